This is an optimization exercise on Yosys and OpenROAD, whose aim is small area, a short achievable clock period and few clock cycles per item, not a production implementation.
RTL that was checked went through simulation tests only; none was proved equivalent to the original.
Runs are listed by start time; runs that overlapped did not see each other's results, and the first one shown may already differ from the original design.
Not every run is shown, and edits may drop behaviour that the tests do not exercise.
Function not checked in runs 10 to 12: the RTL went through the layout flow alone.
No activity file was given, so power comes from the tool's default toggle rates.

`flow/design.v`:
```
module acr_dma_copy #(
   parameter int ADDR_W     = 32,
   parameter int DATA_W     = 64,
   parameter int BURST_LEN  = 16,
   parameter int FIFO_DEPTH = 32
) (
   input  logic                acr_clk,
   input  logic                acr_rst,
   input  logic                cmd_valid,
   output logic                cmd_ready,
   input  logic [ADDR_W-1:0]   cmd_src,
   input  logic [ADDR_W-1:0]   cmd_dst,
   input  logic [15:0]         cmd_beats,
   output logic                busy,
   output logic                done,
   output logic                err,
   output logic [1:0]          dbg_state,
   output logic [ADDR_W-1:0]   axi_araddr,
   output logic [3:0]          axi_arlen,
   output logic                axi_arvalid,
   input  logic                axi_arready,
   input  logic [DATA_W-1:0]   axi_rdata,
   input  logic [1:0]          axi_rresp,
   input  logic                axi_rlast,
   input  logic                axi_rvalid,
   output logic                axi_rready,
   output logic [ADDR_W-1:0]   axi_awaddr,
   output logic [3:0]          axi_awlen,
   output logic                axi_awvalid,
   input  logic                axi_awready,
   output logic [DATA_W-1:0]   axi_wdata,
   output logic [DATA_W/8-1:0] axi_wstrb,
   output logic                axi_wlast,
   output logic                axi_wvalid,
   input  logic                axi_wready,
   input  logic [1:0]          axi_bresp,
   input  logic                axi_bvalid,
   output logic                axi_bready
);
   logic        busy_q, done_q, err_q;
   logic [28:0] ar_a;           
   logic [12:0] ar_nb;          
   logic [3:0]  ar_el;          
   logic [3:0]  ar_len;
   logic        arv_q, ar_pend;
   logic [2:0]  r_out;          
   logic [28:0] aw_a;           
   logic [12:0] aw_nb;          
   logic [3:0]  aw_el;          
   logic [3:0]  aw_len;
   logic        awv_q, aw_pend;
   logic [2:0]  b_out;          
   logic [3:0]  w_lo;           
   logic        acc, nz, ar_hs, aw_hs, w_hs, b_hs, ar_last, aw_last, r_end, fin;
   logic        ar_one, aw_one;
   logic [16:0] ar_e0, aw_e0;
   logic [2:0]  b_nxt, r_nxt;
   assign acc   = cmd_valid && !busy_q && !done_q;
   assign nz    = (cmd_beats != 16'd0);
   assign ar_e0 = 17'(cmd_beats) + 17'(cmd_src[6:3]) - 17'd1;
   assign aw_e0 = 17'(cmd_beats) + 17'(cmd_dst[6:3]) - 17'd1;
   assign ar_one = (cmd_beats[15:5] == 11'd0) && (6'(cmd_beats[4:0]) + 6'(cmd_src[6:3]) <= 6'd16);
   assign aw_one = (cmd_beats[15:5] == 11'd0) && (6'(cmd_beats[4:0]) + 6'(cmd_dst[6:3]) <= 6'd16);
   assign ar_hs = arv_q && axi_arready;
   assign aw_hs = awv_q && axi_awready;
   assign w_hs  = busy_q && axi_rvalid && axi_wready;
   assign b_hs  = busy_q && axi_bvalid;
   assign ar_last = (ar_nb == 13'd0);
   assign aw_last = (aw_nb == 13'd0);
   assign r_end   = (r_out == 3'd1) && !ar_pend;
   assign b_nxt   = b_out + 3'(aw_hs) - 3'(b_hs);
   assign r_nxt   = r_out + 3'(ar_hs) - 3'(w_hs && axi_rlast);
   assign fin     = b_hs && (b_out == 3'd1) && !aw_pend && !ar_pend && (r_out == 3'd0);
   always_ff @(posedge acr_clk) begin
      if (acr_rst) begin
         busy_q  <= 1'b0;
         done_q  <= 1'b0;
         err_q   <= 1'b0;
         arv_q   <= 1'b0;
         ar_pend <= 1'b0;
         r_out   <= 3'd0;
         awv_q   <= 1'b0;
         aw_pend <= 1'b0;
         b_out   <= 3'd0;
      end else begin
         r_out <= r_nxt;
         b_out <= b_nxt;
         if (acc) begin
            busy_q  <= nz;
            done_q  <= !nz;
            err_q   <= 1'b0;
            arv_q   <= nz;
            ar_pend <= nz;
            awv_q   <= nz;
            aw_pend <= nz;
         end else begin
            if ((w_hs && axi_rresp != 2'b00) || (b_hs && axi_bresp != 2'b00)) err_q <= 1'b1;
            if (ar_hs) begin
               arv_q <= !ar_last && (r_nxt != 3'd7);
               if (ar_last) ar_pend <= 1'b0;
            end else if (!arv_q && ar_pend && r_out != 3'd7) begin
               arv_q <= 1'b1;
            end
            if (aw_hs) begin
               awv_q <= !aw_last && (b_nxt != 3'd7);
               if (aw_last) aw_pend <= 1'b0;
            end else if (!awv_q && aw_pend && b_out != 3'd7) begin
               awv_q <= 1'b1;
            end
            done_q <= fin;
            if (fin) busy_q <= 1'b0;
         end
      end
   end
   always_ff @(posedge acr_clk) begin
      if (acc) begin
         ar_a   <= cmd_src[31:3];
         ar_nb  <= ar_e0[16:4];
         ar_el  <= ar_e0[3:0];
         ar_len <= ar_one ? ar_e0[3:0] - cmd_src[6:3] : ~cmd_src[6:3];
         aw_a   <= cmd_dst[31:3];
         aw_nb  <= aw_e0[16:4];
         aw_el  <= aw_e0[3:0];
         aw_len <= aw_one ? aw_e0[3:0] - cmd_dst[6:3] : ~cmd_dst[6:3];
         w_lo   <= cmd_dst[6:3];
      end else begin
         if (ar_hs) begin
            ar_a   <= {ar_a[28:4] + 25'd1, 4'd0};
            ar_nb  <= ar_nb - 13'd1;
            ar_len <= (ar_nb == 13'd1) ? ar_el : 4'hF;
         end
         if (aw_hs) begin
            aw_a   <= {aw_a[28:4] + 25'd1, 4'd0};
            aw_nb  <= aw_nb - 13'd1;
            aw_len <= (aw_nb == 13'd1) ? aw_el : 4'hF;
         end
         if (w_hs) w_lo <= w_lo + 4'd1;
      end
   end
   assign cmd_ready   = !busy_q && !done_q;
   assign busy        = busy_q;
   assign done        = done_q;
   assign err         = err_q;
   assign dbg_state   = {done_q, busy_q};
   assign axi_araddr  = {ar_a, 3'b000};
   assign axi_arlen   = ar_len;
   assign axi_arvalid = arv_q;
   assign axi_rready  = axi_wready;
   assign axi_awaddr  = {aw_a, 3'b000};
   assign axi_awlen   = aw_len;
   assign axi_awvalid = awv_q;
   assign axi_wdata   = axi_rdata;
   assign axi_wstrb   = '1;
   assign axi_wlast   = (w_lo == 4'hF) || (axi_rlast && r_end);
   assign axi_wvalid  = busy_q && axi_rvalid;
   assign axi_bready  = busy_q;
endmodule
```
`flow/run.sh`:
```
#!/bin/bash
# synth_recipe.tcl (not shown) runs the flow's synth.tcl, then flattens the netlist and writes it again
# the make line also repeats each setting of config.mk as NAME=value (left out here)
make -C /OpenROAD-flow-scripts/flow DESIGN_CONFIG=/design/flow/config.mk WORK_HOME=/design/flow/orfs CLKGATE_MAP_FILE= SYNTH_SCRIPT=/design/flow/synth_recipe.tcl finish
```
`flow/config.mk`:
```
export PLATFORM = sky130hd
export DESIGN_NAME = acr_dma_copy
export DESIGN_NICKNAME = acr_dma_copy
export VERILOG_FILES = /design/flow/design.v
export SDC_FILE = /design/flow/constraint.sdc
export NUM_CORES = 4
export LEC_CHECK = 0
export ABC_CLOCK_PERIOD_IN_PS = 2500
export CAP_MARGIN = 20
export CORE_MARGIN = 2
export CORE_UTILIZATION = 40
export SETUP_SLACK_MARGIN = 3.4
export SLEW_MARGIN = 20
```
`flow/constraint.sdc`:
```
create_clock -name core_clock -period 6.5 [get_ports {acr_clk}]
set_input_delay 1.3000 -clock core_clock [delete_from_list [all_inputs] [get_ports {acr_clk}]]
set_output_delay 1.3000 -clock core_clock [all_outputs]
set_load 0.01 [all_outputs]
```
==> out/summary.txt, run 1 <==
Fmax achieved -> 0.298 GHz
Fraction of layout cells with a size suffix above 1 -> 22.3%
TritonCTS clock tree -> done
CORE AREA -> 22400 um^2
Chip width -> 154 um
Vias in the first global route -> 7020
DRC viols -> 0
Crit path kind -> in -> reg
Yosys top cell by area -> edfxtp_1
FP Rows -> 55
Most Frequent Cell on Critical Path -> ha_4
Multi-input logic area -> 5460 um^2
Worst Tran Pin Value -> 541 ps
Vias/cell -> 5.10
Endpoints failing hold -> 0
CP peak stage delay -> 560 ps
RSZ-0062 raised after global routing -> true
Critical Path AT -> 3510 ps
Root Buffer -> clkbuf_16
Worst-case hold path end point -> aw_pend$_SDFFE_PP0P_
Post-synth EDFFs -> 104
Seq. cell area -> 3380 um^2
Worst Path Max Fanout -> 2
Remaining antenna violation count -> 0
Required time worst endpoint -> 6660 ps
Starting DRC count in detailed routing -> 390
# setup viols final -> 0
Crit end category -> register
WHS Path Cells -> 2
Layout Area Growth over Synthesis -> 33.3%
Reg2reg path depth -> 6
Sink Count -> 117
Crit path max-delay family -> adder cells
Fillers -> 2040
TritonRoute pass-1 iters -> 5
Mapped Avg Cell Area -> 9.19 um^2
Post-synth cell types -> 74
Sequential share of the synthesized area -> 37.4%
H-tree Lvls -> 4
Drt wl/cell -> 16.0 um
Final #Nets -> 1346
Chip height -> 154 um
Clk latency of the worst-skew pair -> 420 ps
Hold Crit Start -> aw_pend$_SDFFE_PP0P_
Cells after Synth -> 985
Post-route clock period utilization -> 51.6%
Initial antenna violation count -> 0
Seq cells post-synth -> 117
Leakage -> 4.52 nW
Max-cap violation count -> 0
Die area -> 23900 um^2
CTS buffer count -> 17
CP cell instances -> buf_12, clkinvlp_4, buf_12, ha_4, inv_2, ha_4, fa_2, ha_4, or3_1, nand2_1, nand3_1, mux2i_1, nor2_1
Placed wire-length estimate -> 16.5 mm
Dominant cells by area after synthesis -> edfxtp_1 34%, ha_1 8.8%, buf_4 7.0%
Max Root-Sink Buffers -> 2
RePlAce Congestion -> 0.833
First-pass GRT wire length -> 36.2 mm
FF-to-FF Start -> ar_nb[9]$_DFFE_PP_
Max_slew headroom -> 63.9%
CP Buf/Inv Count -> 4
Dominant cell by count in the synthesized netlist -> edfxtp_1
Minimum clock period -> 3350 ps
Reg2reg end -> ar_len[2]$_DFFE_PP_
Share of the synthesized area in the top cell type -> 34.5%
Ports -> 313
Grt ovf -> 0
Final count of pins violating max slew -> 0
Top FF cell, synth -> edfxtp_1
Setup ws final -> 3150 ps
Worst vdd ir -> 0.000144 V
Cell Area, Synth -> 9050 um^2
PortBufs -> 164
Hold WC Path Type -> reg -> reg
Global-route usage over all layers -> 19.0%
Setup_tns -> 0 ps
Synth async-reset ratio -> 0%
Power per Cell Area -> 236 nW/um^2
Final wirelength -> 22.7 mm
Crit-path slowest cell -> fa_2
Largest net degree at the start of global routing -> 85
Reg clk slew, reported paths -> 60 ps
Synth top cells by count -> 104 x edfxtp_1, 102 x nand2_1, 84 x buf_4, 77 x inv_1, 70 x nor2_1
Status -> complete, no violations
Pre-CTS setup slack -> 1940 ps
Initial core utilization -> 40.4%
Critical path launch point type -> input pin
# diodes -> 0
Detailed-route via count -> 7225
Flop-to-flop setup slack -> 4050 ps
Skew final -> 15.8 ps
Synth warn -> 1
==> per-layer routing <==
metal / share of wire [%] / GRT usage [%]
met2: 46 / 31.2
met4: 0.85 / 4.63
met3: 4.7 / 4.09
met1: 48 / 25.8
met5: 0 / 0
==> worst max-delay path by stage <==
stage / start / to / slack (ps) / depth (start not counted)
4_1_cts: cmd_beats[1] / aw_len[2]$_DFFE_PP_ / 3080 / 13
2_1_floorplan: cmd_src[4] / ar_len[3]$_DFFE_PP_ / 2930 / 11
3_3_place_gp: cmd_beats[1] / ar_len[3]$_DFFE_PP_ / 2000 / 12
6_report: cmd_beats[1] / aw_len[2]$_DFFE_PP_ / 3150 / 13
5_1_grt: cmd_beats[1] / aw_len[2]$_DFFE_PP_ / 3050 / 13
3_5_place_dp: cmd_beats[1] / ar_len[3]$_DFFE_PP_ / 1940 / 12
==> layout make-up <==
type,count,area share [%]
Tap cell,285,2.95
Inverter,77,2.63
Sequential cell,117,28.0
Clock inverter,14,0.933
Timing Repair Buffer,209,16.7
Clock buffer,18,3.56
Multi-Input combinational cell,696,45.2
==> flip-flops by register name (all words and copies together) (netlist names), 3 cells and up <==
register,count
ar_len,4
aw_el,4
r_out,3
w_lo,4
aw_len,4
aw_nb,13
b_out,3
ar_el,4
aw_a,29
ar_nb,13
ar_a,29
==> logic make-up after synthesis <==
group / Yosys count / synth area share (%)
simple gates: 321 / 17.8
flops: 117 / 37.4
xor+xnor: 95 / 9.19
compound gates: 183 / 12.6
fa+ha+maj: 71 / 10.4
other cells: 2 / 0.0830
buf+inv: 184 / 11.3
mux: 12 / 1.37
==> through the flow <==
stage                     cell area, um^2  hold WS [ps]  util [%]  total power [mW]  cells
final                               12100           479      53.8              2.85   1416
after global routing                12100           519      53.8              3.02   1416
after CTS                           11900           479      52.9              2.84   1403
after detailed placement            10700           470      47.8              1.90   1343
after global placement              10700           465      47.8              1.89   1343
after floorplan                      9420           451         -              1.63    997
==> worst reg2reg max path: stages (launching register included) <==
cell      delay [ps]
edfxtp_1         420
or4_4            560
or3_1            370
nor2_1           220
nand4_1          350
nor2_1           210
a21oi_1           60
==> cell usage in the layout (no fill, tap or decap), types with 22 or more instances in the layout <==
master | Yosys | layout
xor2_1 | 42 | 41
edfxtp_1 | 104 | 104
inv_1 | 77 | 47
xnor2_1 | 53 | 49
nand3_1 | 40 | 38
buf_4 | 84 | 38
nor2_1 | 70 | 65
inv_2 | 0 | 22
ha_1 | 64 | 30
clkdlybuf4s50_1 | 0 | 138
o21ai_0 | 67 | 55
nand2_1 | 102 | 95
ha_4 | 0 | 29
a21oi_1 | 42 | 32
==> report_power, final <==
part | internal [mW] | switching [mW] | total [mW]
logic | 0.450 | 0.452 | 0.902
clock network | 0.520 | 0.345 | 0.865
registers | 0.980 | 0.103 | 1.08
total | 1.95 | 0.900 | 2.85
==> repair_timing <==
action,CTS,global route
hold buffers,0,0
setup endpoints to repair,154,29
pin swaps,45,50
setup buffers,28,13
gates resized for setup,155,44
Testbench counts, summed over its fixed seeds: cycles 47,140, beats 35,812.
==> run 2, diff against run 1 <==
--- a/flow/config.mk
+++ b/flow/config.mk
@@ -7,3 +7,2 @@
 export LEC_CHECK = 0
-export ABC_CLOCK_PERIOD_IN_PS = 2500
 export CAP_MARGIN = 20
==> run 2 against run 1 <==
Total power unchanged. Non-clock buffer count unchanged. Worst setup slack unchanged. Critical path depth unchanged. Fmax unchanged. Register-to-register slack about the same. Global-route usage unchanged. Sequential power about the same. Combinational power about the same. Utilization unchanged. Clock power about the same. Via count unchanged.
==> out/summary.txt, run 2 <==
First-pass GRT wire length -> 36.2 mm
Critical path launch point type -> input pin
Final #Nets -> 1346
Post-synth cell types -> 74
Max-cap violation count -> 0
Commonest non-fill, non-tap cells in the layout -> 138 x clkdlybuf4s50_1, 104 x edfxtp_1, 95 x nand2_1
Dominant cell by count in the synthesized netlist -> edfxtp_1
CP peak stage delay -> 560 ps
Seq cells post-synth -> 117
Detailed-route via count -> 7225
Initial core utilization -> 40.4%
Post-synth EDFFs -> 104
Regs by FF count -> ar_a (29), aw_a (29)
CP cell instances -> buf_12, clkinvlp_4, buf_12, ha_4, inv_2, ha_4, fa_2, ha_4, or3_1, nand2_1, nand3_1, mux2i_1, nor2_1
Max_slew headroom -> 63.9%
Fraction of layout cells with a size suffix above 1 -> 22.3%
Layout Area Growth over Synthesis -> 33.3%
H-tree Lvls -> 4
TritonCTS clock tree -> done
Root Buffer -> clkbuf_16
Share of the synthesized area in the top cell type -> 34.5%
Final wirelength -> 22.7 mm
Hold-fix buffers at CTS -> 0
Sink Count -> 117
Global-route usage over all layers -> 19.0%
CORE AREA -> 22400 um^2
Critical Path AT -> 3510 ps
Hold WC Path Type -> reg -> reg
DRC viols -> 0
Status -> complete, no violations
Most common cell after layout, fill and taps aside -> clkdlybuf4s50_1
Mapped Avg Cell Area -> 9.19 um^2
Dominant cells by area after synthesis -> edfxtp_1 34%, ha_1 8.8%, buf_4 7.0%
Drt wl/cell -> 16.0 um
Endpoints failing hold -> 0
Crit path kind -> in -> reg
Power per Cell Area -> 236 nW/um^2
CTS buffer count -> 17
Worst vdd ir -> 0.000144 V
Starting DRC count in detailed routing -> 390
Crit-path slowest cell -> fa_2
Leakage -> 4.52 nW
Worst Path Max Fanout -> 2
Synth warn -> 1
Initial antenna violation count -> 0
Largest net degree at the start of global routing -> 85
Clk latency of the worst-skew pair -> 420 ps
Final count of pins violating max slew -> 0
Skew final -> 15.8 ps
# setup viols final -> 0
RePlAce Congestion -> 0.833
Vias/cell -> 5.10
Die area -> 23900 um^2
FP Rows -> 55
Remaining antenna violation count -> 0
Fmax achieved -> 0.298 GHz
Yosys top cell by area -> edfxtp_1
Chip width -> 154 um
Synth top cells by count -> 104 x edfxtp_1, 102 x nand2_1, 84 x buf_4, 77 x inv_1, 70 x nor2_1
Max Root-Sink Buffers -> 2
Placed wire-length estimate -> 16.5 mm
Required time worst endpoint -> 6660 ps
Chip height -> 154 um
Hold Worst Slack -> 479 ps
Cells after Synth -> 985
Vias in the first global route -> 7020
Fillers -> 2040
# diodes -> 0
TritonRoute pass-1 iters -> 5
Grt ovf -> 0
Crit end category -> register
Top FF cell, synth -> edfxtp_1
Reg clk slew, reported paths -> 60 ps
Ports -> 313
Synth async-reset ratio -> 0%
RSZ-0062 raised after global routing -> true
PortBufs -> 164
Most Frequent Cell on Critical Path -> ha_4
Worst Tran Pin Value -> 541 ps
Minimum clock period -> 3350 ps
Sequential share of the synthesized area -> 37.4%
Cell Area, Synth -> 9050 um^2
Post-route clock period utilization -> 51.6%
Setup_tns -> 0 ps
[run 2: cell counts after synthesis]
Identical to the previous run, type by type.
[run 2: logic make-up (layout without fill, tap and decap cells)]
group / after synthesis / count (layout) / synth area share, %
simple gates: 321 / 321 / 17.8
buf+inv: 184 / 318 / 11.3
compound gates: 183 / 183 / 12.6
flops: 117 / 117 / 37.4
xor+xnor: 95 / 95 / 9.19
fa+ha+maj: 71 / 71 / 10.4
mux: 12 / 12 / 1.37
other cells: 2 / 14 / 0.0830
[run 2: timing repair]
item                                    4_1_cts  5_1_grt
setup buffers                                28       13
gates resized for setup                     155       44
gates cloned                                  0        0
endpoints found under the setup margin      154       29
pin swaps                                    45       50
[run 2: power by group]
part	internal (mW)	switching (mW)	leakage (nW)	total, mW
Sequential	0.980	0.103	1.11	1.08
Clock	0.520	0.345	0.253	0.865
Combinational	0.450	0.452	3.15	0.902
Total	1.95	0.900	4.52	2.85
[run 2: path summary, 6_finish.rpt]
check        slack [ps]            startpoint              endpoint  cells after the start
max                3150          cmd_beats[1]   aw_len[2]$_DFFE_PP_                     13
min                 480  aw_pend$_SDFFE_PP0P_  aw_pend$_SDFFE_PP0P_                      2
max reg2reg        4050    ar_nb[9]$_DFFE_PP_   ar_len[2]$_DFFE_PP_                      6
min reg2reg         480  aw_pend$_SDFFE_PP0P_  aw_pend$_SDFFE_PP0P_                      2
[run 2: final cells by class]
| cell class | instances | area (um^2) | share of cell area [%] |
|---|---|---|---|
| clock buffers | 18 | 429 | 3.56 |
| clock inverters | 14 | 113 | 0.933 |
| flip-flops and latches | 117 | 3380 | 28.0 |
| well taps | 285 | 357 | 2.95 |
| multi-input cells | 696 | 5460 | 45.2 |
| inverters | 77 | 318 | 2.63 |
| repair buffers | 209 | 2010 | 16.7 |
[run 2: stage by stage]
stage | area, um^2 | setup slack (ps) | util, % | instances | power (mW)
floorplan | 9420 | 2930 | - | 997 | 1.63
global placement | 10700 | 2000 | 47.8 | 1343 | 1.89
detailed placement | 10700 | 1940 | 47.8 | 1343 | 1.90
CTS | 11900 | 3080 | 52.9 | 1403 | 2.84
global route | 12100 | 3050 | 53.8 | 1416 | 3.02
finish | 12100 | 3150 | 53.8 | 1416 | 2.85
[run 2: critical path, delay by kind of cell]
family | cells | cell delay, ps
adder cells (fa/ha/maj) | 4 | 1170
multiplexers | 1 | 150
buffers and inverters | 4 | 360
AND/OR/NAND/NOR | 4 | 530
[run 2: metal layers]
| layer | share of wire [%] | track usage, % | up-vias |
|---|---|---|---|
| li1 | - | - | 3619 |
| met1 | 48 | 25.8 | 3405 |
| met2 | 46 | 31.2 | 187 |
| met3 | 4.7 | 4.09 | 14 |
| met4 | 0.85 | 4.63 | 0 |
| met5 | 0 | 0 | - |
==> run 3, diff against run 2 <==
--- a/flow/design.v
+++ b/flow/design.v
@@ -55,3 +55,4 @@
    logic        ar_one, aw_one;
-   logic [16:0] ar_e0, aw_e0;
+   logic [12:0] ar_nb0, aw_nb0;
+   logic [3:0]  ar_el0, aw_el0, len1;
    logic [2:0]  b_nxt, r_nxt;
@@ -59,6 +60,29 @@
    assign nz    = (cmd_beats != 16'd0);
-   assign ar_e0 = 17'(cmd_beats) + 17'(cmd_src[6:3]) - 17'd1;
-   assign aw_e0 = 17'(cmd_beats) + 17'(cmd_dst[6:3]) - 17'd1;
+   function automatic logic [16:0] first_e(input logic [15:0] b, input logic [3:0] lo);
+      logic [4:0]  s;
+      logic [11:0] h;
+      logic [12:0] up, dn, nb;
+      logic        all1, any1;
+      s = 5'(b[3:0]) + 5'(lo) - 5'd1;    
+      h = b[15:4];
+      all1 = 1'b1;
+      any1 = 1'b0;
+      for (int i = 0; i < 12; i++) begin
+         up[i] = h[i] ^ all1;             
+         dn[i] = h[i] ^ ~any1;            
+         all1  = all1 & h[i];
+         any1  = any1 | h[i];
+      end
+      up[12] = all1;
+      dn[12] = 1'b0;
+      if (b[3:0] == 4'd0 && lo == 4'd0) nb = dn;    
+      else if (s[4]) nb = up;                       
+      else nb = {1'b0, h};
+      first_e = {nb, s[3:0]};
+   endfunction
+   assign {ar_nb0, ar_el0} = first_e(cmd_beats, cmd_src[6:3]);
+   assign {aw_nb0, aw_el0} = first_e(cmd_beats, cmd_dst[6:3]);
    assign ar_one = (cmd_beats[15:5] == 11'd0) && (6'(cmd_beats[4:0]) + 6'(cmd_src[6:3]) <= 6'd16);
    assign aw_one = (cmd_beats[15:5] == 11'd0) && (6'(cmd_beats[4:0]) + 6'(cmd_dst[6:3]) <= 6'd16);
+   assign len1   = cmd_beats[3:0] - 4'd1;
    assign ar_hs = arv_q && axi_arready;
@@ -117,9 +141,9 @@
          ar_a   <= cmd_src[31:3];
-         ar_nb  <= ar_e0[16:4];
-         ar_el  <= ar_e0[3:0];
-         ar_len <= ar_one ? ar_e0[3:0] - cmd_src[6:3] : ~cmd_src[6:3];
+         ar_nb  <= ar_nb0;
+         ar_el  <= ar_el0;
+         ar_len <= ar_one ? len1 : ~cmd_src[6:3];
          aw_a   <= cmd_dst[31:3];
-         aw_nb  <= aw_e0[16:4];
-         aw_el  <= aw_e0[3:0];
-         aw_len <= aw_one ? aw_e0[3:0] - cmd_dst[6:3] : ~cmd_dst[6:3];
+         aw_nb  <= aw_nb0;
+         aw_el  <= aw_el0;
+         aw_len <= aw_one ? len1 : ~cmd_dst[6:3];
          w_lo   <= cmd_dst[6:3];
==> run 3 against run 2 <==
Sequential share of layout area is 2.3 points higher. Cell count decreased by 10%. Via count decreased by 8.0%. Total power shrank 3.0%. Fmax shrank 4.0%. Critical endpoint is now aw_nb[11]$_DFFE_PP_.
==> out/summary.txt, run 3 <==
Placed wire-length estimate -> 15.9 mm
Share of the synthesized area in the top cell type -> 37.4%
Compound-Gate Fraction of Synth Area -> 10.7%
PortBufs -> 164
Non-filler cells, final -> 1274
Simple-gate area share of the yosys netlist -> 15.2%
Setup_tns -> 0 ps
Regs by FF count -> ar_a (29), aw_a (29)
Sequential share of the synthesized area -> 40.5%
Final wirelength -> 22.3 mm
Tot Pwr -> 2.77 mW
Power per Cell Area -> 248 nW/um^2
Status -> complete, no violations
Commonest non-fill, non-tap cells in the layout -> 131 x clkdlybuf4s50_1, 104 x edfxtp_1, 91 x nand2_1
Fillers -> 1844
Die area -> 22100 um^2
Max-cap violation count -> 0
Clk latency of the worst-skew pair -> 420 ps
Crit path kind -> in -> reg
Largest net degree at the start of global routing -> 104
Synth async-reset ratio -> 0%
FF-to-FF Start -> busy_q$_SDFFE_PP0P_
Vias/cell -> 5.22
# setup viols final -> 0
Worst-case hold path end point -> err_q$_SDFFE_PP0P_
Most common cell after layout, fill and taps aside -> clkdlybuf4s50_1
TritonCTS clock tree -> done
Ports -> 313
Layout Area Growth over Synthesis -> 33.5%
Hold Crit Start -> err_q$_SDFFE_PP0P_
Post-synthesis xor/xnor area fraction -> 8.91%
Mapped Avg Cell Area -> 9.50 um^2
Cells after Synth -> 880
Largest family of logic cells by synthesized area -> simple AND/OR/NAND/NOR gates
Flop-to-flop setup slack -> 4060 ps
Vias in the first global route -> 6623
WHS Path Cells -> 2
CTS buffer count -> 17
Worst Path Max Fanout -> 2
Synth warn -> 1
Final count of pins violating max slew -> 0
Fmax achieved -> 0.286 GHz
Final #Nets -> 1209
Reg2reg path depth -> 10
Minimum clock period -> 3490 ps
Grt ovf -> 0
Fraction of layout cells with a size suffix above 1 -> 17.5%
Worst vdd ir -> 0.000178 V
Crit end category -> register
TritonRoute pass-1 iters -> 5
Critical path launch point type -> input pin
Sink Count -> 117
CORE AREA -> 20400 um^2
Max_slew headroom -> 44.1%
Chip height -> 149 um
First-pass GRT wire length -> 34.6 mm
Remaining antenna violation count -> 0
RSZ-0062 raised after global routing -> true
Reg2reg end -> awv_q$_SDFFE_PP0P_
Cell Area, Synth -> 8360 um^2
Critical Path AT -> 3630 ps
Chip width -> 149 um
Global-route usage over all layers -> 20.1%
Hold WC Path Type -> reg -> reg
Endpoints failing hold -> 0
Skew final -> 10.1 ps
Reg clk slew, reported paths -> 50 ps
Initial antenna violation count -> 1
Initial core utilization -> 41.0%
Detailed-route via count -> 6650
Top FF cell, synth -> edfxtp_1
Max Root-Sink Buffers -> 2
H-tree Lvls -> 4
Worst Tran Pin Value -> 838 ps
FP Rows -> 52
Post-route clock period utilization -> 53.7%
Required time worst endpoint -> 6640 ps
Adder-cell share of the synthesized area -> 9.67%
Drt wl/cell -> 17.5 um
Placement Cell Area -> 10200 um^2
Root Buffer -> clkbuf_16
Seq cells post-synth -> 117
Mux contribution to synthesized area -> 3.71%
DRC viols -> 0
Dominant cell by count in the synthesized netlist -> edfxtp_1
Starting DRC count in detailed routing -> 358
Post-synth EDFFs -> 104
Hold Worst Slack -> 475 ps
Post-synth cell types -> 43
Dominant cells by area after synthesis -> edfxtp_1 37%, ha_1 8.2%, buf_4 7.4%
Yosys top cell by area -> edfxtp_1
RePlAce Congestion -> 0.817
Design Area, Final -> 11200 um^2
Hold-fix buffers at CTS -> 0
Placed Cells -> 1224
Synth top cells by count -> 104 x edfxtp_1, 100 x nand2_1, 82 x buf_4, 73 x o21ai_0, 62 x inv_1
Leakage -> 4.05 nW
run 3: cell types whose count changed in the layout (fill, tap and decap cells not counted), sizes merged, moves of 8 or more:
cell and change:
a21o -8, buf -19, ha -9, inv -13, mux2i +22, nor2 -38, nor2b -11, o22ai +12
xor2 -10
run 3: cell type report:
| cell class | count | area (um^2) | area share (%) |
|---|---|---|---|
| timing repair buffer | 186 | 1800 | 16.2 |
| sequential | 117 | 3380 | 30.3 |
| clock buffer | 17 | 425 | 3.81 |
| clock inverter | 14 | 185 | 1.66 |
| tap | 270 | 338 | 3.03 |
| multi-input combinational | 607 | 4770 | 42.7 |
| antenna | 1 | 2.50 | 0.0224 |
| inverter | 62 | 251 | 2.25 |
run 3: power breakdown:
part           internal, mW  leakage, nW  switching, mW
clock                 0.636        0.286          0.358
sequential            0.958         1.12          0.102
combinational         0.359         2.65          0.354
run 3: timing repair:
action                     4_1_cts  5_1_grt
setup endpoints to repair       65       93
pin swaps                       22       19
setup buffers                   17        1
gates resized for setup        147       27
run 3: cells by family after synthesis:
group / count (synthesis)
xor gates and xnor gates: 85
buffers and inverters: 168
DFF: 117
other: 2
and+or+nand+nor: 261
adders and majority gates: 61
muxes: 31
AOI/OAI and AO/OA: 155
run 3: worst max path at each step:
stage                            start                  end
after floorplan           cmd_beats[4]  aw_nb[11]$_DFFE_PP_
after global placement    cmd_beats[4]  aw_nb[11]$_DFFE_PP_
after detailed placement  cmd_beats[4]  aw_nb[11]$_DFFE_PP_
after CTS                 cmd_beats[4]  aw_nb[11]$_DFFE_PP_
after global routing      cmd_beats[4]  aw_nb[11]$_DFFE_PP_
final                     cmd_beats[4]  aw_nb[11]$_DFFE_PP_
run 3: stage by stage:
| stage | utilization [%] | setup slack [ps] |
|---|---|---|
| finish | 54.8 | 3010 |
| global route | 54.8 | 2920 |
| CTS | 54.6 | 3020 |
| detailed placement | 50.3 | 1620 |
| global placement | 50.3 | 1630 |
| floorplan | - | 2710 |
run 3: metal layers:
layer	global-route usage, %	wire, um
met1	25.7	10200
met5	0	0
met4	6.38	294
met3	4.45	1230
met2	34.1	10600
run 3: critical path: stages:
cell and delay [ps]:
buf_12 90, clkinvlp_4 90, ha_4 180, ha_4 160
ha_4 150, ha_4 150, ha_4 150, ha_4 160
ha_4 150, ha_4 160, ha_4 150, ha_4 140
xor2_1 140, or3_1 310, o21ai_1 80, a21oi_1 50
Testbench counts for the RTL of run 3, summed over its fixed seeds: cycles 47,140, beats 35,812.
==> run 4, diff against run 3 <==
--- a/flow/config.mk
+++ b/flow/config.mk
@@ -10,2 +10,3 @@
 export CORE_UTILIZATION = 40
+export CTS_BUF_LIST = sky130_fd_sc_hd__clkbuf_4
 export SETUP_SLACK_MARGIN = 3.4
==> run 4 against run 3 <==
Highest routed layer unchanged. Worst setup slack improved by 100 ps. Still clean. Register-to-register slack improved by 20 ps. Largest power group unchanged. Count of clock-buffer cells in the layout unchanged. Synthesized cell count stayed put. Flip-flop and latch count is the same. Via count is 0.59% lower. Total power decreased by 15%.
==> out/summary.txt, run 4 <==
Synth top cells by count -> 104 x edfxtp_1, 100 x nand2_1, 82 x buf_4, 73 x o21ai_0, 62 x inv_1
Layout Area Growth over Synthesis -> 29.1%
Final #Nets -> 1205
TritonCTS clock tree -> done
Seq cells post-synth -> 117
Max Root-Sink Buffers -> 2
Placed wire-length estimate -> 15.9 mm
Largest net degree at the start of global routing -> 104
Leakage -> 3.93 nW
Top FF cell, synth -> edfxtp_1
Crit end category -> register
Reg clk slew, reported paths -> 100 ps
Placed Cells -> 1224
Chip width -> 149 um
Dominant cells by area after synthesis -> edfxtp_1 37%, ha_1 8.2%, buf_4 7.4%
Ports -> 313
Die area -> 22100 um^2
Chip height -> 149 um
Sequential share of power -> 44.9%
Hold WC Path Type -> reg -> reg
Vias/cell -> 5.21
Worst vdd ir -> 0.000112 V
Clock Power Share -> 25.8%
Commonest non-fill, non-tap cells in the layout -> 134 x clkdlybuf4s50_1, 104 x edfxtp_1, 91 x nand2_1
Max_slew headroom -> 40.5%
Vias in the first global route -> 6495
Worst Path Max Fanout -> 2
Cell internal pwr -> 1.60 mW
Crit path kind -> in -> reg
Sequential share of the synthesized area -> 40.5%
Dominant cell by count in the synthesized netlist -> edfxtp_1
Fillers -> 1878
Fraction of layout cells with a size suffix above 1 -> 15.2%
Synth warn -> 1
TritonRoute pass-1 iters -> 4
Remaining antenna violation count -> 0
Root Buffer -> clkbuf_4
Final wirelength -> 22.0 mm
Initial core utilization -> 41.0%
CORE AREA -> 20400 um^2
Global-route usage over all layers -> 19.6%
PortBufs -> 164
Fmax achieved -> 0.295 GHz
Minimum clock period -> 3390 ps
Worst Tran Pin Value -> 893 ps
P_sw -> 0.752 mW
Switching Fraction -> 32.0%
Status -> complete, no violations
# setup viols final -> 0
Comb power frac -> 29.3%
Post-synth cell types -> 43
Detailed-route via count -> 6611
Initial antenna violation count -> 1
Most common cell after layout, fill and taps aside -> clkdlybuf4s50_1
Final count of pins violating max slew -> 0
Mapped Avg Cell Area -> 9.50 um^2
Cell Area, Synth -> 8360 um^2
Share of the synthesized area in the top cell type -> 37.4%
Power per Cell Area -> 218 nW/um^2
Regs by FF count -> ar_a (29), aw_a (29)
Sink Count -> 117
Synth async-reset ratio -> 0%
Cells after Synth -> 880
Endpoints failing hold -> 0
Yosys top cell by area -> edfxtp_1
CTS buffer count -> 17
Clk latency of the worst-skew pair -> 540 ps
RePlAce Congestion -> 0.817
Hold-fix buffers at CTS -> 0
FP Rows -> 52
Drt wl/cell -> 17.3 um
Post-synth EDFFs -> 104
Max-cap violation count -> 0
Starting DRC count in detailed routing -> 326
Setup_tns -> 0 ps
Skew final -> 19.3 ps
Post-route clock period utilization -> 52.1%
Critical Path AT -> 3650 ps
Non-filler cells, final -> 1270
First-pass GRT wire length -> 33.8 mm
Critical path launch point type -> input pin
RSZ-0062 raised after global routing -> true
H-tree Lvls -> 4
Grt ovf -> 0
DRC viols -> 0
Required time worst endpoint -> 6760 ps
run 4: routing by layer:
layer	up-vias	share of wire, %	GRT usage, %
li1	3244	-	-
met1	3132	45	25.4
met2	213	47	33.2
met3	22	6.3	4.42
met4	0	1.3	4.95
met5	-	0	0
run 4: path summary, 6_finish.rpt:
path | start | end | slack, ps | cells after the start
setup reg to reg | busy_q$_SDFFE_PP0P_ | arv_q$_SDFFE_PP0P_ | 4080 | 11
setup / recovery | cmd_beats[4] | ar_nb[11]$_DFFE_PP_ | 3110 | 16
hold / removal | err_q$_SDFFE_PP0P_ | err_q$_SDFFE_PP0P_ | 480 | 2
hold reg to reg | err_q$_SDFFE_PP0P_ | err_q$_SDFFE_PP0P_ | 480 | 2
run 4: final cells by class:
class	instances	area [um^2]	area share, %
multi-input cells	607	4700	43.5
flip-flops and latches	117	3380	31.4
repair buffers	182	1800	16.7
well taps	270	338	3.13
inverters	62	253	2.34
clock inverters	14	185	1.72
clock buffers	17	128	1.18
diodes	1	2.50	0.0232
run 4: logic make-up (layout without fill, tap and decap cells):
logic type                 count (synthesis)  in the layout  synth area share (%)
xor gates and xnor gates                  85             85                  8.91
muxes                                     31             31                  3.71
other                                      2             15                0.0899
AOI/OAI and AO/OA                        155            155                  10.7
DFF                                      117            117                  40.5
adders and majority gates                 61             61                  9.67
and+or+nand+nor                          261            261                  15.2
buffers and inverters                    168            275                  11.2
run 4: critical path, cell delays in order:
cell and delay, ps:
buf_12 110, buf_6 110, buf_8 110, ha_4 160, ha_4 160, ha_4 160
ha_4 160, ha_4 160, ha_4 160, ha_4 160, ha_4 160, ha_4 160
ha_4 160, ha_4 210, mux2i_1 150, a21oi_1 80
run 4: through the flow:
step	power [mW]	util (%)	worst slack [ps]	hold slack, ps	instance area (um^2)
finish	2.35	53.0	3110	480	10800
global route	2.47	53.0	3070	545	10800
CTS	2.36	52.6	3150	482	10700
detailed placement	1.73	50.3	1620	466	10200
global placement	1.72	50.3	1630	468	10200
floorplan	1.49	-	2710	483	8930
run 4: power by group through the flow:
stage / Clock, mW / Sequential, mW / Combinational [mW]
after CTS: 0.620 / 1.06 / 0.685
after detailed placement: 0 / 1.07 / 0.657
after floorplan: 0 / 1.07 / 0.412
after global routing: 0.643 / 1.07 / 0.755
final: 0.605 / 1.06 / 0.689
after global placement: 0 / 1.07 / 0.651
run 4: repair_timing:
action / CTS / global route
setup endpoints to repair: 64 / 58
pin swaps: 10 / 11
setup buffers: 10 / 4
resized for setup: 83 / 37
hold endpoints to repair: 0 / 0
==> run 5, diff against run 4 <==
--- a/flow/design.v
+++ b/flow/design.v
@@ -39,5 +39,11 @@
 );
+   function automatic logic [1:0] carry(input logic [3:0] b, input logic [3:0] lo);
+      logic [4:0] s;
+      s = 5'(b) + 5'(lo);
+      carry = {s > 5'd16, s == 5'd0};     
+   endfunction
    logic        busy_q, done_q, err_q;
    logic [28:0] ar_a;           
-   logic [12:0] ar_nb;          
+   logic [11:0] ar_k;           
+   logic        ar_skip, ar_cm;
    logic [3:0]  ar_el;          
@@ -47,3 +53,4 @@
    logic [28:0] aw_a;           
-   logic [12:0] aw_nb;          
+   logic [11:0] aw_k;
+   logic        aw_skip, aw_cm;
    logic [3:0]  aw_el;          
@@ -53,33 +60,11 @@
    logic [3:0]  w_lo;           
-   logic        acc, nz, ar_hs, aw_hs, w_hs, b_hs, ar_last, aw_last, r_end, fin;
-   logic        ar_one, aw_one;
-   logic [12:0] ar_nb0, aw_nb0;
-   logic [3:0]  ar_el0, aw_el0, len1;
+   logic        acc, nz, ar_hs, aw_hs, w_hs, b_hs, ar_last, aw_last, ar_last2, aw_last2;
+   logic        r_end, fin, ar_one, aw_one;
+   logic [1:0]  ar_c, aw_c;
+   logic [3:0]  len1;
    logic [2:0]  b_nxt, r_nxt;
-   assign acc   = cmd_valid && !busy_q && !done_q;
-   assign nz    = (cmd_beats != 16'd0);
-   function automatic logic [16:0] first_e(input logic [15:0] b, input logic [3:0] lo);
-      logic [4:0]  s;
-      logic [11:0] h;
-      logic [12:0] up, dn, nb;
-      logic        all1, any1;
-      s = 5'(b[3:0]) + 5'(lo) - 5'd1;    
-      h = b[15:4];
-      all1 = 1'b1;
-      any1 = 1'b0;
-      for (int i = 0; i < 12; i++) begin
-         up[i] = h[i] ^ all1;             
-         dn[i] = h[i] ^ ~any1;            
-         all1  = all1 & h[i];
-         any1  = any1 | h[i];
-      end
-      up[12] = all1;
-      dn[12] = 1'b0;
-      if (b[3:0] == 4'd0 && lo == 4'd0) nb = dn;    
-      else if (s[4]) nb = up;                       
-      else nb = {1'b0, h};
-      first_e = {nb, s[3:0]};
-   endfunction
-   assign {ar_nb0, ar_el0} = first_e(cmd_beats, cmd_src[6:3]);
-   assign {aw_nb0, aw_el0} = first_e(cmd_beats, cmd_dst[6:3]);
+   assign acc  = cmd_valid && !busy_q && !done_q;
+   assign nz   = (cmd_beats != 16'd0);
+   assign ar_c = carry(cmd_beats[3:0], cmd_src[6:3]);
+   assign aw_c = carry(cmd_beats[3:0], cmd_dst[6:3]);
    assign ar_one = (cmd_beats[15:5] == 11'd0) && (6'(cmd_beats[4:0]) + 6'(cmd_src[6:3]) <= 6'd16);
@@ -91,4 +76,6 @@
    assign b_hs  = busy_q && axi_bvalid;
-   assign ar_last = (ar_nb == 13'd0);
-   assign aw_last = (aw_nb == 13'd0);
+   assign ar_last  = !ar_skip && (ar_k[11:1] == 11'd0) && (!ar_k[0] || ar_cm);
+   assign aw_last  = !aw_skip && (aw_k[11:1] == 11'd0) && (!aw_k[0] || aw_cm);
+   assign ar_last2 = ar_skip ? (ar_k == 12'd0) : (ar_k == 12'd1 || (ar_cm && ar_k == 12'd2));
+   assign aw_last2 = aw_skip ? (aw_k == 12'd0) : (aw_k == 12'd1 || (aw_cm && aw_k == 12'd2));
    assign r_end   = (r_out == 3'd1) && !ar_pend;
@@ -140,21 +127,27 @@
       if (acc) begin
-         ar_a   <= cmd_src[31:3];
-         ar_nb  <= ar_nb0;
-         ar_el  <= ar_el0;
-         ar_len <= ar_one ? len1 : ~cmd_src[6:3];
-         aw_a   <= cmd_dst[31:3];
-         aw_nb  <= aw_nb0;
-         aw_el  <= aw_el0;
-         aw_len <= aw_one ? len1 : ~cmd_dst[6:3];
-         w_lo   <= cmd_dst[6:3];
+         ar_a    <= cmd_src[31:3];
+         ar_k    <= cmd_beats[15:4];
+         ar_skip <= ar_c[1];
+         ar_cm   <= ar_c[0];
+         ar_el   <= cmd_beats[3:0] + cmd_src[6:3] - 4'd1;
+         ar_len  <= ar_one ? len1 : ~cmd_src[6:3];
+         aw_a    <= cmd_dst[31:3];
+         aw_k    <= cmd_beats[15:4];
+         aw_skip <= aw_c[1];
+         aw_cm   <= aw_c[0];
+         aw_el   <= cmd_beats[3:0] + cmd_dst[6:3] - 4'd1;
+         aw_len  <= aw_one ? len1 : ~cmd_dst[6:3];
+         w_lo    <= cmd_dst[6:3];
       end else begin
          if (ar_hs) begin
-            ar_a   <= {ar_a[28:4] + 25'd1, 4'd0};
-            ar_nb  <= ar_nb - 13'd1;
-            ar_len <= (ar_nb == 13'd1) ? ar_el : 4'hF;
+            ar_a    <= {ar_a[28:4] + 25'd1, 4'd0};
+            ar_skip <= 1'b0;
+            if (!ar_skip) ar_k <= ar_k - 12'd1;
+            ar_len  <= ar_last2 ? ar_el : 4'hF;
          end
          if (aw_hs) begin
-            aw_a   <= {aw_a[28:4] + 25'd1, 4'd0};
-            aw_nb  <= aw_nb - 13'd1;
-            aw_len <= (aw_nb == 13'd1) ? aw_el : 4'hF;
+            aw_a    <= {aw_a[28:4] + 25'd1, 4'd0};
+            aw_skip <= 1'b0;
+            if (!aw_skip) aw_k <= aw_k - 12'd1;
+            aw_len  <= aw_last2 ? aw_el : 4'hF;
          end
--- a/flow/config.mk
+++ b/flow/config.mk
@@ -10,3 +10,2 @@
 export CORE_UTILIZATION = 40
-export CTS_BUF_LIST = sky130_fd_sc_hd__clkbuf_4
 export SETUP_SLACK_MARGIN = 3.4
==> run 5 against run 4 <==
Synthesized cell count shrank 12%. Via count shrank 13%. Count of clock-buffer cells in the layout grew 3. Non-clock buffer count shrank 3. Sequential power is essentially flat. Hold slack lost 0.58 ps. Routed wire length shrank 16%.
==> out/summary.txt, run 5 <==
Synth top cells by count -> 106 x edfxtp_1, 93 x nand2_1, 82 x buf_4, 58 x nor2_1, 51 x o21ai_0
CTS buffer count -> 17
Worst Tran Pin Value -> 673 ps
# diodes -> 0
Fmax achieved -> 0.326 GHz
Die area -> 20100 um^2
Required time worst endpoint -> 6740 ps
Regs by FF count -> ar_a (29), aw_a (29)
Worst vdd ir -> 0.000194 V
Initial antenna violation count -> 0
Multi-input logic area -> 3640 um^2
Endpoints failing hold -> 0
FF-to-FF Start -> busy_q$_SDFFE_PP0P_
Cells after Synth -> 771
P_sw -> 0.719 mW
Power per Cell Area -> 261 nW/um^2
Clk latency of the worst-skew pair -> 420 ps
Mux contribution to synthesized area -> 0.263%
Minimum clock period -> 3070 ps
Chip height -> 142 um
Final count of pins violating max slew -> 0
Setup_tns -> 0 ps
Flop-to-flop setup slack -> 4230 ps
Clock Power Share -> 33.8%
RePlAce Congestion -> 0.808
Yosys top cell by area -> edfxtp_1
Switching Fraction -> 28.2%
Drt wl/cell -> 16.4 um
Post-synthesis xor/xnor area fraction -> 8.64%
Placed wire-length estimate -> 12.7 mm
Most common cell after layout, fill and taps aside -> clkdlybuf4s50_1
Synth warn -> 1
Cell Area, Synth -> 7600 um^2
Remaining antenna violation count -> 0
Vias/cell -> 5.12
Largest family of logic cells by synthesized area -> simple AND/OR/NAND/NOR gates
Crit path kind -> in -> reg
Max_slew headroom -> 54.8%
Detailed-route via count -> 5743
Share of the synthesized area in the top cell type -> 41.9%
Reg clk slew, reported paths -> 50 ps
DRC viols -> 0
# setup viols final -> 0
Seq. cell area -> 3440 um^2
Compound-Gate Fraction of Synth Area -> 10.2%
Cell internal pwr -> 1.83 mW
Sequential share of the synthesized area -> 45.3%
Adder-cell share of the synthesized area -> 6.85%
Initial core utilization -> 40.6%
Hold Crit Start -> err_q$_SDFFE_PP0P_
Sink Count -> 119
Worst Path Max Fanout -> 7
Largest net degree at the start of global routing -> 116
Max-cap violation count -> 0
Max Root-Sink Buffers -> 2
PortBufs -> 164
Crit end category -> register
Post-route clock period utilization -> 47.2%
Ports -> 313
Worst-case hold path end point -> err_q$_SDFFE_PP0P_
Reg2reg end -> aw_len[0]$_DFFE_PP_
Fraction of layout cells with a size suffix above 1 -> 11.6%
Post-synth EDFFs -> 106
Reg2reg path depth -> 8
CORE AREA -> 18700 um^2
RSZ-0062 raised after global routing -> true
Layout Area Growth over Synthesis -> 28.7%
Synth async-reset ratio -> 0%
TritonCTS clock tree -> done
Dominant cell by count in the synthesized netlist -> edfxtp_1
Top FF cell, synth -> edfxtp_1
TritonRoute pass-1 iters -> 4
Final wirelength -> 18.4 mm
Commonest non-fill, non-tap cells in the layout -> 148 x clkdlybuf4s50_1, 106 x edfxtp_1, 89 x nand2_1
Global-route usage over all layers -> 17.6%
CP peak stage delay -> 470 ps
Root Buffer -> clkbuf_16
Hold WC Path Type -> reg -> reg
Mapped Avg Cell Area -> 9.86 um^2
Dominant cells by area after synthesis -> edfxtp_1 42%, buf_4 8.1%, ha_1 5.3%
Critical Path AT -> 3310 ps
H-tree Lvls -> 4
Fillers -> 1697
Vias in the first global route -> 5480
Chip width -> 142 um
Sequential share of power -> 42.8%
Leakage -> 3.53 nW
Skew final -> 9.47 ps
Comb power frac -> 23.4%
Simple-gate area share of the yosys netlist -> 17.8%
Post-synth cell types -> 45
Seq cells post-synth -> 119
Hold-fix buffers at CTS -> 0
Final #Nets -> 1073
Status -> complete, no violations
Critical path launch point type -> input pin
First-pass GRT wire length -> 27.7 mm
Tot Pwr -> 2.55 mW
Crit-path slowest cell -> fa_2
Starting DRC count in detailed routing -> 247
WHS Path Cells -> 2
CP cell instances -> dlygate4sd2_1, ha_2, fa_2, nor4_2, mux2i_4, a21o_4, a211oi_1
FP Rows -> 50
Grt ovf -> 0
-- run 5: changes by cell type in the layout (fill, tap and decap cells not counted), moves of 18 or more --
cell | before | now
ha_4 | 32 | 2
mux2i_1 | 30 | 0
nor2_1 | 35 | 58
clkbuf_16 | 0 | 18
clkbuf_4 | 18 | 0
o21ai_0 | 65 | 47
-- run 5: worst max path at each step --
stage / startpoint / endpoint / slack, ps / cells past startpoint
after floorplan: cmd_valid / ar_a[0]$_SDFFCE_PN0P_ / 3380 / 4
after global placement: cmd_valid / ar_len[1]$_DFFE_PP_ / 2430 / 8
after detailed placement: cmd_valid / ar_len[1]$_DFFE_PP_ / 2410 / 8
after CTS: axi_rlast / axi_wlast / 3370 / 4
after global routing: cmd_dst[3] / aw_len[2]$_DFFE_PP_ / 3380 / 7
final: cmd_dst[3] / aw_len[1]$_DFFE_PP_ / 3430 / 7
-- run 5: repair_timing --
action                     4_1_cts  5_1_grt
setup endpoints to repair       78       12
pin swaps                        8       12
setup buffers                    5        3
gates cloned                     0        1
gates resized for setup         68       32
hold endpoints to repair         0        0
-- run 5: area by class of cell --
| class | instances | share of cell area [%] |
|---|---|---|
| Timing Repair Buffer | 179 | 17.9 |
| Inverter | 33 | 1.28 |
| Sequential cell | 119 | 35.2 |
| Multi-Input combinational cell | 528 | 37.3 |
| Clock buffer | 20 | 4.46 |
| Tap cell | 234 | 2.99 |
| Clock inverter | 8 | 0.870 |
-- run 5: critical path, delay by kind of cell --
family,cells,cell delay [ps]
and+or+nand+nor,1,400
buffers and inverters,1,270
muxes,1,190
AOI/OAI and AO/OA,2,460
adders and majority gates,2,680
-- run 5: metrics by stage --
step | utilization, % | std cells | cell area, um^2 | hold WS (ps) | setup slack (ps)
after floorplan | - | 783 | 7650 | 476 | 3380
after global placement | 47.7 | 1084 | 8930 | 475 | 2430
after detailed placement | 47.7 | 1084 | 8930 | 483 | 2410
after CTS | 51.7 | 1117 | 9660 | 488 | 3370
after global routing | 52.3 | 1121 | 9780 | 520 | 3380
final | 52.3 | 1121 | 9780 | 480 | 3430
-- run 5: cells by family (layout without fill, tap and decap cells) --
kind of cell / Yosys count / count (layout)
simple gates: 266 / 266
other cells: 2 / 14
flops: 119 / 119
buf+inv: 136 / 240
xor+xnor: 75 / 75
compound gates: 133 / 133
mux: 2 / 2
fa+ha+maj: 38 / 38
-- run 5: power by group through the flow --
stage / Clock (mW) / Combinational, mW / Sequential (mW)
global route: 0.914 / 0.656 / 1.11
global placement: 0 / 0.554 / 1.10
finish: 0.862 / 0.596 / 1.09
CTS: 0.880 / 0.583 / 1.09
detailed placement: 0 / 0.561 / 1.10
floorplan: 0 / 0.330 / 1.11
-- run 5: per-layer routing --
metal  GRT usage [%]  up-vias  share of wire, %
li1                -     2843                 -
met1            23.6     2696                46
met2            28.1      171                47
met3            3.61       33               5.2
met4            7.00        0               2.0
met5               0        -                 0
Testbench counts for the RTL of run 5, summed over its fixed seeds: cycles 47,140, beats 35,812.
==> run 6, diff against run 5 <==
==> flow/flow/run.sh (new file) <==
#!/bin/bash
set -euo pipefail
cd "$(dirname "$0")/.."
export BUFFER_PORTS_ARGS="-buffer_cell sky130_fd_sc_hd__buf_1"
bash standard.sh > standard_make.log 2>&1
==> flow/standard.sh (new file) <==
#!/bin/bash
# synth_recipe.tcl (not shown) runs the flow's synth.tcl, then flattens the netlist and writes it again
# the make line also repeats each setting of config.mk as NAME=value (left out here)
make -C /OpenROAD-flow-scripts/flow DESIGN_CONFIG=/design/flow/config.mk WORK_HOME=/design/flow/orfs CLKGATE_MAP_FILE= SYNTH_SCRIPT=/design/flow/synth_recipe.tcl "${@:-finish}"
removed: flow/run.sh
==> run 6 against run 5 <==
Register-to-register slack worse by 160 ps. Cell count is 0.45% lower. Critical path depth is 1 higher. Clock power is 16% higher. Die area stayed put. First-iteration DRC count is 18% higher. Largest cell class is now sequential cells.
==> out/summary.txt, run 6 <==
FF-to-FF Start -> busy_q$_SDFFE_PP0P_
Met3 WL -> 955 um
Global-route usage over all layers -> 17.2%
Critical Path AT -> 3250 ps
CTS buffer count -> 17
Worst Path Max Fanout -> 7
Grt ovf -> 0
Final #Nets -> 1064
Initial antenna violation count -> 0
Non-filler cells, final -> 1116
Fillers -> 1831
Remaining antenna violation count -> 0
Status -> complete, no violations
TritonCTS clock tree -> done
Post-synth EDFFs -> 106
Clk latency of the worst-skew pair -> 420 ps
Cell Area, Synth -> 7600 um^2
Synth top cells by count -> 106 x edfxtp_1, 93 x nand2_1, 82 x buf_4, 58 x nor2_1, 51 x o21ai_0
Synth warn -> 1
RePlAce Congestion -> 0.837
Post-layout util -> 45.9%
Regs by FF count -> ar_a (29), aw_a (29)
Layout Area Growth over Synthesis -> 13.0%
Setup ws final -> 3470 ps
Hold-fix buffers at CTS -> 0
Chip width -> 142 um
Hold Crit Start -> err_q$_SDFFE_PP0P_
RSZ-0062 raised after global routing -> true
Max_slew headroom -> 59.5%
Crit end category -> register
Placed wire-length estimate -> 12.6 mm
WL met2 -> 7.87 mm
Vias/cell -> 5.09
H-tree Lvls -> 4
Share of the synthesized area in the top cell type -> 41.9%
Reg clk slew, reported paths -> 60 ps
Hold WC Path Type -> reg -> reg
CP startpoint -> cmd_beats[0]
End of the critical path -> aw_len[3]$_DFFE_PP_
Dominant cell by count in the synthesized netlist -> edfxtp_1
Reg2reg end -> aw_a[22]$_DFFE_PP_
Critical path launch point type -> input pin
Skew final -> 8.14 ps
Flop-to-flop setup slack -> 4070 ps
Hold Worst Slack -> 481 ps
Max Root-Sink Buffers -> 2
Vias in the first global route -> 5292
Root Buffer -> clkbuf_16
Crit path kind -> in -> reg
Sink Count -> 119
Initial core utilization -> 40.6%
TritonRoute pass-1 iters -> 4
Minimum clock period -> 3030 ps
Placed Cells -> 1084
Drt wl/cell -> 15.5 um
Top FF cell, synth -> edfxtp_1
# Post-CTS Setup Buffers -> 0
Worst Tran Pin Value -> 608 ps
Detailed-route via count -> 5679
Endpoints failing hold -> 0
Synth async-reset ratio -> 0%
Dominant cells by area after synthesis -> edfxtp_1 42%, buf_4 8.1%, ha_1 5.3%
Post-synth cell types -> 45
Post-route clock period utilization -> 46.6%
Seq cells post-synth -> 119
# setup viols final -> 0
First-pass GRT wire length -> 27.2 mm
Max-cap violation count -> 0
Final wirelength -> 17.3 mm
Mapped Avg Cell Area -> 9.86 um^2
Chip height -> 142 um
Leakage -> 3.04 nW
Routed met1 length -> 8.12 mm
Die area -> 20100 um^2
Cells after Synth -> 771
Starting DRC count in detailed routing -> 292
Required time worst endpoint -> 6730 ps
Power per Cell Area -> 296 nW/um^2
Largest net degree at the start of global routing -> 69
Ports -> 313
DRC viols -> 0
Fraction of layout cells with a size suffix above 1 -> 6.58%
Reg2reg path depth -> 7
Post-CTS sizing -> 8
Sequential share of the synthesized area -> 45.3%
PortBufs -> 164
FP Rows -> 50
Fmax achieved -> 0.330 GHz
Worst vdd ir -> 0.000183 V
Pre-CTS setup slack -> 2410 ps
Most common cell after layout, fill and taps aside -> buf_1
Yosys top cell by area -> edfxtp_1
Final count of pins violating max slew -> 0
# diodes -> 0
Max layer used -> met4
Commonest non-fill, non-tap cells in the layout -> 161 x buf_1, 106 x edfxtp_1, 92 x nand2_1
CORE AREA -> 18700 um^2
Setup_tns -> 0 ps
run 6: worst min path at each step:
stage / depth (start not counted) / to / slack, ps
2_1_floorplan: 2 / aw_pend$_SDFFE_PP0P_ / 480
3_3_place_gp: 2 / err_q$_SDFFE_PP0P_ / 470
3_5_place_dp: 2 / err_q$_SDFFE_PP0P_ / 470
4_1_cts: 2 / err_q$_SDFFE_PP0P_ / 480
5_1_grt: 2 / err_q$_SDFFE_PP0P_ / 530
6_report: 2 / err_q$_SDFFE_PP0P_ / 480
run 6: per-layer routing:
metal | track usage (%) | up-vias
met4 | 7.00 | 0
met2 | 26.6 | 186
met3 | 3.98 | 36
li1 | - | 2826
met5 | 0 | -
met1 | 23.5 | 2631
run 6: cells by family (layout without fill, tap and decap cells):
family,after synthesis,after routing,synth area share (%)
simple gates,266,266,17.8
buf+inv,136,235,10.8
compound gates,133,133,10.2
flops,119,119,45.3
xor+xnor,75,75,8.64
fa+ha+maj,38,38,6.85
other cells,2,14,0.0988
mux,2,2,0.263
run 6: power breakdown:
group | switching, mW | total (mW) | leakage [nW] | internal, mW
Combinational | 0.279 | 0.454 | 1.62 | 0.176
Sequential | 0.110 | 1.09 | 1.12 | 0.983
Clock | 0.324 | 0.997 | 0.304 | 0.672
run 6: layout make-up:
| class | count | area (um^2) | area share [%] |
|---|---|---|---|
| sequential | 119 | 3440 | 40.1 |
| multi-input combinational | 528 | 3430 | 39.9 |
| timing repair buffer | 170 | 668 | 7.78 |
| clock buffer | 20 | 437 | 5.09 |
| tap | 234 | 293 | 3.41 |
| clock inverter | 12 | 181 | 2.11 |
| inverter | 33 | 136 | 1.59 |
run 6: stage by stage:
stage	total power, mW	area [um^2]
after floorplan	1.44	7650
after global placement	1.55	7910
after detailed placement	1.56	7910
after CTS	2.57	8560
after global routing	2.68	8590
final	2.54	8590
run 6: critical path: stages:
cell      delay [ps]
clkbuf_2         140
ha_1             220
fa_1             400
xor2_1           200
nor4b_2          350
mux2i_4          160
a21o_1           230
a211oi_1         240
==> run 7, diff against run 6 <==
--- a/flow/config.mk
+++ b/flow/config.mk
@@ -10,3 +10,5 @@
 export CORE_UTILIZATION = 40
-export SETUP_SLACK_MARGIN = 3.4
+export CTS_BUF_LIST = sky130_fd_sc_hd__clkbuf_8
+export CTS_CLUSTER_SIZE = 30
+export SETUP_SLACK_MARGIN = 3.55
 export SLEW_MARGIN = 20
==> run 7 against run 6 <==
Still clean. Register-to-register slack better by 200 ps. Worst setup slack better by 87 ps. Count of clock-buffer cells in the layout is 3 lower. Via count barely moved. First-iteration DRC count is 5.8% higher. Largest cell class is now multi-input gates. Highest routed layer unchanged.
==> out/summary.txt, run 7 <==
FF-to-FF Start -> busy_q$_SDFFE_PP0P_
Seq cells post-synth -> 119
Crit end category -> primary output
Cells after Synth -> 771
Chip height -> 142 um
Fraction of layout cells with a size suffix above 1 -> 8.81%
Final wirelength -> 17.5 mm
Endpoints failing hold -> 0
Post-layout util -> 45.6%
Power per Cell Area -> 274 nW/um^2
Dominant cells by area after synthesis -> edfxtp_1 42%, buf_4 8.1%, ha_1 5.3%
Final count of pins violating max slew -> 0
Mux contribution to synthesized area -> 0.263%
WHS Path Cells -> 2
Vias in the first global route -> 5412
Minimum clock period -> 2940 ps
Drt wl/cell -> 15.6 um
Starting DRC count in detailed routing -> 309
Dominant cell by count in the synthesized netlist -> edfxtp_1
Clk latency of the worst-skew pair -> 440 ps
RSZ-0062 raised after global routing -> true
Detailed-route via count -> 5675
Reg clk slew, reported paths -> 60 ps
CTS buffer count -> 17
Top FF cell, synth -> edfxtp_1
CORE AREA -> 18700 um^2
Sequential share of power -> 46.5%
Post-synth EDFFs -> 106
Flop-to-flop setup slack -> 4270 ps
Vias/cell -> 5.07
Post-synth cell types -> 45
Hold WC Path Type -> reg -> reg
Commonest non-fill, non-tap cells in the layout -> 157 x buf_1, 106 x edfxtp_1, 92 x nand2_1
DRC viols -> 0
Leakage -> 3.02 nW
Worst vdd ir -> 0.000119 V
Cell internal pwr -> 1.65 mW
Simple-gate area share of the yosys netlist -> 17.8%
Switching Fraction -> 29.6%
Grt ovf -> 0
Regs by FF count -> ar_a (29), aw_a (29)
Critical Path AT -> 1640 ps
Largest net degree at the start of global routing -> 68
Placed wire-length estimate -> 12.6 mm
Skew final -> 10.7 ps
Status -> complete, no violations
# setup viols final -> 0
Fmax achieved -> 0.340 GHz
Comb power frac -> 19.9%
Max-cap violation count -> 0
# diodes -> 0
RePlAce Congestion -> 0.818
Post-synthesis xor/xnor area fraction -> 8.64%
Die area -> 20100 um^2
Crit path kind -> in -> out
Critical path launch point type -> input pin
Sequential share of the synthesized area -> 45.3%
Remaining antenna violation count -> 0
Root Buffer -> clkbuf_8
TritonRoute pass-1 iters -> 6
Chip width -> 142 um
Hold-fix buffers at CTS -> 0
Worst Path Max Fanout -> 4
Cell Area, Synth -> 7600 um^2
Share of the synthesized area in the top cell type -> 41.9%
Setup_tns -> 0 ps
PortBufs -> 164
Initial antenna violation count -> 0
Largest family of logic cells by synthesized area -> simple AND/OR/NAND/NOR gates
Layout Area Growth over Synthesis -> 12.2%
Synth async-reset ratio -> 0%
Initial core utilization -> 40.6%
Synth top cells by count -> 106 x edfxtp_1, 93 x nand2_1, 82 x buf_4, 58 x nor2_1, 51 x o21ai_0
Max_slew headroom -> 50.9%
Synth warn -> 1
Ports -> 313
Worst Tran Pin Value -> 736 ps
Required time worst endpoint -> 5200 ps
Reg2reg end -> arv_q$_SDFFE_PP0P_
Final #Nets -> 1068
Sink Count -> 119
Post-route clock period utilization -> 45.2%
Global-route usage over all layers -> 17.3%
Clock Power Share -> 33.6%
Compound-Gate Fraction of Synth Area -> 10.2%
Worst-case hold path end point -> err_q$_SDFFE_PP0P_
Reg2reg path depth -> 10
Mapped Avg Cell Area -> 9.86 um^2
P_sw -> 0.692 mW
Fillers -> 1820
Max Root-Sink Buffers -> 2
Adder-cell share of the synthesized area -> 6.85%
FP Rows -> 50
Most common cell after layout, fill and taps aside -> buf_1
H-tree Lvls -> 4
Hold Crit Start -> err_q$_SDFFE_PP0P_
Yosys top cell by area -> edfxtp_1
TritonCTS clock tree -> done
First-pass GRT wire length -> 27.3 mm
-- run 7: routing by layer --
layer | global-route usage, % | part of all wire, % | vias up
met5 | 0 | 0 | -
met3 | 4.22 | 5.4 | 28
li1 | - | - | 2833
met1 | 22.7 | 46 | 2633
met2 | 27.6 | 46 | 181
met4 | 6.58 | 2.1 | 0
-- run 7: final cells by class --
cell class                 instances  area, um^2  area share, %
multi-input combinational        528        3510           41.1
sequential                       119        3440           40.4
timing repair buffer             174         714           8.37
tap                              234         293           3.43
clock buffer                      17         234           2.74
clock inverter                    14         213           2.49
inverter                          33         125           1.47
-- run 7: how the worst max path moves through the flow --
stage          slack (ps)  cells after the start          from                    end
6_report             3560                      3    axi_rvalid             axi_wvalid
5_1_grt              3530                      8  cmd_beats[0]    aw_len[1]$_DFFE_PP_
4_1_cts              3480                      7    cmd_dst[3]    aw_len[2]$_DFFE_PP_
3_5_place_dp         2770                      8  cmd_beats[1]    aw_len[2]$_DFFE_PP_
3_3_place_gp         2850                      8  cmd_beats[1]    aw_len[2]$_DFFE_PP_
2_1_floorplan        3380                      4     cmd_valid  ar_a[0]$_SDFFCE_PN0P_
-- run 7: worst max-delay path, stage by stage --
cell	delay (ps)
buf_1	70
and2_4	160
buf_6	110
-- run 7: cells by family (layout without fill, tap and decap cells) --
kind of cell | count (synthesis) | count (layout)
and+or+nand+nor | 266 | 266
buffers and inverters | 136 | 238
AOI/OAI and AO/OA | 133 | 133
DFF | 119 | 119
xor gates and xnor gates | 75 | 75
adders and majority gates | 38 | 38
other | 2 | 14
muxes | 2 | 2
-- run 7: timing repair --
| item | CTS | global route |
|---|---|---|
| setup buffers | 0 | 3 |
| setup endpoints to repair | 12 | 10 |
| pin swaps | 0 | 5 |
| resized for setup | 9 | 17 |
-- run 7: power by group through the flow --
stage | clock network (mW) | logic, mW | registers [mW]
finish | 0.785 | 0.465 | 1.09
global route | 0.836 | 0.527 | 1.11
CTS | 0.807 | 0.460 | 1.09
detailed placement | 0 | 0.454 | 1.11
global placement | 0 | 0.445 | 1.10
floorplan | 0 | 0.331 | 1.11
-- run 7: stage by stage --
step	setup WS [ps]	hold WS [ps]	total power [mW]	cell area (um^2)	instances
global route	3530	509	2.47	8530	1119
finish	3560	484	2.34	8530	1119
global placement	2850	479	1.55	7950	1085
detailed placement	2770	480	1.56	7950	1085
floorplan	3380	476	1.44	7680	783
CTS	3480	490	2.36	8420	1116
==> run 8, diff against run 7 <==
==> flow/flow/run.sh (replaced) <==
#!/bin/bash
set -euo pipefail
cd "$(dirname "$0")/.."
export BUFFER_PORTS_ARGS="-buffer_cell sky130_fd_sc_hd__buf_1"
export CTS_ARGS="-sink_clustering_enable -repair_clock_nets -dont_use_dummy_load -buf_list sky130_fd_sc_hd__clkbuf_8"
bash standard.sh > standard_make.log 2>&1
--- a/flow/config.mk
+++ b/flow/config.mk
@@ -10,4 +10,2 @@
 export CORE_UTILIZATION = 40
-export CTS_BUF_LIST = sky130_fd_sc_hd__clkbuf_8
-export CTS_CLUSTER_SIZE = 30
 export SETUP_SLACK_MARGIN = 3.55
==> run 8 against run 7 <==
Critical endpoint unchanged. Synthesized cell count unchanged. Critical path type unchanged. Count of clock-buffer cells in the layout unchanged. Sequential share of layout area up 0.93 points. Critical path depth unchanged. Global-route usage down 0.15 points. Final area down 2.3%. Fmax about the same. Via count down 0.56%. Flip-flop and latch count unchanged.
==> out/summary.txt, run 8 <==
Status -> complete, no violations
Root Buffer -> clkbuf_8
Tot Pwr -> 2.05 mW
Critical Path AT -> 1640 ps
Max Root-Sink Buffers -> 2
Final wirelength -> 17.3 mm
Endpoints failing hold -> 0
Chip height -> 142 um
Sink Count -> 119
H-tree Lvls -> 4
Largest net degree at the start of global routing -> 68
Placed Cells -> 1085
TritonCTS clock tree -> done
Multi-input logic area -> 3530 um^2
Yosys top cell by area -> edfxtp_1
Crit end category -> primary output
Starting DRC count in detailed routing -> 306
Post-synth cell types -> 45
Top Usage Layer GRT -> met2
Skew final -> 20.9 ps
Chip width -> 142 um
Initial antenna violation count -> 0
Most common cell after layout, fill and taps aside -> buf_1
Crit path kind -> in -> out
Commonest non-fill, non-tap cells in the layout -> 157 x buf_1, 106 x edfxtp_1, 92 x nand2_1
Final count of pins violating max slew -> 0
FP Rows -> 50
CP cell instances -> buf_1, and2_4, buf_6
Flop-to-flop setup slack -> 4270 ps
Fraction of layout cells with a size suffix above 1 -> 8.27%
Placement Cell Area -> 7950 um^2
Leakage -> 2.92 nW
Post-synth EDFFs -> 106
Fillers -> 1834
Worst Path Max Fanout -> 4
Placed wire-length estimate -> 12.6 mm
Hold WC Path Type -> reg -> reg
Synth top cells by count -> 106 x edfxtp_1, 93 x nand2_1, 82 x buf_4, 58 x nor2_1, 51 x o21ai_0
M1 GR Usage -> 22.7%
Die area -> 20100 um^2
Ports -> 313
Global-route usage over all layers -> 17.1%
Mapped Avg Cell Area -> 9.86 um^2
Clk latency of the worst-skew pair -> 440 ps
Dominant cells by area after synthesis -> edfxtp_1 42%, buf_4 8.1%, ha_1 5.3%
Synth async-reset ratio -> 0%
CORE AREA -> 18700 um^2
Seq cells post-synth -> 119
Detailed-route via count -> 5643
Initial core utilization -> 40.6%
Grt ovf -> 0
Max_slew headroom -> 50.8%
Minimum clock period -> 2940 ps
First-pass GRT wire length -> 27.1 mm
TritonRoute pass-1 iters -> 4
Met2 Usage GRT -> 27.4%
Sequential share of the synthesized area -> 45.3%
Top FF cell, synth -> edfxtp_1
Synth warn -> 1
Remaining antenna violation count -> 0
Hold Worst Slack -> 483 ps
Non-filler cells, final -> 1105
Crit-path slowest cell -> and2_4
Worst Tran Pin Value -> 738 ps
Fmax achieved -> 0.340 GHz
# diodes -> 0
Regs by FF count -> ar_a (29), aw_a (29)
Post-route clock period utilization -> 45.2%
Required time worst endpoint -> 5200 ps
Critical path launch point type -> input pin
Share of the synthesized area in the top cell type -> 41.9%
Max-cap violation count -> 0
GRT met3 Usage -> 3.61%
Power per Cell Area -> 246 nW/um^2
Design Area, Final -> 8340 um^2
PortBufs -> 164
Vias/cell -> 5.11
Seq. cell area -> 3440 um^2
Setup_tns -> 0 ps
Worst vdd ir -> 0.000120 V
Layout Area Growth over Synthesis -> 9.70%
Cells after Synth -> 771
CP peak stage delay -> 160 ps
Vias in the first global route -> 5368
CTS buffer count -> 17
Cell Area, Synth -> 7600 um^2
Final #Nets -> 1068
Dominant cell by count in the synthesized netlist -> edfxtp_1
RSZ-0062 raised after global routing -> true
RePlAce Congestion -> 0.818
DRC viols -> 0
Reg clk slew, reported paths -> 50 ps
# setup viols final -> 0
Drt wl/cell -> 15.7 um
run 8: cell count changes in the layout (fill, tap and decap cells not counted), sizes merged:
cell	before	now
clkinv	8	1
inv	33	32
bufinv	6	0
run 8: what timing repair did:
| item | CTS | global route |
|---|---|---|
| setup buffers | 0 | 3 |
| hold buffers | 0 | 0 |
| endpoints found under the setup margin | 14 | 10 |
| pin swaps | 0 | 6 |
| cloned | 0 | 0 |
| resized for setup | 9 | 20 |
run 8: final cells by class:
| class | count | share of cell area (%) |
|---|---|---|
| clock buffers | 17 | 2.81 |
| multi-input cells | 528 | 42.3 |
| inverters | 33 | 1.50 |
| flip-flops and latches | 119 | 41.3 |
| well taps | 234 | 3.51 |
| repair buffers | 174 | 8.57 |
run 8: stage by stage:
stage	worst slack [ps]	utilization, %
2_1_floorplan	3380	-
3_3_place_gp	2850	42.5
3_5_place_dp	2770	42.5
4_1_cts	3470	43.9
5_1_grt	3530	44.6
6_report	3560	44.6
run 8: logic make-up (layout without fill, tap and decap cells):
| family | after synthesis | after routing | share of synthesized area, % |
|---|---|---|---|
| AOI/OAI and AO/OA | 133 | 133 | 10.2 |
| xor gates and xnor gates | 75 | 75 | 8.64 |
| adders and majority gates | 38 | 38 | 6.85 |
| buffers and inverters | 136 | 224 | 10.8 |
| DFF | 119 | 119 | 45.3 |
| muxes | 2 | 2 | 0.263 |
| other | 2 | 14 | 0.0988 |
| and+or+nand+nor | 266 | 266 | 17.8 |
run 8: path summary, 6_finish.rpt:
kind,start,to,cells after the start
hold reg to reg,err_q$_SDFFE_PP0P_,err_q$_SDFFE_PP0P_,2
hold / removal,err_q$_SDFFE_PP0P_,err_q$_SDFFE_PP0P_,2
setup / recovery,axi_rvalid,axi_wvalid,3
setup reg to reg,busy_q$_SDFFE_PP0P_,arv_q$_SDFFE_PP0P_,10
run 8: power breakdown:
| part | switching (mW) | leakage [nW] | total [mW] | internal (mW) |
|---|---|---|---|---|
| Clock | 0.262 | 0.122 | 0.492 | 0.230 |
| Sequential | 0.107 | 1.12 | 1.09 | 0.982 |
| Combinational | 0.284 | 1.67 | 0.467 | 0.184 |
run 8: metal layers:
layer | vias to the layer above | wire [um]
met4 | 0 | 402
met5 | - | 0
met2 | 169 | 7920
li1 | 2824 | -
met3 | 32 | 908
met1 | 2618 | 8080
run 8: critical path: cells and delay by family:
family	cells	cell delay, ps
buffers and inverters	2	180
and+or+nand+nor	1	160
==> run 9, diff against run 8 <==
--- a/flow/config.mk
+++ b/flow/config.mk
@@ -9,3 +9,3 @@
 export CORE_MARGIN = 2
-export CORE_UTILIZATION = 40
+export CORE_UTILIZATION = 65
 export SETUP_SLACK_MARGIN = 3.55
==> run 9 against run 8 <==
Critical path depth grew 5. Still clean on timing, DRC and antenna. Critical endpoint is now ar_len[3]$_DFFE_PP_. Total power grew 0.24%. Synthesized cell count is the same.
==> out/summary.txt, run 9 <==
Layout Area Growth over Synthesis -> 8.25%
Remaining antenna violation count -> 0
Status -> complete, no violations
Yosys top cell by area -> edfxtp_1
Crit end category -> register
Sequential share of the synthesized area -> 45.3%
Worst Path Max Fanout -> 7
Synth warn -> 1
Vias in the first global route -> 5747
Drt wl/cell -> 17.4 um
Post-layout util -> 72.1%
Chip width -> 112 um
Initial antenna violation count -> 0
Seq cells post-synth -> 119
Power per Cell Area -> 250 nW/um^2
Tot Pwr -> 2.05 mW
Vias/cell -> 5.90
Minimum clock period -> 2940 ps
Clk latency of the worst-skew pair -> 440 ps
Top FF cell, synth -> edfxtp_1
Global-route usage over all layers -> 27.2%
Most common cell after layout, fill and taps aside -> buf_1
Worst Tran Pin Value -> 577 ps
Post-synth EDFFs -> 106
# setup viols final -> 0
CORE AREA -> 11400 um^2
Seq. cell area -> 3440 um^2
Max Root-Sink Buffers -> 2
Commonest non-fill, non-tap cells in the layout -> 157 x buf_1, 106 x edfxtp_1, 92 x nand2_1
Post-synth cell types -> 45
Die area -> 12600 um^2
Synth async-reset ratio -> 0%
Leakage -> 2.91 nW
Starting DRC count in detailed routing -> 448
Synth top cells by count -> 106 x edfxtp_1, 93 x nand2_1, 82 x buf_4, 58 x nor2_1, 51 x o21ai_0
Placed wire-length estimate -> 12.8 mm
Multi-input logic area -> 3530 um^2
Final #Nets -> 1067
Hold Worst Slack -> 503 ps
Dominant cells by area after synthesis -> edfxtp_1 42%, buf_4 8.1%, ha_1 5.3%
Crit path kind -> in -> reg
Crit-path slowest cell -> fa_2
Dominant cell by count in the synthesized netlist -> edfxtp_1
Fraction of layout cells with a size suffix above 1 -> 8.28%
Share of the synthesized area in the top cell type -> 41.9%
Chip height -> 112 um
Fmax achieved -> 0.340 GHz
Reg clk slew, reported paths -> 70 ps
CP cell instances -> buf_2, ha_4, fa_2, xor2_2, nor4b_2, mux2i_4, a211oi_1, a211oi_2
RePlAce Congestion -> 0.902
Max-cap violation count -> 0
Initial core utilization -> 66.6%
RSZ-0062 raised after global routing -> true
Critical Path AT -> 3120 ps
H-tree Lvls -> 4
Final wirelength -> 17.7 mm
Sink Count -> 119
FP Rows -> 39
Regs by FF count -> ar_a (29), aw_a (29)
CP Buf/Inv Count -> 1
Detailed-route via count -> 5985
DRC viols -> 0
Post-route clock period utilization -> 45.3%
Ports -> 313
First-pass GRT wire length -> 27.4 mm
Cell Area, Synth -> 7600 um^2
Root Buffer -> clkbuf_8
Critical path launch point type -> input pin
Setup ws final -> 3560 ps
Skew final -> 17.6 ps
Mapped Avg Cell Area -> 9.86 um^2
Final count of pins violating max slew -> 0
Grt ovf -> 0
Hold WC Path Type -> reg -> reg
CP peak stage delay -> 380 ps
TritonRoute pass-1 iters -> 7
Required time worst endpoint -> 6680 ps
CTS buffer count -> 17
PortBufs -> 164
Crit path max-delay family -> adder cells
Largest net degree at the start of global routing -> 70
Cells after Synth -> 771
Pre-CTS setup slack -> 2860 ps
Fillers -> 880
Max_slew headroom -> 61.5%
Endpoints failing hold -> 0
Setup_tns -> 0 ps
TritonCTS clock tree -> done
Worst vdd ir -> 0.000179 V
## run 9: cell counts after synthesis
Identical to the previous run, type by type.
## run 9: final timing paths
kind,from,end,slack (ps),cells past startpoint
setup / recovery,cmd_beats[0],ar_len[3]$_DFFE_PP_,3560,8
hold / removal,err_q$_SDFFE_PP0P_,err_q$_SDFFE_PP0P_,500,2
setup reg to reg,busy_q$_SDFFE_PP0P_,arv_q$_SDFFE_PP0P_,4110,11
hold reg to reg,err_q$_SDFFE_PP0P_,err_q$_SDFFE_PP0P_,500,2
## run 9: per-stage QoR
stage	area (um^2)	std cells
6_report	8230	1015
5_1_grt	8220	1013
4_1_cts	8090	1011
3_5_place_dp	7820	993
3_3_place_gp	7820	993
2_1_floorplan	7680	783
## run 9: cells by family after synthesis
logic type      share of synthesized area, %
xor+xnor                                8.64
flops                                   45.3
buf+inv                                 10.8
simple gates                            17.8
compound gates                          10.2
other cells                           0.0988
mux                                    0.263
fa+ha+maj                               6.85
## run 9: final cells by class
type | count | area share (%)
multi-input combinational | 528 | 43.0
sequential | 119 | 41.8
timing repair buffer | 173 | 8.58
clock buffer | 17 | 2.84
tap | 143 | 2.17
inverter | 33 | 1.54
antenna | 2 | 0.0608
## run 9: repair_timing
action / CTS / global route
hold buffers: 0 / 0
gates resized for setup: 10 / 22
setup buffers: 1 / 2
setup endpoints to repair: 48 / 48
pin swaps: 0 / 5
## run 9: report_power, final
part / switching, mW / total (mW) / leakage (nW) / internal, mW
Sequential: 0.111 / 1.09 / 1.12 / 0.982
Clock: 0.257 / 0.486 / 0.122 / 0.229
Combinational: 0.289 / 0.473 / 1.67 / 0.184
Total: 0.657 / 2.05 / 2.91 / 1.40
## run 9: layer usage
layer / GRT usage, % / routed length [um] / vias to the layer above
met4: 14.6 / 719 / 0
met2: 45.5 / 8860 / 242
met3: 6.48 / 1090 / 108
met1: 32.7 / 7000 / 2815
met5: 0 / 0 / -
li1: - / - / 2820
## run 9: worst reg2reg max path: stages (launching register included)
cell,delay [ps]
dfxtp_1,390
and2_4,190
buf_4,130
and3_1,170
ha_1,270
inv_1,40
ha_1,190
fa_2,360
xnor2_2,150
xnor2_1,130
o21ai_0,170
a21oi_1,90
==> run 10, diff against run 9 <==
--- a/flow/design.v
+++ b/flow/design.v
@@ -49,3 +49,3 @@
    logic [3:0]  ar_el;          
-   logic [3:0]  ar_len;
+   logic        ar_lq;          
    logic        arv_q, ar_pend;
@@ -56,3 +56,3 @@
    logic [3:0]  aw_el;          
-   logic [3:0]  aw_len;
+   logic        aw_lq;          
    logic        awv_q, aw_pend;
@@ -60,6 +60,5 @@
    logic [3:0]  w_lo;           
-   logic        acc, nz, ar_hs, aw_hs, w_hs, b_hs, ar_last, aw_last, ar_last2, aw_last2;
+   logic        acc, nz, ar_hs, aw_hs, w_hs, b_hs, ar_last2, aw_last2;
    logic        r_end, fin, ar_one, aw_one;
    logic [1:0]  ar_c, aw_c;
-   logic [3:0]  len1;
    logic [2:0]  b_nxt, r_nxt;
@@ -71,3 +70,2 @@
    assign aw_one = (cmd_beats[15:5] == 11'd0) && (6'(cmd_beats[4:0]) + 6'(cmd_dst[6:3]) <= 6'd16);
-   assign len1   = cmd_beats[3:0] - 4'd1;
    assign ar_hs = arv_q && axi_arready;
@@ -76,4 +74,2 @@
    assign b_hs  = busy_q && axi_bvalid;
-   assign ar_last  = !ar_skip && (ar_k[11:1] == 11'd0) && (!ar_k[0] || ar_cm);
-   assign aw_last  = !aw_skip && (aw_k[11:1] == 11'd0) && (!aw_k[0] || aw_cm);
    assign ar_last2 = ar_skip ? (ar_k == 12'd0) : (ar_k == 12'd1 || (ar_cm && ar_k == 12'd2));
@@ -109,4 +105,4 @@
             if (ar_hs) begin
-               arv_q <= !ar_last && (r_nxt != 3'd7);
-               if (ar_last) ar_pend <= 1'b0;
+               arv_q <= !ar_lq && (r_nxt != 3'd7);
+               if (ar_lq) ar_pend <= 1'b0;
             end else if (!arv_q && ar_pend && r_out != 3'd7) begin
@@ -115,4 +111,4 @@
             if (aw_hs) begin
-               awv_q <= !aw_last && (b_nxt != 3'd7);
-               if (aw_last) aw_pend <= 1'b0;
+               awv_q <= !aw_lq && (b_nxt != 3'd7);
+               if (aw_lq) aw_pend <= 1'b0;
             end else if (!awv_q && aw_pend && b_out != 3'd7) begin
@@ -132,3 +128,3 @@
          ar_el   <= cmd_beats[3:0] + cmd_src[6:3] - 4'd1;
-         ar_len  <= ar_one ? len1 : ~cmd_src[6:3];
+         ar_lq   <= ar_one;
          aw_a    <= cmd_dst[31:3];
@@ -138,3 +134,3 @@
          aw_el   <= cmd_beats[3:0] + cmd_dst[6:3] - 4'd1;
-         aw_len  <= aw_one ? len1 : ~cmd_dst[6:3];
+         aw_lq   <= aw_one;
          w_lo    <= cmd_dst[6:3];
@@ -145,3 +141,3 @@
             if (!ar_skip) ar_k <= ar_k - 12'd1;
-            ar_len  <= ar_last2 ? ar_el : 4'hF;
+            ar_lq   <= ar_last2;
          end
@@ -151,3 +147,3 @@
             if (!aw_skip) aw_k <= aw_k - 12'd1;
-            aw_len  <= aw_last2 ? aw_el : 4'hF;
+            aw_lq   <= aw_last2;
          end
@@ -162,3 +158,3 @@
    assign axi_araddr  = {ar_a, 3'b000};
-   assign axi_arlen   = ar_len;
+   assign axi_arlen   = (ar_lq ? ar_el : 4'hF) - ar_a[3:0];
    assign axi_arvalid = arv_q;
@@ -166,3 +162,3 @@
    assign axi_awaddr  = {aw_a, 3'b000};
-   assign axi_awlen   = aw_len;
+   assign axi_awlen   = (aw_lq ? aw_el : 4'hF) - aw_a[3:0];
    assign axi_awvalid = awv_q;
--- a/flow/config.mk
+++ b/flow/config.mk
@@ -9,3 +9,3 @@
 export CORE_MARGIN = 2
-export CORE_UTILIZATION = 65
+export CORE_UTILIZATION = 40
 export SETUP_SLACK_MARGIN = 3.55
==> run 10 against run 9 <==
Still clean on timing, DRC and antenna. Worst setup slack got worse by 200 ps. Non-clock buffer count fell by 1. Combinational power rose by 4.9%. Count of clock-buffer cells in the layout did not move. First-iteration DRC count fell by 33%. Total power fell by 2.0%. Synthesized area fell by 3.9%. Utilization fell by 27 points. Hold slack got worse by 5.3 ps. Clock skew rose by 15 ps. Flip-flop and latch count fell by 6. Critical path type is now reg -> out. Critical endpoint is now axi_awlen[3].
==> out/summary.txt, run 10 <==
CP cell instances -> buf_4, nand2b_1, ha_1, a21oi_2, xnor2_1, buf_2
Fmax achieved -> 0.318 GHz
Cell internal pwr -> 1.37 mW
Cells after Synth -> 747
Detailed-route via count -> 5368
Die area -> 19400 um^2
Yosys top cell by area -> edfxtp_1
Fraction of layout cells with a size suffix above 1 -> 8.25%
Sequential share of the synthesized area -> 44.7%
Starting DRC count in detailed routing -> 302
Ports -> 313
Final wirelength -> 16.1 mm
Top FF cell, synth -> edfxtp_1
CTS buffer count -> 17
CORE AREA -> 18000 um^2
Critical path launch point type -> register
Required time worst endpoint -> 5200 ps
Minimum clock period -> 3140 ps
Placed wire-length estimate -> 12.0 mm
TritonCTS clock tree -> done
Share of the synthesized area in the top cell type -> 41.1%
Seq cells post-synth -> 113
Post-synth EDFFs -> 100
First-pass GRT wire length -> 25.8 mm
Status -> complete, no violations
Skew final -> 32.2 ps
Synth top cells by count -> 100 x edfxtp_1, 82 x buf_4, 74 x nand2_1, 54 x nor2_1, 54 x o21ai_0
Dominant cells by area after synthesis -> edfxtp_1 41%, buf_4 8.4%, ha_1 6.3%
Hold Worst Slack -> 498 ps
# diodes -> 0
Post-layout util -> 44.7%
Chip height -> 139 um
CP peak stage delay -> 460 ps
Clock Power Share -> 23.8%
Post-route clock period utilization -> 48.3%
Final #Nets -> 1052
Most common cell after layout, fill and taps aside -> buf_1
FP Rows -> 49
Commonest non-fill, non-tap cells in the layout -> 154 x buf_1, 100 x edfxtp_1, 70 x nand2_1
Critical Path AT -> 1840 ps
Max-cap violation count -> 0
Worst Path Max Fanout -> 3
Max_slew headroom -> 37.3%
Global-route usage over all layers -> 16.8%
Worst Tran Pin Value -> 934 ps
Max Root-Sink Buffers -> 2
RSZ-0062 raised after global routing -> true
Layout Area Growth over Synthesis -> 9.83%
Cell Area, Synth -> 7310 um^2
CP Depth -> 6
Reg clk slew, reported paths -> 70 ps
Initial antenna violation count -> 0
CP Buf/Inv Count -> 2
Crit-path slowest cell -> edfxtp_1
FF-to-FF Start -> busy_q$_SDFFE_PP0P_
Synth warn -> 1
RePlAce Congestion -> 0.791
Tot Pwr -> 2.01 mW
Crit path max-delay family -> flip-flops
Endpoints failing hold -> 0
Mapped Avg Cell Area -> 9.78 um^2
Crit end category -> primary output
Root Buffer -> clkbuf_8
Synth async-reset ratio -> 0%
Post-synth cell types -> 40
P_sw -> 0.642 mW
Setup ws final -> 3360 ps
Fillers -> 1803
Crit path kind -> reg -> out
DRC viols -> 0
Power per Cell Area -> 251 nW/um^2
Comb power frac -> 24.7%
Clk latency of the worst-skew pair -> 450 ps
Worst vdd ir -> 0.000126 V
Pre-CTS setup slack -> 3120 ps
Vias/cell -> 4.98
Grt ovf -> 0
Chip width -> 139 um
PortBufs -> 164
Hold WC Path Type -> reg -> reg
Sink Count -> 113
Dominant cell by count in the synthesized netlist -> edfxtp_1
Remaining antenna violation count -> 0
H-tree Lvls -> 4
Setup_tns -> 0 ps
CP startpoint -> aw_lq$_DFFE_PP_
Drt wl/cell -> 14.9 um
Regs by FF count -> ar_a (29), aw_a (29)
Vias in the first global route -> 5208
TritonRoute pass-1 iters -> 4
Switching Fraction -> 31.9%
Hold Crit Start -> err_q$_SDFFE_PP0P_
Reg2reg path depth -> 11
# setup viols final -> 0
Sequential share of power -> 51.5%
Final count of pins violating max slew -> 0
Leakage -> 2.85 nW
WHS Path Cells -> 2
Largest net degree at the start of global routing -> 80
Initial core utilization -> 40.7%
## run 10: changes by cell type after synthesis, sizes merged, moves of 6 or more
cell / change
a211oi: -15
buf: -10
clkbuf: +7
edfxtp: -6
inv: +15
nand2: -19
nand2b: +7
xnor2: +6
## run 10: layout make-up
cell class | count | area, um^2 | share of cell area (%)
multi-input combinational | 498 | 3340 | 41.6
sequential | 113 | 3260 | 40.7
timing repair buffer | 172 | 722 | 9.00
tap | 229 | 287 | 3.57
clock buffer | 17 | 234 | 2.92
inverter | 48 | 181 | 2.26
## run 10: metrics by stage
step                      area [um^2]  cells
after floorplan                  7390    759
after global placement           7650   1056
after detailed placement         7650   1056
after CTS                        8000   1077
after global routing             8020   1077
final                            8020   1077
## run 10: logic make-up (layout without fill, tap and decap cells)
family	Yosys count	after routing	share of synthesized area [%]
adder cells (fa/ha/maj)	45	45	8.53
other	2	14	0.103
AND/OR/NAND/NOR	238	238	15.6
flip-flops	113	113	44.7
buffers and inverters	148	237	11.8
multiplexers	1	1	0.154
XOR/XNOR	84	84	10.1
AO/OA/AOI/OAI	116	116	9.03
## run 10: worst paths after layout
check	end	slack, ps
min	err_q$_SDFFE_PP0P_	500
max	axi_awlen[3]	3360
max reg2reg	arv_q$_SDFFE_PP0P_	4100
min reg2reg	err_q$_SDFFE_PP0P_	500
## run 10: worst min-delay path: cells and delay by family, from the launching register on
kind	cells	cell delay, ps
buf+inv	1	50
compound gates	1	70
flops	1	320
## run 10: repair_timing
item / CTS / global route
gates resized for setup: 27 / 8
setup buffers: 4 / 0
endpoints found under the setup margin: 9 / 10
pin swaps: 5 / 1
hold buffers: 0 / 0
## run 10: power groups by stage
stage | Clock, mW | Sequential [mW] | Combinational (mW)
2_1_floorplan | 0 | 1.05 | 0.350
3_3_place_gp | 0 | 1.05 | 0.471
3_5_place_dp | 0 | 1.05 | 0.480
4_1_cts | 0.496 | 1.04 | 0.503
5_1_grt | 0.525 | 1.05 | 0.563
6_report | 0.479 | 1.04 | 0.496
## run 10: metal layers
| metal | part of all wire (%) | global-route usage [%] | up-vias | routed length, um |
|---|---|---|---|---|
| met3 | 7.3 | 5.70 | 30 | 1170 |
| met5 | 0 | 0 | - | 0 |
| li1 | - | - | 2675 | - |
| met2 | 47 | 26.6 | 177 | 7490 |
| met4 | 1.8 | 6.38 | 0 | 295 |
| met1 | 44 | 21.3 | 2486 | 7100 |
==> run 11, diff against run 10 <==
--- a/flow/design.v
+++ b/flow/design.v
@@ -48,3 +48,3 @@
    logic        ar_skip, ar_cm;
-   logic [3:0]  ar_el;          
+   logic [3:0]  ar_d;           
    logic        ar_lq;          
@@ -55,3 +55,3 @@
    logic        aw_skip, aw_cm;
-   logic [3:0]  aw_el;          
+   logic [3:0]  aw_d;           
    logic        aw_lq;          
@@ -63,2 +63,3 @@
    logic [1:0]  ar_c, aw_c;
+   logic [3:0]  len1, ar_el, aw_el;
    logic [2:0]  b_nxt, r_nxt;
@@ -70,2 +71,5 @@
    assign aw_one = (cmd_beats[15:5] == 11'd0) && (6'(cmd_beats[4:0]) + 6'(cmd_dst[6:3]) <= 6'd16);
+   assign len1  = cmd_beats[3:0] - 4'd1;
+   assign ar_el = cmd_beats[3:0] + cmd_src[6:3] - 4'd1;
+   assign aw_el = cmd_beats[3:0] + cmd_dst[6:3] - 4'd1;
    assign ar_hs = arv_q && axi_arready;
@@ -127,3 +131,3 @@
          ar_cm   <= ar_c[0];
-         ar_el   <= cmd_beats[3:0] + cmd_src[6:3] - 4'd1;
+         ar_d    <= ar_one ? len1 : ar_el;
          ar_lq   <= ar_one;
@@ -133,3 +137,3 @@
          aw_cm   <= aw_c[0];
-         aw_el   <= cmd_beats[3:0] + cmd_dst[6:3] - 4'd1;
+         aw_d    <= aw_one ? len1 : aw_el;
          aw_lq   <= aw_one;
@@ -158,3 +162,3 @@
    assign axi_araddr  = {ar_a, 3'b000};
-   assign axi_arlen   = (ar_lq ? ar_el : 4'hF) - ar_a[3:0];
+   assign axi_arlen   = ar_lq ? ar_d : ~ar_a[3:0];
    assign axi_arvalid = arv_q;
@@ -162,3 +166,3 @@
    assign axi_awaddr  = {aw_a, 3'b000};
-   assign axi_awlen   = (aw_lq ? aw_el : 4'hF) - aw_a[3:0];
+   assign axi_awlen   = aw_lq ? aw_d : ~aw_a[3:0];
    assign axi_awvalid = awv_q;
==> run 11 against run 10 <==
Cell count shrank 0.84%. Count of clock-buffer cells in the layout unchanged. Critical endpoint is now axi_wvalid. Largest power group unchanged. Clock power decreased by 0.8%. Routed wire length decreased by 0.52%. Worst setup slack improved by 190 ps.
==> out/summary.txt, run 11 <==
Vias/cell -> 4.98
WL met2 -> 7.39 mm
First-pass GRT wire length -> 25.0 mm
Initial core utilization -> 40.7%
Setup_tns -> 0 ps
Initial antenna violation count -> 0
# setup viols final -> 0
Synth top cells by count -> 100 x edfxtp_1, 87 x nand2_1, 82 x buf_4, 59 x o21ai_0, 57 x xnor2_1
Mapped Avg Cell Area -> 9.78 um^2
RSZ-0062 raised after global routing -> true
Max_slew headroom -> 43.1%
Max layer used -> met4
Post-synth EDFFs -> 100
H-tree Lvls -> 4
Critical path launch point type -> input pin
DRC viols -> 0
Dominant cells by area after synthesis -> edfxtp_1 41%, buf_4 8.4%, xnor2_1 6.9%
Cell Area, Synth -> 7290 um^2
Crit end category -> primary output
Final #Nets -> 1036
Grt ovf -> 0
Fmax achieved -> 0.339 GHz
Leakage -> 2.80 nW
CTS buffer count -> 17
Max-cap violation count -> 0
Status -> complete, no violations
Sink Count -> 113
TritonCTS clock tree -> done
Synth warn -> 1
Skew final -> 22.0 ps
CORE AREA -> 17900 um^2
Worst vdd ir -> 0.000115 V
TritonRoute pass-1 iters -> 4
Seq cells post-synth -> 113
Vias in the first global route -> 5015
Routed met1 length -> 7.57 mm
Fillers -> 1807
Power per Cell Area -> 247 nW/um^2
Sequential share of the synthesized area -> 44.8%
Root Buffer -> clkbuf_8
Most common cell after layout, fill and taps aside -> buf_1
Endpoints failing hold -> 0
Post-synth cell types -> 49
Crit path kind -> in -> out
Crit-path slowest cell -> and2_4
Critical Path AT -> 1650 ps
Top FF cell, synth -> edfxtp_1
Tot Pwr -> 1.98 mW
Starting DRC count in detailed routing -> 227
Fraction of layout cells with a size suffix above 1 -> 8.58%
Worst Path Max Fanout -> 4
Chip width -> 139 um
Cells after Synth -> 745
Final wirelength -> 16.0 mm
Detailed-route via count -> 5319
Drt wl/cell -> 15.0 um
Post-route clock period utilization -> 45.4%
Clk latency of the worst-skew pair -> 430 ps
FP Rows -> 49
Remaining antenna violation count -> 0
Ports -> 313
Regs by FF count -> ar_a (29), aw_a (29)
Dominant cell by count in the synthesized netlist -> edfxtp_1
Final count of pins violating max slew -> 0
Worst Tran Pin Value -> 851 ps
Met3 WL -> 810 um
Synth async-reset ratio -> 0%
RePlAce Congestion -> 0.786
Chip height -> 139 um
Share of the synthesized area in the top cell type -> 41.2%
Required time worst endpoint -> 5200 ps
# diodes -> 0
Placed wire-length estimate -> 11.8 mm
Hold WC Path Type -> reg -> reg
Die area -> 19300 um^2
Max Root-Sink Buffers -> 2
Largest net degree at the start of global routing -> 69
Yosys top cell by area -> edfxtp_1
Layout Area Growth over Synthesis -> 10.4%
PortBufs -> 164
Commonest non-fill, non-tap cells in the layout -> 154 x buf_1, 100 x edfxtp_1, 83 x nand2_1
CP cell instances -> buf_1, and2_4, buf_6
Global-route usage over all layers -> 16.3%
CP peak stage delay -> 160 ps
Reg clk slew, reported paths -> 60 ps
Minimum clock period -> 2950 ps
==> run 11: changes by cell type in the layout (fill, tap and decap cells not counted), sizes merged, moves of 11 or more <==
cell | before | now
xor2 | 41 | 20
nand2 | 74 | 87
inv | 47 | 33
xnor2 | 43 | 57
nor3 | 15 | 28
nand3 | 38 | 27
nor2 | 54 | 43
==> run 11: layout make-up <==
cell class | count | area [um^2] | share of cell area (%)
Multi-Input combinational cell | 501 | 3400 | 42.2
Sequential cell | 113 | 3260 | 40.6
Timing Repair Buffer | 173 | 724 | 9.01
Tap cell | 229 | 287 | 3.56
Clock buffer | 17 | 234 | 2.91
Inverter | 35 | 139 | 1.73
==> run 11: metal layers <==
| layer | global-route usage, % | vias to the layer above |
|---|---|---|
| met5 | 0 | - |
| met4 | 5.79 | 0 |
| met3 | 3.45 | 16 |
| met2 | 26.4 | 152 |
| met1 | 21.7 | 2461 |
| li1 | - | 2690 |
==> run 11: what timing repair did <==
item                       in CTS  in global routing
setup endpoints to repair      12                 77
hold buffers                    0                  0
setup buffers                   0                  4
pin swaps                       0                 11
gates resized for setup         8                 20
==> run 11: report_power, final <==
part           switching [mW]  internal, mW
clock                   0.246         0.229
combinational           0.279         0.194
sequential             0.0998         0.937
==> run 11: per-stage QoR <==
stage / hold WS (ps) / cells / util (%) / setup WS (ps) / cell area (um^2)
after global routing: 501 / 1068 / 44.9 / 3490 / 8040
after detailed placement: 475 / 1047 / 43.0 / 2780 / 7700
after global placement: 465 / 1047 / 43.0 / 2840 / 7700
after floorplan: 462 / 757 / - / 3370 / 7490
final: 478 / 1068 / 44.9 / 3550 / 8040
after CTS: 485 / 1064 / 44.5 / 3530 / 7960
==> run 11: final timing paths <==
path | start | endpoint | slack (ps) | depth (start not counted)
max | axi_rvalid | axi_wvalid | 3550 | 3
min reg2reg | err_q$_SDFFE_PP0P_ | err_q$_SDFFE_PP0P_ | 480 | 2
max reg2reg | busy_q$_SDFFE_PP0P_ | ar_a[5]$_DFFE_PP_ | 4000 | 4
min | err_q$_SDFFE_PP0P_ | err_q$_SDFFE_PP0P_ | 480 | 2
==> run 11: cells by family after synthesis <==
kind of cell / Yosys count / share of synthesized area (%)
and+or+nand+nor: 242 / 15.8
buffers and inverters: 143 / 11.8
AOI/OAI and AO/OA: 121 / 9.67
DFF: 113 / 44.8
xor gates and xnor gates: 78 / 9.57
adders and majority gates: 38 / 7.14
muxes: 8 / 1.10
other: 2 / 0.103
==> run 11: critical path: cells and delay by family <==
family | cells | cell delay, ps
buffers and inverters | 2 | 190
and+or+nand+nor | 1 | 160
==> run 12, diff against run 11 <==
--- a/flow/config.mk
+++ b/flow/config.mk
@@ -10,3 +10,3 @@
 export CORE_UTILIZATION = 40
-export SETUP_SLACK_MARGIN = 3.55
+export SETUP_SLACK_MARGIN = 3.75
 export SLEW_MARGIN = 20
==> run 12 against run 11 <==
Global-route usage grew 0.36 points. Via count grew 4.0%. Clock power grew 1%. Hold slack lost 1.6 ps. Synthesized cell count is the same. Count of clock-buffer cells in the layout is the same. Still clean. Fmax grew 0.13%. Non-clock buffer count grew 25. Worst setup slack gained 3.9 ps. Largest cell class unchanged. Clock skew grew 3.3 ps. Sequential power is essentially flat. Critical path type unchanged. Die area is the same.
==> out/summary.txt, run 12 <==
Status -> complete, no violations
Largest family of logic cells by synthesized area -> simple AND/OR/NAND/NOR gates
Crit end category -> primary output
Design Area, Final -> 8430 um^2
Vias in the first global route -> 5208
DRC viols -> 0
Post-route clock period utilization -> 45.3%
Critical Path AT -> 1650 ps
FP Rows -> 49
CP startpoint -> axi_rvalid
Adder-cell share of the synthesized area -> 7.14%
Hold Worst Slack -> 477 ps
Grt ovf -> 0
Commonest non-fill, non-tap cells in the layout -> 151 x buf_1, 100 x edfxtp_1, 81 x nand2_1
Worst Path Max Fanout -> 4
Leakage -> 2.97 nW
# setup viols final -> 0
Setup ws final -> 3550 ps
Reg2reg path depth -> 11
Worst Tran Pin Value -> 851 ps
First-pass GRT wire length -> 25.9 mm
TritonRoute pass-1 iters -> 5
Root Buffer -> clkbuf_8
Synth async-reset ratio -> 0%
Worst vdd ir -> 0.000132 V
CP Buf/Inv Count -> 2
Fraction of layout cells with a size suffix above 1 -> 13.9%
CP peak stage delay -> 160 ps
Cells after Synth -> 745
Seq cells post-synth -> 113
Compound-Gate Fraction of Synth Area -> 9.67%
Placement Cell Area -> 7690 um^2
Mapped Avg Cell Area -> 9.78 um^2
Post-layout util -> 47.1%
Die area -> 19300 um^2
Simple-gate area share of the yosys netlist -> 15.8%
Placed wire-length estimate -> 11.7 mm
Endpoints failing hold -> 0
Most common cell after layout, fill and taps aside -> buf_1
Post-synth EDFFs -> 100
Pre-CTS setup slack -> 2800 ps
Crit path kind -> in -> out
Setup_tns -> 0 ps
Largest net degree at the start of global routing -> 91
Initial core utilization -> 40.7%
Hold Crit Start -> err_q$_SDFFE_PP0P_
Clk latency of the worst-skew pair -> 440 ps
Reg2reg end -> arv_q$_SDFFE_PP0P_
Worst-case hold path end point -> err_q$_SDFFE_PP0P_
Flop-to-flop setup slack -> 4150 ps
# diodes -> 0
Chip height -> 139 um
Power per Cell Area -> 241 nW/um^2
Starting DRC count in detailed routing -> 268
Initial antenna violation count -> 0
Crit-path slowest cell -> and2_4
Max-cap violation count -> 0
Dominant cell by count in the synthesized netlist -> edfxtp_1
Max_slew headroom -> 43.1%
Placed Cells -> 1044
Top FF cell, synth -> edfxtp_1
Global-route usage over all layers -> 16.7%
Tot Pwr -> 2.03 mW
Skew final -> 25.3 ps
Layout Area Growth over Synthesis -> 15.7%
H-tree Lvls -> 4
Non-filler cells, final -> 1093
Sink Count -> 113
WHS Path Cells -> 2
Detailed-route via count -> 5531
Regs by FF count -> ar_a (29), aw_a (29)
FF-to-FF Start -> busy_q$_SDFFE_PP0P_
Fmax achieved -> 0.339 GHz
Remaining antenna violation count -> 0
Reg clk slew, reported paths -> 60 ps
Mux contribution to synthesized area -> 1.10%
Final wirelength -> 16.7 mm
CORE AREA -> 17900 um^2
Vias/cell -> 5.06
TritonCTS clock tree -> done
Final count of pins violating max slew -> 0
Drt wl/cell -> 15.3 um
Cell Area, Synth -> 7290 um^2
Dominant cells by area after synthesis -> edfxtp_1 41%, buf_4 8.4%, xnor2_1 6.9%
Final #Nets -> 1061
Synth top cells by count -> 100 x edfxtp_1, 87 x nand2_1, 82 x buf_4, 59 x o21ai_0, 57 x xnor2_1
PortBufs -> 164
RePlAce Congestion -> 0.773
CP cell instances -> buf_1, and2_4, buf_6
Synth warn -> 1
Critical path launch point type -> input pin
Hold WC Path Type -> reg -> reg
Post-synth cell types -> 49
Required time worst endpoint -> 5200 ps
Sequential share of the synthesized area -> 44.8%
CTS buffer count -> 17
Max Root-Sink Buffers -> 2
Yosys top cell by area -> edfxtp_1
Share of the synthesized area in the top cell type -> 41.2%
RSZ-0062 raised after global routing -> true
Crit path max-delay family -> buffers and inverters
Minimum clock period -> 2950 ps
Post-synthesis xor/xnor area fraction -> 9.57%
Chip width -> 139 um
Ports -> 313
==> run 12: cell counts after synthesis <==
No cell type changed its count.
==> run 12: worst max-delay path by stage <==
stage | end | cells after the start
final | axi_wvalid | 3
after global routing | arv_q$_SDFFE_PP0P_ | 12
after CTS | axi_wvalid | 3
after detailed placement | aw_d[0]$_DFFE_PP_ | 8
after global placement | aw_d[0]$_DFFE_PP_ | 8
after floorplan | arv_q$_SDFFE_PP0P_ | 11
==> run 12: kinds of logic (layout without fill, tap and decap cells) <==
kind of cell             count (synthesis)  in the layout
AND/OR/NAND/NOR                        242            242
buffers and inverters                  143            250
AO/OA/AOI/OAI                          121            121
flip-flops                             113            113
XOR/XNOR                                78             78
adder cells (fa/ha/maj)                 38             38
multiplexers                             8              8
other                                    2             14
==> run 12: worst reg2reg max path, cell delays in order (launching register included) <==
cell,delay (ps)
dfxtp_1,450
and2_4,220
and3_4,200
ha_4,130
inv_2,30
ha_4,140
fa_2,330
xor2_1,160
xnor2_1,200
a31oi_1,110
o21ai_1,160
a211oi_2,80
==> run 12: cell type report <==
| cell class | count | area (um^2) |
|---|---|---|
| inverters | 35 | 158 |
| multi-input cells | 501 | 3510 |
| fillers | 1727 | 9470 |
| repair buffers | 198 | 972 |
| well taps | 229 | 287 |
| flip-flops and latches | 113 | 3260 |
| clock buffers | 17 | 234 |
==> run 12: power breakdown <==
| group | total, mW | internal, mW | switching (mW) | leakage, nW |
|---|---|---|---|---|
| registers | 1.03 | 0.936 | 0.0970 | 1.08 |
| clock network | 0.480 | 0.229 | 0.251 | 0.122 |
| logic | 0.515 | 0.220 | 0.295 | 1.77 |
==> run 12: repair_timing <==
item,CTS,global route
hold buffers,0,0
gates resized for setup,38,40
setup buffers,17,15
pin swaps,23,27
endpoints found under the setup margin,67,103
==> run 12: per-layer routing <==
| metal | vias up | track usage (%) | part of all wire (%) |
|---|---|---|---|
| met5 | - | 0 | 0 |
| met4 | 0 | 4.89 | 0.74 |
| met3 | 19 | 5.25 | 6.1 |
| met2 | 168 | 26.5 | 48 |
| met1 | 2609 | 21.9 | 46 |
| li1 | 2735 | - | - |
==> run 13, diff against run 12 <==
--- a/flow/design.v
+++ b/flow/design.v
@@ -39,6 +39,10 @@
 );
-   function automatic logic [1:0] carry(input logic [3:0] b, input logic [3:0] lo);
+   function automatic logic [6:0] first(input logic [15:0] b, input logic [3:0] lo);
       logic [4:0] s;
-      s = 5'(b) + 5'(lo);
-      carry = {s > 5'd16, s == 5'd0};     
+      logic       cp, cm, one;
+      s   = 5'(b[3:0]) + 5'(lo);
+      cp  = (s > 5'd16);
+      cm  = (s == 5'd0);
+      one = (b[15:5] == 11'd0) && (b[4] ? cm : !cp);
+      first = {cp, cm, one, one ? b[3:0] - 4'd1 : s[3:0] - 4'd1};
    endfunction
@@ -62,4 +66,4 @@
    logic        r_end, fin, ar_one, aw_one;
-   logic [1:0]  ar_c, aw_c;
-   logic [3:0]  len1, ar_el, aw_el;
+   logic [3:0]  ar_d0, aw_d0;
+   logic        ar_cp, ar_cm0, aw_cp, aw_cm0;
    logic [2:0]  b_nxt, r_nxt;
@@ -67,9 +71,4 @@
    assign nz   = (cmd_beats != 16'd0);
-   assign ar_c = carry(cmd_beats[3:0], cmd_src[6:3]);
-   assign aw_c = carry(cmd_beats[3:0], cmd_dst[6:3]);
-   assign ar_one = (cmd_beats[15:5] == 11'd0) && (6'(cmd_beats[4:0]) + 6'(cmd_src[6:3]) <= 6'd16);
-   assign aw_one = (cmd_beats[15:5] == 11'd0) && (6'(cmd_beats[4:0]) + 6'(cmd_dst[6:3]) <= 6'd16);
-   assign len1  = cmd_beats[3:0] - 4'd1;
-   assign ar_el = cmd_beats[3:0] + cmd_src[6:3] - 4'd1;
-   assign aw_el = cmd_beats[3:0] + cmd_dst[6:3] - 4'd1;
+   assign {ar_cp, ar_cm0, ar_one, ar_d0} = first(cmd_beats, cmd_src[6:3]);
+   assign {aw_cp, aw_cm0, aw_one, aw_d0} = first(cmd_beats, cmd_dst[6:3]);
    assign ar_hs = arv_q && axi_arready;
@@ -109,3 +108,3 @@
             if (ar_hs) begin
-               arv_q <= !ar_lq && (r_nxt != 3'd7);
+               arv_q <= !ar_lq && (r_out < 3'd6);
                if (ar_lq) ar_pend <= 1'b0;
@@ -115,3 +114,3 @@
             if (aw_hs) begin
-               awv_q <= !aw_lq && (b_nxt != 3'd7);
+               awv_q <= !aw_lq && (b_out < 3'd6);
                if (aw_lq) aw_pend <= 1'b0;
@@ -129,5 +128,5 @@
          ar_k    <= cmd_beats[15:4];
-         ar_skip <= ar_c[1];
-         ar_cm   <= ar_c[0];
-         ar_d    <= ar_one ? len1 : ar_el;
+         ar_skip <= ar_cp;
+         ar_cm   <= ar_cm0;
+         ar_d    <= ar_d0;
          ar_lq   <= ar_one;
@@ -135,5 +134,5 @@
          aw_k    <= cmd_beats[15:4];
-         aw_skip <= aw_c[1];
-         aw_cm   <= aw_c[0];
-         aw_d    <= aw_one ? len1 : aw_el;
+         aw_skip <= aw_cp;
+         aw_cm   <= aw_cm0;
+         aw_d    <= aw_d0;
          aw_lq   <= aw_one;
--- a/flow/config.mk
+++ b/flow/config.mk
@@ -7,2 +7,3 @@
 export LEC_CHECK = 0
+export ABC_AREA = 1
 export CAP_MARGIN = 20
@@ -10,3 +11,3 @@
 export CORE_UTILIZATION = 40
-export SETUP_SLACK_MARGIN = 3.75
+export SETUP_SLACK_MARGIN = 3.55
 export SLEW_MARGIN = 20
==> run 13 against run 12 <==
Still clean on timing, DRC and antenna. Clock skew decreased by 5.9 ps. Utilization decreased by 3.5 points. Sequential share of layout area decreased by 1.5 points. Register-to-register slack improved by 180 ps. Global-route usage increased by 1.6 points. Largest cell class unchanged. Highest routed layer unchanged.
==> out/summary.txt, run 13 <==
Post-route clock period utilization -> 47.3%
Setup_tns -> 0 ps
Dominant cell by count in the synthesized netlist -> nand2_1
Cells after Synth -> 1033
Worst Tran Pin Value -> 944 ps
Commonest non-fill, non-tap cells in the layout -> 288 x nand2_1, 158 x buf_1, 104 x nor2_1
Design Area, Final -> 8760 um^2
Crit-path slowest cell -> buf_2
Final wirelength -> 19.5 mm
Cell Area, Synth -> 8120 um^2
Placed wire-length estimate -> 14.4 mm
TritonRoute pass-1 iters -> 5
Post-synth cell types -> 40
Drt wl/cell -> 13.9 um
Root Buffer -> clkbuf_8
CP cell instances -> buf_6, nand4_1, o21ai_2, buf_2
Pre-CTS setup slack -> 3050 ps
Status -> complete, no violations
Share of the synthesized area in the top cell type -> 37.0%
Flop-to-flop setup slack -> 4330 ps
Fmax achieved -> 0.325 GHz
Starting DRC count in detailed routing -> 308
Final count of pins violating max slew -> 0
CP peak stage delay -> 160 ps
Sequential share of the synthesized area -> 40.2%
Max_slew headroom -> 37.0%
Vias/cell -> 4.84
Mapped Avg Cell Area -> 7.86 um^2
Post-layout util -> 43.6%
Hold-fix buffers at CTS -> 0
Final #Nets -> 1326
Setup ws final -> 3430 ps
Remaining antenna violation count -> 0
Synth warn -> 1
Initial antenna violation count -> 0
Most common cell after layout, fill and taps aside -> nand2_1
Skew final -> 19.4 ps
Max-cap violation count -> 0
Worst Path Max Fanout -> 2
Max Root-Sink Buffers -> 2
# diodes -> 0
Chip width -> 147 um
RePlAce Congestion -> 0.854
CORE AREA -> 20100 um^2
Synth top cells by count -> 288 x nand2_1, 105 x inv_1, 104 x nor2_1, 100 x edfxtp_1, 84 x buf_4
Crit path kind -> in -> out
Placed Cells -> 1382
# setup viols final -> 0
Minimum clock period -> 3070 ps
TritonCTS clock tree -> done
Non-filler cells, final -> 1403
Worst vdd ir -> 0.0000958 V
Ports -> 313
Vias in the first global route -> 6474
First-pass GRT wire length -> 31.4 mm
Required time worst endpoint -> 5200 ps
Reg clk slew, reported paths -> 60 ps
Clk latency of the worst-skew pair -> 430 ps
Yosys top cell by area -> edfxtp_1
Post-synth EDFFs -> 100
Critical path launch point type -> input pin
Regs by FF count -> ar_a (29), aw_a (29)
Endpoints failing hold -> 0
Critical Path AT -> 1770 ps
Leakage -> 3.69 nW
Dominant cells by area after synthesis -> edfxtp_1 37%, nand2_1 13%, buf_4 7.8%
Fraction of layout cells with a size suffix above 1 -> 8.38%
Initial core utilization -> 40.4%
Largest net degree at the start of global routing -> 89
Seq cells post-synth -> 113
Top FF cell, synth -> edfxtp_1
CTS buffer count -> 17
Chip height -> 147 um
FP Rows -> 52
Grt ovf -> 0
Hold WC Path Type -> reg -> reg
Crit end category -> primary output
Layout Area Growth over Synthesis -> 7.81%
Die area -> 21500 um^2
Global-route usage over all layers -> 18.3%
PortBufs -> 164
Placement Cell Area -> 8470 um^2
Detailed-route via count -> 6792
DRC viols -> 0
Synth async-reset ratio -> 0%
H-tree Lvls -> 4
RSZ-0062 raised after global routing -> true
Sink Count -> 113
Power per Cell Area -> 240 nW/um^2
run 13: report_power, final:
part           internal [mW]  total, mW  switching [mW]
clock network          0.230      0.489           0.259
logic                  0.193      0.564           0.370
registers              0.942       1.05           0.104
run 13: cell families after synthesis:
family          after synthesis  synth area share [%]
other cells                   2                0.0925
xor+xnor                     36                  3.88
fa+ha+maj                    34                  5.61
compound gates              102                  7.13
simple gates                531                  29.0
buf+inv                     215                  14.1
flops                       113                  40.2
run 13: repair_timing:
action / in CTS / in global routing
setup buffers: 0 / 4
resized for setup: 6 / 6
setup endpoints to repair: 7 / 10
pin swaps: 1 / 2
hold endpoints to repair: 0 / 0
run 13: metal layers:
metal  vias up  routed length, um  share of wire [%]  global-route usage, %
li1       3456                  -                  -                      -
met1      3078               8640                 44                   22.9
met2       230               9300                 48                   30.8
met3        28               1190                6.1                   3.78
met4         0                364                1.9                   7.38
met5         -                  0                  0                      0
run 13: final cells by class:
| class | count | area (um^2) |
|---|---|---|
| clock buffer | 17 | 234 |
| timing repair buffer | 174 | 704 |
| multi-input combinational | 717 | 3800 |
| tap | 270 | 338 |
| fill | 2026 | 11300 |
| inverter | 112 | 422 |
| sequential | 113 | 3260 |
run 13: final timing paths:
path                          endpoint            startpoint  cells past startpoint
hold / removal    ar_pend$_SDFFE_PP0P_  ar_pend$_SDFFE_PP0P_                      2
setup / recovery             axi_wlast             axi_rlast                      4
setup reg to reg     w_lo[2]$_DFFE_PP_   busy_q$_SDFFE_PP0P_                      5
hold reg to reg   ar_pend$_SDFFE_PP0P_  ar_pend$_SDFFE_PP0P_                      2
run 13: critical path: cells and delay by family:
kind,cells,cell delay [ps]
buffers and inverters,2,230
AO/OA/AOI/OAI,1,110
AND/OR/NAND/NOR,1,130
run 13: through the flow:
step | hold WS (ps) | total power, mW
floorplan | 457 | 1.48
global placement | 475 | 1.62
detailed placement | 476 | 1.63
CTS | 487 | 2.13
global route | 517 | 2.24
finish | 488 | 2.10
Testbench counts for the RTL of run 13, summed over its fixed seeds: cycles 47,140, beats 35,812.
==> run 14, diff against run 13 <==
--- a/flow/config.mk
+++ b/flow/config.mk
@@ -7,3 +7,2 @@
 export LEC_CHECK = 0
-export ABC_AREA = 1
 export CAP_MARGIN = 20
==> run 14 against run 13 <==
Final area is 9.4% lower. Flip-flop and latch count is the same. Synthesized cell count decreased by 29%. Clock skew is 3.7 ps higher. Sequential power is essentially flat. Non-clock buffer count rose by 1. Via count fell by 21%. Count of clock-buffer cells in the layout did not move.
==> out/summary.txt, run 14 <==
Status -> complete, no violations
Non-filler cells, final -> 1063
FP Rows -> 49
Mapped Avg Cell Area -> 9.84 um^2
Critical path launch point type -> input pin
Ports -> 313
Hold Crit Start -> aw_pend$_SDFFE_PP0P_
Vias/cell -> 5.02
Power per Cell Area -> 249 nW/um^2
Sequential share of the synthesized area -> 45.2%
Post-synth EDFFs -> 100
Final count of pins violating max slew -> 0
Post-layout util -> 44.5%
Worst Tran Pin Value -> 728 ps
Starting DRC count in detailed routing -> 270
TritonRoute pass-1 iters -> 5
Chip height -> 138 um
Crit path kind -> in -> out
Global-route usage over all layers -> 16.6%
Grt ovf -> 0
Cells after Synth -> 734
Setup_tns -> 0 ps
Initial core utilization -> 40.5%
TritonCTS clock tree -> done
RSZ-0062 raised after global routing -> true
Placement Cell Area -> 7540 um^2
Synth async-reset ratio -> 0%
Remaining antenna violation count -> 0
Leakage -> 2.82 nW
Endpoints failing hold -> 0
Max Root-Sink Buffers -> 2
Initial antenna violation count -> 0
Skew final -> 23.1 ps
# diodes -> 0
Design Area, Final -> 7940 um^2
Critical Path AT -> 1650 ps
Regs by FF count -> ar_a (29), aw_a (29)
Crit end category -> primary output
Pre-CTS setup slack -> 2680 ps
Yosys top cell by area -> edfxtp_1
Most common cell after layout, fill and taps aside -> buf_1
Cell Area, Synth -> 7220 um^2
Worst Path Max Fanout -> 2
Hold WC Path Type -> reg -> reg
Multi-input logic area -> 3330 um^2
Max-cap violation count -> 0
CTS buffer count -> 17
DRC viols -> 0
Die area -> 19100 um^2
Dominant cell by count in the synthesized netlist -> edfxtp_1
FF-to-FF Start -> busy_q$_SDFFE_PP0P_
CORE AREA -> 17800 um^2
Dominant cells by area after synthesis -> edfxtp_1 42%, buf_4 8.6%, xnor2_1 5.5%
Post-route clock period utilization -> 45.4%
Fillers -> 1767
Worst vdd ir -> 0.000128 V
Vias in the first global route -> 5139
Setup ws final -> 3550 ps
PortBufs -> 164
Fmax achieved -> 0.339 GHz
CP startpoint -> axi_rlast
Sink Count -> 113
Reg clk slew, reported paths -> 70 ps
Root Buffer -> clkbuf_8
Final wirelength -> 16.1 mm
Synth top cells by count -> 100 x edfxtp_1, 88 x nand2_1, 83 x buf_4, 57 x o21ai_0, 50 x nor2_1
H-tree Lvls -> 4
# setup viols final -> 0
Layout Area Growth over Synthesis -> 9.91%
Minimum clock period -> 2950 ps
Largest net degree at the start of global routing -> 91
Hold Worst Slack -> 494 ps
Seq. cell area -> 3260 um^2
Seq cells post-synth -> 113
Post-synth cell types -> 54
Synth warn -> 1
Detailed-route via count -> 5339
Final #Nets -> 1027
RePlAce Congestion -> 0.783
First-pass GRT wire length -> 25.4 mm
Drt wl/cell -> 15.1 um
Commonest non-fill, non-tap cells in the layout -> 158 x buf_1, 100 x edfxtp_1, 85 x nand2_1
Placed wire-length estimate -> 11.6 mm
Top FF cell, synth -> edfxtp_1
Max_slew headroom -> 51.5%
Chip width -> 138 um
Placed Cells -> 1039
Clk latency of the worst-skew pair -> 440 ps
Share of the synthesized area in the top cell type -> 41.6%
Required time worst endpoint -> 5200 ps
Fraction of layout cells with a size suffix above 1 -> 8.51%
Tot Pwr -> 1.98 mW
run 14: cell families (layout without fill, tap and decap cells):
logic type | Yosys count | count (layout) | synth area share, %
and+or+nand+nor | 256 | 256 | 17.8
other | 2 | 14 | 0.104
DFF | 113 | 113 | 45.2
muxes | 9 | 9 | 1.27
buffers and inverters | 127 | 215 | 11.0
adders and majority gates | 35 | 35 | 6.45
AOI/OAI and AO/OA | 117 | 117 | 8.93
xor gates and xnor gates | 75 | 75 | 9.20
run 14: repair_timing:
| item | 4_1_cts | 5_1_grt |
|---|---|---|
| endpoints found under the setup margin | 13 | 87 |
| pin swaps | 3 | 10 |
| hold buffers | 0 | 0 |
| resized for setup | 13 | 17 |
| setup buffers | 2 | 5 |
run 14: final timing paths:
| kind | slack [ps] | to | cells after the start |
|---|---|---|---|
| worst max-delay path | 3550 | axi_wlast | 4 |
| worst min-delay path | 490 | aw_pend$_SDFFE_PP0P_ | 2 |
| worst max register to register | 4300 | ar_a[24]$_DFFE_PP_ | 5 |
| worst min register to register | 490 | aw_pend$_SDFFE_PP0P_ | 2 |
run 14: routing by layer:
layer / part of all wire (%) / wire length [um] / global-route usage (%) / up-vias
li1: - / - / - / 2662
met1: 46 / 7320 / 21.9 / 2490
met2: 46 / 7460 / 26.2 / 159
met3: 5.6 / 894 / 3.71 / 28
met4: 2.5 / 395 / 7.63 / 0
met5: 0 / 0 / 0 / -
run 14: power breakdown:
group	total (mW)	internal [mW]	switching [mW]
clock	0.476	0.229	0.247
combinational	0.468	0.188	0.279
sequential	1.04	0.937	0.0985
run 14: critical path, cell delays in order:
cell	delay, ps
buf_1	80
nand3_1	80
nand2_1	70
buf_2	120
run 14: area by class of cell:
cell class,instances,share of cell area (%)
inverters,23,1.09
clock buffers,17,2.95
flip-flops and latches,113,41.1
repair buffers,175,9.32
multi-input cells,506,41.9
well taps,229,3.61
==> run 15, diff against run 14 <==
--- a/flow/config.mk
+++ b/flow/config.mk
@@ -12 +12,2 @@
 export SLEW_MARGIN = 20
+export TNS_END_PERCENT = 0
==> run 15 against run 14 <==
Total power down 0.70%. Fmax shrank 1.4%. Synthesized cell count stayed put. Critical path type is now in -> reg. Combinational power decreased by 3%. Final area is 1.3% lower. Global-route usage fell by 0.31 points. Register-to-register slack got worse by 350 ps. Sequential power barely moved. Routed wire length is 2.0% lower. Worst setup slack got worse by 43 ps. Critical endpoint is now aw_d[3]$_DFFE_PP_.
==> out/summary.txt, run 15 <==
Vias/cell -> 5.00
Leakage -> 2.79 nW
Layout Area Growth over Synthesis -> 8.49%
DRC viols -> 0
Share of the synthesized area in the top cell type -> 41.6%
Global-route usage over all layers -> 16.3%
Critical Path AT -> 3140 ps
Required time worst endpoint -> 6650 ps
Drt wl/cell -> 14.8 um
Fmax achieved -> 0.334 GHz
Critical path launch point type -> input pin
Commonest non-fill, non-tap cells in the layout -> 158 x buf_1, 100 x edfxtp_1, 87 x nand2_1
Cells after Synth -> 734
Hold WC Path Type -> reg -> reg
Ports -> 313
Fraction of layout cells with a size suffix above 1 -> 6.85%
CORE AREA -> 17800 um^2
Max Root-Sink Buffers -> 2
Crit end category -> register
Post-synth cell types -> 54
RSZ-0062 raised after global routing -> true
Crit path kind -> in -> reg
Skew final -> 22.3 ps
RePlAce Congestion -> 0.773
Chip width -> 138 um
Synth async-reset ratio -> 0%
Minimum clock period -> 2990 ps
Placed wire-length estimate -> 11.5 mm
Dominant cells by area after synthesis -> edfxtp_1 42%, buf_4 8.6%, xnor2_1 5.5%
PortBufs -> 164
Largest net degree at the start of global routing -> 66
Design Area, Final -> 7830 um^2
Starting DRC count in detailed routing -> 254
Sequential share of the synthesized area -> 45.2%
# diodes -> 0
Endpoints failing hold -> 0
Hold Crit Start -> err_q$_SDFFE_PP0P_
Die area -> 19100 um^2
Placement Cell Area -> 7530 um^2
Final count of pins violating max slew -> 0
TritonCTS clock tree -> done
Initial core utilization -> 40.5%
# setup viols final -> 0
Regs by FF count -> ar_a (29), aw_a (29)
Max-cap violation count -> 0
Clk latency of the worst-skew pair -> 430 ps
Detailed-route via count -> 5300
Reg clk slew, reported paths -> 70 ps
Synth warn -> 1
H-tree Lvls -> 4
Mapped Avg Cell Area -> 9.84 um^2
Final wirelength -> 15.7 mm
Worst Path Max Fanout -> 6
Synth top cells by count -> 100 x edfxtp_1, 88 x nand2_1, 83 x buf_4, 57 x o21ai_0, 50 x nor2_1
Final #Nets -> 1025
FF-to-FF Start -> busy_q$_SDFFE_PP0P_
Seq cells post-synth -> 113
Vias in the first global route -> 5054
Setup_tns -> 0 ps
Top FF cell, synth -> edfxtp_1
Worst Tran Pin Value -> 663 ps
First-pass GRT wire length -> 24.9 mm
Max_slew headroom -> 55.8%
Initial antenna violation count -> 0
Dominant cell by count in the synthesized netlist -> edfxtp_1
Yosys top cell by area -> edfxtp_1
Power per Cell Area -> 251 nW/um^2
Most common cell after layout, fill and taps aside -> buf_1
CP startpoint -> cmd_beats[0]
Root Buffer -> clkbuf_8
Grt ovf -> 0
Worst vdd ir -> 0.000114 V
Post-route clock period utilization -> 46.0%
Chip height -> 138 um
Post-layout util -> 43.9%
FP Rows -> 49
CTS buffer count -> 17
Post-synth EDFFs -> 100
Sink Count -> 113
Cell Area, Synth -> 7220 um^2
Remaining antenna violation count -> 0
TritonRoute pass-1 iters -> 6
Status -> complete, no violations
-- run 15: cell counts after synthesis --
No cell type changed its count.
-- run 15: path summary, 6_finish.rpt --
path / end / slack [ps] / cells after the start
worst max-delay path: aw_d[3]$_DFFE_PP_ / 3510 / 10
worst min-delay path: err_q$_SDFFE_PP0P_ / 480 / 2
worst max register to register: ar_a[6]$_DFFE_PP_ / 3950 / 5
worst min register to register: err_q$_SDFFE_PP0P_ / 480 / 2
-- run 15: area by class of cell --
class | count | area [um^2]
well taps | 229 | 287
flip-flops and latches | 113 | 3260
multi-input cells | 506 | 3260
repair buffers | 173 | 697
fillers | 1770 | 10000
clock buffers | 17 | 234
inverters | 23 | 88.8
-- run 15: critical path, stage by stage --
cell and delay (ps):
buf_6 110, ha_4 130, inv_1 50, fa_1 560
ha_2 180, nand2_1 50, maj3_1 330, nor2_1 90
o21a_2 240, mux2i_1 100
-- run 15: kinds of logic (layout without fill, tap and decap cells) --
kind of cell	count (synthesis)	in the layout	share of synthesized area (%)
AOI/OAI and AO/OA	117	117	8.93
DFF	113	113	45.2
adders and majority gates	35	35	6.45
xor gates and xnor gates	75	75	9.20
other	2	14	0.104
and+or+nand+nor	256	256	17.8
muxes	9	9	1.27
buffers and inverters	127	213	11.0
-- run 15: report_power, final --
group / switching (mW) / internal [mW] / leakage (nW)
Clock: 0.247 / 0.229 / 0.122
Combinational: 0.272 / 0.182 / 1.59
Sequential: 0.0980 / 0.937 / 1.08
-- run 15: repair_timing --
item	CTS	global route
endpoints found under the setup margin	13	63
resized for setup	14	1
endpoints found under the hold margin	0	0
gates cloned	0	0
hold buffers	0	0
pin swaps	4	1
setup buffers	2	1
-- run 15: per-stage QoR --
stage,setup WS [ps],hold WS (ps),instances,power [mW]
after floorplan,3310,462,746,1.39
final,3510,482,1061,1.97
after CTS,3520,485,1060,1.99
after detailed placement,2710,474,1041,1.50
after global placement,2740,466,1041,1.49
after global routing,3400,501,1061,2.09
-- run 15: metal layers --
metal / up-vias / track usage, % / part of all wire (%)
met1: 2471 / 21.1 / 45
li1: 2659 / - / -
met2: 156 / 26.6 / 48
met5: - / 0 / 0
met3: 14 / 4.26 / 5.9
met4: 0 / 5.80 / 1.4
==> run 16, diff against run 15 <==
--- a/flow/config.mk
+++ b/flow/config.mk
@@ -12,2 +12,2 @@
 export SLEW_MARGIN = 20
-export TNS_END_PERCENT = 0
+export TNS_END_PERCENT = 20
==> run 16 against run 15 <==
Worst setup slack better by 13 ps. Flip-flop and latch count unchanged. Die area unchanged. Routed wire length is 0.36% lower. Cell count rose by 0.28%. Final area increased by 1.2%. Clock power about the same. Via count is 0.19% lower. Non-clock buffer count grew 3. Combinational power increased by 2%. Still clean. Register-to-register slack lost 40 ps. Largest power group unchanged.
==> out/summary.txt, run 16 <==
Status -> complete, no violations
Synth warn -> 1
Seq. cell area -> 3260 um^2
Endpoints failing hold -> 0
Dominant cells by area after synthesis -> edfxtp_1 42%, buf_4 8.6%, xnor2_1 5.5%
Global-route usage over all layers -> 16.2%
Sink Count -> 113
Mapped Avg Cell Area -> 9.84 um^2
Root Buffer -> clkbuf_8
Chip height -> 138 um
Synth top cells by count -> 100 x edfxtp_1, 88 x nand2_1, 83 x buf_4, 57 x o21ai_0, 50 x nor2_1
Final #Nets -> 1028
Grt ovf -> 0
Ports -> 313
Hold WC Path Type -> reg -> reg
Minimum clock period -> 2980 ps
CP peak stage delay -> 120 ps
Largest family of logic cells by synthesized area -> simple AND/OR/NAND/NOR gates
Max Root-Sink Buffers -> 2
Max-cap violation count -> 0
Remaining antenna violation count -> 0
Power per Cell Area -> 249 nW/um^2
DRC viols -> 0
Placement Cell Area -> 7550 um^2
Skew final -> 22.2 ps
Compound-Gate Fraction of Synth Area -> 8.93%
Max_slew headroom -> 49.3%
Cells after Synth -> 734
RSZ-0062 raised after global routing -> true
CP cell instances -> buf_1, nand3_1, nand2_1, buf_2
Final wirelength -> 15.7 mm
Yosys top cell by area -> edfxtp_1
Post-route clock period utilization -> 45.8%
Critical path launch point type -> input pin
Clk latency of the worst-skew pair -> 430 ps
Crit end category -> primary output
Synth async-reset ratio -> 0%
Worst vdd ir -> 0.000115 V
Share of the synthesized area in the top cell type -> 41.6%
Initial antenna violation count -> 0
Multi-input logic area -> 3320 um^2
Critical Path AT -> 1680 ps
H-tree Lvls -> 4
Post-layout util -> 44.4%
Post-synth cell types -> 54
Vias/cell -> 4.97
CP startpoint -> axi_rlast
Layout Area Growth over Synthesis -> 9.81%
Chip width -> 138 um
Hold Worst Slack -> 485 ps
Hold Crit Start -> err_q$_SDFFE_PP0P_
TritonCTS clock tree -> done
Detailed-route via count -> 5290
Dominant cell by count in the synthesized netlist -> edfxtp_1
Drt wl/cell -> 14.7 um
Simple-gate area share of the yosys netlist -> 17.8%
Cell Area, Synth -> 7220 um^2
Mux contribution to synthesized area -> 1.27%
Design Area, Final -> 7930 um^2
Regs by FF count -> ar_a (29), aw_a (29)
Placed Cells -> 1040
Pre-CTS setup slack -> 2670 ps
Vias in the first global route -> 5079
CORE AREA -> 17800 um^2
Placed wire-length estimate -> 11.4 mm
Largest net degree at the start of global routing -> 88
Most common cell after layout, fill and taps aside -> buf_1
Sequential share of the synthesized area -> 45.2%
Commonest non-fill, non-tap cells in the layout -> 158 x buf_1, 100 x edfxtp_1, 85 x nand2_1
Non-filler cells, final -> 1064
Fraction of layout cells with a size suffix above 1 -> 8.62%
CP Buf/Inv Count -> 2
Adder-cell share of the synthesized area -> 6.45%
Worst Path Max Fanout -> 2
CTS buffer count -> 17
Setup_tns -> 0 ps
RePlAce Congestion -> 0.793
Worst Tran Pin Value -> 761 ps
Fmax achieved -> 0.336 GHz
# setup viols final -> 0
Setup ws final -> 3520 ps
FF-to-FF Start -> busy_q$_SDFFE_PP0P_
PortBufs -> 164
Seq cells post-synth -> 113
Crit path max-delay family -> buffers and inverters
Final count of pins violating max slew -> 0
Top FF cell, synth -> edfxtp_1
Post-synthesis xor/xnor area fraction -> 9.20%
# diodes -> 0
Tot Pwr -> 1.97 mW
Initial core utilization -> 40.5%
TritonRoute pass-1 iters -> 4
Starting DRC count in detailed routing -> 308
Leakage -> 2.82 nW
Crit-path slowest cell -> buf_2
Die area -> 19100 um^2
Post-synth EDFFs -> 100
Crit path kind -> in -> out
FP Rows -> 49
Required time worst endpoint -> 5200 ps
Reg clk slew, reported paths -> 70 ps
First-pass GRT wire length -> 24.9 mm
Fillers -> 1782
run 16: changes by cell type in the layout (fill, tap and decap cells not counted), sizes merged:
cell | previous run | this run
buf | 173 | 176
run 16: final timing paths:
| kind | endpoint | slack, ps | cells after the start |
|---|---|---|---|
| worst max-delay path | axi_wlast | 3520 | 4 |
| worst min-delay path | err_q$_SDFFE_PP0P_ | 480 | 2 |
| worst min register to register | err_q$_SDFFE_PP0P_ | 480 | 2 |
| worst max register to register | aw_a[21]$_DFFE_PP_ | 3910 | 5 |
run 16: where the power goes:
part           switching [mW]  internal, mW
combinational           0.277         0.188
sequential             0.0968         0.937
clock                   0.245         0.229
run 16: kinds of logic after synthesis:
kind of cell | count (synthesis)
compound gates | 117
xor+xnor | 75
fa+ha+maj | 35
buf+inv | 127
flops | 113
mux | 9
other cells | 2
simple gates | 256
run 16: timing repair:
item | 4_1_cts | 5_1_grt
setup buffers | 2 | 5
hold buffers | 0 | 0
pin swaps | 2 | 7
gates resized for setup | 10 | 18
endpoints found under the setup margin | 13 | 71
run 16: worst reg2reg max path, stage by stage (launching register included):
cell     delay [ps]
dfxtp_1         370
nor2_1          480
nand2_2         120
inv_2           360
buf_4           670
o21ai_0         300
run 16: metal layers:
| layer | share of wire (%) | vias to the layer above | track usage [%] |
|---|---|---|---|
| met1 | 47 | 2449 | 21.4 |
| li1 | - | 2666 | - |
| met5 | 0 | - | 0 |
| met3 | 5.2 | 14 | 4.16 |
| met4 | 1.3 | 0 | 5.05 |
| met2 | 46 | 161 | 26.1 |
run 16: area by class of cell:
cell class	count	area share, %
clock buffers	17	2.95
inverters	23	1.09
multi-input cells	506	41.8
flip-flops and latches	113	41.2
well taps	229	3.61
repair buffers	176	9.34
==> run 17, diff against run 16 <==
--- a/flow/config.mk
+++ b/flow/config.mk
@@ -10,4 +10,4 @@
 export CORE_UTILIZATION = 40
+export PLACE_DENSITY = 0.8
 export SETUP_SLACK_MARGIN = 3.55
 export SLEW_MARGIN = 20
-export TNS_END_PERCENT = 20
==> run 17 against run 16 <==
Still clean. Cell count up 0.19%. Utilization up 0.19 points. Via count up 1.4%. Clock power down 1%. Routed wire length up 3.0%. Count of clock-buffer cells in the layout unchanged. Sequential share of layout area down 0.17 points. Non-clock buffer count up 2. Synthesized area unchanged. Final area up 0.43%. Largest cell class unchanged. Highest routed layer unchanged.
==> out/summary.txt, run 17 <==
Status -> complete, no violations
Design Area, Final -> 7960 um^2
Fmax achieved -> 0.336 GHz
Fillers -> 1706
Max-cap violation count -> 0
Placement Cell Area -> 7540 um^2
First-pass GRT wire length -> 25.3 mm
CP peak stage delay -> 560 ps
Vias/cell -> 5.03
Post-layout util -> 44.6%
Sequential share of the synthesized area -> 45.2%
Top FF cell, synth -> edfxtp_1
Endpoints failing hold -> 0
Regs by FF count -> ar_a (29), aw_a (29)
Crit-path slowest cell -> fa_2
Worst Path Max Fanout -> 6
Largest net degree at the start of global routing -> 65
End of the critical path -> ar_d[3]$_DFFE_PP_
FP Rows -> 49
TritonCTS clock tree -> done
Reg2reg end -> aw_a[21]$_DFFE_PP_
Synth async-reset ratio -> 0%
Switching Fraction -> 31.4%
Max Root-Sink Buffers -> 2
Detailed-route via count -> 5365
Chip height -> 138 um
CP cell instances -> buf_12, ha_4, inv_2, fa_2, ha_4, nand3_4, nor3b_2, nor3_1, o21ai_1, a21oi_2, buf_6, mux2i_1
H-tree Lvls -> 4
Crit path kind -> in -> reg
Final count of pins violating max slew -> 0
Cells after Synth -> 734
Most Frequent Cell on Critical Path -> ha_4
Layout Area Growth over Synthesis -> 10.3%
Hold Worst Slack -> 480 ps
Synth top cells by count -> 100 x edfxtp_1, 88 x nand2_1, 83 x buf_4, 57 x o21ai_0, 50 x nor2_1
Critical path launch point type -> input pin
Seq cells post-synth -> 113
# setup viols final -> 0
Skew final -> 28.2 ps
Final #Nets -> 1030
Root Buffer -> clkbuf_8
Dominant cell by count in the synthesized netlist -> edfxtp_1
Initial core utilization -> 40.5%
Final wirelength -> 16.2 mm
Synth warn -> 1
Grt ovf -> 0
RePlAce Congestion -> 0.802
CTS buffer count -> 17
Critical Path AT -> 3150 ps
Crit end category -> register
CORE AREA -> 17800 um^2
Leakage -> 2.84 nW
Post-synth EDFFs -> 100
Dominant cells by area after synthesis -> edfxtp_1 42%, buf_4 8.6%, xnor2_1 5.5%
Die area -> 19100 um^2
Initial antenna violation count -> 0
Fraction of layout cells with a size suffix above 1 -> 9.08%
TritonRoute pass-1 iters -> 5
Worst Tran Pin Value -> 777 ps
Placed wire-length estimate -> 11.9 mm
PortBufs -> 164
Ports -> 313
Remaining antenna violation count -> 0
Cell Area, Synth -> 7220 um^2
Share of the synthesized area in the top cell type -> 41.6%
DRC viols -> 0
Starting DRC count in detailed routing -> 310
Reg clk slew, reported paths -> 70 ps
Hold-fix buffers at CTS -> 0
Clock Power Share -> 23.7%
Minimum clock period -> 2980 ps
Most common cell after layout, fill and taps aside -> buf_1
Post-synth cell types -> 54
Max_slew headroom -> 48.2%
Required time worst endpoint -> 6670 ps
CP startpoint -> cmd_beats[0]
RSZ-0062 raised after global routing -> true
FF-to-FF Start -> busy_q$_SDFFE_PP0P_
# diodes -> 0
Worst vdd ir -> 0.000147 V
Commonest non-fill, non-tap cells in the layout -> 156 x buf_1, 100 x edfxtp_1, 84 x nand2_1
Power per Cell Area -> 249 nW/um^2
Setup_tns -> 0 ps
Sequential share of power -> 52.4%
Vias in the first global route -> 5099
Clk latency of the worst-skew pair -> 430 ps
Hold WC Path Type -> reg -> reg
Flop-to-flop setup slack -> 3940 ps
Post-route clock period utilization -> 45.8%
Mapped Avg Cell Area -> 9.84 um^2
Chip width -> 138 um
P_sw -> 0.622 mW
Sink Count -> 113
Drt wl/cell -> 15.2 um
Yosys top cell by area -> edfxtp_1
Comb power frac -> 23.9%
Cell internal pwr -> 1.36 mW
Reg2reg path depth -> 5
Global-route usage over all layers -> 16.4%
[run 17: layout make-up]
type	instances	area, um^2	share of cell area [%]
clock buffer	17	234	2.94
timing repair buffer	178	777	9.76
tap	229	287	3.60
multi-input combinational	506	3310	41.6
sequential	113	3260	41.0
inverter	23	87.6	1.10
[run 17: stage by stage]
step                instances  setup WS [ps]  total power [mW]
floorplan                 746           3310              1.39
global placement         1039           2720              1.48
detailed placement       1039           2700              1.51
CTS                      1060           3510              1.99
global route             1066           3450              2.10
finish                   1066           3520              1.98
[run 17: logic make-up after synthesis]
group           count (synthesis)  share of synthesized area [%]
simple gates                  256                           17.8
buf+inv                       127                           11.0
compound gates                117                           8.93
flops                         113                           45.2
xor+xnor                       75                           9.20
fa+ha+maj                      35                           6.45
mux                             9                           1.27
other cells                     2                          0.104
[run 17: how the worst min path moves through the flow]
stage | to | slack (ps) | from | cells after the start
finish | err_q$_SDFFE_PP0P_ | 480 | err_q$_SDFFE_PP0P_ | 2
floorplan | ar_pend$_SDFFE_PP0P_ | 460 | ar_pend$_SDFFE_PP0P_ | 2
global placement | err_q$_SDFFE_PP0P_ | 460 | err_q$_SDFFE_PP0P_ | 2
global route | err_q$_SDFFE_PP0P_ | 500 | err_q$_SDFFE_PP0P_ | 2
CTS | err_q$_SDFFE_PP0P_ | 480 | err_q$_SDFFE_PP0P_ | 2
detailed placement | err_q$_SDFFE_PP0P_ | 470 | err_q$_SDFFE_PP0P_ | 2
[run 17: critical path, delay by kind of cell]
kind            cells  cell delay, ps
compound gates      2             240
fa+ha+maj           3             860
buf+inv             3             280
mux                 1             110
simple gates        3             350
[run 17: power groups by stage]
stage | combinational (mW) | clock (mW) | sequential [mW]
finish | 0.473 | 0.468 | 1.04
global route | 0.532 | 0.514 | 1.05
CTS | 0.462 | 0.486 | 1.04
detailed placement | 0.453 | 0 | 1.05
global placement | 0.439 | 0 | 1.04
floorplan | 0.335 | 0 | 1.05
[run 17: repair_timing]
item	4_1_cts	5_1_grt
gates resized for setup	12	24
pin swaps	6	11
setup endpoints to repair	13	99
setup buffers	4	6
[run 17: layer usage]
metal,vias to the layer above,global-route usage [%],routed length [um]
met4,0,4.94,222
met2,168,27.0,7930
met5,-,0,0
met3,24,5.16,994
li1,2664,-,-
met1,2509,20.6,7010
==> run 18, diff against run 17 <==
--- a/flow/config.mk
+++ b/flow/config.mk
@@ -10,4 +10,3 @@
 export CORE_UTILIZATION = 40
-export PLACE_DENSITY = 0.8
-export SETUP_SLACK_MARGIN = 3.55
+export SETUP_SLACK_MARGIN = 3.62
 export SLEW_MARGIN = 20
==> run 18 against run 17 <==
Non-clock buffer count stayed put. Utilization is essentially flat. Die area stayed put. First-iteration DRC count decreased by 29%. Hold slack worse by 1.6 ps. Final area is 0.11% lower. Routed wire length is 1.8% lower. Flip-flop and latch count unchanged. Cell count did not move. Sequential share of layout area barely moved. Still clean. Sequential power about the same. Global-route usage decreased by 0.079 points.
==> out/summary.txt, run 18 <==
Worst Path Max Fanout -> 2
Switching Fraction -> 31.4%
Crit path kind -> in -> out
# setup viols final -> 0
Synth warn -> 1
Initial antenna violation count -> 0
Dominant cell by count in the synthesized netlist -> edfxtp_1
CTS buffer count -> 17
Hold WC Path Type -> reg -> reg
Max-cap violation count -> 0
RSZ-0062 raised after global routing -> true
Reg2reg path depth -> 4
Seq. cell area -> 3260 um^2
Cell Area, Synth -> 7220 um^2
Post-route clock period utilization -> 45.5%
Clock Power Share -> 24.0%
Chip height -> 138 um
Seq cells post-synth -> 113
Skew final -> 15.7 ps
Fraction of layout cells with a size suffix above 1 -> 9.20%
TritonRoute pass-1 iters -> 6
Post-synth cell types -> 54
Max_slew headroom -> 51.6%
Final #Nets -> 1030
Commonest non-fill, non-tap cells in the layout -> 155 x buf_1, 100 x edfxtp_1, 85 x nand2_1
Leakage -> 2.84 nW
Fmax achieved -> 0.338 GHz
PortBufs -> 164
DRC viols -> 0
Fillers -> 1746
H-tree Lvls -> 4
Final count of pins violating max slew -> 0
Max Root-Sink Buffers -> 2
Starting DRC count in detailed routing -> 220
RePlAce Congestion -> 0.788
Sequential share of the synthesized area -> 45.2%
Share of the synthesized area in the top cell type -> 41.6%
Top FF cell, synth -> edfxtp_1
Placed wire-length estimate -> 11.5 mm
Multi-input logic area -> 3310 um^2
Synth top cells by count -> 100 x edfxtp_1, 88 x nand2_1, 83 x buf_4, 57 x o21ai_0, 50 x nor2_1
Setup_tns -> 0 ps
Sequential share of power -> 52.4%
End of the critical path -> axi_wlast
Critical Path AT -> 1660 ps
Die area -> 19100 um^2
Largest net degree at the start of global routing -> 90
Minimum clock period -> 2960 ps
Remaining antenna violation count -> 0
Worst vdd ir -> 0.000116 V
Critical path launch point type -> input pin
Drt wl/cell -> 14.9 um
# diodes -> 0
Vias/cell -> 5.00
Reg clk slew, reported paths -> 70 ps
Reg2reg end -> ar_a[21]$_DFFE_PP_
FP Rows -> 49
P_sw -> 0.620 mW
Vias in the first global route -> 5084
Worst Tran Pin Value -> 726 ps
Crit end category -> primary output
Cell internal pwr -> 1.36 mW
Status -> complete, no violations
Chip width -> 138 um
Dominant cells by area after synthesis -> edfxtp_1 42%, buf_4 8.6%, xnor2_1 5.5%
Sink Count -> 113
TritonCTS clock tree -> done
Flop-to-flop setup slack -> 4320 ps
Final wirelength -> 15.9 mm
Regs by FF count -> ar_a (29), aw_a (29)
Layout Area Growth over Synthesis -> 10.2%
Power per Cell Area -> 248 nW/um^2
Global-route usage over all layers -> 16.3%
Synth async-reset ratio -> 0%
CP startpoint -> axi_rlast
First-pass GRT wire length -> 25.1 mm
Endpoints failing hold -> 0
Initial core utilization -> 40.5%
Mapped Avg Cell Area -> 9.84 um^2
Detailed-route via count -> 5326
Comb power frac -> 23.6%
Cells after Synth -> 734
Most common cell after layout, fill and taps aside -> buf_1
Post-synth EDFFs -> 100
Ports -> 313
Required time worst endpoint -> 5200 ps
Root Buffer -> clkbuf_8
Post-layout util -> 44.6%
Yosys top cell by area -> edfxtp_1
CORE AREA -> 17800 um^2
Clk latency of the worst-skew pair -> 430 ps
Grt ovf -> 0
FF-to-FF Start -> busy_q$_SDFFE_PP0P_
run 18: area by class of cell:
class | instances | share of cell area (%)
clock buffer | 17 | 2.94
inverter | 23 | 1.09
multi-input combinational | 506 | 41.7
sequential | 113 | 41.0
tap | 229 | 3.60
timing repair buffer | 178 | 9.68
run 18: through the flow:
| stage | setup slack (ps) | cell area (um^2) | hold WS (ps) | total power [mW] | std cells |
|---|---|---|---|---|---|
| 5_1_grt | 3500 | 7950 | 506 | 2.09 | 1066 |
| 4_1_cts | 3540 | 7880 | 484 | 1.99 | 1062 |
| 6_report | 3540 | 7950 | 478 | 1.98 | 1066 |
| 2_1_floorplan | 3310 | 7320 | 462 | 1.39 | 746 |
| 3_3_place_gp | 2700 | 7540 | 469 | 1.49 | 1039 |
| 3_5_place_dp | 2670 | 7540 | 473 | 1.50 | 1039 |
run 18: worst max-delay path, cell delays in order:
cell     delay, ps
buf_1           80
nand3_1         80
nand2_1         70
buf_2          120
run 18: cells by family after synthesis:
group | count (synthesis) | synth area share, %
fa+ha+maj | 35 | 6.45
mux | 9 | 1.27
flops | 113 | 45.2
xor+xnor | 75 | 9.20
simple gates | 256 | 17.8
compound gates | 117 | 8.93
other cells | 2 | 0.104
buf+inv | 127 | 11.0
run 18: metal layers:
metal  vias up  global-route usage, %  part of all wire, %
met5         -                      0                    0
met4         0                   6.39                  1.9
met3        23                   3.74                  4.9
met2       146                   25.8                   46
met1      2486                   21.7                   47
li1       2671                      -                    -
run 18: worst min path at each step:
stage                    startpoint                    to  slack, ps  cells after the start
2_1_floorplan  ar_pend$_SDFFE_PP0P_  ar_pend$_SDFFE_PP0P_        460                      2
3_3_place_gp     err_q$_SDFFE_PP0P_    err_q$_SDFFE_PP0P_        470                      2
6_report         err_q$_SDFFE_PP0P_    err_q$_SDFFE_PP0P_        480                      2
4_1_cts          err_q$_SDFFE_PP0P_    err_q$_SDFFE_PP0P_        480                      2
5_1_grt          err_q$_SDFFE_PP0P_    err_q$_SDFFE_PP0P_        510                      2
3_5_place_dp     err_q$_SDFFE_PP0P_    err_q$_SDFFE_PP0P_        470                      2
run 18: power groups by stage:
stage | logic, mW | clock network (mW) | registers (mW)
floorplan | 0.335 | 0 | 1.05
global placement | 0.446 | 0 | 1.05
detailed placement | 0.451 | 0 | 1.05
CTS | 0.464 | 0.492 | 1.03
global route | 0.529 | 0.511 | 1.05
finish | 0.467 | 0.474 | 1.03
run 18: repair_timing:
item | in CTS | in global routing
resized for setup | 20 | 11
setup buffers | 6 | 4
endpoints found under the setup margin | 75 | 57
pin swaps | 8 | 6
hold buffers | 0 | 0
==> run 19, diff against run 18 <==
--- a/flow/config.mk
+++ b/flow/config.mk
@@ -9,4 +9,4 @@
 export CORE_MARGIN = 2
-export CORE_UTILIZATION = 40
-export SETUP_SLACK_MARGIN = 3.62
+export CORE_UTILIZATION = 50
+export SETUP_SLACK_MARGIN = 3.55
 export SLEW_MARGIN = 20
==> run 19 against run 18 <==
Fmax about the same. Die area decreased by 19%. Hold slack improved by 4.4 ps. Largest power group unchanged. Highest routed layer unchanged.
==> out/summary.txt, run 19 <==
Die area -> 15400 um^2
Power per Cell Area -> 251 nW/um^2
RSZ-0062 raised after global routing -> true
Initial antenna violation count -> 0
Vias/cell -> 5.38
H-tree Lvls -> 4
Setup_tns -> 0 ps
Fillers -> 1291
Minimum clock period -> 2960 ps
Regs by FF count -> ar_a (29), aw_a (29)
PortBufs -> 164
Commonest non-fill, non-tap cells in the layout -> 155 x buf_1, 100 x edfxtp_1, 85 x nand2_1
Synth warn -> 1
Final #Nets -> 1026
Drt wl/cell -> 16.1 um
Dominant cells by area after synthesis -> edfxtp_1 42%, buf_4 8.6%, xnor2_1 5.5%
Adder-cell share of the synthesized area -> 6.45%
FP Rows -> 43
Sequential share of the synthesized area -> 45.2%
Initial core utilization -> 51.6%
Simple-gate area share of the yosys netlist -> 17.8%
Tot Pwr -> 1.98 mW
Max_slew headroom -> 51.7%
Skew final -> 23.4 ps
# diodes -> 0
Reg clk slew, reported paths -> 70 ps
First-pass GRT wire length -> 25.3 mm
Required time worst endpoint -> 6770 ps
TritonCTS clock tree -> done
Reg2reg path depth -> 5
Post-synthesis xor/xnor area fraction -> 9.20%
Dominant cell by count in the synthesized netlist -> edfxtp_1
Mux contribution to synthesized area -> 1.27%
Largest net degree at the start of global routing -> 65
Crit end category -> register
Cell Area, Synth -> 7220 um^2
Largest family of logic cells by synthesized area -> simple AND/OR/NAND/NOR gates
Final count of pins violating max slew -> 0
Compound-Gate Fraction of Synth Area -> 8.93%
Final wirelength -> 16.3 mm
Reg2reg end -> ar_a[6]$_DFFE_PP_
Post-route clock period utilization -> 45.5%
Endpoints failing hold -> 0
Critical Path AT -> 3230 ps
Hold WC Path Type -> reg -> reg
# setup viols final -> 0
Max Root-Sink Buffers -> 2
Worst vdd ir -> 0.000114 V
Sink Count -> 113
RePlAce Congestion -> 0.828
Detailed-route via count -> 5452
Remaining antenna violation count -> 0
Grt ovf -> 0
Flop-to-flop setup slack -> 3980 ps
Fmax achieved -> 0.338 GHz
Max-cap violation count -> 0
FF-to-FF Start -> busy_q$_SDFFE_PP0P_
Worst-case hold path end point -> err_q$_SDFFE_PP0P_
Fraction of layout cells with a size suffix above 1 -> 8.88%
Worst Path Max Fanout -> 5
Critical path launch point type -> input pin
Post-synth cell types -> 54
Ports -> 313
Multi-input logic area -> 3330 um^2
DRC viols -> 0
Clk latency of the worst-skew pair -> 440 ps
Post-synth EDFFs -> 100
Yosys top cell by area -> edfxtp_1
Layout Area Growth over Synthesis -> 9.01%
Mapped Avg Cell Area -> 9.84 um^2
Leakage -> 2.83 nW
Synth top cells by count -> 100 x edfxtp_1, 88 x nand2_1, 83 x buf_4, 57 x o21ai_0, 50 x nor2_1
WHS Path Cells -> 2
Starting DRC count in detailed routing -> 355
Crit path kind -> in -> reg
Chip width -> 124 um
Global-route usage over all layers -> 21.6%
Root Buffer -> clkbuf_8
Cells after Synth -> 734
Hold Crit Start -> err_q$_SDFFE_PP0P_
Synth async-reset ratio -> 0%
Hold Worst Slack -> 483 ps
Share of the synthesized area in the top cell type -> 41.6%
Top FF cell, synth -> edfxtp_1
Chip height -> 124 um
TritonRoute pass-1 iters -> 4
CTS buffer count -> 17
Vias in the first global route -> 5256
Post-layout util -> 56.3%
Placed wire-length estimate -> 11.7 mm
Hold-fix buffers at CTS -> 0
Most common cell after layout, fill and taps aside -> buf_1
Seq cells post-synth -> 113
Worst Tran Pin Value -> 725 ps
Status -> complete, no violations
Seq. cell area -> 3260 um^2
CORE AREA -> 14000 um^2
==> run 19: worst max path at each step <==
stage            startpoint                 to
4_1_cts           axi_rlast          axi_wlast
2_1_floorplan    cmd_src[3]  ar_d[0]$_DFFE_PP_
3_5_place_dp   cmd_beats[0]    ar_lq$_DFFE_PP_
3_3_place_gp   cmd_beats[0]  ar_d[1]$_DFFE_PP_
5_1_grt          cmd_src[3]  ar_d[1]$_DFFE_PP_
6_report         cmd_src[3]  ar_d[2]$_DFFE_PP_
==> run 19: what timing repair did <==
action / CTS / global route
setup endpoints to repair: 13 / 101
pin swaps: 3 / 9
setup buffers: 1 / 5
resized for setup: 11 / 22
==> run 19: report_power, final <==
part	internal, mW	switching (mW)	leakage (nW)
clock network	0.229	0.245	0.122
registers	0.937	0.100	1.08
logic	0.187	0.279	1.63
total	1.35	0.625	2.83
==> run 19: cell families (layout without fill, tap and decap cells) <==
kind of cell / after synthesis / count (layout)
other: 2 / 14
adders and majority gates: 35 / 35
and+or+nand+nor: 256 / 256
buffers and inverters: 127 / 214
xor gates and xnor gates: 75 / 75
muxes: 9 / 9
DFF: 113 / 113
AOI/OAI and AO/OA: 117 / 117
==> run 19: final cells by class <==
cell class | instances | area share (%)
clock buffers | 17 | 2.97
inverters | 23 | 1.11
multi-input cells | 506 | 42.4
flip-flops and latches | 113 | 41.5
well taps | 180 | 2.86
repair buffers | 174 | 9.24
==> run 19: routing by layer <==
layer	GRT usage [%]	wire, um	vias to the layer above
met1	27.0	7100	2543
met3	5.40	1020	46
met5	0	0	-
li1	-	-	2660
met4	7.87	348	0
met2	36.0	7870	203
==> run 19: per-stage QoR <==
stage	cells	area [um^2]	worst slack, ps
after floorplan	746	7320	3310
after global placement	990	7480	2740
after detailed placement	990	7480	2700
after CTS	1008	7750	3530
after global routing	1013	7870	3460
final	1013	7870	3540
==> run 19: critical path: stages <==
cell and delay (ps):
buf_4 130, ha_4 150, inv_2 60, fa_2 450, ha_4 200, nand3_2 80, nor3b_2 60, nor3_2 180
o21ai_2 110, a21oi_4 260, mux2i_1 230
==> run 20, diff against run 19 <==
--- a/flow/config.mk
+++ b/flow/config.mk
@@ -9,3 +9,4 @@
 export CORE_MARGIN = 2
-export CORE_UTILIZATION = 50
+export CORE_UTILIZATION = 40
+export GPL_TIMING_DRIVEN = 0
 export SETUP_SLACK_MARGIN = 3.55
==> run 20 against run 19 <==
Still clean on timing, DRC and antenna. Utilization fell by 6.4 points. Synthesized area unchanged. Flip-flop and latch count did not move. Clock skew grew 2.6 ps. Worst setup slack got worse by 2.4 ps. Routed wire length rose by 13%. Sequential power is essentially flat. Die area is 24% higher. First-iteration DRC count fell by 32%. Critical path type is now in -> out. Critical endpoint is now axi_wlast.
==> out/summary.txt, run 20 <==
Fraction of layout cells with a size suffix above 1 -> 16.7%
Synth async-reset ratio -> 0%
Synth warn -> 1
Grt ovf -> 0
Reg clk slew, reported paths -> 60 ps
Worst Tran Pin Value -> 753 ps
CP Depth -> 4
Hold WC Path Type -> reg -> reg
CP cell instances -> buf_1, nand3_1, nand2_1, buf_2
Max-cap violation count -> 0
Die area -> 19100 um^2
Status -> complete, no violations
Seq cells post-synth -> 113
Power per Cell Area -> 232 nW/um^2
# diodes -> 0
RSZ-0062 raised after global routing -> true
WHS Path Cells -> 2
Vias/cell -> 4.81
Ports -> 313
Layout Area Growth over Synthesis -> 23.3%
Vias in the first global route -> 5644
Root Buffer -> clkbuf_8
Critical path launch point type -> input pin
CORE AREA -> 17800 um^2
Endpoints failing hold -> 0
Routed met1 length -> 8.27 mm
Minimum clock period -> 2960 ps
Final #Nets -> 1195
PortBufs -> 228
Crit-path slowest cell -> buf_2
Dominant cell by count in the synthesized netlist -> edfxtp_1
Global-route usage over all layers -> 18.7%
Initial core utilization -> 40.5%
Sequential share of the synthesized area -> 45.2%
Dominant cells by area after synthesis -> edfxtp_1 42%, buf_4 8.6%, xnor2_1 5.5%
RePlAce Congestion -> 0.846
Crit path max-delay family -> buffers and inverters
Chip width -> 138 um
Most common cell after layout, fill and taps aside -> buf_1
Detailed-route via count -> 5919
Regs by FF count -> ar_a (29), aw_a (29)
Final count of pins violating max slew -> 0
Max layer used -> met4
Setup_tns -> 0 ps
Clk latency of the worst-skew pair -> 440 ps
Hold Worst Slack -> 481 ps
Placed Cells -> 1205
Post-route clock period utilization -> 45.5%
Cells after Synth -> 734
Skew final -> 26.0 ps
H-tree Lvls -> 4
Non-filler cells, final -> 1231
Final wirelength -> 18.4 mm
DRC viols -> 0
WL met2 -> 8.88 mm
CP Buf/Inv Count -> 2
Worst Path Max Fanout -> 2
Met3 WL -> 945 um
Chip height -> 138 um
Yosys top cell by area -> edfxtp_1
Post-synth EDFFs -> 100
Required time worst endpoint -> 5200 ps
Max Root-Sink Buffers -> 2
Mapped Avg Cell Area -> 9.84 um^2
CTS buffer count -> 17
Top FF cell, synth -> edfxtp_1
Initial antenna violation count -> 0
Placed wire-length estimate -> 14.0 mm
CP peak stage delay -> 120 ps
First-pass GRT wire length -> 28.5 mm
Synth top cells by count -> 100 x edfxtp_1, 88 x nand2_1, 83 x buf_4, 57 x o21ai_0, 50 x nor2_1
Crit path kind -> in -> out
FP Rows -> 49
Reg2reg path depth -> 6
Crit end category -> primary output
Worst vdd ir -> 0.000119 V
Max_slew headroom -> 49.8%
Remaining antenna violation count -> 0
Post-layout util -> 49.9%
Largest net degree at the start of global routing -> 32
Starting DRC count in detailed routing -> 241
TritonCTS clock tree -> done
# setup viols final -> 0
Fmax achieved -> 0.338 GHz
Hold-fix buffers at CTS -> 0
Commonest non-fill, non-tap cells in the layout -> 219 x buf_1, 100 x edfxtp_1, 94 x buf_4
Tot Pwr -> 2.06 mW
Cell Area, Synth -> 7220 um^2
Post-synth cell types -> 54
Leakage -> 3.37 nW
Drt wl/cell -> 15.0 um
Critical Path AT -> 1660 ps
Share of the synthesized area in the top cell type -> 41.6%
TritonRoute pass-1 iters -> 5
Sink Count -> 113
-- run 20: cell counts after synthesis --
No cell type changed its count.
-- run 20: path summary, 6_finish.rpt --
kind	startpoint	endpoint	slack, ps
max	axi_rlast	axi_wlast	3540
min	err_q$_SDFFE_PP0P_	err_q$_SDFFE_PP0P_	480
max reg2reg	busy_q$_SDFFE_PP0P_	ar_k[6]$_DFFE_PP_	3920
min reg2reg	err_q$_SDFFE_PP0P_	err_q$_SDFFE_PP0P_	480
-- run 20: metrics by stage --
step / worst slack (ps) / cell area (um^2)
floorplan: 3310 / 7320
global route: 3510 / 8900
detailed placement: 2560 / 8480
global placement: 2460 / 8460
CTS: 3540 / 8810
finish: 3540 / 8900
-- run 20: what timing repair did --
item,CTS,global route
pin swaps,7,11
setup buffers,2,7
resized for setup,26,11
setup endpoints to repair,119,13
-- run 20: layer usage --
layer / up-vias / track usage, %
met2: 181 / 30.9
li1: 2996 / -
met3: 19 / 4.47
met5: - / 0
met4: 0 / 5.85
met1: 2723 / 24.2
-- run 20: cells by family after synthesis --
| kind of cell | count (synthesis) | share of synthesized area (%) |
|---|---|---|
| buffers and inverters | 127 | 11.0 |
| adder cells (fa/ha/maj) | 35 | 6.45 |
| AND/OR/NAND/NOR | 256 | 17.8 |
| flip-flops | 113 | 45.2 |
| multiplexers | 9 | 1.27 |
| AO/OA/AOI/OAI | 117 | 8.93 |
| XOR/XNOR | 75 | 9.20 |
| other | 2 | 0.104 |
-- run 20: power breakdown --
part           leakage [nW]  internal, mW  switching (mW)
clock network         0.122         0.229           0.246
registers              1.08         0.937          0.0962
logic                  2.17         0.236           0.319
total                  3.37          1.40           0.661
-- run 20: area by class of cell --
cell class	count	area [um^2]
buffer	104	719
clock buffer	17	234
fill	1740	8940
inverter	23	86.3
multi-input combinational	506	3330
sequential	113	3260
tap	229	287
timing repair buffer	239	986
-- run 20: worst register-to-register path: stages (launching register included) --
cell      delay (ps)
dfxtp_1          370
nor2_1           510
nand2_1          140
clkbuf_2         290
clkbuf_2         340
o21ai_1          350
buf_4            260

-- port drivers added, routing unchanged --
The flow's constraints put no driver on any port. The routed layouts listed below were extracted and timed again, unchanged, in two steps.
Step 1, drivers: a clkbuf_16 drives acr_clk and a buf_2 each remaining input, both assumed.
Step 2, shift: input delay + t, output delay - t, t = (earliest + latest rising clock arrival at the registers) / 2. This alone moves slack from input paths to output paths.
Slacks: ideal ports / drivers / drivers and shift; pairs: ideal ports / drivers.
run | t (ns) | setup slack, ns | hold WS [ns] | cell pins on the clock port's net
run 1 | 0.454 | 3.147 / 3.119 / 2.665 | 0.479 / 0.479 / 0.479 | 1
run 2 | 0.454 | 3.147 / 3.119 / 2.665 | 0.479 / 0.479 / 0.479 | 1
run 3 | 0.463 | 3.007 / 2.993 / 2.531 | 0.475 / 0.475 / 0.475 | 1
run 4 | 0.568 | 3.112 / 3.106 / 2.538 | 0.480 / 0.480 / 0.480 | 1
run 5 | 0.451 | 3.430 / 3.442 / 2.999 | 0.480 / 0.480 / 0.480 | 1
run 6 | 0.453 | 3.473 / 3.454 / 3.030 | 0.481 / 0.481 / 0.481 | 1
run 7 | 0.468 | 3.560 / 3.528 / 3.109 | 0.484 / 0.484 / 0.484 | 1
run 8 | 0.463 | 3.560 / 3.529 / 3.138 | 0.483 / 0.483 / 0.483 | 1
run 9 | 0.462 | 3.558 / 3.535 / 3.104 | 0.503 / 0.503 / 0.503 | 1
run 10 | 0.472 | 3.358 / 3.321 / 3.179 | 0.498 / 0.498 / 0.498 | 1
run 11 | 0.454 | 3.549 / 3.526 / 3.132 | 0.478 / 0.478 / 0.478 | 1
run 12 | 0.464 | 3.552 / 3.528 / 3.155 | 0.477 / 0.477 / 0.477 | 1
run 13 | 0.459 | 3.426 / 3.389 / 3.178 | 0.488 / 0.488 / 0.488 | 1
run 14 | 0.464 | 3.551 / 3.525 / 3.101 | 0.494 / 0.494 / 0.494 | 1
run 15 | 0.453 | 3.508 / 3.500 / 3.053 | 0.482 / 0.482 / 0.482 | 1
run 16 | 0.454 | 3.521 / 3.494 / 3.072 | 0.485 / 0.485 / 0.485 | 1
run 17 | 0.457 | 3.524 / 3.495 / 3.039 | 0.480 / 0.480 / 0.480 | 1
run 18 | 0.456 | 3.545 / 3.516 / 3.131 | 0.478 / 0.478 / 0.478 | 1
run 19 | 0.469 | 3.545 / 3.536 / 3.077 | 0.483 / 0.483 / 0.483 | 1
run 20 | 0.465 | 3.543 / 3.508 / 3.063 | 0.481 / 0.481 / 0.481 | 1
After both steps setup and hold are still met in every run listed. For run 4, which loses most, drivers alone change the setup slack by -0.006 ns; drivers and shift together by -0.574 ns.
